What follows belongs to an exercise in optimizing a design on an open flow for a short achievable clock period and few clock cycles; a production flow would make more cautious choices.
Only simulation tests tie the RTL to the original design; equivalence was not proved.
Order is by start time. A run may have started before the one above it ended, and the first run may already hold edits.
Not every run is shown, and edits may drop behaviour that the tests do not exercise.
No driver is modelled on the clock port, so clocking that relies on it looks cheaper here than on a real chip.
Power is estimated from default activity; no workload was simulated.

<file path="config.mk">
export PLATFORM = sky130hd
export DESIGN_NAME = data_memory_ctrl
export DESIGN_NICKNAME = data_memory_ctrl
export VERILOG_FILES = /design/flow/design.v
export SDC_FILE = /design/flow/constraint.sdc
export NUM_CORES = 4
export LEC_CHECK = 0
export CAP_MARGIN = 20
export CORE_MARGIN = 2
export CORE_UTILIZATION = 40
export SETUP_SLACK_MARGIN = 3.5
export SLEW_MARGIN = 20
</file>
<file path="constraint.sdc">
create_clock -name core_clock -period 7.0 [get_ports {clk}]
set_input_delay 1.4000 -clock core_clock [delete_from_list [all_inputs] [get_ports {clk}]]
set_output_delay 1.4000 -clock core_clock [all_outputs]
set_load 0.01 [all_outputs]
</file>
<file path="design.v">
`default_nettype none
package mem_pkg;
  localparam logic [1:0] SIZE_BYTE = 2'b00;
  localparam logic [1:0] SIZE_HALF = 2'b01;
  localparam logic [1:0] SIZE_WORD = 2'b10;
  localparam logic [1:0] SIZE_BAD  = 2'b11;
  localparam int WORD_BYTES = 4;
  function automatic logic is_misaligned(input logic [1:0] size,
                                         input logic [1:0] offset);
    logic bad;
    case (size)
      SIZE_BYTE: bad = 1'b0;
      SIZE_HALF: bad = offset[0];
      SIZE_WORD: bad = (offset != 2'b00);
      default:   bad = 1'b1;
    endcase
    is_misaligned = bad;
  endfunction
endpackage
`default_nettype wire
`default_nettype none
module mem_lane_align
#(
  parameter int NC = 4,                  
  parameter int CB = 2                   
) (
  input  logic [1:0]          size,
  input  logic [1:0]          offset,
  input  logic                sign_ext,
  input  logic                bad,
  input  logic [CB-1:0]       cand,
  input  logic [31:0]         wdata,
  output logic [3:0]          byte_en,
  output logic [31:0]         wword,
  output logic [NC*4-1:0]     sel_b0,     
  output logic [NC*4-1:0]     sel_b1,     
  output logic [NC-1:0]       sel_hi,     
  output logic [NC*4-1:0]     sel_sgn,    
  output logic                ext_b1,     
  output logic                ext_hi      
);
  logic [3:0] w_l0, w_l1, w_ls;
  logic       w_word;
  logic [NC-1:0] w_k;
  always_comb begin
    byte_en = 4'b0000;
    wword   = wdata;
    w_l0    = 4'b0000;
    w_l1    = 4'b0000;
    w_ls    = 4'b0000;
    w_word  = 1'b0;
    ext_b1  = 1'b0;
    ext_hi  = 1'b0;
    case (size)
      mem_pkg::SIZE_BYTE: begin
        byte_en = 4'b1000 >> offset;
        wword   = {4{wdata[7:0]}};
        w_l0    = 4'b1000 >> offset;
        w_ls    = sign_ext ? (4'b1000 >> offset) : 4'b0000;
        ext_b1  = 1'b1;
        ext_hi  = 1'b1;
      end
      mem_pkg::SIZE_HALF: begin
        byte_en = offset[1] ? 4'b0011 : 4'b1100;
        wword   = {2{wdata[15:0]}};
        w_l0    = offset[1] ? 4'b0001 : 4'b0100;
        w_l1    = offset[1] ? 4'b0010 : 4'b1000;
        w_ls    = sign_ext ? (offset[1] ? 4'b0010 : 4'b1000) : 4'b0000;
        ext_hi  = 1'b1;
      end
      mem_pkg::SIZE_WORD: begin
        byte_en = 4'b1111;
        w_l0    = 4'b0001;
        w_l1    = 4'b0010;
        w_word  = 1'b1;
      end
      default: begin
        byte_en = 4'b0000;
      end
    endcase
    if (bad) begin
      w_l0   = 4'b0000;
      w_l1   = 4'b0000;
      w_ls   = 4'b0000;
      w_word = 1'b0;
    end
  end
  for (genvar k = 0; k < NC; k++) begin : g_cand
    assign w_k[k] = (cand == k);
    assign sel_b0[4*k +: 4]  = w_k[k] ? w_l0 : 4'b0000;
    assign sel_b1[4*k +: 4]  = w_k[k] ? w_l1 : 4'b0000;
    assign sel_sgn[4*k +: 4] = w_k[k] ? w_ls : 4'b0000;
    assign sel_hi[k]         = w_k[k] & w_word;
  end
endmodule
`default_nettype wire
`default_nettype none
module data_memory_ctrl
#(
  parameter int ADDR_WIDTH = 9
) (
  input  logic                  clk,
  input  logic                  rst_n,
  input  logic                  req,
  input  logic                  we,
  input  logic [1:0]            size,
  input  logic                  sign_ext,
  input  logic [ADDR_WIDTH-1:0] addr,
  input  logic [31:0]           wdata,
  output logic                  ready,
  output logic [31:0]           rdata,
  output logic                  err
);
  localparam int DEPTH = 2 ** (ADDR_WIDTH - 2);
  localparam int NC    = 4;                       
  localparam int CB    = 2;                       
  localparam int LB    = ADDR_WIDTH - 2 - CB;     
  localparam int NL    = 2 ** LB;
  logic [31:0]       r_mem [DEPTH];
  logic              r_ld;                        
  logic [31:0]       r_cand [NC];
  logic [NC*4-1:0]   r_sel_b0;
  logic [NC*4-1:0]   r_sel_b1;
  logic [NC-1:0]     r_sel_hi;
  logic [NC*4-1:0]   r_sel_sgn;
  logic              r_ext_b1;
  logic              r_ext_hi;
  logic                  w_bad;
  logic [ADDR_WIDTH-3:0] w_idx;
  logic [31:0]           w_word;
  logic [3:0]            w_be;
  logic [31:0]           w_wlane;
  logic [31:0]           w_merged;
  logic                  w_store;
  logic [NC*4-1:0]       w_sel_b0;
  logic [NC*4-1:0]       w_sel_b1;
  logic [NC-1:0]         w_sel_hi;
  logic [NC*4-1:0]       w_sel_sgn;
  logic                  w_ext_b1;
  logic                  w_ext_hi;
  assign w_bad   = mem_pkg::is_misaligned(size, addr[1:0]);
  assign w_idx   = addr[ADDR_WIDTH-1:2];
  assign w_word  = r_mem[w_idx];
  assign w_store = req && we && !w_bad;
  mem_lane_align #(.NC(NC), .CB(CB)) u_lane_align (
    .size      (size),
    .offset    (addr[1:0]),
    .sign_ext  (sign_ext),
    .bad       (w_bad),
    .cand      (addr[ADDR_WIDTH-1 -: CB]),
    .wdata     (wdata),
    .byte_en   (w_be),
    .wword     (w_wlane),
    .sel_b0    (w_sel_b0),
    .sel_b1    (w_sel_b1),
    .sel_hi    (w_sel_hi),
    .sel_sgn   (w_sel_sgn),
    .ext_b1    (w_ext_b1),
    .ext_hi    (w_ext_hi)
  );
  for (genvar i = 0; i < mem_pkg::WORD_BYTES; i++) begin : g_lane
    assign w_merged[8*i +: 8] = w_be[i] ? w_wlane[8*i +: 8] : w_word[8*i +: 8];
  end
  always_ff @(posedge clk or negedge rst_n) begin
    if (!rst_n) begin
      r_ld <= 1'b0;
    end else begin
      r_ld <= req && !we && !r_ld;
    end
  end
  for (genvar k = 0; k < NC; k++) begin : g_cand
    always_ff @(posedge clk) begin
      r_cand[k] <= r_mem[{CB'(k), addr[2 +: LB]}];
    end
  end
  always_ff @(posedge clk) begin
    r_sel_b0  <= w_sel_b0;
    r_sel_b1  <= w_sel_b1;
    r_sel_hi  <= w_sel_hi;
    r_sel_sgn <= w_sel_sgn;
    r_ext_b1  <= w_ext_b1;
    r_ext_hi  <= w_ext_hi;
  end
  logic [7:0]  w_b0;
  logic [7:0]  w_b1;
  logic [15:0] w_hi;
  logic        w_sgn;
  always_comb begin
    w_b0  = 8'h00;
    w_b1  = 8'h00;
    w_hi  = 16'h0000;
    w_sgn = 1'b0;
    for (int k = 0; k < NC; k++) begin
      for (int l = 0; l < 4; l++) begin
        w_b0  = w_b0 | ({8{r_sel_b0[4*k+l]}} & r_cand[k][8*l +: 8]);
        w_b1  = w_b1 | ({8{r_sel_b1[4*k+l]}} & r_cand[k][8*l +: 8]);
        w_sgn = w_sgn | (r_sel_sgn[4*k+l] & r_cand[k][8*l+7]);
      end
      w_hi = w_hi | ({16{r_sel_hi[k]}} & r_cand[k][31:16]);
    end
  end
  assign rdata = {w_hi | {16{r_ext_hi & w_sgn}}, w_b1 | {8{r_ext_b1 & w_sgn}}, w_b0};
  assign ready = r_ld || (req && we);
  assign err   = w_bad;
  always_ff @(posedge clk) begin
    if (w_store) begin
      r_mem[w_idx] <= w_merged;
    end
  end
endmodule
`default_nettype wire
</file>
<file path="run.sh">
#!/bin/bash
# synth_recipe.tcl (not shown) runs the flow's synth.tcl, then flattens the netlist and writes it again
# the make line also repeats each setting of config.mk as NAME=value (left out here)
make -C /OpenROAD-flow-scripts/flow DESIGN_CONFIG=/design/flow/config.mk WORK_HOME=/design/flow/orfs CLKGATE_MAP_FILE= SYNTH_SCRIPT=/design/flow/synth_recipe.tcl finish
</file>
==> results of run 1 <==
==> power breakdown <==
group | switching, mW | internal (mW)
combinational | 3.02 | 1.01
sequential | 0.393 | 28.4
clock | 9.89 | 13.3
total | 13.3 | 42.6
==> stage by stage <==
step	hold WS, ps	area [sq um]	utilization	power (mW)
after global routing	443	191000	0.466	56.9
after global placement	408	172000	0.420	32.9
after floorplan	398	165000	-	30.8
final	421	191000	0.466	55.9
after CTS	421	190000	0.462	55.7
after detailed placement	414	172000	0.420	32.9
==> sequential cells by signal, summed over array words and instances, names as in the netlist, 4 cells and up <==
signal	cells
r_cand	128
r_mem	4096
r_sel_b0	16
r_sel_b1	8
r_sel_hi	4
r_sel_sgn	16
==> what timing repair did <==
action	in CTS	in global routing
gates resized for setup	902	229
setup endpoints to repair	6473	3472
setup buffers	54	39
cloned	17	5
pin swaps	36	30
==> cells by family after synthesis <==
| logic type | share of synthesized area |
|---|---|
| adders and majority gates | 0.000304 |
| buffers and inverters | 0.0237 |
| muxes | 0.0224 |
| and+or+nand+nor | 0.0451 |
| DFF | 0.768 |
| AOI/OAI and AO/OA | 0.141 |
==> cells in the mapped netlist, types with 11 or more instances <==
cell / count
sky130_fd_sc_hd__a22oi_1: 659
sky130_fd_sc_hd__buf_2: 302
sky130_fd_sc_hd__o32ai_1: 96
sky130_fd_sc_hd__edfxtp_1: 4096
sky130_fd_sc_hd__a221o_1: 51
sky130_fd_sc_hd__a211o_1: 30
sky130_fd_sc_hd__buf_1: 57
sky130_fd_sc_hd__nand3b_1: 19
sky130_fd_sc_hd__nand2b_1: 11
sky130_fd_sc_hd__and2_1: 12
sky130_fd_sc_hd__nor4_1: 15
sky130_fd_sc_hd__nand4_1: 17
sky130_fd_sc_hd__buf_6: 13
sky130_fd_sc_hd__nand2_1: 537
sky130_fd_sc_hd__nor2b_1: 119
sky130_fd_sc_hd__a31oi_1: 44
sky130_fd_sc_hd__nor3_1: 236
sky130_fd_sc_hd__o221ai_1: 71
sky130_fd_sc_hd__clkbuf_1: 486
sky130_fd_sc_hd__o21ai_0: 188
sky130_fd_sc_hd__o22a_1: 48
sky130_fd_sc_hd__mux2_2: 70
sky130_fd_sc_hd__a21oi_1: 344
sky130_fd_sc_hd__a22o_1: 120
sky130_fd_sc_hd__mux2i_1: 276
sky130_fd_sc_hd__buf_4: 24
sky130_fd_sc_hd__dfxtp_1: 174
sky130_fd_sc_hd__o32a_1: 15
sky130_fd_sc_hd__o2111ai_1: 26
sky130_fd_sc_hd__o211ai_1: 51
sky130_fd_sc_hd__a21o_1: 37
sky130_fd_sc_hd__o22ai_1: 248
sky130_fd_sc_hd__a222oi_1: 299
sky130_fd_sc_hd__o31ai_1: 16
sky130_fd_sc_hd__nand3_1: 80
sky130_fd_sc_hd__nor2_1: 634
sky130_fd_sc_hd__a211oi_1: 18
sky130_fd_sc_hd__a21bo_2: 196
sky130_fd_sc_hd__a221oi_1: 413
==> routing by layer <==
metal	vias to the layer above	global-route usage	wire, microns	part of all wire
met3	1617	0.0847	86200	0.14
li1	42056	-	-	-
met4	36	0.173	45000	0.072
met5	-	0.00173	405	0.00065
met1	54555	0.377	223000	0.36
met2	8971	0.427	272000	0.43
==> layout make-up <==
type / count / area share
diodes: 28 / 0.000367
clock buffers: 563 / 0.0612
clock inverters: 225 / 0.0125
inverters: 8 / 0.000308
multi-input cells: 5073 / 0.198
flip-flops and latches: 4271 / 0.663
well taps: 5451 / 0.0357
repair buffers: 483 / 0.0288
==> final timing paths <==
| path | start | to | slack (ps) | depth (start not counted) |
|---|---|---|---|---|
| worst max-delay path | r_cand[0][7] | rdata[11] | 2540 | 6 |
| worst min-delay path | r_ld | r_ld | 420 | 1 |
| worst max register to register | r_mem[15][8] | r_cand[0][8] | 4720 | 5 |
| worst min register to register | r_ld | r_ld | 420 | 1 |
| max in group asynchronous | rst_n | r_ld | 6350 | 1 |
| min in group asynchronous | rst_n | r_ld | 550 | 1 |
==> impl_results.rst, run 1 <==
.. list-table::
   :header-rows: 1

   * - Metric
     - Value
   * - Aggregate routed wire length
     - 627 mm
   * - Clock tree from TritonCTS
     - done
   * - Core box area
     - 410000 sq um
   * - Setup slack after placement
     - 1340 ps
   * - Static Leak
     - 58.8 nW
   * - Num ports
     - 82
   * - First-pass DRT Iterations
     - 14
   * - Synthesized area divided by synthesized cell count
     - 16.1 sq um
   * - Via count
     - 107235
   * - Final TNS setup
     - 0 ps
   * - Main flop type after synthesis
     - sky130_fd_sc_hd__edfxtp_1
   * - Smallest setup slack after layout
     - 2540 ps
   * - Final worst clock skew
     - 58.8 ps
   * - Number of global-route vias before repair
     - 100900
   * - Clock Latency Late Sink
     - 1030 ps
   * - Initial Utilization
     - 0.402
   * - Fraction of post-synthesis cell area in the top cell type by area
     - 0.746
   * - Startpoint type of the worst setup path
     - flip-flop
   * - Worst vdd rail ir drop
     - 245 uV
   * - Synth Net Count
     - 10274
   * - WP buf/inv
     - 1
   * - Count of flip-flops with a built-in enable after synthesis
     - 4096
   * - Max Slew Vio Count
     - 0
   * - Crit path DAT
     - 3060 ps
   * - Fillcell total
     - 34473
   * - Maximum fanout along the worst path
     - 8
   * - Number of non-filler instances in the completed layout
     - 16102
   * - Number of vias per cell
     - 6.66
   * - Warnings from Yosys
     - 3
   * - # port buffers
     - 81
   * - Number of routed nets with antenna violations
     - 0
   * - Min-delay worst type
     - reg2reg
   * - Type of the setup path with the least slack
     - reg2out
   * - Fraction of final layout cells with drive strength greater than 1
     - 0.194
   * - Peak per-stage delay on the critical path
     - 430 ps
   * - Yosys reg bits
     - 4271
   * - P per Cell Area
     - 293 nW/um^2
   * - Most common library cell in the layout ignoring fill and taps
     - sky130_fd_sc_hd__edfxtp_1
   * - Async set-or-reset flop fraction in the synthesized netlist
     - 0.000234
   * - Weighted congestion at the end of routability-driven global placement
     - 0.984
   * - Global-route wire length before repair
     - 843 mm
   * - Instance count of the mapped netlist
     - 10222
   * - Portion of the clock cycle consumed by the worst path in the final layout
     - 0.637
   * - Run status
     - timing/DRC/antenna clean
   * - Hold buffer count at CTS
     - 0
   * - Sum of net half-perimeters after detailed placement
     - 383 mm
   * - Layout Nets
     - 10312
   * - Width of the chip
     - 646 microns
   * - Fraction of the yosys area taken by sequential cells
     - 0.768
   * - Slew @ Worst Pin
     - 1340 ps
   * - Clock sinks
     - 4271
   * - Most frequent cells in the layout
     - sky130_fd_sc_hd__edfxtp_1, sky130_fd_sc_hd__a22oi_1, sky130_fd_sc_hd__nand2_1, sky130_fd_sc_hd__clkbuf_16, sky130_fd_sc_hd__a221oi_1
   * - Final hold viol count
     - 0
   * - Average wire per cell in the routed design
     - 38.9 microns
   * - Max-cap check violation count
     - 0
   * - Synth Cell Area
     - 165000 sq um
   * - Combined area of the multi-input logic cells
     - 37800 sq um
   * - Biggest area consumer among synthesized cells
     - sky130_fd_sc_hd__edfxtp_1
   * - Post-Place Cells
     - 15170
   * - Die ar.
     - 417000 sq um
   * - H-tree levels
     - 5
   * - Total routing resource utilization after global routing
     - 0.289
   * - F_max
     - 224 MHz
   * - Type of destination of the critical path
     - output pin
   * - Clock root buffer
     - sky130_fd_sc_hd__clkbuf_16
   * - Area delta synth->final
     - 15.9%
   * - Largest delay share family, worst path
     - simple AND/OR/NAND/NOR gates
   * - Maximum number of pins on one net before global-route repair
     - 129
   * - Final setup viols
     - 0
   * - DRT iter0 DRCs
     - 20969
   * - Cell Rows
     - 235
   * - Slew HR
     - 0.110
   * - Critical-path cell list
     - a22o_1, a221oi_2, and4_1, nand2b_4, nand4_1, buf_2
   * - CTS buffer count
     - 423
   * - Fin crit period
     - 4460 ps
   * - Number of distinct standard cells referenced by the synthesized netlist
     - 69
   * - CP required
     - 5600 ps
   * - Setup repair after global routing missed its margin
     - yes
   * - Maximum buffer depth of the clock tree
     - 4
   * - Cell type of the slowest stage on the worst timing path
     - sky130_fd_sc_hd__dfxtp_4
   * - Final routed DRC violation total
     - 0
   * - Number of antenna violations at the first check in global routing
     - 47
   * - Die extent in y
     - 646 microns
   * - Clock-pin transition on the worst setup and hold timing paths
     - 60 ps
   * - Main area contributors after synthesis
     - sky130_fd_sc_hd__edfxtp_1, sky130_fd_sc_hd__a22oi_1, sky130_fd_sc_hd__a221oi_1
   * - Total congestion overflow
     - 0
   * - Sequential cell area
     - 127000 sq um
Testbench counts, summed over its fixed seeds: cycles 7,527.
==> run 2: changes to the inputs <==
==> design.v (replaced) <==
`default_nettype none
package mem_pkg;
  localparam logic [1:0] SIZE_BYTE = 2'b00;
  localparam logic [1:0] SIZE_HALF = 2'b01;
  localparam logic [1:0] SIZE_WORD = 2'b10;
  localparam logic [1:0] SIZE_BAD  = 2'b11;
  localparam int WORD_BYTES = 4;
  function automatic logic is_misaligned(input logic [1:0] size,
                                         input logic [1:0] offset);
    logic bad;
    case (size)
      SIZE_BYTE: bad = 1'b0;
      SIZE_HALF: bad = offset[0];
      SIZE_WORD: bad = (offset != 2'b00);
      default:   bad = 1'b1;
    endcase
    is_misaligned = bad;
  endfunction
endpackage
`default_nettype wire
`default_nettype none
module mem_lane_align
(
  input  logic [1:0]  size,
  input  logic [1:0]  offset,
  input  logic        sign_ext,
  input  logic [31:0] wdata,
  input  logic [31:0] rword,
  output logic [3:0]  byte_en,
  output logic [31:0] wword,
  output logic [31:0] rdata_ext
);
  logic [7:0]  w_byte;
  logic [15:0] w_half;
  always_comb begin
    case (offset)
      2'd0:    w_byte = rword[31:24];
      2'd1:    w_byte = rword[23:16];
      2'd2:    w_byte = rword[15:8];
      default: w_byte = rword[7:0];
    endcase
    w_half    = offset[1] ? rword[15:0] : rword[31:16];
    byte_en   = 4'b0000;
    wword     = wdata;
    rdata_ext = 32'h0000_0000;
    case (size)
      mem_pkg::SIZE_BYTE: begin
        byte_en   = 4'b1000 >> offset;
        wword     = {4{wdata[7:0]}};
        rdata_ext = {{24{sign_ext & w_byte[7]}}, w_byte};
      end
      mem_pkg::SIZE_HALF: begin
        byte_en   = offset[1] ? 4'b0011 : 4'b1100;
        wword     = {2{wdata[15:0]}};
        rdata_ext = {{16{sign_ext & w_half[15]}}, w_half};
      end
      mem_pkg::SIZE_WORD: begin
        byte_en   = 4'b1111;
        wword     = wdata;
        rdata_ext = rword;
      end
      default: begin
        byte_en   = 4'b0000;
      end
    endcase
  end
endmodule
`default_nettype wire
`default_nettype none
module data_memory_ctrl
#(
  parameter int ADDR_WIDTH = 9
) (
  input  logic                  clk,
  input  logic                  rst_n,
  input  logic                  req,
  input  logic                  we,
  input  logic [1:0]            size,
  input  logic                  sign_ext,
  input  logic [ADDR_WIDTH-1:0] addr,
  input  logic [31:0]           wdata,
  output logic                  ready,
  output logic [31:0]           rdata,
  output logic                  err
);
  localparam int DEPTH = 2 ** (ADDR_WIDTH - 2);
  localparam int HALF  = DEPTH / 2;
  logic [31:0]           r_mem [DEPTH];
  logic                  r_ld;                    
  logic [31:0]           r_cand [2];
  logic                  w_bad;
  logic [ADDR_WIDTH-3:0] w_idx;
  logic [31:0]           w_word;
  logic [3:0]            w_be;
  logic [31:0]           w_wlane;
  logic [31:0]           w_merged;
  logic                  w_store;
  logic [31:0]           w_word_h [2];
  logic [31:0]           w_load_h [2];
  assign w_bad   = mem_pkg::is_misaligned(size, addr[1:0]);
  assign w_idx   = addr[ADDR_WIDTH-1:2];
  assign w_word  = r_mem[w_idx];
  assign w_store = req && we && !w_bad;
  mem_lane_align u_lane_align (
    .size      (size),
    .offset    (addr[1:0]),
    .sign_ext  (sign_ext),
    .wdata     (wdata),
    .rword     (w_word),
    .byte_en   (w_be),
    .wword     (w_wlane),
    .rdata_ext ()
  );
  for (genvar i = 0; i < mem_pkg::WORD_BYTES; i++) begin : g_lane
    assign w_merged[8*i +: 8] = w_be[i] ? w_wlane[8*i +: 8] : w_word[8*i +: 8];
  end
  for (genvar h = 0; h < 2; h++) begin : g_half
    assign w_word_h[h] = r_mem[{1'(h), addr[ADDR_WIDTH-2:2]}];
    mem_lane_align u_lane_load (
      .size      (size),
      .offset    (addr[1:0]),
      .sign_ext  (sign_ext),
      .wdata     (32'h0000_0000),
      .rword     (w_word_h[h]),
      .byte_en   (),
      .wword     (),
      .rdata_ext (w_load_h[h])
    );
    always_ff @(posedge clk) begin
      r_cand[h] <= (addr[ADDR_WIDTH-1] == 1'(h) && !w_bad) ? w_load_h[h] : 32'h0000_0000;
    end
  end
  always_ff @(posedge clk or negedge rst_n) begin
    if (!rst_n) begin
      r_ld <= 1'b0;
    end else begin
      r_ld <= req && !we && !r_ld;
    end
  end
  assign ready = r_ld || (req && we);
  assign err   = w_bad;
  assign rdata = r_cand[0] | r_cand[1];
  always_ff @(posedge clk) begin
    if (w_store) begin
      r_mem[w_idx] <= w_merged;
    end
  end
endmodule
`default_nettype wire
==> run 2 against run 1 <==
Compared with the run above:
- highest routed layer unchanged
- die area decreased by 0.80%
- critical path type is now in2reg
- hold slack better by 12 ps
- total power down 3.0%
- design area grew 1.8%
==> impl_results.rst, run 2 <==
.. list-table::
   :header-rows: 1

   * - Metric
     - Value
   * - Die ar.
     - 414000 sq um (was 417000 sq um)
   * - Number of non-filler instances in the completed layout
     - 15949 (was 16102)
   * - Static Leak
     - 61.1 nW (was 58.8 nW)
   * - Weighted congestion at the end of routability-driven global placement
     - 0.983 (was 0.984)
   * - Type of the setup path with the least slack
     - in2reg (was reg2out)
   * - Warnings from Yosys
     - 7 (was 3)
   * - Launch point of the worst hold path
     - r_ld (unchanged)
   * - Most used standard cells in the synthesized netlist
     - sky130_fd_sc_hd__edfxtp_1, sky130_fd_sc_hd__nor2_1, sky130_fd_sc_hd__a221oi_1, sky130_fd_sc_hd__nand2_1, sky130_fd_sc_hd__mux2i_1 (was sky130_fd_sc_hd__edfxtp_1, sky130_fd_sc_hd__a22oi_1, sky130_fd_sc_hd__nor2_1, sky130_fd_sc_hd__nand2_1, sky130_fd_sc_hd__clkbuf_1)
   * - Number of vias per cell
     - 6.73 (was 6.66)
   * - Maximum fanout along the worst path
     - 8 (unchanged)
   * - Startpoint type of the worst setup path
     - primary input (was flip-flop)
   * - Final standard cell area without fillers
     - 194000 sq um (was 191000 sq um)
   * - P per Cell Area
     - 279 nW/um^2 (was 293 nW/um^2)
   * - Final TNS setup
     - 0 ps (unchanged)
   * - # port buffers
     - 81 (unchanged)
   * - Reg-to-Reg Start
     - r_mem[77][15] (was r_mem[15][8])
   * - First-pass DRT Iterations
     - 7 (was 14)
   * - Run status
     - timing/DRC/antenna clean (unchanged)
   * - Reg-to-Reg End
     - r_cand[1][29] (was r_cand[0][8])
   * - Cell count of the worst hold path
     - 1 (unchanged)
   * - CP required
     - 7630 ps (was 5600 ps)
   * - Main flop type after synthesis
     - sky130_fd_sc_hd__edfxtp_1 (unchanged)
   * - Async set-or-reset flop fraction in the synthesized netlist
     - 0.000240 (was 0.000234)
   * - Clock tree from TritonCTS
     - done (unchanged)
   * - Most common library cell in the layout ignoring fill and taps
     - sky130_fd_sc_hd__edfxtp_1 (unchanged)
   * - Final Power
     - 54.3 mW (was 55.9 mW)
   * - Clock-pin transition on the worst setup and hold timing paths
     - 60 ps (about the same)
   * - Die extent in y
     - 643 microns (was 646 microns)
   * - Biggest area consumer among synthesized cells
     - sky130_fd_sc_hd__edfxtp_1 (unchanged)
   * - Max-cap check violation count
     - 0 (unchanged)
   * - Clock Latency Late Sink
     - 1060 ps (was 1030 ps)
   * - Initial Utilization
     - 0.402 (about the same)
   * - Aggregate routed wire length
     - 674 mm (was 627 mm)
   * - Max Slew Vio Count
     - 0 (unchanged)
   * - Clock root buffer
     - sky130_fd_sc_hd__clkbuf_16 (unchanged)
   * - Clock sinks
     - 4161 (was 4271)
   * - Final hold viol count
     - 0 (unchanged)
   * - Number of global-route vias before repair
     - 98826 (was 100900)
   * - Fraction of post-synthesis cell area in the top cell type by area
     - 0.752 (was 0.746)
   * - Most frequent cells in the layout
     - sky130_fd_sc_hd__edfxtp_1, sky130_fd_sc_hd__buf_4, sky130_fd_sc_hd__a221oi_1, sky130_fd_sc_hd__clkbuf_16, sky130_fd_sc_hd__nor2_1 (was sky130_fd_sc_hd__edfxtp_1, sky130_fd_sc_hd__a22oi_1, sky130_fd_sc_hd__nand2_1, sky130_fd_sc_hd__clkbuf_16, sky130_fd_sc_hd__a221oi_1)
   * - Slack of the worst reg-to-reg path
     - 3860 ps (was 4720 ps)
   * - H-tree levels
     - 5 (unchanged)
   * - Portion of the clock cycle consumed by the worst path in the final layout
     - 0.571 (was 0.637)
   * - Synth Cell Area
     - 163000 sq um (was 165000 sq um)
   * - Hold Path End
     - r_ld (unchanged)
   * - Cell Rows
     - 234 (was 235)
   * - Cell count of the worst reg-to-reg path
     - 9 (was 5)
   * - Area delta synth->final
     - 18.9% (was 15.9%)
   * - Fin crit period
     - 4000 ps (was 4460 ps)
   * - Total routing resource utilization after global routing
     - 0.308 (was 0.289)
   * - Final worst clock skew
     - 108 ps (was 58.8 ps)
   * - Top flop regs
     - r_mem: 4096 flops, r_cand: 64 flops, r_ld: 1 flops (was r_mem: 4096 flops, r_cand: 128 flops)
   * - Hold buffer count at CTS
     - 0 (unchanged)
   * - Yosys reg bits
     - 4161 (was 4271)
   * - Via count
     - 107313 (was 107235)
   * - Final routed DRC violation total
     - 0 (unchanged)
   * - Crit path DAT
     - 4630 ps (was 3060 ps)
   * - Worst vdd rail ir drop
     - 227 uV (was 245 uV)
   * - Post-Place Cells
     - 14835 (was 15170)
   * - Type of destination of the critical path
     - flip-flop (was output pin)
   * - Slew @ Worst Pin
     - 1170 ps (was 1340 ps)
   * - Setup repair after global routing missed its margin
     - yes (unchanged)
   * - Average wire per cell in the routed design
     - 42.3 microns (was 38.9 microns)
   * - Width of the chip
     - 643 microns (was 646 microns)
   * - Fraction of final layout cells with drive strength greater than 1
     - 0.255 (was 0.194)
   * - Maximum buffer depth of the clock tree
     - 4 (unchanged)
   * - Total congestion overflow
     - 0 (unchanged)
   * - Global-route wire length before repair
     - 875 mm (was 843 mm)
   * - Maximum number of pins on one net before global-route repair
     - 129 (unchanged)
   * - Layout Nets
     - 10176 (was 10312)
   * - Min-delay worst type
     - reg2reg (unchanged)
   * - Instance area after placement
     - 172000 sq um (about the same)
   * - Setup slack after placement
     - 896 ps (was 1340 ps)
   * - Main area contributors after synthesis
     - sky130_fd_sc_hd__edfxtp_1, sky130_fd_sc_hd__mux4_2, sky130_fd_sc_hd__a221oi_1 (was sky130_fd_sc_hd__edfxtp_1, sky130_fd_sc_hd__a22oi_1, sky130_fd_sc_hd__a221oi_1)
   * - Core box area
     - 407000 sq um (was 410000 sq um)
   * - Synthesized area divided by synthesized cell count
     - 17.2 sq um (was 16.1 sq um)
   * - Synth Net Count
     - 9552 (was 10274)
   * - F_max
     - 250 MHz (was 224 MHz)
   * - Max FFs per register
     - 4096 (unchanged)
   * - Sum of net half-perimeters after detailed placement
     - 393 mm (was 383 mm)
   * - Smallest setup slack after layout
     - 3000 ps (was 2540 ps)
   * - Number of routed nets with antenna violations
     - 0 (unchanged)
   * - Fraction of the yosys area taken by sequential cells
     - 0.760 (was 0.768)
   * - Top reg by flops
     - r_mem (unchanged)
   * - Startpoint of the most critical setup path
     - addr[8] (was r_cand[0][7])
   * - Final setup viols
     - 0 (unchanged)
   * - Slew HR
     - 0.220 (was 0.110)
   * - CTS buffer count
     - 414 (was 423)
   * - Instance count of the mapped netlist
     - 9504 (was 10222)
   * - Count of flip-flops with a built-in enable after synthesis
     - 4096 (unchanged)
   * - Most frequently used cell type in the post-synthesis netlist
     - sky130_fd_sc_hd__edfxtp_1 (unchanged)
   * - Number of distinct standard cells referenced by the synthesized netlist
     - 99 (was 69)
   * - Number of antenna violations at the first check in global routing
     - 65 (was 47)
   * - DRT iter0 DRCs
     - 21449 (was 20969)
   * - Num ports
     - 82 (unchanged)
[run 2: cell types whose count changed after synthesis, moves of 156 or more]
| cell | previous run | this run |
|---|---|---|
| sky130_fd_sc_hd__o22ai_1 | 248 | 75 |
| sky130_fd_sc_hd__nor3_1 | 236 | 24 |
| sky130_fd_sc_hd__mux2_2 | 70 | 345 |
| sky130_fd_sc_hd__clkbuf_1 | 486 | 229 |
| sky130_fd_sc_hd__nor2_1 | 634 | 790 |
| sky130_fd_sc_hd__a21bo_2 | 196 | 0 |
| sky130_fd_sc_hd__a222oi_1 | 299 | 10 |
| sky130_fd_sc_hd__a22oi_1 | 659 | 290 |
| sky130_fd_sc_hd__mux4_2 | 6 | 206 |
[run 2: worst max-delay path by stage]
stage                           endpoint  cells past startpoint  slack (ps)
after floorplan            r_mem[73][10]                     10        2830
after global placement     r_cand[0][23]                     11         830
after detailed placement   r_cand[0][11]                     11         900
after CTS                 r_mem[116][28]                      5        3230
after global routing       r_mem[71][27]                      6        3130
final                      r_mem[116][7]                      5        3000
[run 2: per-stage QoR]
stage	hold WS [ps]	util
after floorplan	398	-
after global placement	408	0.423
after detailed placement	428	0.424
after CTS	434	0.469
after global routing	452	0.478
final	433	0.478
[run 2: timing repair]
action,4_1_cts,5_1_grt
endpoints found under the setup margin,4685,2113
setup buffers,99,121
pin swaps,40,52
resized for setup,824,329
cloned,53,31
[run 2: cell families after synthesis]
family,share of synthesized area
compound gates,0.0970
xor+xnor,0.0000536
buf+inv,0.0255
flops,0.760
mux,0.0778
simple gates,0.0393
[run 2: area by class of cell]
class	count	area (sq um)
fill	33630	212000
antenna	51	128
timing repair inverter	4	42.5
clock buffer	531	11000
multi-input combinational	4648	39000
timing repair buffer	888	10600
sequential	4161	124000
clock inverter	227	2230
tap	5428	6790
inverter	11	126
[run 2: critical path: stages]
cell,delay (ps)
sky130_fd_sc_hd__clkdlybuf4s50_1,710
sky130_fd_sc_hd__nand2_1,480
sky130_fd_sc_hd__nor2_1,550
sky130_fd_sc_hd__nand2_1,530
sky130_fd_sc_hd__nor2_1,930
[run 2: routing by layer]
layer	vias up	GRT usage	wire (microns)
met5	-	0	283
met3	2197	0.0996	103000
met4	38	0.207	56800
li1	40111	-	-
met2	10139	0.442	283000
met1	54828	0.398	230000
[run 2: power breakdown]
part	internal (mW)	switching (mW)	total (mW)
Combinational	1.26	3.22	4.48
Sequential	27.6	0.0166	27.6
Clock	12.4	9.77	22.2
Total	41.3	13.0	54.3
Testbench counts for the RTL of run 2, summed over its fixed seeds: cycles 7,527.
==> run 3: changes to the inputs <==
==> flow/run.sh (new file) <==
#!/bin/bash
# Standard layout, with port buffers from the buf family so the resizer can
# size them, and sizing not held to each cell's footprint.
set -euo pipefail
bash standard.sh MATCH_CELL_FOOTPRINT=0 \
  "BUFFER_PORTS_ARGS=-buffer_cell sky130_fd_sc_hd__buf_4" \
  finish > standard.log 2>&1
==> standard.sh (new file) <==
#!/bin/bash
# synth_recipe.tcl (not shown) runs the flow's synth.tcl, then flattens the netlist and writes it again
# the make line also repeats each setting of config.mk as NAME=value (left out here)
make -C /OpenROAD-flow-scripts/flow DESIGN_CONFIG=/design/flow/config.mk WORK_HOME=/design/flow/orfs CLKGATE_MAP_FILE= SYNTH_SCRIPT=/design/flow/synth_recipe.tcl "${@:-finish}"
removed: run.sh
==> run 3 against run 2 <==
Compared with the run above:
- clock skew decreased by 32 ps
- sequential power about the same
- synthesized cell count unchanged
- clock-buffer cell count down 36
- largest cell class unchanged
==> impl_results.rst, run 3 <==
.. list-table::
   :header-rows: 1

   * - Metric
     - Value
   * - Final standard cell area without fillers
     - 192000 sq um (was 194000 sq um)
   * - Number of antenna violations at the first check in global routing
     - 47 (was 65)
   * - Fraction of synthesized area in multiplexers
     - 0.0778 (unchanged)
   * - Run status
     - timing/DRC/antenna clean (unchanged)
   * - Aggregate routed wire length
     - 654 mm (was 674 mm)
   * - Setup slack after placement
     - 1320 ps (was 896 ps)
   * - Combined area of the multi-input logic cells
     - 38100 sq um (was 39000 sq um)
   * - P per Cell Area
     - 285 nW/um^2 (was 279 nW/um^2)
   * - Number of global-route vias before repair
     - 99045 (was 98826)
   * - Global-route wire length before repair
     - 856 mm (was 875 mm)
   * - Cell Rows
     - 234 (unchanged)
   * - First-pass DRT Iterations
     - 9 (was 7)
   * - Width of the chip
     - 643 microns (unchanged)
   * - Type of destination of the critical path
     - flip-flop (unchanged)
   * - Number of vias per cell
     - 6.67 (was 6.73)
   * - Sum of net half-perimeters after detailed placement
     - 373 mm (was 393 mm)
   * - Portion of the clock cycle consumed by the worst path in the final layout
     - 0.545 (was 0.571)
   * - Synth Net Count
     - 9552 (unchanged)
   * - Final worst clock skew
     - 75.6 ps (was 108 ps)
   * - Type of the setup path with the least slack
     - in2reg (unchanged)
   * - Synthesized area divided by synthesized cell count
     - 17.2 sq um (unchanged)
   * - Main flop type after synthesis
     - sky130_fd_sc_hd__edfxtp_1 (unchanged)
   * - # port buffers
     - 81 (unchanged)
   * - Final TNS setup
     - 0 ps (unchanged)
   * - Maximum fanout along the worst path
     - 24 (was 8)
   * - Max Slew Vio Count
     - 0 (unchanged)
   * - Crit path DAT
     - 4760 ps (was 4630 ps)
   * - Most used standard cells in the synthesized netlist
     - sky130_fd_sc_hd__edfxtp_1, sky130_fd_sc_hd__nor2_1, sky130_fd_sc_hd__a221oi_1, sky130_fd_sc_hd__nand2_1, sky130_fd_sc_hd__mux2i_1 (unchanged)
   * - Area delta synth->final
     - 17.4% (was 18.9%)
   * - Setup repair after global routing missed its margin
     - yes (unchanged)
   * - Fillcell total
     - 33890 (was 33630)
   * - Max-cap check violation count
     - 0 (unchanged)
   * - Startpoint type of the worst setup path
     - primary input (unchanged)
   * - Total routing resource utilization after global routing
     - 0.300 (was 0.308)
   * - Most frequently used cell type in the post-synthesis netlist
     - sky130_fd_sc_hd__edfxtp_1 (unchanged)
   * - CP required
     - 7940 ps (was 7630 ps)
   * - Largest family of logic cells by synthesized area
     - compound AO/OA/AOI/OAI gates (unchanged)
   * - Main area contributors after synthesis
     - sky130_fd_sc_hd__edfxtp_1, sky130_fd_sc_hd__mux4_2, sky130_fd_sc_hd__a221oi_1 (unchanged)
   * - Max FFs per register
     - 4096 (unchanged)
   * - Clock root buffer
     - sky130_fd_sc_hd__clkbuf_16 (unchanged)
   * - CTS buffer count
     - 415 (was 414)
   * - Weighted congestion at the end of routability-driven global placement
     - 0.971 (was 0.983)
   * - Synth Cell Area
     - 163000 sq um (unchanged)
   * - Num ports
     - 82 (unchanged)
   * - Basic-gate share of the synthesized area counting and, or, nand and nor cells
     - 0.0393 (unchanged)
   * - Clock Latency Late Sink
     - 1020 ps (was 1060 ps)
   * - Fraction of final layout cells with drive strength greater than 1
     - 0.256 (was 0.255)
   * - Sequential cell area
     - 124000 sq um (about the same)
   * - DRT iter0 DRCs
     - 20412 (was 21449)
   * - Initial Utilization
     - 0.402 (unchanged)
   * - Maximum number of pins on one net before global-route repair
     - 129 (unchanged)
   * - Instance area after placement
     - 171000 sq um (was 172000 sq um)
   * - Static Leak
     - 60.3 nW (was 61.1 nW)
   * - Smallest setup slack after layout
     - 3180 ps (was 3000 ps)
   * - F_max
     - 262 MHz (was 250 MHz)
   * - Final Power
     - 54.7 mW (was 54.3 mW)
   * - Warnings from Yosys
     - 7 (unchanged)
   * - Worst vdd rail ir drop
     - 228 uV (was 227 uV)
   * - Most common library cell in the layout ignoring fill and taps
     - sky130_fd_sc_hd__edfxtp_1 (unchanged)
   * - Post-synthesis share of cell area spent on full adders, half adders and majority gates
     - 0 (unchanged)
   * - Die extent in y
     - 643 microns (unchanged)
   * - Fraction of post-synthesis cell area in the top cell type by area
     - 0.752 (unchanged)
   * - Fin crit period
     - 3820 ps (was 4000 ps)
   * - Clock tree from TritonCTS
     - done (unchanged)
   * - Die ar.
     - 414000 sq um (unchanged)
   * - Via count
     - 105619 (was 107313)
   * - Synthesized-area fraction occupied by xor and xnor cells
     - 0.0000536 (unchanged)
   * - Reg-to-Reg Start
     - r_mem[121][15] (was r_mem[77][15])
   * - Instance count of the mapped netlist
     - 9504 (unchanged)
   * - Number of routed nets with antenna violations
     - 0 (unchanged)
   * - Clock-pin transition on the worst setup and hold timing paths
     - 70 ps (was 60 ps)
   * - Top reg by flops
     - r_mem (unchanged)
   * - Most frequent cells in the layout
     - sky130_fd_sc_hd__edfxtp_1, sky130_fd_sc_hd__buf_4, sky130_fd_sc_hd__a221oi_1, sky130_fd_sc_hd__clkbuf_16, sky130_fd_sc_hd__nand2_1 (was sky130_fd_sc_hd__edfxtp_1, sky130_fd_sc_hd__buf_4, sky130_fd_sc_hd__a221oi_1, sky130_fd_sc_hd__clkbuf_16, sky130_fd_sc_hd__nor2_1)
   * - Top flop regs
     - r_mem: 4096 flops, r_cand: 64 flops, r_ld: 1 flops (unchanged)
   * - Number of distinct standard cells referenced by the synthesized netlist
     - 99 (unchanged)
   * - Startpoint of the most critical setup path
     - addr[3] (was addr[8])
   * - Count of flip-flops with a built-in enable after synthesis
     - 4096 (unchanged)
   * - Slew @ Worst Pin
     - 1350 ps (was 1170 ps)
   * - H-tree levels
     - 5 (unchanged)
   * - Core box area
     - 407000 sq um (unchanged)
   * - Yosys reg bits
     - 4161 (unchanged)
   * - Share of the synthesized area in compound gates (AO/OA/AOI/OAI)
     - 0.0970 (unchanged)
   * - Average wire per cell in the routed design
     - 41.3 microns (was 42.3 microns)
   * - Slew HR
     - 0.0988 (was 0.220)
   * - Final setup viols
     - 0 (unchanged)
   * - Final routed DRC violation total
     - 0 (unchanged)
   * - Final hold viol count
     - 0 (unchanged)
   * - Clock sinks
     - 4161 (unchanged)
   * - Async set-or-reset flop fraction in the synthesized netlist
     - 0.000240 (unchanged)
   * - Min-delay worst type
     - in2async (was reg2reg)
   * - Layout Nets
     - 10079 (was 10176)
   * - Total congestion overflow
     - 0 (unchanged)
   * - Maximum buffer depth of the clock tree
     - 4 (unchanged)
   * - Fin util
     - 0.472 (was 0.478)
   * - Fraction of the yosys area taken by sequential cells
     - 0.760 (unchanged)
   * - Biggest area consumer among synthesized cells
     - sky130_fd_sc_hd__edfxtp_1 (unchanged)
run 3: cell counts after synthesis:
No cell type changed its count.
run 3: through the flow:
stage	std cells	hold WS, ps
after floorplan	9504	398
after CTS	15674	138
after detailed placement	14772	425
after global routing	15818	176
final	15842	176
after global placement	14768	414
run 3: area by class of cell:
class / count / share of cell area
repair buffers: 789 / 0.0454
clock inverters: 273 / 0.0150
clock buffers: 495 / 0.0565
inverters: 11 / 0.000802
multi-input cells: 4650 / 0.199
diodes: 32 / 0.000417
repair inverters: 3 / 0.000176
flip-flops and latches: 4161 / 0.648
well taps: 5428 / 0.0354
run 3: path summary, 6_finish.rpt:
check / to / slack (ps) / depth (start not counted)
worst min-delay path: r_ld / 180 / 1
min in group core_clock: r_ld / 440 / 1
worst max-delay path: r_cand[0][3] / 3180 / 13
worst max register to register: r_cand[1][22] / 4150 / 10
max in group asynchronous: r_ld / 6740 / 1
worst min register to register: r_ld / 440 / 1
run 3: report_power, final:
group	internal, mW	switching (mW)
logic	1.16	3.09
clock network	13.0	9.86
registers	27.6	0.0150
run 3: timing repair:
item / in CTS / in global routing
pin swaps: 33 / 42
endpoints found under the setup margin: 3672 / 1765
resized for setup: 585 / 306
gates cloned: 44 / 27
setup buffers: 90 / 108
hold buffers: 0 / 0
run 3: cell families (layout without fill, tap and decap cells):
kind of cell,after synthesis,in the layout
compound gates,2138,2138
buf+inv,708,1571
flops,4161,4161
mux,969,969
simple gates,1527,1542
xor+xnor,1,1
other cells,0,32
run 3: per-layer routing:
layer | vias to the layer above | part of all wire | global-route usage | routed length [microns]
met2 | 9566 | 0.43 | 0.432 | 279000
met1 | 54146 | 0.34 | 0.379 | 224000
met5 | - | 0.0014 | 0.00983 | 942
met3 | 2073 | 0.16 | 0.113 | 102000
li1 | 39801 | - | - | -
met4 | 33 | 0.075 | 0.191 | 49000
run 3: critical path, stage by stage:
cell                       delay (ps)
sky130_fd_sc_hd__buf_16           150
sky130_fd_sc_hd__buf_12           170
sky130_fd_sc_hd__buf_4            160
sky130_fd_sc_hd__and3b_4          590
sky130_fd_sc_hd__buf_4            210
sky130_fd_sc_hd__buf_12           220
sky130_fd_sc_hd__a22o_1           170
sky130_fd_sc_hd__a221oi_1          60
sky130_fd_sc_hd__o221ai_1         120
sky130_fd_sc_hd__o21ai_0          100
sky130_fd_sc_hd__o21ai_0          740
sky130_fd_sc_hd__a32oi_1          250
sky130_fd_sc_hd__a41oi_1          290
==> run 4: changes to the inputs <==
--- a/design.v
+++ b/design.v
@@ -86,19 +86,20 @@
   localparam int DEPTH = 2 ** (ADDR_WIDTH - 2);
-  localparam int HALF  = DEPTH / 2;
   logic [31:0]           r_mem [DEPTH];
-  logic                  r_ld;                    
+  logic                  r_rdy;                   
+  logic                  r_retry;                 
   logic [31:0]           r_cand [2];
+  logic                  r_pv;
+  logic [ADDR_WIDTH-3:0] r_pidx;
+  logic [3:0]            r_pbe;
+  logic [31:0]           r_pdata;
   logic                  w_bad;
-  logic [ADDR_WIDTH-3:0] w_idx;
-  logic [31:0]           w_word;
   logic [3:0]            w_be;
   logic [31:0]           w_wlane;
-  logic [31:0]           w_merged;
-  logic                  w_store;
+  logic                  w_load;
+  logic                  w_hit;
   logic [31:0]           w_word_h [2];
   logic [31:0]           w_load_h [2];
-  assign w_bad   = mem_pkg::is_misaligned(size, addr[1:0]);
-  assign w_idx   = addr[ADDR_WIDTH-1:2];
-  assign w_word  = r_mem[w_idx];
-  assign w_store = req && we && !w_bad;
+  assign w_bad  = mem_pkg::is_misaligned(size, addr[1:0]);
+  assign w_load = req && !we && !r_rdy;
+  assign w_hit  = r_pv && (r_pidx == addr[ADDR_WIDTH-1:2]);
   mem_lane_align u_lane_align (
@@ -108,3 +109,3 @@
     .wdata     (wdata),
-    .rword     (w_word),
+    .rword     (32'h0000_0000),
     .byte_en   (w_be),
@@ -113,5 +114,2 @@
   );
-  for (genvar i = 0; i < mem_pkg::WORD_BYTES; i++) begin : g_lane
-    assign w_merged[8*i +: 8] = w_be[i] ? w_wlane[8*i +: 8] : w_word[8*i +: 8];
-  end
   for (genvar h = 0; h < 2; h++) begin : g_half
@@ -134,13 +132,23 @@
     if (!rst_n) begin
-      r_ld <= 1'b0;
+      r_rdy   <= 1'b0;
+      r_retry <= 1'b0;
     end else begin
-      r_ld <= req && !we && !r_ld;
+      r_rdy   <= w_load && (r_retry || !w_hit);
+      r_retry <= w_load && !r_retry && w_hit;
     end
   end
-  assign ready = r_ld || (req && we);
+  always_ff @(posedge clk) begin
+    r_pv    <= req && we && !w_bad;
+    r_pidx  <= addr[ADDR_WIDTH-1:2];
+    r_pbe   <= w_be;
+    r_pdata <= w_wlane;
+  end
+  assign ready = r_rdy || (req && we);
   assign err   = w_bad;
   assign rdata = r_cand[0] | r_cand[1];
-  always_ff @(posedge clk) begin
-    if (w_store) begin
-      r_mem[w_idx] <= w_merged;
+  for (genvar l = 0; l < mem_pkg::WORD_BYTES; l++) begin : g_wlane
+    always_ff @(posedge clk) begin
+      if (r_pv && r_pbe[l]) begin
+        r_mem[r_pidx][8*l +: 8] <= r_pdata[8*l +: 8];
+      end
     end
==> run.sh (new file) <==
#!/bin/bash
# synth_recipe.tcl (not shown) runs the flow's synth.tcl, then flattens the netlist and writes it again
# the make line also repeats each setting of config.mk as NAME=value (left out here)
make -C /OpenROAD-flow-scripts/flow DESIGN_CONFIG=/design/flow/config.mk WORK_HOME=/design/flow/orfs CLKGATE_MAP_FILE= SYNTH_SCRIPT=/design/flow/synth_recipe.tcl finish
removed: flow/run.sh
removed: standard.sh
==> run 4 against run 3 <==
Compared with the run above:
- global-route usage decreased by 6.4 points
- fmax shrank 1.9%
- cell count down 14%
- register-to-register slack got worse by 1000 ps
- via count is 22% lower
- non-clock buffer count shrank 411
- still clean on timing, DRC and antenna
- routed wire length fell by 24%
- first-iteration DRC count decreased by 41%
- highest routed layer unchanged
- synthesized cell count shrank 22%
- sequential power grew 2%
- utilization is 0.95 points lower
==> impl_results.rst, run 4 <==
.. list-table::
   :header-rows: 1

   * - Metric
     - Value
   * - Warnings from Yosys
     - 7 (unchanged)
   * - Max Slew Vio Count
     - 0 (unchanged)
   * - Type of the setup path with the least slack
     - reg2reg (was in2reg)
   * - Final TNS setup
     - 0 ps (unchanged)
   * - Final hold viol count
     - 0 (unchanged)
   * - Most frequently used cell type in the post-synthesis netlist
     - sky130_fd_sc_hd__edfxtp_1 (unchanged)
   * - Most used standard cells in the synthesized netlist
     - sky130_fd_sc_hd__edfxtp_1, sky130_fd_sc_hd__mux4_2, sky130_fd_sc_hd__nor2_1, sky130_fd_sc_hd__nand2_1, sky130_fd_sc_hd__mux2i_1 (was sky130_fd_sc_hd__edfxtp_1, sky130_fd_sc_hd__nor2_1, sky130_fd_sc_hd__a221oi_1, sky130_fd_sc_hd__nand2_1, sky130_fd_sc_hd__mux2i_1)
   * - Maximum buffer depth of the clock tree
     - 4 (unchanged)
   * - Clock-pin transition on the worst setup and hold timing paths
     - 60 ps (was 70 ps)
   * - Num ports
     - 82 (unchanged)
   * - Clock sinks
     - 4206 (was 4161)
   * - Met2 wirelength from detailed routing
     - 230 mm (was 279 mm)
   * - Via count
     - 82194 (was 105619)
   * - Synth Net Count
     - 7453 (was 9552)
   * - Hold buffer count at CTS
     - 0 (unchanged)
   * - Startpoint type of the worst setup path
     - flip-flop (was primary input)
   * - Number of global-route vias before repair
     - 79637 (was 99045)
   * - Portion of the clock cycle consumed by the worst path in the final layout
     - 0.556 (was 0.545)
   * - Static Leak
     - 57.2 nW (was 60.3 nW)
   * - Die ar.
     - 412000 sq um (was 414000 sq um)
   * - Sum of net half-perimeters after detailed placement
     - 315 mm (was 373 mm)
   * - Worst vdd rail ir drop
     - 201 uV (was 228 uV)
   * - Final setup viols
     - 0 (unchanged)
   * - Clock tree from TritonCTS
     - done (unchanged)
   * - Slew @ Worst Pin
     - 1280 ps (was 1350 ps)
   * - First-pass DRT Iterations
     - 8 (was 9)
   * - Fin crit period
     - 3890 ps (was 3820 ps)
   * - Yosys reg bits
     - 4206 (was 4161)
   * - # port buffers
     - 81 (unchanged)
   * - Top layer used by detailed routing
     - met5 (unchanged)
   * - Max FFs per register
     - 4096 (unchanged)
   * - Total congestion overflow
     - 0 (unchanged)
   * - Maximum fanout along the worst path
     - 16 (was 24)
   * - Width of the chip
     - 642 microns (was 643 microns)
   * - Die extent in y
     - 642 microns (was 643 microns)
   * - Top flop regs
     - r_mem: 4096 flops, r_cand: 64 flops, r_pdata: 32 flops (was r_mem: 4096 flops, r_cand: 64 flops, r_ld: 1 flops)
   * - Run status
     - timing/DRC/antenna clean (unchanged)
   * - Synth Cell Area
     - 163000 sq um (about the same)
   * - CP required
     - 7620 ps (was 7940 ps)
   * - Crit path DAT
     - 4510 ps (was 4760 ps)
   * - Routed length on met3
     - 55.4 mm (was 102 mm)
   * - Total routing resource utilization after global routing
     - 0.236 (was 0.300)
   * - Most common library cell in the layout ignoring fill and taps
     - sky130_fd_sc_hd__edfxtp_1 (unchanged)
   * - Type of destination of the critical path
     - flip-flop (unchanged)
   * - H-tree levels
     - 5 (unchanged)
   * - Layout Nets
     - 7828 (was 10079)
   * - Slew HR
     - 0.141 (was 0.0988)
   * - Maximum number of pins on one net before global-route repair
     - 113 (was 129)
   * - Main area contributors after synthesis
     - sky130_fd_sc_hd__edfxtp_1, sky130_fd_sc_hd__mux4_2, sky130_fd_sc_hd__mux2i_1 (was sky130_fd_sc_hd__edfxtp_1, sky130_fd_sc_hd__mux4_2, sky130_fd_sc_hd__a221oi_1)
   * - Main flop type after synthesis
     - sky130_fd_sc_hd__edfxtp_1 (unchanged)
   * - Top reg by flops
     - r_mem (unchanged)
   * - Biggest area consumer among synthesized cells
     - sky130_fd_sc_hd__edfxtp_1 (unchanged)
   * - Core box area
     - 406000 sq um (was 407000 sq um)
   * - Cell Rows
     - 234 (unchanged)
   * - Clock root buffer
     - sky130_fd_sc_hd__clkbuf_16 (unchanged)
   * - Synthesized area divided by synthesized cell count
     - 22.0 sq um (was 17.2 sq um)
   * - F_max
     - 257 MHz (was 262 MHz)
   * - Count of flip-flops with a built-in enable after synthesis
     - 4096 (unchanged)
   * - Number of antenna violations at the first check in global routing
     - 60 (was 47)
   * - Aggregate routed wire length
     - 500 mm (was 654 mm)
   * - Max-cap check violation count
     - 0 (unchanged)
   * - Fraction of final layout cells with drive strength greater than 1
     - 0.316 (was 0.256)
   * - Area delta synth->final
     - 15.2% (was 17.4%)
   * - Final routed DRC violation total
     - 0 (unchanged)
   * - Async set-or-reset flop fraction in the synthesized netlist
     - 0.000476 (was 0.000240)
   * - Weighted congestion at the end of routability-driven global placement
     - 0.985 (was 0.971)
   * - Fraction of post-synthesis cell area in the top cell type by area
     - 0.756 (was 0.752)
   * - Min-delay worst type
     - in2async (unchanged)
   * - DRT iter0 DRCs
     - 12070 (was 20412)
   * - Fraction of the yosys area taken by sequential cells
     - 0.769 (was 0.760)
   * - Clock Latency Late Sink
     - 1000 ps (was 1020 ps)
   * - Setup repair after global routing missed its margin
     - yes (unchanged)
   * - P per Cell Area
     - 286 nW/um^2 (was 285 nW/um^2)
   * - Number of vias per cell
     - 6.00 (was 6.67)
   * - Global-route wire length before repair
     - 674 mm (was 856 mm)
   * - Final worst clock skew
     - 53.5 ps (was 75.6 ps)
   * - Number of distinct standard cells referenced by the synthesized netlist
     - 59 (was 99)
   * - Instance count of the mapped netlist
     - 7405 (was 9504)
   * - Fin util
     - 0.462 (was 0.472)
   * - Average wire per cell in the routed design
     - 36.5 microns (was 41.3 microns)
   * - Met1 wire length
     - 183 mm (was 224 mm)
   * - Most frequent cells in the layout
     - sky130_fd_sc_hd__edfxtp_1, sky130_fd_sc_hd__mux4_2, sky130_fd_sc_hd__clkbuf_16, sky130_fd_sc_hd__nor2_1, sky130_fd_sc_hd__nor2_2 (was sky130_fd_sc_hd__edfxtp_1, sky130_fd_sc_hd__buf_4, sky130_fd_sc_hd__a221oi_1, sky130_fd_sc_hd__clkbuf_16, sky130_fd_sc_hd__nand2_1)
   * - Final Power
     - 53.7 mW (was 54.7 mW)
   * - CTS buffer count
     - 425 (was 415)
   * - Number of routed nets with antenna violations
     - 0 (unchanged)
   * - Initial Utilization
     - 0.401 (was 0.402)
## run 4: changes by cell type in the layout (fill, tap and decap cells not counted), moves of 94 or more
cell | previous run | this run
sky130_fd_sc_hd__diode_2 | 32 | 126
sky130_fd_sc_hd__a21oi_1 | 276 | 28
sky130_fd_sc_hd__mux2i_1 | 408 | 218
sky130_fd_sc_hd__nor2_1 | 408 | 273
sky130_fd_sc_hd__nand2_1 | 427 | 241
sky130_fd_sc_hd__o21ai_0 | 251 | 29
sky130_fd_sc_hd__mux4_2 | 206 | 1152
sky130_fd_sc_hd__mux2_2 | 328 | 10
sky130_fd_sc_hd__a221oi_1 | 477 | 6
sky130_fd_sc_hd__a22oi_1 | 287 | 130
sky130_fd_sc_hd__buf_4 | 565 | 187
## run 4: cell type report
type	instances	area, sq um
fillers	33210	218000
flip-flops and latches	4206	125000
multi-input cells	2764	36600
clock buffers	544	11200
well taps	5428	6790
repair buffers	378	4710
clock inverters	247	2450
diodes	126	315
inverters	5	21.3
## run 4: power by group
part / internal [mW] / leakage [nW] / switching [mW]
logic: 1.10 / 13.4 / 1.91
registers: 27.8 / 37.2 / 0.233
clock network: 12.8 / 6.63 / 9.75
total: 41.8 / 57.2 / 11.9
## run 4: worst max-delay path: stages, from the launching register on
cell,delay [ps]
sky130_fd_sc_hd__dfxtp_1,660
sky130_fd_sc_hd__nand2_1,150
sky130_fd_sc_hd__nor2_2,700
sky130_fd_sc_hd__nand2_1,940
sky130_fd_sc_hd__nor2_1,1040
## run 4: layer usage
| metal | vias to the layer above | global-route usage |
|---|---|---|
| li1 | 31881 | - |
| met1 | 44076 | 0.305 |
| met2 | 5033 | 0.356 |
| met3 | 1164 | 0.0725 |
| met4 | 40 | 0.133 |
| met5 | - | 0.000578 |
## run 4: what timing repair did
item | 4_1_cts | 5_1_grt
endpoints found under the setup margin | 1533 | 2253
hold endpoints to repair | 0 | 0
resized for setup | 348 | 234
setup buffers | 26 | 27
pin swaps | 38 | 17
gates cloned | 21 | 9
## run 4: path summary, 6_finish.rpt
| path | start | end | slack [ps] | depth (start not counted) |
|---|---|---|---|---|
| max | r_pidx[1] | r_mem[35][24] | 3110 | 4 |
| min | rst_n | r_rdy | 590 | 1 |
| max reg2reg | r_pidx[1] | r_mem[35][24] | 3110 | 4 |
| min reg2reg | r_rdy | r_retry | 590 | 2 |
| max in group asynchronous | rst_n | r_retry | 6280 | 1 |
| min in group core_clock | r_rdy | r_retry | 590 | 2 |
## run 4: logic make-up (layout without fill, tap and decap cells)
| family | after synthesis | in the layout | synth area share |
|---|---|---|---|
| DFF | 4206 | 4206 | 0.769 |
| muxes | 1384 | 1384 | 0.174 |
| and+or+nand+nor | 1013 | 1013 | 0.0256 |
| buffers and inverters | 435 | 1174 | 0.0146 |
| AOI/OAI and AO/OA | 360 | 360 | 0.0161 |
| xor gates and xnor gates | 7 | 7 | 0.000377 |
| other | 0 | 126 | 0 |
## run 4: stage by stage
| stage | hold WS, ps | cells | setup WS (ps) | cell area [sq um] |
|---|---|---|---|---|
| floorplan | 505 | 7405 | 3230 | 164000 |
| global placement | 560 | 12689 | 907 | 170000 |
| detailed placement | 551 | 12694 | 913 | 170000 |
| CTS | 546 | 13532 | 3150 | 186000 |
| global route | 574 | 13667 | 3150 | 187000 |
| finish | 585 | 13698 | 3110 | 188000 |
Testbench counts for the RTL of run 4, summed over its fixed seeds: cycles 7,536.
==> run 5: changes to the inputs <==
--- a/design.v
+++ b/design.v
@@ -86,2 +86,5 @@
   localparam int DEPTH = 2 ** (ADDR_WIDTH - 2);
+  localparam int NQ    = 4;                       
+  localparam int QB    = 2;                       
+  localparam int QW    = ADDR_WIDTH - 2 - QB;     
   logic [31:0]           r_mem [DEPTH];
@@ -89,5 +92,7 @@
   logic                  r_retry;                 
-  logic [31:0]           r_cand [2];
+  logic                  r_bad;                   
+  logic [31:0]           r_cand [NQ];
   logic                  r_pv;
   logic [ADDR_WIDTH-3:0] r_pidx;
+  logic [DEPTH-1:0]      r_psel;                  
   logic [3:0]            r_pbe;
@@ -95,2 +100,3 @@
   logic                  w_bad;
+  logic                  w_store;
   logic [3:0]            w_be;
@@ -99,7 +105,8 @@
   logic                  w_hit;
-  logic [31:0]           w_word_h [2];
-  logic [31:0]           w_load_h [2];
-  assign w_bad  = mem_pkg::is_misaligned(size, addr[1:0]);
-  assign w_load = req && !we && !r_rdy;
-  assign w_hit  = r_pv && (r_pidx == addr[ADDR_WIDTH-1:2]);
+  logic [31:0]           w_word_q [NQ];
+  logic [31:0]           w_load_q [NQ];
+  assign w_bad   = mem_pkg::is_misaligned(size, addr[1:0]);
+  assign w_store = req && we && !w_bad;
+  assign w_load  = req && !we && !r_rdy;
+  assign w_hit   = r_pv && (r_pidx == addr[ADDR_WIDTH-1:2]);
   mem_lane_align u_lane_align (
@@ -114,4 +121,4 @@
   );
-  for (genvar h = 0; h < 2; h++) begin : g_half
-    assign w_word_h[h] = r_mem[{1'(h), addr[ADDR_WIDTH-2:2]}];
+  for (genvar q = 0; q < NQ; q++) begin : g_quarter
+    assign w_word_q[q] = r_mem[{QB'(q), addr[2 +: QW]}];
     mem_lane_align u_lane_load (
@@ -121,10 +128,13 @@
       .wdata     (32'h0000_0000),
-      .rword     (w_word_h[h]),
+      .rword     (w_word_q[q]),
       .byte_en   (),
       .wword     (),
-      .rdata_ext (w_load_h[h])
+      .rdata_ext (w_load_q[q])
     );
     always_ff @(posedge clk) begin
-      r_cand[h] <= (addr[ADDR_WIDTH-1] == 1'(h) && !w_bad) ? w_load_h[h] : 32'h0000_0000;
+      r_cand[q] <= (addr[ADDR_WIDTH-1 -: QB] == QB'(q)) ? w_load_q[q] : 32'h0000_0000;
     end
+  end
+  always_ff @(posedge clk) begin
+    r_bad <= w_bad;
   end
@@ -140,3 +150,3 @@
   always_ff @(posedge clk) begin
-    r_pv    <= req && we && !w_bad;
+    r_pv    <= w_store;
     r_pidx  <= addr[ADDR_WIDTH-1:2];
@@ -145,9 +155,16 @@
   end
+  for (genvar i = 0; i < DEPTH; i++) begin : g_psel
+    always_ff @(posedge clk) begin
+      r_psel[i] <= w_store && (addr[ADDR_WIDTH-1:2] == (ADDR_WIDTH-2)'(i));
+    end
+  end
   assign ready = r_rdy || (req && we);
   assign err   = w_bad;
-  assign rdata = r_cand[0] | r_cand[1];
-  for (genvar l = 0; l < mem_pkg::WORD_BYTES; l++) begin : g_wlane
-    always_ff @(posedge clk) begin
-      if (r_pv && r_pbe[l]) begin
-        r_mem[r_pidx][8*l +: 8] <= r_pdata[8*l +: 8];
+  assign rdata = r_bad ? 32'h0000_0000 : (r_cand[0] | r_cand[1] | r_cand[2] | r_cand[3]);
+  for (genvar i = 0; i < DEPTH; i++) begin : g_word
+    for (genvar l = 0; l < mem_pkg::WORD_BYTES; l++) begin : g_wlane
+      always_ff @(posedge clk) begin
+        if (r_psel[i] && r_pbe[l]) begin
+          r_mem[i][8*l +: 8] <= r_pdata[8*l +: 8];
+        end
       end
==> flow/run.sh (new file) <==
#!/bin/bash
# Standard layout, with port buffers from the buf family so the resizer can
# size them, and sizing not held to each cell's footprint.
set -euo pipefail
bash standard.sh MATCH_CELL_FOOTPRINT=0 \
  "BUFFER_PORTS_ARGS=-buffer_cell sky130_fd_sc_hd__buf_4" \
  finish > standard.log 2>&1
==> standard.sh (new file) <==
#!/bin/bash
# synth_recipe.tcl (not shown) runs the flow's synth.tcl, then flattens the netlist and writes it again
# the make line also repeats each setting of config.mk as NAME=value (left out here)
make -C /OpenROAD-flow-scripts/flow DESIGN_CONFIG=/design/flow/config.mk WORK_HOME=/design/flow/orfs CLKGATE_MAP_FILE= SYNTH_SCRIPT=/design/flow/synth_recipe.tcl "${@:-finish}"
removed: run.sh
==> run 5 against run 4 <==
Compared with the run above:
- die area down 0.67%
- largest power group unchanged
- design area up 1.1%
- routed wire length up 38%
- sequential power up 5%
- register-to-register slack better by 810 ps
- still clean on timing, DRC and antenna
- critical endpoint is now rdata[15]
- worst setup slack better by 71 ps
- first-iteration DRC count up 77%
- via count up 30%
- flip-flop and latch count up 193
- critical path depth unchanged
==> impl_results.rst, run 5 <==
.. list-table::
   :header-rows: 1

   * - Metric
     - Value
   * - Run status
     - timing/DRC/antenna clean (unchanged)
   * - Main area contributors after synthesis
     - sky130_fd_sc_hd__edfxtp_1, sky130_fd_sc_hd__a22oi_1, sky130_fd_sc_hd__dfxtp_1 (was sky130_fd_sc_hd__edfxtp_1, sky130_fd_sc_hd__mux4_2, sky130_fd_sc_hd__mux2i_1)
   * - Most frequent cells in the layout
     - sky130_fd_sc_hd__edfxtp_1, sky130_fd_sc_hd__a22oi_1, sky130_fd_sc_hd__nand2_1, sky130_fd_sc_hd__and2_1, sky130_fd_sc_hd__clkbuf_16 (was sky130_fd_sc_hd__edfxtp_1, sky130_fd_sc_hd__mux4_2, sky130_fd_sc_hd__clkbuf_16, sky130_fd_sc_hd__nor2_1, sky130_fd_sc_hd__nor2_2)
   * - Post-Place Cells
     - 15003 (was 12694)
   * - Max-cap check violation count
     - 0 (unchanged)
   * - Top flop regs
     - r_mem: 4096 flops, r_cand: 128 flops, r_psel: 128 flops (was r_mem: 4096 flops, r_cand: 64 flops, r_pdata: 32 flops)
   * - Async set-or-reset flop fraction in the synthesized netlist
     - 0.000455 (was 0.000476)
   * - Type of the setup path with the least slack
     - reg2out (was reg2reg)
   * - Slack of the worst reg-to-reg path
     - 3920 ps (was 3110 ps)
   * - Maximum fanout along the worst path
     - 1 (was 16)
   * - Layout Nets
     - 10302 (was 7828)
   * - Worst vdd rail ir drop
     - 254 uV (was 201 uV)
   * - Clock Latency Late Sink
     - 1050 ps (was 1000 ps)
   * - Fin util
     - 0.471 (was 0.462)
   * - Hold_ws
     - 108 ps (was 585 ps)
   * - Crit path DAT
     - 2420 ps (was 4510 ps)
   * - Number of global-route vias before repair
     - 97149 (was 79637)
   * - Final worst clock skew
     - 83.7 ps (was 53.5 ps)
   * - Main flop type after synthesis
     - sky130_fd_sc_hd__edfxtp_1 (unchanged)
   * - Synth Cell Area
     - 162000 sq um (was 163000 sq um)
   * - Via count
     - 106507 (was 82194)
   * - Area delta synth->final
     - 17.2% (was 15.2%)
   * - Cell Rows
     - 233 (was 234)
   * - Number of non-filler instances in the completed layout
     - 16125 (was 13698)
   * - Max Slew Vio Count
     - 0 (unchanged)
   * - Number of antenna violations at the first check in global routing
     - 54 (was 60)
   * - Final routed DRC violation total
     - 0 (unchanged)
   * - Min-delay worst type
     - in2async (unchanged)
   * - Fraction of post-synthesis cell area in the top cell type by area
     - 0.761 (was 0.756)
   * - Number of vias per cell
     - 6.61 (was 6.00)
   * - H-tree levels
     - 5 (unchanged)
   * - Clock tree from TritonCTS
     - done (unchanged)
   * - Die ar.
     - 409000 sq um (was 412000 sq um)
   * - Max FFs per register
     - 4096 (unchanged)
   * - Num ports
     - 82 (unchanged)
   * - Instance count of the mapped netlist
     - 9783 (was 7405)
   * - # port buffers
     - 81 (unchanged)
   * - Top reg by flops
     - r_mem (unchanged)
   * - Yosys reg bits
     - 4399 (was 4206)
   * - Setup slack after placement
     - 1230 ps (was 913 ps)
   * - Final hold viol count
     - 0 (unchanged)
   * - Die extent in y
     - 640 microns (was 642 microns)
   * - Instance area after placement
     - 170000 sq um (about the same)
   * - Most used standard cells in the synthesized netlist
     - sky130_fd_sc_hd__edfxtp_1, sky130_fd_sc_hd__a22oi_1, sky130_fd_sc_hd__nand2_1, sky130_fd_sc_hd__and2_1, sky130_fd_sc_hd__nor2_1 (was sky130_fd_sc_hd__edfxtp_1, sky130_fd_sc_hd__mux4_2, sky130_fd_sc_hd__nor2_1, sky130_fd_sc_hd__nand2_1, sky130_fd_sc_hd__mux2i_1)
   * - Setup repair after global routing missed its margin
     - yes (unchanged)
   * - Weighted congestion at the end of routability-driven global placement
     - 1.03 (was 0.985)
   * - P per Cell Area
     - 290 nW/um^2 (was 286 nW/um^2)
   * - F_max
     - 262 MHz (was 257 MHz)
   * - Global-route wire length before repair
     - 891 mm (was 674 mm)
   * - Number of distinct standard cells referenced by the synthesized netlist
     - 87 (was 59)
   * - Fraction of final layout cells with drive strength greater than 1
     - 0.160 (was 0.316)
   * - First-pass DRT Iterations
     - 9 (was 8)
   * - Maximum buffer depth of the clock tree
     - 4 (unchanged)
   * - DRT iter0 DRCs
     - 21411 (was 12070)
   * - Count of flip-flops with a built-in enable after synthesis
     - 4096 (unchanged)
   * - Slew HR
     - 0.153 (was 0.141)
   * - Total congestion overflow
     - 0 (unchanged)
   * - Most frequently used cell type in the post-synthesis netlist
     - sky130_fd_sc_hd__edfxtp_1 (unchanged)
   * - Core box area
     - 403000 sq um (was 406000 sq um)
   * - Fraction of the yosys area taken by sequential cells
     - 0.799 (was 0.769)
   * - Final TNS setup
     - 0 ps (unchanged)
   * - Static Leak
     - 61.8 nW (was 57.2 nW)
   * - Most common library cell in the layout ignoring fill and taps
     - sky130_fd_sc_hd__edfxtp_1 (unchanged)
   * - Fin crit period
     - 3820 ps (was 3890 ps)
   * - Portion of the clock cycle consumed by the worst path in the final layout
     - 0.546 (was 0.556)
   * - Warnings from Yosys
     - 9 (was 7)
   * - Synthesized area divided by synthesized cell count
     - 16.5 sq um (was 22.0 sq um)
   * - Synth Net Count
     - 9831 (was 7453)
   * - Type of destination of the critical path
     - output pin (was flip-flop)
   * - Aggregate routed wire length
     - 692 mm (was 500 mm)
   * - Smallest setup slack after layout
     - 3180 ps (was 3110 ps)
   * - Average wire per cell in the routed design
     - 42.9 microns (was 36.5 microns)
   * - Startpoint type of the worst setup path
     - flip-flop (unchanged)
   * - Clock-pin transition on the worst setup and hold timing paths
     - 70 ps (was 60 ps)
   * - Total routing resource utilization after global routing
     - 0.324 (was 0.236)
   * - Slew @ Worst Pin
     - 1270 ps (was 1280 ps)
   * - Final Power
     - 55.0 mW (was 53.7 mW)
   * - Final standard cell area without fillers
     - 190000 sq um (was 188000 sq um)
   * - Clock sinks
     - 4399 (was 4206)
   * - Clock root buffer
     - sky130_fd_sc_hd__clkbuf_16 (unchanged)
   * - Maximum number of pins on one net before global-route repair
     - 96 (was 113)
   * - CTS buffer count
     - 431 (was 425)
   * - Sum of net half-perimeters after detailed placement
     - 425 mm (was 315 mm)
   * - Hold buffer count at CTS
     - 0 (unchanged)
   * - Number of routed nets with antenna violations
     - 0 (unchanged)
   * - Biggest area consumer among synthesized cells
     - sky130_fd_sc_hd__edfxtp_1 (unchanged)
   * - CP required
     - 5600 ps (was 7620 ps)
   * - Final setup viols
     - 0 (unchanged)
   * - Initial Utilization
     - 0.401 (about the same)
   * - Width of the chip
     - 640 microns (was 642 microns)
run 5: cell types whose count changed after synthesis, moves of 165 or more:
cell	previous run	this run
sky130_fd_sc_hd__mux2i_1	222	49
sky130_fd_sc_hd__dfxtp_1	108	301
sky130_fd_sc_hd__a21oi_1	28	266
sky130_fd_sc_hd__nor2_1	546	308
sky130_fd_sc_hd__nand3_1	15	185
sky130_fd_sc_hd__and3_1	5	170
sky130_fd_sc_hd__mux4_2	1152	1
sky130_fd_sc_hd__nand2_1	312	651
sky130_fd_sc_hd__nor4_1	6	196
sky130_fd_sc_hd__a22oi_1	152	1630
sky130_fd_sc_hd__and2_1	8	516
run 5: path summary, 6_finish.rpt:
path | start | end | cells after the start
hold / removal | rst_n | r_rdy | 1
setup reg to reg | r_mem[122][7] | r_cand[3][16] | 8
max in group asynchronous | rst_n | r_retry | 1
hold reg to reg | r_rdy | r_retry | 1
setup / recovery | r_cand[3][15] | rdata[15] | 4
min in group core_clock | r_rdy | r_retry | 1
run 5: power breakdown:
part | internal [mW] | total [mW] | switching [mW]
combinational | 0.678 | 2.61 | 1.93
sequential | 28.9 | 29.4 | 0.412
clock | 12.7 | 23.0 | 10.4
total | 42.3 | 55.0 | 12.7
run 5: cell families (layout without fill, tap and decap cells):
kind of cell | Yosys count | in the layout | share of synthesized area
mux | 66 | 66 | 0.00429
simple gates | 2363 | 2368 | 0.0759
buf+inv | 627 | 1453 | 0.0168
xor+xnor | 7 | 7 | 0.000379
flops | 4399 | 4399 | 0.799
compound gates | 2321 | 2321 | 0.104
other cells | 0 | 106 | 0
run 5: cell type report:
| type | instances | area, sq um |
|---|---|---|
| diodes | 106 | 265 |
| clock inverters | 228 | 2110 |
| fillers | 33777 | 213000 |
| repair buffers | 649 | 7210 |
| multi-input cells | 4762 | 32200 |
| clock buffers | 565 | 11600 |
| well taps | 5405 | 6760 |
| flip-flops and latches | 4399 | 129000 |
| inverters | 11 | 48.8 |
run 5: timing repair:
item                                   4_1_cts  5_1_grt
setup buffers                              148       43
endpoints found under the hold margin        0        0
resized for setup                          407      177
pin swaps                                   71       48
cloned                                      14       18
setup endpoints to repair                  161      150
run 5: critical path: stages, from the launching register on:
cell                      delay [ps]
sky130_fd_sc_hd__dfxtp_1         440
sky130_fd_sc_hd__nor4_4          480
sky130_fd_sc_hd__buf_4           240
sky130_fd_sc_hd__nor2_1           50
sky130_fd_sc_hd__buf_4           140
run 5: layer usage:
layer / part of all wire / global-route usage / up-vias
met4: 0.079 / 0.215 / 34
met2: 0.43 / 0.476 / 9870
met3: 0.14 / 0.0916 / 2059
met1: 0.35 / 0.419 / 54281
li1: - / - / 40263
met5: 0.00056 / 0 / -
Testbench counts for the RTL of run 5, summed over its fixed seeds: cycles 7,536.
==> run 6: changes to the inputs <==
--- a/config.mk
+++ b/config.mk
@@ -9,3 +9,4 @@
 export CORE_MARGIN = 2
-export CORE_UTILIZATION = 40
+export CORE_UTILIZATION = 50
+export PLACE_DENSITY = 0.68
 export SETUP_SLACK_MARGIN = 3.5
==> run 6 against run 5 <==
Compared with the run above:
- via count grew 1.3%
- critical path type unchanged
- critical path depth shrank 1
- still clean
- sequential power is essentially flat
==> impl_results.rst, run 6 <==
.. list-table::
   :header-rows: 1

   * - Metric
     - Value
   * - Via count
     - 107921 (was 106507)
   * - Startpoint type of the worst setup path
     - flip-flop (unchanged)
   * - Synthesized area divided by synthesized cell count
     - 16.5 sq um (unchanged)
   * - DRT iter0 DRCs
     - 24432 (was 21411)
   * - Slew HR
     - 0.0897 (was 0.153)
   * - Met1 wire length
     - 221 mm (was 240 mm)
   * - Most frequent cells in the layout
     - sky130_fd_sc_hd__edfxtp_1, sky130_fd_sc_hd__a22oi_1, sky130_fd_sc_hd__nand2_1, sky130_fd_sc_hd__and2_1, sky130_fd_sc_hd__clkbuf_16 (unchanged)
   * - Number of distinct standard cells referenced by the synthesized netlist
     - 87 (unchanged)
   * - Critical-path cell list
     - nor4_4, nor2_1, buf_4 (was nor4_4, buf_4, nor2_1, buf_4)
   * - Clock sinks
     - 4399 (unchanged)
   * - Maximum number of pins on one net before global-route repair
     - 97 (was 96)
   * - Sum of net half-perimeters after detailed placement
     - 410 mm (was 425 mm)
   * - Weighted congestion at the end of routability-driven global placement
     - 1.05 (was 1.03)
   * - H-tree levels
     - 5 (unchanged)
   * - CP required
     - 5600 ps (about the same)
   * - P per Cell Area
     - 297 nW/um^2 (was 290 nW/um^2)
   * - Die extent in y
     - 573 microns (was 640 microns)
   * - Maximum buffer depth of the clock tree
     - 4 (unchanged)
   * - Warnings from Yosys
     - 9 (unchanged)
   * - Clock root buffer
     - sky130_fd_sc_hd__clkbuf_16 (unchanged)
   * - Num ports
     - 82 (unchanged)
   * - Area delta synth->final
     - 15.6% (was 17.2%)
   * - Count of flip-flops with a built-in enable after synthesis
     - 4096 (unchanged)
   * - Most frequently used cell type in the post-synthesis netlist
     - sky130_fd_sc_hd__edfxtp_1 (unchanged)
   * - Average wire per cell in the routed design
     - 45.0 microns (was 42.9 microns)
   * - Instance area after placement
     - 168000 sq um (was 170000 sq um)
   * - Setup repair after global routing missed its margin
     - yes (unchanged)
   * - Synth Net Count
     - 9831 (unchanged)
   * - Number of non-filler instances in the completed layout
     - 14863 (was 16125)
   * - Worst vdd rail ir drop
     - 293 uV (was 254 uV)
   * - Number of vias per cell
     - 7.26 (was 6.61)
   * - Final hold viol count
     - 0 (unchanged)
   * - Top flop regs
     - r_mem: 4096 flops, r_cand: 128 flops, r_psel: 128 flops (unchanged)
   * - Core box area
     - 321000 sq um (was 403000 sq um)
   * - Portion of the clock cycle consumed by the worst path in the final layout
     - 0.544 (was 0.546)
   * - Slew @ Worst Pin
     - 1370 ps (was 1270 ps)
   * - Width of the chip
     - 573 microns (was 640 microns)
   * - Die ar.
     - 328000 sq um (was 409000 sq um)
   * - Instance count of the mapped netlist
     - 9783 (unchanged)
   * - Final standard cell area without fillers
     - 187000 sq um (was 190000 sq um)
   * - Most used standard cells in the synthesized netlist
     - sky130_fd_sc_hd__edfxtp_1, sky130_fd_sc_hd__a22oi_1, sky130_fd_sc_hd__nand2_1, sky130_fd_sc_hd__and2_1, sky130_fd_sc_hd__nor2_1 (unchanged)
   * - Clock Latency Late Sink
     - 1050 ps (about the same)
   * - Final worst clock skew
     - 89.0 ps (was 83.7 ps)
   * - First-pass DRT Iterations
     - 10 (was 9)
   * - Maximum fanout along the worst path
     - 1 (unchanged)
   * - Total congestion overflow
     - 0 (unchanged)
   * - Main area contributors after synthesis
     - sky130_fd_sc_hd__edfxtp_1, sky130_fd_sc_hd__a22oi_1, sky130_fd_sc_hd__dfxtp_1 (unchanged)
   * - Main flop type after synthesis
     - sky130_fd_sc_hd__edfxtp_1 (unchanged)
   * - Met2 wirelength from detailed routing
     - 276 mm (was 300 mm)
   * - Static Leak
     - 61.2 nW (was 61.8 nW)
   * - Final TNS setup
     - 0 ps (unchanged)
   * - Number of antenna violations at the first check in global routing
     - 58 (was 54)
   * - Number of routed nets with antenna violations
     - 0 (unchanged)
   * - Cell type of the slowest stage on the worst timing path
     - sky130_fd_sc_hd__nor4_4 (unchanged)
   * - Total routing resource utilization after global routing
     - 0.397 (was 0.324)
   * - Fraction of post-synthesis cell area in the top cell type by area
     - 0.761 (unchanged)
   * - Cell Rows
     - 208 (was 233)
   * - Yosys reg bits
     - 4399 (unchanged)
   * - Top layer used by detailed routing
     - met5 (unchanged)
   * - Synth Cell Area
     - 162000 sq um (unchanged)
   * - Crit path DAT
     - 2410 ps (was 2420 ps)
   * - Top reg by flops
     - r_mem (unchanged)
   * - CTS buffer count
     - 431 (unchanged)
   * - Peak per-stage delay on the critical path
     - 730 ps (was 480 ps)
   * - Post-Place Cells
     - 13844 (was 15003)
   * - Aggregate routed wire length
     - 669 mm (was 692 mm)
   * - Fillcell total
     - 23736 (was 33777)
   * - Fraction of the yosys area taken by sequential cells
     - 0.799 (unchanged)
   * - Global-route wire length before repair
     - 871 mm (was 891 mm)
   * - Initial Utilization
     - 0.503 (was 0.401)
   * - Largest delay share family, worst path
     - simple AND/OR/NAND/NOR gates (unchanged)
   * - Biggest area consumer among synthesized cells
     - sky130_fd_sc_hd__edfxtp_1 (unchanged)
   * - # port buffers
     - 81 (unchanged)
   * - Fraction of final layout cells with drive strength greater than 1
     - 0.153 (was 0.160)
   * - Fin crit period
     - 3810 ps (was 3820 ps)
   * - Final setup viols
     - 0 (unchanged)
   * - Final routed DRC violation total
     - 0 (unchanged)
   * - Async set-or-reset flop fraction in the synthesized netlist
     - 0.000455 (unchanged)
   * - Number of global-route vias before repair
     - 98909 (was 97149)
   * - Type of destination of the critical path
     - output pin (unchanged)
   * - Run status
     - timing/DRC/antenna clean (unchanged)
   * - Type of the setup path with the least slack
     - reg2out (unchanged)
   * - Most common library cell in the layout ignoring fill and taps
     - sky130_fd_sc_hd__edfxtp_1 (unchanged)
   * - Routed length on met3
     - 114 mm (was 97.3 mm)
   * - Clock tree from TritonCTS
     - done (unchanged)
   * - WP buf/inv
     - 1 (was 2)
   * - Clock-pin transition on the worst setup and hold timing paths
     - 60 ps (was 70 ps)
   * - Max-cap check violation count
     - 0 (unchanged)
   * - Min-delay worst type
     - in2async (unchanged)
   * - F_max
     - 263 MHz (was 262 MHz)
   * - Layout Nets
     - 10186 (was 10302)
   * - Max FFs per register
     - 4096 (unchanged)
   * - Max Slew Vio Count
     - 0 (unchanged)
==> run 6: cell counts after synthesis <==
No cell type changed its count.
==> run 6: power by group <==
part | switching [mW] | internal (mW) | leakage [nW] | total, mW
combinational | 1.99 | 0.647 | 15.6 | 2.64
sequential | 0.364 | 29.0 | 38.8 | 29.3
clock | 10.3 | 13.2 | 6.90 | 23.5
==> run 6: path summary, 6_finish.rpt <==
| kind | from | to | slack, ps | cells after the start |
|---|---|---|---|---|
| worst max-delay path | r_cand[0][10] | rdata[10] | 3190 | 3 |
| worst min register to register | r_rdy | r_retry | 460 | 1 |
| max in group asynchronous | rst_n | r_rdy | 6730 | 1 |
| worst min-delay path | rst_n | r_retry | 180 | 1 |
| worst max register to register | r_pbe[2] | r_mem[66][19] | 3990 | 2 |
| min in group core_clock | r_rdy | r_retry | 460 | 1 |
==> run 6: per-stage QoR <==
step                      total power, mW  hold slack [ps]   util  setup WS, ps
after detailed placement             32.0              450  0.524          1050
after global routing                 56.2              191  0.581          3200
after CTS                            54.9              150  0.576          3360
after global placement               32.0              441  0.524          1090
after floorplan                      30.6              423      -          3450
final                                55.4              182  0.581          3190
==> run 6: final cells by class <==
| type | count | area, sq um | share of cell area |
|---|---|---|---|
| clock inverter | 278 | 2790 | 0.0150 |
| clock buffer | 527 | 11400 | 0.0608 |
| inverter | 11 | 47.5 | 0.000255 |
| multi-input combinational | 4771 | 32100 | 0.172 |
| antenna | 48 | 120 | 0.000643 |
| tap | 4305 | 5390 | 0.0288 |
| timing repair buffer | 524 | 5620 | 0.0301 |
| sequential | 4399 | 129000 | 0.692 |
==> run 6: what timing repair did <==
action | in CTS | in global routing
endpoints found under the setup margin | 184 | 153
hold buffers | 0 | 0
pin swaps | 62 | 54
resized for setup | 342 | 226
gates cloned | 14 | 12
setup buffers | 100 | 37
==> run 6: cell families after synthesis <==
family	synth area share
compound gates	0.104
xor+xnor	0.000379
buf+inv	0.0168
flops	0.799
mux	0.00429
simple gates	0.0759
==> run 6: worst reg2reg max path, cell delays in order (launching register included) <==
cell	delay [ps]
sky130_fd_sc_hd__dfxtp_4	560
sky130_fd_sc_hd__buf_4	870
sky130_fd_sc_hd__and2_1	1170
==> run 6: routing by layer <==
| layer | vias to the layer above | track usage |
|---|---|---|
| li1 | 39994 | - |
| met1 | 53629 | 0.515 |
| met2 | 11734 | 0.556 |
| met3 | 2536 | 0.148 |
| met4 | 28 | 0.269 |
| met5 | - | 0.0106 |
==> run 7: changes to the inputs <==
--- a/design.v
+++ b/design.v
@@ -97,3 +97,3 @@
   logic [DEPTH-1:0]      r_psel;                  
-  logic [3:0]            r_pbe;
+  logic [3:0]            r_pbe;                   
   logic [31:0]           r_pdata;
@@ -152,3 +152,3 @@
     r_pidx  <= addr[ADDR_WIDTH-1:2];
-    r_pbe   <= w_be;
+    r_pbe   <= w_store ? w_be : 4'b0000;
     r_pdata <= w_wlane;
@@ -157,3 +157,3 @@
     always_ff @(posedge clk) begin
-      r_psel[i] <= w_store && (addr[ADDR_WIDTH-1:2] == (ADDR_WIDTH-2)'(i));
+      r_psel[i] <= (addr[ADDR_WIDTH-1:2] == (ADDR_WIDTH-2)'(i));
     end
--- a/config.mk
+++ b/config.mk
@@ -9,4 +9,4 @@
 export CORE_MARGIN = 2
-export CORE_UTILIZATION = 50
-export PLACE_DENSITY = 0.68
+export CORE_UTILIZATION = 60
+export PLACE_DENSITY = 0.75
 export SETUP_SLACK_MARGIN = 3.5
==> run 7 against run 6 <==
Compared with the run above:
- highest routed layer unchanged
- clock power decreased by 3%
- hold slack worse by 54 ps
- routed wire length shrank 2.1%
- still clean on timing, DRC and antenna
- via count rose by 1.8%
- fmax is 4.7% lower
- worst setup slack worse by 190 ps
- cell count down 5.6%
- die area shrank 17%
- non-clock buffer count is 29 higher
- register-to-register slack got worse by 280 ps
- largest cell class unchanged
==> impl_results.rst, run 7 <==
.. list-table::
   :header-rows: 1

   * - Metric
     - Value
   * - Run status
     - timing/DRC/antenna clean (unchanged)
   * - Total net switching power
     - 12.5 mW (was 12.7 mW)
   * - Slack of the worst reg-to-reg path
     - 3710 ps (was 3990 ps)
   * - Max FFs per register
     - 4096 (unchanged)
   * - Clock network power share
     - 0.418 (was 0.424)
   * - Maximum buffer depth of the clock tree
     - 4 (unchanged)
   * - Final TNS setup
     - 0 ps (unchanged)
   * - Cell Rows
     - 190 (was 208)
   * - Total routing resource utilization after global routing
     - 0.465 (was 0.397)
   * - Sum of net half-perimeters after detailed placement
     - 385 mm (was 410 mm)
   * - Fraction of post-synthesis cell area in the top cell type by area
     - 0.763 (was 0.761)
   * - Aggregate routed wire length
     - 654 mm (was 669 mm)
   * - Worst vdd rail ir drop
     - 286 uV (was 293 uV)
   * - Global-route wire length before repair
     - 849 mm (was 871 mm)
   * - Top flop regs
     - r_mem: 4096 flops, r_cand: 128 flops, r_psel: 128 flops (unchanged)
   * - Total congestion overflow
     - 0 (unchanged)
   * - Weighted congestion at the end of routability-driven global placement
     - 1.06 (was 1.05)
   * - Instance count of the mapped netlist
     - 9533 (was 9783)
   * - Slew @ Worst Pin
     - 1330 ps (was 1370 ps)
   * - Hold buffer count at CTS
     - 0 (unchanged)
   * - Synth Cell Area
     - 161000 sq um (was 162000 sq um)
   * - CP required
     - 5600 ps (about the same)
   * - Reg-to-Reg End
     - r_cand[2][17] (was r_mem[66][19])
   * - Final hold viol count
     - 0 (unchanged)
   * - Net switching share of the total power
     - 0.228 (was 0.229)
   * - Core box area
     - 268000 sq um (was 321000 sq um)
   * - Int Power
     - 42.3 mW (was 42.8 mW)
   * - H-tree levels
     - 5 (unchanged)
   * - DRT iter0 DRCs
     - 26285 (was 24432)
   * - Setup slack after placement
     - 910 ps (was 1050 ps)
   * - Final worst clock skew
     - 105 ps (was 89.0 ps)
   * - Slew HR
     - 0.109 (was 0.0897)
   * - Setup repair after global routing missed its margin
     - yes (unchanged)
   * - Layout Nets
     - 9951 (was 10186)
   * - Fin util
     - 0.692 (was 0.581)
   * - Main area contributors after synthesis
     - sky130_fd_sc_hd__edfxtp_1, sky130_fd_sc_hd__a22oi_1, sky130_fd_sc_hd__dfxtp_1 (unchanged)
   * - Num ports
     - 82 (unchanged)
   * - Fillcell total
     - 16622 (was 23736)
   * - Fraction of final layout cells with drive strength greater than 1
     - 0.150 (was 0.153)
   * - Relative contribution of sequential cells to total power
     - 0.535 (was 0.529)
   * - Max-cap check violation count
     - 0 (unchanged)
   * - Die ar.
     - 273000 sq um (was 328000 sq um)
   * - Clock sinks
     - 4399 (unchanged)
   * - Synth Net Count
     - 9581 (was 9831)
   * - Most frequently used cell type in the post-synthesis netlist
     - sky130_fd_sc_hd__edfxtp_1 (unchanged)
   * - Async set-or-reset flop fraction in the synthesized netlist
     - 0.000455 (unchanged)
   * - Fin crit period
     - 3990 ps (was 3810 ps)
   * - Number of routed nets with antenna violations
     - 0 (unchanged)
   * - Yosys reg bits
     - 4399 (unchanged)
   * - Width of the chip
     - 522 microns (was 573 microns)
   * - Type of the setup path with the least slack
     - reg2out (unchanged)
   * - P per Cell Area
     - 296 nW/um^2 (was 297 nW/um^2)
   * - Number of distinct standard cells referenced by the synthesized netlist
     - 84 (was 87)
   * - Maximum fanout along the worst path
     - 1 (unchanged)
   * - Initial Utilization
     - 0.603 (was 0.503)
   * - Maximum number of pins on one net before global-route repair
     - 129 (was 97)
   * - Clock tree from TritonCTS
     - done (unchanged)
   * - Crit path DAT
     - 2590 ps (was 2410 ps)
   * - F_max
     - 251 MHz (was 263 MHz)
   * - Static Leak
     - 60.7 nW (was 61.2 nW)
   * - Max Slew Vio Count
     - 0 (unchanged)
   * - Count of flip-flops with a built-in enable after synthesis
     - 4096 (unchanged)
   * - Startpoint type of the worst setup path
     - flip-flop (unchanged)
   * - CTS buffer count
     - 422 (was 431)
   * - Final Power
     - 54.8 mW (was 55.4 mW)
   * - Average wire per cell in the routed design
     - 46.6 microns (was 45.0 microns)
   * - # port buffers
     - 81 (unchanged)
   * - Clock root buffer
     - sky130_fd_sc_hd__clkbuf_16 (unchanged)
   * - Top reg by flops
     - r_mem (unchanged)
   * - Portion of the clock cycle consumed by the worst path in the final layout
     - 0.570 (was 0.544)
   * - Most frequent cells in the layout
     - sky130_fd_sc_hd__edfxtp_1, sky130_fd_sc_hd__a22oi_1, sky130_fd_sc_hd__nand2_1, sky130_fd_sc_hd__and2_1, sky130_fd_sc_hd__clkbuf_16 (unchanged)
   * - Smallest setup slack after layout
     - 3010 ps (was 3190 ps)
   * - First-pass DRT Iterations
     - 14 (was 10)
   * - Most used standard cells in the synthesized netlist
     - sky130_fd_sc_hd__edfxtp_1, sky130_fd_sc_hd__a22oi_1, sky130_fd_sc_hd__nand2_1, sky130_fd_sc_hd__and2_1, sky130_fd_sc_hd__dfxtp_1 (was sky130_fd_sc_hd__edfxtp_1, sky130_fd_sc_hd__a22oi_1, sky130_fd_sc_hd__nand2_1, sky130_fd_sc_hd__and2_1, sky130_fd_sc_hd__nor2_1)
   * - Fraction of the yosys area taken by sequential cells
     - 0.800 (was 0.799)
   * - Biggest area consumer among synthesized cells
     - sky130_fd_sc_hd__edfxtp_1 (unchanged)
   * - Final routed DRC violation total
     - 0 (unchanged)
   * - Reg-to-Reg Start
     - r_mem[88][23] (was r_pbe[2])
   * - Sequential cell area
     - 129000 sq um (about the same)
   * - Via count
     - 109810 (was 107921)
   * - Number of vias per cell
     - 7.83 (was 7.26)
   * - Number of antenna violations at the first check in global routing
     - 104 (was 58)
   * - Final setup viols
     - 0 (unchanged)
   * - Synthesized area divided by synthesized cell count
     - 16.9 sq um (was 16.5 sq um)
   * - Share of total power in combinational logic
     - 0.047 (was 0.048)
   * - Type of destination of the critical path
     - output pin (unchanged)
   * - Clock Latency Late Sink
     - 1060 ps (was 1050 ps)
   * - Die extent in y
     - 522 microns (was 573 microns)
   * - Area delta synth->final
     - 14.8% (was 15.6%)
   * - Warnings from Yosys
     - 9 (unchanged)
   * - Min-delay worst type
     - in2async (unchanged)
   * - Most common library cell in the layout ignoring fill and taps
     - sky130_fd_sc_hd__edfxtp_1 (unchanged)
   * - Combined area of the multi-input logic cells
     - 31200 sq um (was 32100 sq um)
   * - Main flop type after synthesis
     - sky130_fd_sc_hd__edfxtp_1 (unchanged)
   * - Number of global-route vias before repair
     - 98701 (was 98909)
   * - Clock-pin transition on the worst setup and hold timing paths
     - 60 ps (about the same)
   * - Cell count of the worst reg-to-reg path
     - 9 (was 2)
## run 7: what timing repair did
item,CTS,global route
resized for setup,279,136
gates cloned,18,17
pin swaps,69,62
setup buffers,111,51
setup endpoints to repair,160,152
## run 7: power by group through the flow
stage	clock network (mW)	registers (mW)	logic, mW
after floorplan	0	29.8	0.808
final	22.9	29.3	2.59
after global placement	0	29.8	2.05
after detailed placement	0	29.8	2.08
after global routing	23.6	29.3	2.51
after CTS	22.6	29.3	2.27
## run 7: cells by family (layout without fill, tap and decap cells)
family | after synthesis | count (layout) | synth area share
multiplexers | 31 | 31 | 0.00200
buffers and inverters | 625 | 1340 | 0.0183
AND/OR/NAND/NOR | 2191 | 2202 | 0.0720
flip-flops | 4399 | 4399 | 0.800
XOR/XNOR | 7 | 7 | 0.000380
other | 0 | 221 | 0
AO/OA/AOI/OAI | 2280 | 2280 | 0.107
## run 7: layout make-up
cell class	count	share of cell area
Antenna cell	221	0.00299
Clock buffer	511	0.0593
Clock inverter	269	0.0145
Inverter	7	0.000142
Multi-Input combinational cell	4520	0.168
Sequential cell	4399	0.698
Tap cell	3552	0.0240
Timing Repair Buffer	553	0.0328
## run 7: worst max-delay path by stage
stage                 start             to  slack, ps  depth (start not counted)
3_5_place_dp        addr[3]   r_cand[1][6]        910                         12
2_1_floorplan       addr[6]  r_cand[3][24]       3260                         12
5_1_grt        r_cand[0][3]       rdata[3]       3110                          3
6_report       r_cand[0][3]       rdata[3]       3010                          3
3_3_place_gp        addr[2]   r_cand[1][4]        760                         10
4_1_cts        r_cand[3][9]       rdata[9]       3310                          3
## run 7: worst max-delay path: stages (launching register included)
cell	delay, ps
sky130_fd_sc_hd__dfxtp_2	360
sky130_fd_sc_hd__nor4_4	920
sky130_fd_sc_hd__nor2_1	80
sky130_fd_sc_hd__buf_4	190
## run 7: through the flow
| step | cell area, sq um | hold WS [ps] | cells |
|---|---|---|---|
| final | 185000 | 128 | 14032 |
| after global routing | 185000 | 151 | 13870 |
| after global placement | 167000 | 438 | 12833 |
| after floorplan | 162000 | 423 | 9533 |
| after CTS | 183000 | 143 | 13742 |
| after detailed placement | 167000 | 453 | 12833 |
## run 7: per-layer routing
metal  vias up  wire [microns]  part of all wire  track usage
li1      39510               -                 -            -
met4        40           58400             0.089        0.324
met3      3082          123000              0.19        0.213
met2     13620          268000              0.41        0.637
met1     53558          203000              0.31        0.590
met5         -            1240            0.0019       0.0126
Testbench counts for the RTL of run 7, summed over its fixed seeds: cycles 7,536.
==> run 8: changes to the inputs <==
--- a/design.v
+++ b/design.v
@@ -26,39 +26,47 @@
   input  logic        sign_ext,
+  input  logic        en,
   input  logic [31:0] wdata,
-  input  logic [31:0] rword,
   output logic [3:0]  byte_en,
   output logic [31:0] wword,
-  output logic [31:0] rdata_ext
+  output logic [3:0]  sel_b0,      
+  output logic [3:0]  sel_b1,      
+  output logic        sel_hi,      
+  output logic [3:0]  sgn_b1,      
+  output logic [3:0]  sgn_hi       
 );
-  logic [7:0]  w_byte;
-  logic [15:0] w_half;
+  logic       w_bad;
+  logic [3:0] w_b0, w_b1, w_sb1, w_shi;
+  logic       w_hi;
+  assign w_bad = mem_pkg::is_misaligned(size, offset);
   always_comb begin
-    case (offset)
-      2'd0:    w_byte = rword[31:24];
-      2'd1:    w_byte = rword[23:16];
-      2'd2:    w_byte = rword[15:8];
-      default: w_byte = rword[7:0];
-    endcase
-    w_half    = offset[1] ? rword[15:0] : rword[31:16];
-    byte_en   = 4'b0000;
-    wword     = wdata;
-    rdata_ext = 32'h0000_0000;
+    byte_en = 4'b0000;
+    wword   = wdata;
+    w_b0    = 4'b0000;
+    w_b1    = 4'b0000;
+    w_hi    = 1'b0;
+    w_sb1   = 4'b0000;
+    w_shi   = 4'b0000;
     case (size)
       mem_pkg::SIZE_BYTE: begin
-        byte_en   = 4'b1000 >> offset;
-        wword     = {4{wdata[7:0]}};
-        rdata_ext = {{24{sign_ext & w_byte[7]}}, w_byte};
+        byte_en = 4'b1000 >> offset;
+        wword   = {4{wdata[7:0]}};
+        w_b0    = 4'b1000 >> offset;
+        w_sb1   = sign_ext ? (4'b1000 >> offset) : 4'b0000;
+        w_shi   = sign_ext ? (4'b1000 >> offset) : 4'b0000;
       end
       mem_pkg::SIZE_HALF: begin
-        byte_en   = offset[1] ? 4'b0011 : 4'b1100;
-        wword     = {2{wdata[15:0]}};
-        rdata_ext = {{16{sign_ext & w_half[15]}}, w_half};
+        byte_en = offset[1] ? 4'b0011 : 4'b1100;
+        wword   = {2{wdata[15:0]}};
+        w_b0    = offset[1] ? 4'b0001 : 4'b0100;
+        w_b1    = offset[1] ? 4'b0010 : 4'b1000;
+        w_shi   = sign_ext ? (offset[1] ? 4'b0010 : 4'b1000) : 4'b0000;
       end
       mem_pkg::SIZE_WORD: begin
-        byte_en   = 4'b1111;
-        wword     = wdata;
-        rdata_ext = rword;
+        byte_en = 4'b1111;
+        w_b0    = 4'b0001;
+        w_b1    = 4'b0010;
+        w_hi    = 1'b1;
       end
       default: begin
-        byte_en   = 4'b0000;
+        byte_en = 4'b0000;
       end
@@ -66,2 +74,7 @@
   end
+  assign sel_b0 = (en && !w_bad) ? w_b0  : 4'b0000;
+  assign sel_b1 = (en && !w_bad) ? w_b1  : 4'b0000;
+  assign sel_hi = en && !w_bad && w_hi;
+  assign sgn_b1 = (en && !w_bad) ? w_sb1 : 4'b0000;
+  assign sgn_hi = (en && !w_bad) ? w_shi : 4'b0000;
 endmodule
@@ -92,3 +105,2 @@
   logic                  r_retry;                 
-  logic                  r_bad;                   
   logic [31:0]           r_cand [NQ];
@@ -105,4 +117,2 @@
   logic                  w_hit;
-  logic [31:0]           w_word_q [NQ];
-  logic [31:0]           w_load_q [NQ];
   assign w_bad   = mem_pkg::is_misaligned(size, addr[1:0]);
@@ -115,10 +125,18 @@
     .sign_ext  (sign_ext),
+    .en        (1'b0),
     .wdata     (wdata),
-    .rword     (32'h0000_0000),
     .byte_en   (w_be),
     .wword     (w_wlane),
-    .rdata_ext ()
+    .sel_b0    (),
+    .sel_b1    (),
+    .sel_hi    (),
+    .sgn_b1    (),
+    .sgn_hi    ()
   );
   for (genvar q = 0; q < NQ; q++) begin : g_quarter
-    assign w_word_q[q] = r_mem[{QB'(q), addr[2 +: QW]}];
+    logic [3:0] w_sel_b0, w_sel_b1, w_sgn_b1, w_sgn_hi;
+    logic       w_sel_hi;
+    logic [31:0] w_w;
+    logic [31:0] w_c;
+    assign w_w = r_mem[{QB'(q), addr[2 +: QW]}];
     mem_lane_align u_lane_load (
@@ -127,14 +145,25 @@
       .sign_ext  (sign_ext),
+      .en        (addr[ADDR_WIDTH-1 -: QB] == QB'(q)),
       .wdata     (32'h0000_0000),
-      .rword     (w_word_q[q]),
       .byte_en   (),
       .wword     (),
-      .rdata_ext (w_load_q[q])
+      .sel_b0    (w_sel_b0),
+      .sel_b1    (w_sel_b1),
+      .sel_hi    (w_sel_hi),
+      .sgn_b1    (w_sgn_b1),
+      .sgn_hi    (w_sgn_hi)
     );
+    always_comb begin
+      w_c = 32'h0000_0000;
+      for (int l = 0; l < 4; l++) begin
+        w_c[7:0]   = w_c[7:0]   | ({8{w_sel_b0[l]}} & w_w[8*l +: 8]);
+        w_c[15:8]  = w_c[15:8]  | ({8{w_sel_b1[l]}} & w_w[8*l +: 8])
+                                | ({8{w_sgn_b1[l]}} & {8{w_w[8*l+7]}});
+        w_c[31:16] = w_c[31:16] | ({16{w_sgn_hi[l]}} & {16{w_w[8*l+7]}});
+      end
+      w_c[31:16] = w_c[31:16] | ({16{w_sel_hi}} & w_w[31:16]);
+    end
     always_ff @(posedge clk) begin
-      r_cand[q] <= (addr[ADDR_WIDTH-1 -: QB] == QB'(q)) ? w_load_q[q] : 32'h0000_0000;
-    end
-  end
-  always_ff @(posedge clk) begin
-    r_bad <= w_bad;
+      r_cand[q] <= w_c;
+    end
   end
@@ -162,3 +191,3 @@
   assign err   = w_bad;
-  assign rdata = r_bad ? 32'h0000_0000 : (r_cand[0] | r_cand[1] | r_cand[2] | r_cand[3]);
+  assign rdata = r_cand[0] | r_cand[1] | r_cand[2] | r_cand[3];
   for (genvar i = 0; i < DEPTH; i++) begin : g_word
==> run 8 against run 7 <==
Compared with the run above:
- still clean
- utilization is 0.50 points lower
- synthesized area is 0.68% higher
- hold slack better by 91 ps
- via count is 1.7% higher
- critical endpoint is now r_cand[1][5]
==> impl_results.rst, run 8 <==
.. list-table::
   :header-rows: 1

   * - Metric
     - Value
   * - Run status
     - timing/DRC/antenna clean (unchanged)
   * - Max FFs per register
     - 4096 (unchanged)
   * - Peak per-stage delay on the critical path
     - 800 ps (was 920 ps)
   * - Synth Net Count
     - 9772 (was 9581)
   * - Startpoint type of the worst setup path
     - primary input (was flip-flop)
   * - Layout Nets
     - 10018 (was 9951)
   * - Area delta synth->final
     - 14.2% (was 14.8%)
   * - Async set-or-reset flop fraction in the synthesized netlist
     - 0.000455 (about the same)
   * - Maximum fanout along the worst path
     - 24 (was 1)
   * - Setup repair after global routing missed its margin
     - yes (unchanged)
   * - Biggest area consumer among synthesized cells
     - sky130_fd_sc_hd__edfxtp_1 (unchanged)
   * - Core box area
     - 270000 sq um (was 268000 sq um)
   * - Die ar.
     - 275000 sq um (was 273000 sq um)
   * - Final TNS setup
     - 0 ps (unchanged)
   * - Fin util
     - 0.687 (was 0.692)
   * - Min-delay worst type
     - in2async (unchanged)
   * - Max-cap check violation count
     - 0 (unchanged)
   * - Hold buffer count at CTS
     - 0 (unchanged)
   * - CP required
     - 7940 ps (was 5600 ps)
   * - Number of routed nets with antenna violations
     - 0 (unchanged)
   * - Final routed DRC violation total
     - 0 (unchanged)
   * - Critical-path cell list
     - buf_6, inv_2, ha_1, buf_4, a21oi_1, nor3_1, nand2_1, a31oi_1, a211o_1 (was nor4_4, nor2_1, buf_4)
   * - Weighted congestion at the end of routability-driven global placement
     - 1.04 (was 1.06)
   * - Slew HR
     - 0.120 (was 0.109)
   * - Post-Place Cells
     - 12967 (was 12833)
   * - Main flop type after synthesis
     - sky130_fd_sc_hd__edfxtp_1 (unchanged)
   * - Fraction of the yosys area taken by sequential cells
     - 0.795 (was 0.800)
   * - Clock tree from TritonCTS
     - done (unchanged)
   * - Cell type of the slowest stage on the worst timing path
     - sky130_fd_sc_hd__a31oi_1 (was sky130_fd_sc_hd__nor4_4)
   * - F_max
     - 264 MHz (was 251 MHz)
   * - First-pass DRT Iterations
     - 10 (was 14)
   * - Aggregate routed wire length
     - 659 mm (was 654 mm)
   * - Worst vdd rail ir drop
     - 252 uV (was 286 uV)
   * - Number of vias per cell
     - 8.00 (was 7.83)
   * - Portion of the clock cycle consumed by the worst path in the final layout
     - 0.542 (was 0.570)
   * - Total congestion overflow
     - 0 (unchanged)
   * - Synthesized area divided by synthesized cell count
     - 16.7 sq um (was 16.9 sq um)
   * - Num ports
     - 82 (unchanged)
   * - CTS buffer count
     - 421 (was 422)
   * - Number of global-route vias before repair
     - 101506 (was 98701)
   * - # port buffers
     - 81 (unchanged)
   * - Type of the setup path with the least slack
     - in2reg (was reg2out)
   * - Via count
     - 111663 (was 109810)
   * - Fraction of final layout cells with drive strength greater than 1
     - 0.154 (was 0.150)
   * - Synth Cell Area
     - 162000 sq um (was 161000 sq um)
   * - Most frequent cells in the layout
     - sky130_fd_sc_hd__edfxtp_1, sky130_fd_sc_hd__a22oi_1, sky130_fd_sc_hd__nand3_1, sky130_fd_sc_hd__and2_1, sky130_fd_sc_hd__clkbuf_16 (was sky130_fd_sc_hd__edfxtp_1, sky130_fd_sc_hd__a22oi_1, sky130_fd_sc_hd__nand2_1, sky130_fd_sc_hd__and2_1, sky130_fd_sc_hd__clkbuf_16)
   * - Fraction of post-synthesis cell area in the top cell type by area
     - 0.757 (was 0.763)
   * - Number of antenna violations at the first check in global routing
     - 75 (was 104)
   * - Most used standard cells in the synthesized netlist
     - sky130_fd_sc_hd__edfxtp_1, sky130_fd_sc_hd__a22oi_1, sky130_fd_sc_hd__nand3_1, sky130_fd_sc_hd__and2_1, sky130_fd_sc_hd__and3_1 (was sky130_fd_sc_hd__edfxtp_1, sky130_fd_sc_hd__a22oi_1, sky130_fd_sc_hd__nand2_1, sky130_fd_sc_hd__and2_1, sky130_fd_sc_hd__dfxtp_1)
   * - Most common library cell in the layout ignoring fill and taps
     - sky130_fd_sc_hd__edfxtp_1 (unchanged)
   * - Maximum buffer depth of the clock tree
     - 4 (unchanged)
   * - Clock Latency Late Sink
     - 1030 ps (was 1060 ps)
   * - Final worst clock skew
     - 96.4 ps (was 105 ps)
   * - Sum of net half-perimeters after detailed placement
     - 388 mm (was 385 mm)
   * - Clock sinks
     - 4398 (was 4399)
   * - Number of distinct standard cells referenced by the synthesized netlist
     - 81 (was 84)
   * - Final setup viols
     - 0 (unchanged)
   * - Top flop regs
     - r_mem: 4096 flops, r_cand: 128 flops, r_psel: 128 flops (unchanged)
   * - Crit path DAT
     - 4730 ps (was 2590 ps)
   * - H-tree levels
     - 5 (unchanged)
   * - Maximum number of pins on one net before global-route repair
     - 141 (was 129)
   * - Final hold viol count
     - 0 (unchanged)
   * - Clock-pin transition on the worst setup and hold timing paths
     - 70 ps (was 60 ps)
   * - Global-route wire length before repair
     - 860 mm (was 849 mm)
   * - Number of non-filler instances in the completed layout
     - 13953 (was 14032)
   * - P per Cell Area
     - 294 nW/um^2 (was 296 nW/um^2)
   * - DRT iter0 DRCs
     - 27242 (was 26285)
   * - Main area contributors after synthesis
     - sky130_fd_sc_hd__edfxtp_1, sky130_fd_sc_hd__a22oi_1, sky130_fd_sc_hd__dfxtp_1 (unchanged)
   * - Instance count of the mapped netlist
     - 9720 (was 9533)
   * - Fin crit period
     - 3790 ps (was 3990 ps)
   * - Max Slew Vio Count
     - 0 (unchanged)
   * - Count of flip-flops with a built-in enable after synthesis
     - 4096 (unchanged)
   * - Type of destination of the critical path
     - flip-flop (was output pin)
   * - Static Leak
     - 60.3 nW (was 60.7 nW)
   * - Clock root buffer
     - sky130_fd_sc_hd__clkbuf_16 (unchanged)
   * - Most frequently used cell type in the post-synthesis netlist
     - sky130_fd_sc_hd__edfxtp_1 (unchanged)
   * - Slew @ Worst Pin
     - 1310 ps (was 1330 ps)
   * - Yosys reg bits
     - 4398 (was 4399)
   * - Average wire per cell in the routed design
     - 47.2 microns (was 46.6 microns)
   * - Die extent in y
     - 524 microns (was 522 microns)
   * - Total routing resource utilization after global routing
     - 0.467 (was 0.465)
   * - Initial Utilization
     - 0.601 (was 0.603)
   * - Width of the chip
     - 524 microns (was 522 microns)
   * - Top reg by flops
     - r_mem (unchanged)
   * - Warnings from Yosys
     - 4 (was 9)
   * - Cell Rows
     - 191 (was 190)
-- run 8: kinds of logic after synthesis --
| family | share of synthesized area |
|---|---|
| fa+ha+maj | 0.000308 |
| mux | 0.00290 |
| xor+xnor | 0.000378 |
| buf+inv | 0.0180 |
| compound gates | 0.0893 |
| simple gates | 0.0944 |
| flops | 0.795 |
-- run 8: what timing repair did --
action,CTS,global route
pin swaps,66,49
cloned,13,8
setup buffers,101,23
endpoints found under the hold margin,0,0
gates resized for setup,332,123
setup endpoints to repair,161,156
-- run 8: through the flow --
stage	power, mW	hold WS (ps)	area [sq um]	worst slack (ps)
2_1_floorplan	30.7	433	164000	3370
3_3_place_gp	31.9	549	169000	1240
3_5_place_dp	32.0	566	169000	1150
4_1_cts	53.9	220	184000	3390
5_1_grt	55.1	211	185000	3340
6_report	54.5	219	185000	3210
-- run 8: area by class of cell --
cell class	instances	area, sq um
diodes	69	173
clock buffers	493	11000
well taps	3570	4470
clock inverters	278	2480
multi-input cells	4647	32800
inverters	14	66.3
flip-flops and latches	4398	129000
fillers	16929	84600
repair buffers	484	5190
-- run 8: where the power goes --
group          internal [mW]  switching (mW)
Combinational          0.595            1.90
Sequential              29.0           0.409
Clock                   12.5            10.1
Total                   42.1            12.4
-- run 8: routing by layer --
layer | GRT usage | part of all wire
met1 | 0.579 | 0.30
met2 | 0.645 | 0.41
met3 | 0.222 | 0.19
met4 | 0.328 | 0.092
met5 | 0.0265 | 0.0023
-- run 8: critical path: cells and delay by family --
kind                       cells  cell delay (ps)
AOI/OAI and AO/OA              3             1200
buffers and inverters          3              540
adders and majority gates      1              150
and+or+nand+nor                2             1430
-- run 8: final timing paths --
check / from / to / slack (ps) / depth (start not counted)
hold / removal: rst_n / r_retry / 220 / 1
max in group asynchronous: rst_n / r_rdy / 6650 / 1
setup reg to reg: r_pbe[3] / r_mem[104][27] / 4030 / 2
hold reg to reg: r_pdata[20] / r_mem[9][20] / 580 / 0
min in group core_clock: wdata[5] / r_pdata[5] / 560 / 1
setup / recovery: size[1] / r_cand[1][5] / 3210 / 9
Testbench counts for the RTL of run 8, summed over its fixed seeds: cycles 7,536.
==> run 9: changes to the inputs <==
==> flow/run.sh (replaced) <==
#!/bin/bash
# Standard layout with these changes: port buffers from the buf family,
# sizing not held to each cell's footprint, and the half and full adder
# cells kept out (added to the platform's don't-use list), so synthesis
# leaves XOR/AND pairs as plain gates for ABC to map for speed.
set -euo pipefail
DONT_USE="sky130_fd_sc_hd__probe_p_8 sky130_fd_sc_hd__probec_p_8 sky130_fd_sc_hd__lpflow_bleeder_1 sky130_fd_sc_hd__lpflow_clkbufkapwr_1 sky130_fd_sc_hd__lpflow_clkbufkapwr_16 sky130_fd_sc_hd__lpflow_clkbufkapwr_2 sky130_fd_sc_hd__lpflow_clkbufkapwr_4 sky130_fd_sc_hd__lpflow_clkbufkapwr_8 sky130_fd_sc_hd__lpflow_clkinvkapwr_1 sky130_fd_sc_hd__lpflow_clkinvkapwr_16 sky130_fd_sc_hd__lpflow_clkinvkapwr_2 sky130_fd_sc_hd__lpflow_clkinvkapwr_4 sky130_fd_sc_hd__lpflow_clkinvkapwr_8 sky130_fd_sc_hd__lpflow_decapkapwr_12 sky130_fd_sc_hd__lpflow_decapkapwr_3 sky130_fd_sc_hd__lpflow_decapkapwr_4 sky130_fd_sc_hd__lpflow_decapkapwr_6 sky130_fd_sc_hd__lpflow_decapkapwr_8 sky130_fd_sc_hd__lpflow_inputiso0n_1 sky130_fd_sc_hd__lpflow_inputiso0p_1 sky130_fd_sc_hd__lpflow_inputiso1n_1 sky130_fd_sc_hd__lpflow_inputiso1p_1 sky130_fd_sc_hd__lpflow_inputisolatch_1 sky130_fd_sc_hd__lpflow_isobufsrc_1 sky130_fd_sc_hd__lpflow_isobufsrc_16 sky130_fd_sc_hd__lpflow_isobufsrc_2 sky130_fd_sc_hd__lpflow_isobufsrc_4 sky130_fd_sc_hd__lpflow_isobufsrc_8 sky130_fd_sc_hd__lpflow_isobufsrckapwr_16 sky130_fd_sc_hd__lpflow_lsbuf_lh_hl_isowell_tap_1 sky130_fd_sc_hd__lpflow_lsbuf_lh_hl_isowell_tap_2 sky130_fd_sc_hd__lpflow_lsbuf_lh_hl_isowell_tap_4 sky130_fd_sc_hd__lpflow_lsbuf_lh_isowell_4 sky130_fd_sc_hd__lpflow_lsbuf_lh_isowell_tap_1 sky130_fd_sc_hd__lpflow_lsbuf_lh_isowell_tap_2 sky130_fd_sc_hd__lpflow_lsbuf_lh_isowell_tap_4"
DONT_USE="$DONT_USE sky130_fd_sc_hd__ha_1 sky130_fd_sc_hd__ha_2 sky130_fd_sc_hd__ha_4"
DONT_USE="$DONT_USE sky130_fd_sc_hd__fa_1 sky130_fd_sc_hd__fa_2 sky130_fd_sc_hd__fa_4"
bash standard.sh MATCH_CELL_FOOTPRINT=0 \
  "BUFFER_PORTS_ARGS=-buffer_cell sky130_fd_sc_hd__buf_4" \
  "DONT_USE_CELLS=$DONT_USE" \
  finish > standard.log 2>&1
--- a/config.mk
+++ b/config.mk
@@ -9,4 +9,4 @@
 export CORE_MARGIN = 2
-export CORE_UTILIZATION = 60
-export PLACE_DENSITY = 0.75
+export CORE_UTILIZATION = 50
+export PLACE_DENSITY = 0.68
 export SETUP_SLACK_MARGIN = 3.5
==> run 9 against run 8 <==
Compared with the run above:
- critical endpoint is now r_cand[0][12]
- worst setup slack gained 170 ps
- design area grew 1.3%
- cell count grew 6.0%
- die area grew 20%
- synthesized area grew 0.34%
- largest power group unchanged
- global-route usage shrank 7.8 points
==> impl_results.rst, run 9 <==
.. list-table::
   :header-rows: 1

   * - Metric
     - Value
   * - Run status
     - timing/DRC/antenna clean (unchanged)
   * - Net switching share of the total power
     - 0.227 (was 0.228)
   * - H-tree levels
     - 5 (unchanged)
   * - Largest delay share family, worst path
     - simple AND/OR/NAND/NOR gates (unchanged)
   * - Instance count of the mapped netlist
     - 9801 (was 9720)
   * - Fin util
     - 0.579 (was 0.687)
   * - Clock root buffer
     - sky130_fd_sc_hd__clkbuf_16 (unchanged)
   * - Fraction of final layout cells with drive strength greater than 1
     - 0.157 (was 0.154)
   * - Fin crit period
     - 3620 ps (was 3790 ps)
   * - Cell Rows
     - 209 (was 191)
   * - Max FFs per register
     - 4096 (unchanged)
   * - Most frequent cells in the layout
     - sky130_fd_sc_hd__edfxtp_1, sky130_fd_sc_hd__a22oi_1, sky130_fd_sc_hd__nand3_1, sky130_fd_sc_hd__and3_1, sky130_fd_sc_hd__and2_1 (was sky130_fd_sc_hd__edfxtp_1, sky130_fd_sc_hd__a22oi_1, sky130_fd_sc_hd__nand3_1, sky130_fd_sc_hd__and2_1, sky130_fd_sc_hd__clkbuf_16)
   * - DRT iter0 DRCs
     - 24616 (was 27242)
   * - Peak per-stage delay on the critical path
     - 680 ps (was 800 ps)
   * - Critical-path cell list
     - buf_16, nand3b_4, nor2_4, buf_4, a222oi_1, and4_1, a2111oi_0, a41oi_2, nand3_1 (was buf_6, inv_2, ha_1, buf_4, a21oi_1, nor3_1, nand2_1, a31oi_1, a211o_1)
   * - Worst vdd rail ir drop
     - 234 uV (was 252 uV)
   * - Synthesized area divided by synthesized cell count
     - 16.6 sq um (was 16.7 sq um)
   * - Maximum buffer depth of the clock tree
     - 4 (unchanged)
   * - Max-cap check violation count
     - 0 (unchanged)
   * - Number of vias per cell
     - 7.37 (was 8.00)
   * - Slew @ Worst Pin
     - 1290 ps (was 1310 ps)
   * - Count of flip-flops with a built-in enable after synthesis
     - 4096 (unchanged)
   * - Fraction of the yosys area taken by sequential cells
     - 0.792 (was 0.795)
   * - Maximum fanout along the worst path
     - 22 (was 24)
   * - Biggest area consumer among synthesized cells
     - sky130_fd_sc_hd__edfxtp_1 (unchanged)
   * - Global-route wire length before repair
     - 872 mm (was 860 mm)
   * - Via count
     - 109059 (was 111663)
   * - Layout Nets
     - 10118 (was 10018)
   * - Number of antenna violations at the first check in global routing
     - 57 (was 75)
   * - Synth Net Count
     - 9849 (was 9772)
   * - Cell count of the worst reg-to-reg path
     - 7 (was 2)
   * - Final Power
     - 55.1 mW (was 54.5 mW)
   * - Post-Place Cells
     - 13817 (was 12967)
   * - Most used standard cells in the synthesized netlist
     - sky130_fd_sc_hd__edfxtp_1, sky130_fd_sc_hd__a22oi_1, sky130_fd_sc_hd__nand3_1, sky130_fd_sc_hd__and3_1, sky130_fd_sc_hd__and2_1 (was sky130_fd_sc_hd__edfxtp_1, sky130_fd_sc_hd__a22oi_1, sky130_fd_sc_hd__nand3_1, sky130_fd_sc_hd__and2_1, sky130_fd_sc_hd__and3_1)
   * - Final setup viols
     - 0 (unchanged)
   * - Type of the setup path with the least slack
     - in2reg (unchanged)
   * - Reg-to-Reg End
     - r_cand[1][9] (was r_mem[104][27])
   * - Area delta synth->final
     - 15.3% (was 14.2%)
   * - Startpoint type of the worst setup path
     - primary input (unchanged)
   * - Core box area
     - 324000 sq um (was 270000 sq um)
   * - Number of routed nets with antenna violations
     - 0 (unchanged)
   * - Number of non-filler instances in the completed layout
     - 14796 (was 13953)
   * - Fillcell total
     - 23964 (was 16929)
   * - Final standard cell area without fillers
     - 188000 sq um (was 185000 sq um)
   * - Initial Utilization
     - 0.502 (was 0.601)
   * - Slack of the worst reg-to-reg path
     - 3850 ps (was 4030 ps)
   * - Combined area of the multi-input logic cells
     - 33400 sq um (was 32800 sq um)
   * - Total congestion overflow
     - 0 (unchanged)
   * - Max Slew Vio Count
     - 0 (unchanged)
   * - Sequential cell area
     - 129000 sq um (about the same)
   * - Top flop regs
     - r_mem: 4096 flops, r_cand: 128 flops, r_psel: 128 flops (unchanged)
   * - Num ports
     - 82 (unchanged)
   * - Number of global-route vias before repair
     - 100187 (was 101506)
   * - Most common library cell in the layout ignoring fill and taps
     - sky130_fd_sc_hd__edfxtp_1 (unchanged)
   * - Top reg by flops
     - r_mem (unchanged)
   * - Clock sinks
     - 4398 (unchanged)
   * - Final hold viol count
     - 0 (unchanged)
   * - Most frequently used cell type in the post-synthesis netlist
     - sky130_fd_sc_hd__edfxtp_1 (unchanged)
   * - Clock network power share
     - 0.422 (was 0.415)
   * - Clock tree from TritonCTS
     - done (unchanged)
   * - Share of total power in combinational logic
     - 0.047 (was 0.046)
   * - Endpoint of the worst setup timing path
     - r_cand[0][12] (was r_cand[1][5])
   * - Final worst clock skew
     - 57.8 ps (was 96.4 ps)
   * - Die ar.
     - 330000 sq um (was 275000 sq um)
   * - CP required
     - 7930 ps (was 7940 ps)
   * - Weighted congestion at the end of routability-driven global placement
     - 1.05 (was 1.04)
   * - Reg-to-Reg Start
     - r_mem[58][25] (was r_pbe[3])
   * - Setup repair after global routing missed its margin
     - yes (unchanged)
   * - Hold_ws
     - 178 ps (was 219 ps)
   * - CTS buffer count
     - 422 (was 421)
   * - Type of destination of the critical path
     - flip-flop (unchanged)
   * - Static Leak
     - 61.8 nW (was 60.3 nW)
   * - Die extent in y
     - 575 microns (was 524 microns)
   * - Final TNS setup
     - 0 ps (unchanged)
   * - Setup slack after placement
     - 1300 ps (was 1150 ps)
   * - Min-delay worst type
     - in2async (unchanged)
   * - Main area contributors after synthesis
     - sky130_fd_sc_hd__edfxtp_1, sky130_fd_sc_hd__a22oi_1, sky130_fd_sc_hd__dfxtp_1 (unchanged)
   * - Int Power
     - 42.6 mW (was 42.1 mW)
   * - First-pass DRT Iterations
     - 7 (was 10)
   * - Average wire per cell in the routed design
     - 44.8 microns (was 47.2 microns)
   * - Cell type of the slowest stage on the worst timing path
     - sky130_fd_sc_hd__nor2_4 (was sky130_fd_sc_hd__a31oi_1)
   * - F_max
     - 276 MHz (was 264 MHz)
   * - Maximum number of pins on one net before global-route repair
     - 98 (was 141)
   * - Relative contribution of sequential cells to total power
     - 0.531 (was 0.539)
   * - Clock Latency Late Sink
     - 1020 ps (was 1030 ps)
   * - Main flop type after synthesis
     - sky130_fd_sc_hd__edfxtp_1 (unchanged)
   * - Sum of net half-perimeters after detailed placement
     - 405 mm (was 388 mm)
   * - Async set-or-reset flop fraction in the synthesized netlist
     - 0.000455 (unchanged)
   * - Aggregate routed wire length
     - 663 mm (was 659 mm)
   * - Width of the chip
     - 575 microns (was 524 microns)
   * - P per Cell Area
     - 293 nW/um^2 (was 294 nW/um^2)
   * - Synth Cell Area
     - 163000 sq um (was 162000 sq um)
   * - Fraction of post-synthesis cell area in the top cell type by area
     - 0.755 (was 0.757)
   * - Crit path DAT
     - 4550 ps (was 4730 ps)
   * - Number of distinct standard cells referenced by the synthesized netlist
     - 90 (was 81)
   * - Total net switching power
     - 12.5 mW (was 12.4 mW)
   * - # port buffers
     - 81 (unchanged)
   * - Total stage count of the critical path
     - 9 (unchanged)
   * - Final routed DRC violation total
     - 0 (unchanged)
   * - Smallest setup slack after layout
     - 3380 ps (was 3210 ps)
   * - Total routing resource utilization after global routing
     - 0.389 (was 0.467)
   * - Warnings from Yosys
     - 4 (unchanged)
   * - Startpoint of the most critical setup path
     - addr[3] (was size[1])
   * - Slew HR
     - 0.133 (was 0.120)
   * - WP buf/inv
     - 2 (was 3)
   * - Clock-pin transition on the worst setup and hold timing paths
     - 70 ps (about the same)
   * - Portion of the clock cycle consumed by the worst path in the final layout
     - 0.517 (was 0.542)
   * - Instance area after placement
     - 171000 sq um (was 169000 sq um)
   * - Yosys reg bits
     - 4398 (unchanged)
-- run 9: layout make-up --
cell class	instances	share of cell area
tap	4325	0.0288
sequential	4398	0.688
multi-input combinational	4727	0.178
clock inverter	274	0.0153
antenna	43	0.000573
timing repair buffer	512	0.0307
clock buffer	508	0.0586
inverter	9	0.000200
-- run 9: logic make-up after synthesis --
kind of cell              Yosys count  share of synthesized area
DFF                              4398                      0.792
and+or+nand+nor                  2767                     0.0962
AOI/OAI and AO/OA                1859                     0.0880
buffers and inverters             686                     0.0179
muxes                              84                    0.00544
xor gates and xnor gates            7                   0.000376
-- run 9: worst min-delay path by stage --
stage	start	slack, ps	endpoint
6_report	rst_n	180	r_rdy
5_1_grt	rst_n	160	r_rdy
4_1_cts	rst_n	150	r_retry
3_5_place_dp	r_rdy	460	r_retry
3_3_place_gp	r_rdy	440	r_retry
2_1_floorplan	r_rdy	420	r_retry
-- run 9: power groups by stage --
stage / clock network, mW / registers [mW] / logic, mW
2_1_floorplan: 0 / 29.8 / 0.837
3_3_place_gp: 0 / 29.8 / 2.11
3_5_place_dp: 0 / 29.8 / 2.15
4_1_cts: 23.1 / 29.2 / 2.32
5_1_grt: 24.1 / 29.2 / 2.54
6_report: 23.3 / 29.2 / 2.59
-- run 9: what timing repair did --
action | CTS | global route
endpoints found under the setup margin | 162 | 157
pin swaps | 66 | 50
hold buffers | 0 | 0
setup buffers | 90 | 36
gates cloned | 13 | 11
gates resized for setup | 290 | 97
-- run 9: per-layer routing --
layer  wire [microns]  track usage
met1           221000        0.513
met2           277000        0.550
met3           120000        0.159
met4            44800        0.212
met5              402            0
==> run 10: changes to the inputs <==
--- a/flow/run.sh
+++ b/flow/run.sh
@@ -4,3 +4,6 @@
 # cells kept out (added to the platform's don't-use list), so synthesis
-# leaves XOR/AND pairs as plain gates for ABC to map for speed.
+# leaves XOR/AND pairs as plain gates for ABC to map for speed; and the
+# repairs in CTS and global routing time the design with wire capacitance
+# scaled up (flow/scale_rc.tcl), since detailed routing adds capacitance
+# the estimates miss.
 set -euo pipefail
@@ -12,2 +15,4 @@
   "DONT_USE_CELLS=$DONT_USE" \
+  PRE_CTS_TCL=$(pwd)/flow/scale_rc.tcl \
+  PRE_GLOBAL_ROUTE_TCL=$(pwd)/flow/scale_rc.tcl \
   finish > standard.log 2>&1
==> flow/scale_rc.tcl (new file) <==
# Pessimistic wire capacitance for the repair steps: the platform's layer
# RC with capacitance scaled by rc_scale, clock wires left as they are.
set rc_scale 1.6
set_layer_rc -layer li1 -capacitance [expr {1.499e-04 * $rc_scale}] -resistance 7.176e-02
set_layer_rc -layer met1 -capacitance [expr {1.72375E-04 * $rc_scale}] -resistance 8.929e-04
set_layer_rc -layer met2 -capacitance [expr {1.36233E-04 * $rc_scale}] -resistance 8.929e-04
set_layer_rc -layer met3 -capacitance [expr {2.14962E-04 * $rc_scale}] -resistance 1.567e-04
set_layer_rc -layer met4 -capacitance [expr {1.48128E-04 * $rc_scale}] -resistance 1.567e-04
set_layer_rc -layer met5 -capacitance [expr {1.54087E-04 * $rc_scale}] -resistance 1.781e-05
set_wire_rc -signal -layer met1
set_wire_rc -clock -resistance 1.567e-04 -capacitance 2.14962E-04
==> run 10 against run 9 <==
Compared with the run above:
- hold slack improved by 300 ps
- clock skew decreased by 6.4 ps
- die area unchanged
- utilization increased by 2.2 points
- clock-buffer cell count unchanged
- synthesized cell count unchanged
- global-route usage increased by 2.3 points
- register-to-register slack improved by 320 ps
- clock power about the same
==> impl_results.rst, run 10 <==
.. list-table::
   :header-rows: 1

   * - Metric
     - Value
   * - Count of flip-flops with a built-in enable after synthesis
     - 4096 (unchanged)
   * - Clock-pin transition on the worst setup and hold timing paths
     - 70 ps (about the same)
   * - Number of routed nets with antenna violations
     - 0 (unchanged)
   * - Max Slew Vio Count
     - 0 (unchanged)
   * - Number of antenna violations at the first check in global routing
     - 89 (was 57)
   * - Startpoint type of the worst setup path
     - flip-flop (was primary input)
   * - Clock tree from TritonCTS
     - done (unchanged)
   * - Core box area
     - 324000 sq um (unchanged)
   * - Min-delay worst type
     - reg2reg (was in2async)
   * - Net switching share of the total power
     - 0.230 (was 0.227)
   * - Cell count of the worst reg-to-reg path
     - 2 (was 7)
   * - Slew HR
     - 0.349 (was 0.133)
   * - Reg-to-Reg Start
     - r_pbe[0] (was r_mem[58][25])
   * - Layout Nets
     - 10403 (was 10118)
   * - Cell Rows
     - 209 (unchanged)
   * - Critical-path cell list
     - or4_4, buf_6 (was buf_16, nand3b_4, nor2_4, buf_4, a222oi_1, and4_1, a2111oi_0, a41oi_2, nand3_1)
   * - Final worst clock skew
     - 51.5 ps (was 57.8 ps)
   * - Number of vias per cell
     - 7.53 (was 7.37)
   * - Crit path DAT
     - 2230 ps (was 4550 ps)
   * - Global-route wire length before repair
     - 916 mm (was 872 mm)
   * - Relative contribution of sequential cells to total power
     - 0.524 (was 0.531)
   * - Setup repair after global routing missed its margin
     - yes (unchanged)
   * - Average wire per cell in the routed design
     - 46.7 microns (was 44.8 microns)
   * - Fin crit period
     - 3630 ps (was 3620 ps)
   * - Most frequently used cell type in the post-synthesis netlist
     - sky130_fd_sc_hd__edfxtp_1 (unchanged)
   * - Most frequent cells in the layout
     - sky130_fd_sc_hd__edfxtp_1, sky130_fd_sc_hd__a22oi_1, sky130_fd_sc_hd__nand3_1, sky130_fd_sc_hd__and3_1, sky130_fd_sc_hd__clkbuf_16 (was sky130_fd_sc_hd__edfxtp_1, sky130_fd_sc_hd__a22oi_1, sky130_fd_sc_hd__nand3_1, sky130_fd_sc_hd__and3_1, sky130_fd_sc_hd__and2_1)
   * - F_max
     - 275 MHz (was 276 MHz)
   * - Final standard cell area without fillers
     - 195000 sq um (was 188000 sq um)
   * - Worst vdd rail ir drop
     - 234 uV (about the same)
   * - Biggest area consumer among synthesized cells
     - sky130_fd_sc_hd__edfxtp_1 (unchanged)
   * - Final routed DRC violation total
     - 0 (unchanged)
   * - Hold Path End
     - r_retry
   * - Maximum number of pins on one net before global-route repair
     - 98 (unchanged)
   * - CTS buffer count
     - 422 (unchanged)
   * - Type of the setup path with the least slack
     - reg2out (was in2reg)
   * - Main area contributors after synthesis
     - sky130_fd_sc_hd__edfxtp_1, sky130_fd_sc_hd__a22oi_1, sky130_fd_sc_hd__dfxtp_1 (unchanged)
   * - Aggregate routed wire length
     - 707 mm (was 663 mm)
   * - Yosys reg bits
     - 4398 (unchanged)
   * - Max-cap check violation count
     - 0 (unchanged)
   * - Reg-to-Reg End
     - r_mem[112][0] (was r_cand[1][9])
   * - Total congestion overflow
     - 0 (unchanged)
   * - Type of destination of the critical path
     - output pin (was flip-flop)
   * - Max FFs per register
     - 4096 (unchanged)
   * - Synth Net Count
     - 9849 (unchanged)
   * - Slew @ Worst Pin
     - 976 ps (was 1290 ps)
   * - Total net switching power
     - 12.8 mW (was 12.5 mW)
   * - Synth Cell Area
     - 163000 sq um (unchanged)
   * - Final Power
     - 55.7 mW (was 55.1 mW)
   * - Sum of net half-perimeters after detailed placement
     - 405 mm (unchanged)
   * - Number of global-route vias before repair
     - 103233 (was 100187)
   * - CP required
     - 5600 ps (was 7930 ps)
   * - Number of distinct standard cells referenced by the synthesized netlist
     - 90 (unchanged)
   * - Synthesized area divided by synthesized cell count
     - 16.6 sq um (unchanged)
   * - # port buffers
     - 81 (unchanged)
   * - Most used standard cells in the synthesized netlist
     - sky130_fd_sc_hd__edfxtp_1, sky130_fd_sc_hd__a22oi_1, sky130_fd_sc_hd__nand3_1, sky130_fd_sc_hd__and3_1, sky130_fd_sc_hd__and2_1 (unchanged)
   * - Fraction of final layout cells with drive strength greater than 1
     - 0.207 (was 0.157)
   * - Clock sinks
     - 4398 (unchanged)
   * - Cell type of the slowest stage on the worst timing path
     - sky130_fd_sc_hd__or4_4 (was sky130_fd_sc_hd__nor2_4)
   * - Instance area after placement
     - 171000 sq um (unchanged)
   * - Slack of the worst reg-to-reg path
     - 4170 ps (was 3850 ps)
   * - Top flop regs
     - r_mem: 4096 flops, r_cand: 128 flops, r_psel: 128 flops (unchanged)
   * - Final setup viols
     - 0 (unchanged)
   * - Fraction of post-synthesis cell area in the top cell type by area
     - 0.755 (unchanged)
   * - Die ar.
     - 330000 sq um (unchanged)
   * - Total routing resource utilization after global routing
     - 0.412 (was 0.389)
   * - Die extent in y
     - 575 microns (unchanged)
   * - Peak per-stage delay on the critical path
     - 660 ps (was 680 ps)
   * - Area delta synth->final
     - 19.6% (was 15.3%)
   * - Async set-or-reset flop fraction in the synthesized netlist
     - 0.000455 (unchanged)
   * - Initial Utilization
     - 0.502 (unchanged)
   * - Launch point of the worst hold path
     - r_rdy
   * - Int Power
     - 42.9 mW (was 42.6 mW)
   * - Final TNS setup
     - 0 ps (unchanged)
   * - Via count
     - 113972 (was 109059)
   * - Num ports
     - 82 (unchanged)
   * - Static Leak
     - 64.7 nW (was 61.8 nW)
   * - Instance count of the mapped netlist
     - 9801 (unchanged)
   * - Weighted congestion at the end of routability-driven global placement
     - 1.05 (unchanged)
   * - Width of the chip
     - 575 microns (unchanged)
   * - Top reg by flops
     - r_mem (unchanged)
   * - Cell count of the worst hold path
     - 1
   * - First-pass DRT Iterations
     - 10 (was 7)
   * - Final hold viol count
     - 0 (unchanged)
   * - Clock Latency Late Sink
     - 1030 ps (was 1020 ps)
   * - Fraction of the yosys area taken by sequential cells
     - 0.792 (unchanged)
   * - Maximum fanout along the worst path
     - 1 (was 22)
   * - Warnings from Yosys
     - 4 (unchanged)
   * - Clock network power share
     - 0.419 (was 0.422)
   * - Run status
     - timing/DRC/antenna clean (unchanged)
   * - P per Cell Area
     - 286 nW/um^2 (was 293 nW/um^2)
   * - Main flop type after synthesis
     - sky130_fd_sc_hd__edfxtp_1 (unchanged)
   * - Most common library cell in the layout ignoring fill and taps
     - sky130_fd_sc_hd__edfxtp_1 (unchanged)
   * - Share of total power in combinational logic
     - 0.056 (was 0.047)
   * - Portion of the clock cycle consumed by the worst path in the final layout
     - 0.519 (was 0.517)
   * - DRT iter0 DRCs
     - 26892 (was 24616)
[run 10: cell counts after synthesis]
Identical to the previous run, type by type.
[run 10: logic make-up after synthesis]
group,share of synthesized area
flip-flops,0.792
AND/OR/NAND/NOR,0.0962
AO/OA/AOI/OAI,0.0880
buffers and inverters,0.0179
multiplexers,0.00544
XOR/XNOR,0.000376
[run 10: metal layers]
metal / wire (microns) / global-route usage
met5: 754 / 0.00846
met4: 57500 / 0.269
met3: 135000 / 0.188
met2: 289000 / 0.567
met1: 226000 / 0.525
[run 10: metrics by stage]
stage,hold WS (ps),setup slack [ps],util,instances
3_3_place_gp,436,1290,0.525,13812
2_1_floorplan,423,3290,-,9801
3_5_place_dp,460,1300,0.526,13817
6_report,474,3370,0.601,15141
4_1_cts,141,3200,0.593,14944
5_1_grt,350,3110,0.600,15051
[run 10: layout make-up]
class	instances	area, sq um
diodes	103	258
clock inverters	274	2880
clock buffers	508	11000
inverters	9	37.5
repair buffers	795	10300
fillers	23060	129000
flip-flops and latches	4398	129000
well taps	4325	5410
multi-input cells	4729	35600
[run 10: how the worst max path moves through the flow]
stage	to	slack [ps]	startpoint	cells after the start
after floorplan	r_cand[1][3]	3290	addr[4]	13
after global placement	r_cand[1][4]	1290	addr[2]	10
after detailed placement	r_cand[3][17]	1300	addr[4]	9
after CTS	r_cand[3][17]	3200	addr[2]	12
after global routing	rdata[25]	3110	r_cand[3][25]	2
final	rdata[25]	3370	r_cand[3][25]	2
[run 10: critical path, delay by kind of cell, from the launching register on]
| kind | cells | cell delay (ps) |
|---|---|---|
| buffers and inverters | 1 | 170 |
| and+or+nand+nor | 1 | 660 |
| DFF | 1 | 390 |
[run 10: power by group through the flow]
stage / Sequential (mW) / Combinational [mW] / Clock, mW
global placement: 29.8 / 2.11 / 0
global route: 29.3 / 3.91 / 27.0
finish: 29.2 / 3.14 / 23.3
CTS: 29.3 / 3.45 / 24.6
detailed placement: 29.8 / 2.15 / 0
floorplan: 29.8 / 0.837 / 0
[run 10: timing repair]
action	in CTS	in global routing
pin swaps	184	137
gates cloned	71	14
hold buffers	0	1
setup buffers	274	59
gates resized for setup	777	209
hold endpoints to repair	0	2
setup endpoints to repair	207	139
==> run 11: changes to the inputs <==
--- a/design.v
+++ b/design.v
@@ -106,2 +106,3 @@
   logic [31:0]           r_cand [NQ];
+  logic [NQ-1:0]         r_qsel;                  
   logic                  r_pv;
@@ -145,3 +146,3 @@
       .sign_ext  (sign_ext),
-      .en        (addr[ADDR_WIDTH-1 -: QB] == QB'(q)),
+      .en        (1'b1),
       .wdata     (32'h0000_0000),
@@ -167,2 +168,3 @@
       r_cand[q] <= w_c;
+      r_qsel[q] <= (addr[ADDR_WIDTH-1 -: QB] == QB'(q));
     end
@@ -191,3 +193,8 @@
   assign err   = w_bad;
-  assign rdata = r_cand[0] | r_cand[1] | r_cand[2] | r_cand[3];
+  always_comb begin
+    rdata = 32'h0000_0000;
+    for (int q = 0; q < NQ; q++) begin
+      rdata = rdata | ({32{r_qsel[q]}} & r_cand[q]);
+    end
+  end
   for (genvar i = 0; i < DEPTH; i++) begin : g_word
--- a/flow/run.sh
+++ b/flow/run.sh
@@ -4,6 +4,3 @@
 # cells kept out (added to the platform's don't-use list), so synthesis
-# leaves XOR/AND pairs as plain gates for ABC to map for speed; and the
-# repairs in CTS and global routing time the design with wire capacitance
-# scaled up (flow/scale_rc.tcl), since detailed routing adds capacitance
-# the estimates miss.
+# leaves XOR/AND pairs as plain gates for ABC to map for speed.
 set -euo pipefail
@@ -15,4 +12,2 @@
   "DONT_USE_CELLS=$DONT_USE" \
-  PRE_CTS_TCL=$(pwd)/flow/scale_rc.tcl \
-  PRE_GLOBAL_ROUTE_TCL=$(pwd)/flow/scale_rc.tcl \
   finish > standard.log 2>&1
removed: flow/scale_rc.tcl
==> run 11 against run 10 <==
Compared with the run above:
- clock power is essentially flat
- routed wire length grew 1.2%
- flip-flop and latch count grew 4
- critical path depth grew 2
- combinational power shrank 8.6%
- sequential power is essentially flat
- register-to-register slack lost 410 ps
- first-iteration DRC count shrank 3.4%
- worst setup slack lost 220 ps
- global-route usage grew 0.69 points
- hold slack lost 300 ps
- still clean
==> impl_results.rst, run 11 <==
.. list-table::
   :header-rows: 1

   * - Metric
     - Value
   * - Final TNS setup
     - 0 ps (unchanged)
   * - Synthesized area divided by synthesized cell count
     - 16.6 sq um (about the same)
   * - Final routed DRC violation total
     - 0 (unchanged)
   * - Main area contributors after synthesis
     - sky130_fd_sc_hd__edfxtp_1, sky130_fd_sc_hd__a22oi_1, sky130_fd_sc_hd__dfxtp_1 (unchanged)
   * - Static Leak
     - 61.8 nW (was 64.7 nW)
   * - Number of antenna violations at the first check in global routing
     - 108 (was 89)
   * - Fraction of the yosys area taken by sequential cells
     - 0.790 (was 0.792)
   * - Number of routed nets with antenna violations
     - 0 (unchanged)
   * - Peak per-stage delay on the critical path
     - 420 ps (was 660 ps)
   * - Most frequent cells in the layout
     - sky130_fd_sc_hd__edfxtp_1, sky130_fd_sc_hd__a22oi_1, sky130_fd_sc_hd__nand3_1, sky130_fd_sc_hd__and2_1, sky130_fd_sc_hd__clkbuf_16 (was sky130_fd_sc_hd__edfxtp_1, sky130_fd_sc_hd__a22oi_1, sky130_fd_sc_hd__nand3_1, sky130_fd_sc_hd__and3_1, sky130_fd_sc_hd__clkbuf_16)
   * - # port buffers
     - 81 (unchanged)
   * - DRT iter0 DRCs
     - 25986 (was 26892)
   * - Die extent in y
     - 576 microns (was 575 microns)
   * - First-pass DRT Iterations
     - 10 (unchanged)
   * - Weighted congestion at the end of routability-driven global placement
     - 1.06 (was 1.05)
   * - GRT Max-Usage Layer
     - met2 (unchanged)
   * - Crit path DAT
     - 2450 ps (was 2230 ps)
   * - Setup repair after global routing missed its margin
     - yes (unchanged)
   * - Warnings from Yosys
     - 4 (unchanged)
   * - Min-delay worst type
     - in2async (was reg2reg)
   * - H-tree levels
     - 5
   * - Maximum buffer depth of the clock tree
     - 4
   * - Final hold viol count
     - 0 (unchanged)
   * - Portion of the clock cycle consumed by the worst path in the final layout
     - 0.550 (was 0.519)
   * - Maximum number of pins on one net before global-route repair
     - 110 (was 98)
   * - Hold_ws
     - 172 ps (was 474 ps)
   * - Endpoint of the worst setup timing path
     - rdata[29] (was rdata[25])
   * - Type of the setup path with the least slack
     - reg2out (unchanged)
   * - F_max
     - 260 MHz (was 275 MHz)
   * - Slack of the worst reg-to-reg path
     - 3760 ps (was 4170 ps)
   * - Count of flip-flops with a built-in enable after synthesis
     - 4096 (unchanged)
   * - Area delta synth->final
     - 15.4% (was 19.6%)
   * - Clock-pin transition on the worst setup and hold timing paths
     - 60 ps (was 70 ps)
   * - Clock tree from TritonCTS
     - done (unchanged)
   * - Reg-to-Reg Start
     - r_mem[9][28] (was r_pbe[0])
   * - Maximum fanout along the worst path
     - 7 (was 1)
   * - Initial Utilization
     - 0.503 (was 0.502)
   * - Async set-or-reset flop fraction in the synthesized netlist
     - 0.000454 (was 0.000455)
   * - Number of distinct standard cells referenced by the synthesized netlist
     - 81 (was 90)
   * - Most used standard cells in the synthesized netlist
     - sky130_fd_sc_hd__edfxtp_1, sky130_fd_sc_hd__a22oi_1, sky130_fd_sc_hd__nand3_1, sky130_fd_sc_hd__and2_1, sky130_fd_sc_hd__nand2_1 (was sky130_fd_sc_hd__edfxtp_1, sky130_fd_sc_hd__a22oi_1, sky130_fd_sc_hd__nand3_1, sky130_fd_sc_hd__and3_1, sky130_fd_sc_hd__and2_1)
   * - Width of the chip
     - 576 microns (was 575 microns)
   * - Cell type of the slowest stage on the worst timing path
     - sky130_fd_sc_hd__dfxtp_4 (was sky130_fd_sc_hd__or4_4)
   * - Fraction of post-synthesis cell area in the top cell type by area
     - 0.752 (was 0.755)
   * - GR Util met2
     - 0.576 (was 0.567)
   * - Num ports
     - 82 (unchanged)
   * - P per Cell Area
     - 295 nW/um^2 (was 286 nW/um^2)
   * - CP required
     - 5600 ps (about the same)
   * - Layout Nets
     - 10217 (was 10403)
   * - Fin crit period
     - 3850 ps (was 3630 ps)
   * - Run status
     - timing/DRC/antenna clean (unchanged)
   * - Final worst clock skew
     - 59.7 ps (was 51.5 ps)
   * - Reg-to-Reg End
     - r_cand[0][4] (was r_mem[112][0])
   * - Die ar.
     - 332000 sq um (was 330000 sq um)
   * - Max Slew Vio Count
     - 0 (unchanged)
   * - Most common library cell in the layout ignoring fill and taps
     - sky130_fd_sc_hd__edfxtp_1 (unchanged)
   * - Fillcell total
     - 24110 (was 23060)
   * - Synth Cell Area
     - 163000 sq um (about the same)
   * - Most frequently used cell type in the post-synthesis netlist
     - sky130_fd_sc_hd__edfxtp_1 (unchanged)
   * - Startpoint type of the worst setup path
     - flip-flop (unchanged)
   * - Cell count of the worst reg-to-reg path
     - 7 (was 2)
   * - Via count
     - 112895 (was 113972)
   * - Max-cap check violation count
     - 0 (unchanged)
   * - Max FFs per register
     - 4096 (unchanged)
   * - CTS buffer count
     - 429 (was 422)
   * - Global-route wire length before repair
     - 926 mm (was 916 mm)
   * - Worst vdd rail ir drop
     - 234 uV (about the same)
   * - Synth Net Count
     - 9875 (was 9849)
   * - Top flop regs
     - r_mem: 4096 flops, r_cand: 128 flops, r_psel: 128 flops (unchanged)
   * - Clock sinks
     - 4402 (was 4398)
   * - Final setup viols
     - 0 (unchanged)
   * - Top reg by flops
     - r_mem (unchanged)
   * - Sum of net half-perimeters after detailed placement
     - 436 mm (was 405 mm)
   * - Biggest area consumer among synthesized cells
     - sky130_fd_sc_hd__edfxtp_1 (unchanged)
   * - Yosys reg bits
     - 4402 (was 4398)
   * - Number of vias per cell
     - 7.53 (about the same)
   * - Critical-path cell list
     - buf_12, a22oi_2, nand2_2, buf_6 (was or4_4, buf_6)
   * - Slew HR
     - 0.142 (was 0.349)
   * - Total routing resource utilization after global routing
     - 0.419 (was 0.412)
   * - Average wire per cell in the routed design
     - 47.7 microns (was 46.7 microns)
   * - Main flop type after synthesis
     - sky130_fd_sc_hd__edfxtp_1 (unchanged)
   * - Total congestion overflow
     - 0 (unchanged)
   * - Startpoint of the most critical setup path
     - r_qsel[1] (was r_cand[3][25])
   * - Core box area
     - 325000 sq um (was 324000 sq um)
   * - Clock Latency Late Sink
     - 1040 ps (was 1030 ps)
   * - Met1 capacity usage during global routing
     - 0.515 (was 0.525)
   * - Fraction of final layout cells with drive strength greater than 1
     - 0.157 (was 0.207)
   * - Number of global-route vias before repair
     - 101666 (was 103233)
   * - Clock root buffer
     - sky130_fd_sc_hd__clkbuf_16
   * - Cell Rows
     - 209 (unchanged)
   * - Type of destination of the critical path
     - output pin (unchanged)
   * - Aggregate routed wire length
     - 715 mm (was 707 mm)
   * - Slew @ Worst Pin
     - 1280 ps (was 976 ps)
   * - Instance count of the mapped netlist
     - 9827 (was 9801)
   * - Met3 Resource Use GR
     - 0.209 (was 0.188)
## run 11: cell types whose count changed after synthesis, sizes merged, moves of 53 or more
| cell | before | now |
|---|---|---|
| and3 | 547 | 343 |
| nand2 | 195 | 347 |
| a2111oi | 181 | 116 |
| buf | 297 | 350 |
| mux2i | 56 | 120 |
| clkbuf | 380 | 323 |
| a22oi | 1244 | 1314 |
| nand3 | 695 | 530 |
## run 11: area by class of cell
| class | count | area [sq um] | area share |
|---|---|---|---|
| diodes | 128 | 320 | 0.00170 |
| clock buffers | 539 | 11500 | 0.0612 |
| clock inverters | 260 | 2350 | 0.0125 |
| inverters | 13 | 48.8 | 0.000259 |
| multi-input cells | 4745 | 33500 | 0.178 |
| flip-flops and latches | 4402 | 129000 | 0.685 |
| well taps | 4325 | 5410 | 0.0287 |
| repair buffers | 578 | 6190 | 0.0328 |
## run 11: power breakdown
part / switching (mW) / total (mW) / internal, mW
clock network: 10.3 / 23.3 / 13.0
logic: 2.17 / 2.87 / 0.699
registers: 0.431 / 29.4 / 29.0
## run 11: metrics by stage
| step | power, mW | instances | setup WS, ps | area, sq um | util |
|---|---|---|---|---|---|
| final | 55.6 | 14990 | 3150 | 189000 | 0.581 |
| after global routing | 56.3 | 14873 | 3230 | 188000 | 0.580 |
| after CTS | 55.0 | 14814 | 3300 | 187000 | 0.577 |
| after detailed placement | 32.3 | 13882 | 935 | 171000 | 0.526 |
| after global placement | 32.2 | 13879 | 723 | 171000 | 0.526 |
| after floorplan | 30.8 | 9827 | 3350 | 165000 | - |
## run 11: worst max-delay path, delay by kind of cell (launching register included)
kind | cells | cell delay (ps)
flip-flops | 1 | 420
buffers and inverters | 2 | 370
AND/OR/NAND/NOR | 1 | 260
AO/OA/AOI/OAI | 1 | 370
## run 11: worst min-delay path by stage
stage               start       to
finish              rst_n    r_rdy
global route        rst_n    r_rdy
CTS                 rst_n    r_rdy
detailed placement  r_rdy    r_rdy
global placement    r_rdy  r_retry
floorplan           r_rdy  r_retry
## run 11: logic make-up (layout without fill, tap and decap cells)
family	count (synthesis)	in the layout	synth area share
mux	174	174	0.0113
flops	4402	4402	0.790
simple gates	2574	2580	0.0872
other cells	0	128	0
buf+inv	686	1390	0.0184
xor+xnor	9	9	0.000482
compound gates	1982	1982	0.0927
## run 11: metal layers
metal / routed length [microns] / vias up
met4: 63300 / 64
met1: 227000 / 56062
met5: 998 / -
li1: - / 40605
met3: 133000 / 3105
met2: 291000 / 13059
## run 11: repair_timing
action,CTS,global route
resized for setup,259,112
setup buffers,116,35
endpoints found under the setup margin,163,120
pin swaps,93,43
gates cloned,17,10
hold buffers,0,0
Testbench counts for the RTL of run 11, summed over its fixed seeds: cycles 7,536.
==> run 12: changes to the inputs <==
--- a/design.v
+++ b/design.v
@@ -106,3 +106,2 @@
   logic [31:0]           r_cand [NQ];
-  logic [NQ-1:0]         r_qsel;                  
   logic                  r_pv;
@@ -146,3 +145,3 @@
       .sign_ext  (sign_ext),
-      .en        (1'b1),
+      .en        (addr[ADDR_WIDTH-1 -: QB] == QB'(q)),
       .wdata     (32'h0000_0000),
@@ -168,3 +167,2 @@
       r_cand[q] <= w_c;
-      r_qsel[q] <= (addr[ADDR_WIDTH-1 -: QB] == QB'(q));
     end
@@ -193,8 +191,3 @@
   assign err   = w_bad;
-  always_comb begin
-    rdata = 32'h0000_0000;
-    for (int q = 0; q < NQ; q++) begin
-      rdata = rdata | ({32{r_qsel[q]}} & r_cand[q]);
-    end
-  end
+  assign rdata = r_cand[0] | r_cand[1] | r_cand[2] | r_cand[3];
   for (genvar i = 0; i < DEPTH; i++) begin : g_word
--- a/flow/run.sh
+++ b/flow/run.sh
@@ -4,3 +4,6 @@
 # cells kept out (added to the platform's don't-use list), so synthesis
-# leaves XOR/AND pairs as plain gates for ABC to map for speed.
+# leaves XOR/AND pairs as plain gates for ABC to map for speed; and the
+# repairs in CTS and global routing time the design with wire capacitance
+# scaled up (flow/scale_rc.tcl), since detailed routing adds capacitance
+# the estimates miss.
 set -euo pipefail
@@ -12,2 +15,4 @@
   "DONT_USE_CELLS=$DONT_USE" \
+  PRE_CTS_TCL=$(pwd)/flow/scale_rc.tcl \
+  PRE_GLOBAL_ROUTE_TCL=$(pwd)/flow/scale_rc.tcl \
   finish > standard.log 2>&1
==> flow/scale_rc.tcl (new file) <==
# Pessimistic wire capacitance for the repair steps: the platform's layer
# RC with capacitance scaled by rc_scale, clock wires left as they are.
set rc_scale 1.4
set_layer_rc -layer li1 -capacitance [expr {1.499e-04 * $rc_scale}] -resistance 7.176e-02
set_layer_rc -layer met1 -capacitance [expr {1.72375E-04 * $rc_scale}] -resistance 8.929e-04
set_layer_rc -layer met2 -capacitance [expr {1.36233E-04 * $rc_scale}] -resistance 8.929e-04
set_layer_rc -layer met3 -capacitance [expr {2.14962E-04 * $rc_scale}] -resistance 1.567e-04
set_layer_rc -layer met4 -capacitance [expr {1.48128E-04 * $rc_scale}] -resistance 1.567e-04
set_layer_rc -layer met5 -capacitance [expr {1.54087E-04 * $rc_scale}] -resistance 1.781e-05
set_wire_rc -signal -layer met1
set_wire_rc -clock -resistance 1.567e-04 -capacitance 2.14962E-04
==> run 12 against run 11 <==
Compared with the run above:
- synthesized area decreased by 0.33%
- non-clock buffer count rose by 98
- sequential power about the same
- routed wire length decreased by 4.4%
- via count down 1.1%
- still clean on timing, DRC and antenna
- fmax up 6.3%
- combinational power is essentially flat
- design area is 1.6% higher
- utilization rose by 1.0 points
- clock power barely moved
- clock-buffer cell count down 31
- flip-flop and latch count down 4
==> impl_results.rst, run 12 <==
.. list-table::
   :header-rows: 1

   * - Metric
     - Value
   * - Run status
     - timing/DRC/antenna clean (unchanged)
   * - Warnings from Yosys
     - 4 (unchanged)
   * - Total routing resource utilization after global routing
     - 0.396 (was 0.419)
   * - Portion of the clock cycle consumed by the worst path in the final layout
     - 0.517 (was 0.550)
   * - First-pass DRT Iterations
     - 7 (was 10)
   * - Instance count of the mapped netlist
     - 9801 (was 9827)
   * - Top flop regs
     - r_mem: 4096 flops, r_cand: 128 flops, r_psel: 128 flops (unchanged)
   * - DRT iter0 DRCs
     - 26214 (was 25986)
   * - Number of routed nets with antenna violations
     - 0 (unchanged)
   * - Most frequently used cell type in the post-synthesis netlist
     - sky130_fd_sc_hd__edfxtp_1 (unchanged)
   * - Die extent in y
     - 575 microns (was 576 microns)
   * - Largest delay share family, worst path
     - simple AND/OR/NAND/NOR gates (was flip-flops)
   * - Clock-pin transition on the worst setup and hold timing paths
     - 70 ps (was 60 ps)
   * - Sequential cell area
     - 129000 sq um (about the same)
   * - Slew HR
     - 0.237 (was 0.142)
   * - Final hold viol count
     - 0 (unchanged)
   * - Top reg by flops
     - r_mem (unchanged)
   * - Count of flip-flops with a built-in enable after synthesis
     - 4096 (unchanged)
   * - Synth Cell Area
     - 163000 sq um (about the same)
   * - Die ar.
     - 330000 sq um (was 332000 sq um)
   * - Type of the setup path with the least slack
     - reg2out (unchanged)
   * - CTS buffer count
     - 422 (was 429)
   * - Main area contributors after synthesis
     - sky130_fd_sc_hd__edfxtp_1, sky130_fd_sc_hd__a22oi_1, sky130_fd_sc_hd__dfxtp_1 (unchanged)
   * - Synthesized area divided by synthesized cell count
     - 16.6 sq um (about the same)
   * - Average wire per cell in the routed design
     - 45.6 microns (was 47.7 microns)
   * - Critical-path cell list
     - or4_4, buf_6 (was buf_12, a22oi_2, nand2_2, buf_6)
   * - Num ports
     - 82 (unchanged)
   * - Fraction of post-synthesis cell area in the top cell type by area
     - 0.755 (was 0.752)
   * - Sum of net half-perimeters after detailed placement
     - 405 mm (was 436 mm)
   * - Final worst clock skew
     - 49.5 ps (was 59.7 ps)
   * - Fraction of the yosys area taken by sequential cells
     - 0.792 (was 0.790)
   * - Number of antenna violations at the first check in global routing
     - 60 (was 108)
   * - P per Cell Area
     - 289 nW/um^2 (was 295 nW/um^2)
   * - Clock tree from TritonCTS
     - done (unchanged)
   * - Number of distinct standard cells referenced by the synthesized netlist
     - 90 (was 81)
   * - Combined area of the multi-input logic cells
     - 34400 sq um (was 33500 sq um)
   * - Static Leak
     - 63.4 nW (was 61.8 nW)
   * - Startpoint of the most critical setup path
     - r_cand[0][25] (was r_qsel[1])
   * - Fraction of final layout cells with drive strength greater than 1
     - 0.185 (was 0.157)
   * - Fin crit period
     - 3620 ps (was 3850 ps)
   * - Max FFs per register
     - 4096 (unchanged)
   * - Via count
     - 111709 (was 112895)
   * - Maximum fanout along the worst path
     - 1 (was 7)
   * - Most frequent cells in the layout
     - sky130_fd_sc_hd__edfxtp_1, sky130_fd_sc_hd__a22oi_1, sky130_fd_sc_hd__nand3_1, sky130_fd_sc_hd__and3_1, sky130_fd_sc_hd__and2_1 (was sky130_fd_sc_hd__edfxtp_1, sky130_fd_sc_hd__a22oi_1, sky130_fd_sc_hd__nand3_1, sky130_fd_sc_hd__and2_1, sky130_fd_sc_hd__clkbuf_16)
   * - Synth Net Count
     - 9849 (was 9875)
   * - CP required
     - 5600 ps (about the same)
   * - Aggregate routed wire length
     - 684 mm (was 715 mm)
   * - Yosys reg bits
     - 4398 (was 4402)
   * - Initial Utilization
     - 0.502 (was 0.503)
   * - Most used standard cells in the synthesized netlist
     - sky130_fd_sc_hd__edfxtp_1, sky130_fd_sc_hd__a22oi_1, sky130_fd_sc_hd__nand3_1, sky130_fd_sc_hd__and3_1, sky130_fd_sc_hd__and2_1 (was sky130_fd_sc_hd__edfxtp_1, sky130_fd_sc_hd__a22oi_1, sky130_fd_sc_hd__nand3_1, sky130_fd_sc_hd__and2_1, sky130_fd_sc_hd__nand2_1)
   * - Area delta synth->final
     - 17.6% (was 15.4%)
   * - Maximum number of pins on one net before global-route repair
     - 98 (was 110)
   * - Global-route wire length before repair
     - 886 mm (was 926 mm)
   * - # port buffers
     - 81 (unchanged)
   * - Clock sinks
     - 4398 (was 4402)
   * - F_max
     - 276 MHz (was 260 MHz)
   * - Final TNS setup
     - 0 ps (unchanged)
   * - Fillcell total
     - 23533 (was 24110)
   * - Total congestion overflow
     - 0 (unchanged)
   * - Number of vias per cell
     - 7.45 (was 7.53)
   * - Weighted congestion at the end of routability-driven global placement
     - 1.05 (was 1.06)
   * - Width of the chip
     - 575 microns (was 576 microns)
   * - Biggest area consumer among synthesized cells
     - sky130_fd_sc_hd__edfxtp_1 (unchanged)
   * - Final Power
     - 55.4 mW (was 55.6 mW)
   * - Startpoint type of the worst setup path
     - flip-flop (unchanged)
   * - Final routed DRC violation total
     - 0 (unchanged)
   * - Async set-or-reset flop fraction in the synthesized netlist
     - 0.000455 (was 0.000454)
   * - Peak per-stage delay on the critical path
     - 650 ps (was 420 ps)
   * - Core box area
     - 324000 sq um (was 325000 sq um)
   * - Cell type of the slowest stage on the worst timing path
     - sky130_fd_sc_hd__or4_4 (was sky130_fd_sc_hd__dfxtp_4)
   * - Max Slew Vio Count
     - 0 (unchanged)
   * - Setup repair after global routing missed its margin
     - yes (unchanged)
   * - Min-delay worst type
     - in2async (unchanged)
   * - Crit path DAT
     - 2220 ps (was 2450 ps)
   * - Worst vdd rail ir drop
     - 229 uV (was 234 uV)
   * - Most common library cell in the layout ignoring fill and taps
     - sky130_fd_sc_hd__edfxtp_1 (unchanged)
   * - Type of destination of the critical path
     - output pin (unchanged)
   * - Clock Latency Late Sink
     - 1030 ps (was 1040 ps)
   * - Number of global-route vias before repair
     - 101685 (was 101666)
   * - Final setup viols
     - 0 (unchanged)
   * - Layout Nets
     - 10283 (was 10217)
   * - Slew @ Worst Pin
     - 1140 ps (was 1280 ps)
   * - Reg-to-Reg Start
     - r_mem[105][7] (was r_mem[9][28])
   * - WP buf/inv
     - 1 (was 2)
   * - Fin util
     - 0.591 (was 0.581)
   * - Main flop type after synthesis
     - sky130_fd_sc_hd__edfxtp_1 (unchanged)
   * - Max-cap check violation count
     - 0 (unchanged)
   * - Cell Rows
     - 209 (unchanged)
[run 12: cell families after synthesis]
kind of cell / count (synthesis) / synth area share
flip-flops: 4398 / 0.792
AND/OR/NAND/NOR: 2767 / 0.0962
AO/OA/AOI/OAI: 1859 / 0.0880
buffers and inverters: 686 / 0.0179
multiplexers: 84 / 0.00544
XOR/XNOR: 7 / 0.000376
[run 12: timing repair]
item	CTS	global route
hold buffers	0	0
cloned	34	19
setup buffers	185	67
resized for setup	534	172
setup endpoints to repair	170	156
pin swaps	117	94
[run 12: final timing paths]
path                           endpoint  slack, ps  cells past startpoint
hold / removal                    r_rdy        170                      1
hold reg to reg                   r_rdy        470                      1
max in group asynchronous       r_retry       6740                      1
min in group core_clock           r_rdy        470                      1
setup / recovery              rdata[25]       3380                      2
setup reg to reg           r_cand[3][9]       3980                      8
[run 12: metrics by stage]
| step | worst slack, ps | instance area [sq um] | std cells | hold slack, ps |
|---|---|---|---|---|
| 4_1_cts | 3300 | 189000 | 14818 | 143 |
| 3_5_place_dp | 1300 | 171000 | 13817 | 460 |
| 6_report | 3380 | 192000 | 15001 | 169 |
| 5_1_grt | 3250 | 191000 | 14924 | 54.8 |
| 3_3_place_gp | 1290 | 170000 | 13812 | 436 |
| 2_1_floorplan | 3290 | 165000 | 9801 | 423 |
[run 12: area by class of cell]
type,instances,area share
Timing Repair Buffer,676,0.0434
Multi-Input combinational cell,4728,0.180
Clock buffer,508,0.0575
Tap cell,4325,0.0282
Inverter,9,0.000196
Sequential cell,4398,0.675
Antenna cell,83,0.00108
Clock inverter,274,0.0150
[run 12: where the power goes]
part,total (mW),switching [mW],internal [mW]
Clock,23.3,10.3,13.0
Sequential,29.2,0.286,28.9
Combinational,2.89,2.10,0.792
[run 12: routing by layer]
metal  track usage  share of wire
met2         0.555           0.41
met5       0.00459        0.00032
met1         0.516           0.33
met3         0.168           0.18
met4         0.228          0.074
Testbench counts for the RTL of run 12, summed over its fixed seeds: cycles 7,536.

static timing again, ports no longer ideal:
No port has a modelled driver above. Below, the same layouts with a new extraction and two added sets of constraints. Step 1 assumes that a clkbuf_16 drives the clock port and a buf_2 every other input. Step 2 adds t to the input delays and takes it off the output delays; t is the mean of the earliest and latest rising clock arrival at the registers after step 1. Input paths then give back, and output paths get back, about the clock's delay inside the block. Three values: ideal ports, drivers, drivers and shift; two values: the first two.
run	t (ns)	slack for setup (ns)	worst setup path after step 2	clock arrival spread, ns	slew at the worst register clock pin (ns)
run 1	1.103	2.540 / 2.434 / 2.089	input to register	0.069 / 0.068	0.07 / 0.07
run 2	1.135	3.002 / 3.011 / 1.877	input to register	0.116 / 0.117	0.07 / 0.07
run 3	1.099	3.182 / 2.831 / 1.732	input to register	0.076 / 0.076	0.07 / 0.07
run 4	1.095	3.108 / 2.925 / 1.830	input to register	0.066 / 0.066	0.07 / 0.07
run 5	1.138	3.179 / 2.971 / 2.084	input to register	0.102 / 0.102	0.07 / 0.07
run 6	1.120	3.195 / 3.024 / 1.903	input to register	0.095 / 0.095	0.07 / 0.07
run 7	1.099	3.008 / 2.916 / 1.961	input to register	0.106 / 0.106	0.07 / 0.07
run 8	1.077	3.208 / 3.030 / 1.954	input to register	0.117 / 0.117	0.07 / 0.07
run 9	1.103	3.380 / 3.127 / 2.130	input to register	0.062 / 0.062	0.07 / 0.07
run 10	1.125	3.367 / 3.102 / 2.150	input to register	0.059 / 0.058	0.07 / 0.07
run 11	1.130	3.150 / 2.958 / 1.828	input to register	0.064 / 0.064	0.07 / 0.07
run 12	1.117	3.378 / 3.128 / 2.137	input to register	0.054 / 0.053	0.07 / 0.07
After both steps every run listed still meets setup and hold. The setup slack of run 3, which loses most, moves by -0.351 ns with the drivers and by -1.450 ns with both steps.
